This is an optimization exercise on Yosys and OpenROAD, whose aim is small area and a short achievable clock period, not a production implementation. Where RTL was checked, it was by simulation tests only, not by an equivalence proof against the original. Runs are listed by start time; runs that overlapped did not see each other's results, and the first one shown may already differ from the original design. Not every run is shown, and edits may drop behaviour that the tests do not exercise. The RTL of run 3 was laid out without a check of its function.

===== design/flow/run.sh =====
#!/bin/bash
# synth_recipe.tcl (not shown) runs the flow's synth.tcl, then flattens the netlist and writes it again
# the make line also repeats each setting of config.mk as NAME=value (left out here)
make -C /OpenROAD-flow-scripts/flow DESIGN_CONFIG=/design/flow/config.mk WORK_HOME=/design/flow/orfs CLKGATE_MAP_FILE= SYNTH_SCRIPT=/design/flow/synth_recipe.tcl finish

===== design/flow/config.mk =====
export PLATFORM = sky130hd
export DESIGN_NAME = axis_fifo
export DESIGN_NICKNAME = axis_fifo
export VERILOG_FILES = /design/flow/design.v
export SDC_FILE = /design/flow/constraint.sdc
export NUM_CORES = 4
export LEC_CHECK = 0
export CAP_MARGIN = 20
export CORE_MARGIN = 2
export CORE_UTILIZATION = 40
export SLEW_MARGIN = 20

===== design/flow/constraint.sdc =====
create_clock -name core_clock -period 8.0 [get_ports {ACLK}]
set_input_delay 1.6000 -clock core_clock [delete_from_list [all_inputs] [get_ports {ACLK}]]
set_output_delay 1.6000 -clock core_clock [all_outputs]
set_load 0.01 [all_outputs]

===== design/flow/design.v =====
package axis_fifo_pkg;
    localparam int TLAST_BITS = 1;
    function automatic integer ptr_width(input integer depth);
        ptr_width = $clog2(depth) + 1;
    endfunction
    function automatic integer entry_width(input integer data_width);
        entry_width = data_width + TLAST_BITS;
    endfunction
endpackage
module axis_fifo_ram #(
    parameter int WIDTH  = 16,
    parameter int DEPTH  = 128,
    parameter int ADDR_W = $clog2(DEPTH)
) (
    input  logic              ACLK,
    input  logic              wr_en,
    input  logic [ADDR_W-1:0] wr_addr,
    input  logic [WIDTH-1:0]  wr_data,
    input  logic [ADDR_W-1:0] rd_addr,
    output logic [WIDTH-1:0]  rd_data
);
    logic [WIDTH-1:0] mem [DEPTH];
    always_ff @(posedge ACLK) begin
        if (wr_en) begin
            mem[wr_addr] <= wr_data;
        end
    end
    always_comb begin
        rd_data = mem[rd_addr];
    end
endmodule
module axis_fifo #(
    parameter int DATA_WIDTH = 16,
    parameter int DEPTH      = 128,
    parameter int AF_THRESH  = DEPTH - 4,
    parameter int AE_THRESH  = 4,
    localparam int PTR_W     = axis_fifo_pkg::ptr_width(DEPTH)
) (
    input  logic                  ACLK,
    input  logic                  ARESET_N,
    input  logic                  FLUSH,
    input  logic                  S_TVALID,
    output logic                  S_TREADY,
    input  logic [DATA_WIDTH-1:0] S_TDATA,
    input  logic                  S_TLAST,
    output logic                  M_TLAST,
    output logic [PTR_W-1:0]      PKT_CNT,
    output logic                  M_TVALID,
    input  logic                  M_TREADY,
    output logic [DATA_WIDTH-1:0] M_TDATA,
    output logic [PTR_W-1:0]      LEVEL,
    output logic                  ALMOST_FULL,
    output logic                  ALMOST_EMPTY
);
    localparam int ADDR_W  = PTR_W - 1;
    localparam int ENTRY_W = axis_fifo_pkg::entry_width(DATA_WIDTH);
    typedef logic [PTR_W-1:0] ptr_t;
    if (AF_THRESH < 1 || AF_THRESH > DEPTH) begin : g_bad_af
        $error("axis_fifo: AF_THRESH must be within 1..DEPTH");
    end
    if (AE_THRESH < 0 || AE_THRESH > DEPTH - 1) begin : g_bad_ae
        $error("axis_fifo: AE_THRESH must be within 0..DEPTH-1");
    end
    if (DEPTH < 4 || (DEPTH & (DEPTH - 1)) != 0) begin : g_bad_depth
        $error("axis_fifo: DEPTH must be a power of two and at least 4");
    end
    ptr_t wr_ptr;
    ptr_t rd_ptr;
    ptr_t level_next;
    logic empty;
    logic full;
    logic push;
    logic pop;
    logic [ENTRY_W-1:0] wr_entry;
    logic [ENTRY_W-1:0] rd_entry;
    always_comb begin
        empty    = (wr_ptr == rd_ptr);
        full     = (wr_ptr[ADDR_W-1:0] == rd_ptr[ADDR_W-1:0]) && (wr_ptr[ADDR_W] != rd_ptr[ADDR_W]);
        S_TREADY = ~full;
        M_TVALID = ~empty;
        push     = S_TVALID & ~full;
        pop      = M_TREADY & ~empty;
    end
    always_comb begin
        level_next = LEVEL;
        if (push && !pop) begin
            level_next = LEVEL + ptr_t'(1);
        end else if (pop && !push) begin
            level_next = LEVEL - ptr_t'(1);
        end
    end
    always_ff @(posedge ACLK or negedge ARESET_N) begin
        if (!ARESET_N) begin
            wr_ptr       <= '0;
            rd_ptr       <= '0;
            LEVEL        <= '0;
            ALMOST_FULL  <= 1'b0;
            ALMOST_EMPTY <= 1'b1;
        end else if (FLUSH) begin
            wr_ptr       <= '0;
            rd_ptr       <= '0;
            LEVEL        <= '0;
            ALMOST_FULL  <= 1'b0;
            ALMOST_EMPTY <= 1'b1;
        end else begin
            if (push) begin
                wr_ptr <= wr_ptr + ptr_t'(1);
            end
            if (pop) begin
                rd_ptr <= rd_ptr + ptr_t'(1);
            end
            LEVEL        <= level_next;
            ALMOST_FULL  <= (level_next >= ptr_t'(AF_THRESH));
            ALMOST_EMPTY <= (level_next <= ptr_t'(AE_THRESH));
        end
    end
    always_comb begin
        wr_entry = {S_TLAST, S_TDATA};
        M_TLAST  = ~empty & rd_entry[DATA_WIDTH];
    end
    always_ff @(posedge ACLK or negedge ARESET_N) begin
        if (!ARESET_N) begin
            PKT_CNT <= '0;
        end else if (FLUSH) begin
            PKT_CNT <= '0;
        end else if ((push && S_TLAST) && !(pop && M_TLAST)) begin
            PKT_CNT <= PKT_CNT + ptr_t'(1);
        end else if (!(push && S_TLAST) && (pop && M_TLAST)) begin
            PKT_CNT <= PKT_CNT - ptr_t'(1);
        end
    end
    always_comb begin
        M_TDATA = empty ? '0 : rd_entry[DATA_WIDTH-1:0];
    end
    axis_fifo_ram #(
        .WIDTH  (ENTRY_W),
        .DEPTH  (DEPTH),
        .ADDR_W (ADDR_W)
    ) u_ram (
        .ACLK    (ACLK),
        .wr_en   (push & ~FLUSH),
        .wr_addr (wr_ptr[ADDR_W-1:0]),
        .wr_data (wr_entry),
        .rd_addr (rd_ptr[ADDR_W-1:0]),
        .rd_data (rd_entry)
    );
endmodule

==> reports/qor.yml, run 1 <==
routed_wirelength_um: 210800
cts_buffer_depth: 3
worst_skew_pair.late_latency_ps: 870
timing.critical_path.arrival_ps: 5320
row_count: 169
max_clock_freq_mhz: 144.5
antenna_found_initial: 17
cts.sink_count: 2210
finalWorstSetupSlack_ps: 1080
antenna_violating_nets_post_route: 0
post_synth_main_area_contributors: "sky130_fd_sc_hd__edfxtp_1 (77%), sky130_fd_sc_hd__mux4_2 (19%), sky130_fd_sc_hd__dfrtp_1 (0.97%)"
drc: 0
synth_largest_type_area_fraction_pct: 76.60
synth_async_sr_flop_share_pct: 1.538
critical_path.max_stage_delay_ps: 1050
die_height_um: 465.8
number_of_global_route_vias_before_repair: 39630
finish.net_count: 3846
avgSynthCellArea_um2: 24.11
yosysWarningCount: 2
ys_ff_latch: 2210
synth-edff-count: 2176
total_standard_cell_area_after_synthesis_um2: 85300
pin_count_of_the_biggest_net_entering_global_routing: 97
clock-skew-final_ps: 30.81
slew_headroom_pct: 26.34
postSynth.topFlopCell: "sky130_fd_sc_hd__edfxtp_1"
layout-area-overhead-vs-synth_pct: 14.13
critPathBufInv: 2
synthDominantAreaCellType: "sky130_fd_sc_hd__edfxtp_1"
path_class: "reg -> out"
crit_path_top_delay_cell: "sky130_fd_sc_hd__dfrtp_4"
crit_required_ps: 6400
via_per_inst: 5.763
worstMarginPinSlew_ps: 1105
worst_setup_path_end_kind: "output port"
tns_ps: 0
fin_crit_ps: 6920
synth.lib_cells_used.distinct: 59
post_dp_cell_area_um2: 90480
post_synthesis_cell_count: 3538
cts_made_buffers: 219
ios: 59
worst_hold_path_type: "reg -> reg"
worst-path-max-fanout: 52
initial_utilization_pct: 40.22
clk_pin_slew_ps: 60
dieArea_um2: 217000
crit_chain: "buf_4 > mux4_2 > mux2i_1 > o32a_1 > o311a_1 > a31oi_1 > and2_1 > clkdlybuf4s50_1"
cts_root_buffer: "sky130_fd_sc_hd__clkbuf_16"
outcome: "timing/DRC/antenna clean"
setup_repair_after_global_routing_missed_its_margin: "no"
cts_tree: "built"
final_min_period_over_clock_period_pct: 86.50
detailroute.via_count: 39300
global_route.overflow_total: 0
max-cap-violations: 0
ctsHoldBuffers: 0
postSynthNetCount: 3571
final_area_um2: 97360
final-hold-violation-count: 0
pre_cts_slack_ps: 1885
global_route_wire_length_before_repair_um: 301200
stdcell_count: 6819
die_width_um: 465.8
cts_setup_buffers: 0
post-synth-top-count-cell: "sky130_fd_sc_hd__edfxtp_1"
post_route_cells_drive_above_1_share_pct: 33.37
path_delay_family: "buffers and inverters"
synth.cells.most_frequent: "sky130_fd_sc_hd__edfxtp_1 (2,176), sky130_fd_sc_hd__mux4_2 (701), sky130_fd_sc_hd__nor2_1 (181), sky130_fd_sc_hd__clkbuf_1 (118), sky130_fd_sc_hd__buf_2 (48)"
core_um2: 212100
maxSlewViolCount: 0
routedWlPerCell_um: 30.92
number_of_detailed_routing_iterations_run_before_antenna_repair: 22
place_hpwl_um: 121700
cts_resized: 0
htreeDepth: 4
gpl.final_weighted_congestion: 0.8095
groute.usage.overall_pct: 19.46
place_inst: 6412
critical_path.startpoint_type: "register"
numPortBuffers: 58
synth.yosys.seq_area_share_pct: 77.60
setup-violations-final: 0
final.fill_count: 17190
drt_iter0_drcs: 4328
final timing paths:
check / start / to / slack (ps) / depth (start not counted)
setup / recovery: rd_ptr[1]$_DFFE_PN0P_ / M_TLAST / 1080 / 8
hold / removal: wr_ptr[7]$_DFFE_PN0P_ / wr_ptr[7]$_DFFE_PN0P_ / 580 / 2
setup reg to reg: rd_ptr[1]$_DFFE_PN0P_ / PKT_CNT[6]$_DFFE_PN0P_ / 2140 / 17
hold reg to reg: wr_ptr[7]$_DFFE_PN0P_ / wr_ptr[7]$_DFFE_PN0P_ / 580 / 2
max in group asynchronous: ARESET_N / rd_ptr[3]$_DFFE_PN0P_ / 6790 / 1
min in group asynchronous: ARESET_N / PKT_CNT[4]$_DFFE_PN0P_ / 740 / 1
kinds of logic (layout without fill, tap and decap cells):
logic type	count (synthesis)	in the layout	share of synthesized area, %
AO/OA/AOI/OAI	59	59	0.4679
XOR/XNOR	33	33	0.3388
adder cells (fa/ha/maj)	11	11	0.1702
buffers and inverters	201	658	1.052
flip-flops	2210	2210	77.60
multiplexers	734	734	18.91
other	0	3	0
AND/OR/NAND/NOR	290	290	1.464
per-layer routing:
layer	part of all wire (%)	track usage, %	vias up
met2	48	30.43	1528
met3	6.6	3.010	267
met1	43	28.55	21740
li1	-	-	15760
met4	2.5	5.441	6
met5	0.018	0	-
area by class of cell:
type | instances | area, um^2 | area share [%]
diodes | 3 | 7.507 | 0.007711
clock buffers | 281 | 5806 | 5.963
clock inverters | 122 | 1036 | 1.064
inverters | 10 | 45.04 | 0.04627
multi-input cells | 1127 | 18570 | 19.07
flip-flops and latches | 2210 | 66210 | 68.01
well taps | 2821 | 3530 | 3.626
repair buffers | 245 | 2155 | 2.213
cells in the final DEF, fill, tap and decap left out, drive strengths merged, types with 8 or more instances in the layout:
cell type,n
edfxtp,2176
mux4,701
clkbuf,281
buf,206
nor2,181
clkinv,102
nand2,39
clkdlybuf4s50,39
dfrtp,33
mux2i,26
xnor2,25
nand3,19
a21oi,15
inv,15
o21ai,14
bufinv,11
nand4,10
ha,10
xor2,8
registers in the layout (all words and copies together), names as in the netlist:
| signal | count |
|---|---|
| u_ram.mem | 2176 |
| LEVEL | 8 |
| PKT_CNT | 8 |
| rd_ptr | 8 |
| wr_ptr | 8 |
| ALMOST_EMPTY | 1 |
| ALMOST_FULL | 1 |
metrics by stage:
step | hold WS (ps) | util [%]
detailed placement | 561.5 | 42.66
finish | 576.6 | 45.90
CTS | 571.2 | 45.89
global placement | 556.0 | 42.65
floorplan | 529.0 | -
global route | 599.8 | 45.90
worst register-to-register path: cells and delay by family (launching register included):
kind | cells | cell delay, ps
AO/OA/AOI/OAI | 10 | 2420
XOR/XNOR | 1 | 130
adder cells (fa/ha/maj) | 1 | 500
buffers and inverters | 3 | 1230
flip-flops | 1 | 1050
multiplexers | 2 | 450
Power of run 1 is not shown: the default activity estimate is doubtful for this run.
==> run 2, diff against run 1 <==
==> design/flow/design.v (replaced) <==
package axis_fifo_pkg;
    localparam int TLAST_BITS = 1;
    function automatic integer ptr_width(input integer depth);
        ptr_width = $clog2(depth) + 1;
    endfunction
    function automatic integer entry_width(input integer data_width);
        entry_width = data_width + TLAST_BITS;
    endfunction
endpackage
module axis_fifo_ram #(
    parameter int WIDTH  = 17,
    parameter int ADDR_W = 7
) (
    input  logic              ACLK,
    input  logic              wr_en,
    input  logic [ADDR_W-1:0] wr_code,
    input  logic [WIDTH-1:0]  wr_data,
    input  logic [ADDR_W-1:0] rd_code,
    output logic [WIDTH-1:0]  rd_data
);
    localparam int SLOTS = (1 << ADDR_W) - 1;
    localparam int G1    = SLOTS / 3;           
    localparam int R1    = SLOTS % 3;           
    localparam int N1    = G1 + (R1 != 0);      
    logic [WIDTH-1:0] mem [1:SLOTS];
    logic [SLOTS:1]   rsel;
    logic [SLOTS:1]   wsel;
    always_comb begin
        for (int k = 1; k <= SLOTS; k++) begin
            rsel[k] = (rd_code == ADDR_W'(k));
            wsel[k] = wr_en && (wr_code == ADDR_W'(k));
        end
    end
    for (genvar k = 1; k <= SLOTS; k++) begin : g_slot
        always_ff @(posedge ACLK) begin
            if (wsel[k]) begin
                mem[k] <= wr_data;
            end
        end
    end
    for (genvar b = 0; b < WIDTH; b++) begin : g_bit
        logic [N1-1:0] l1_n;
        for (genvar g = 0; g < G1; g++) begin : g_l1
            axis_fifo_aoi222 u_aoi (
                .a0(rsel[3*g+1]), .b0(mem[3*g+1][b]),
                .a1(rsel[3*g+2]), .b1(mem[3*g+2][b]),
                .a2(rsel[3*g+3]), .b2(mem[3*g+3][b]),
                .y (l1_n[g])
            );
        end
        if (R1 == 1) begin : g_r1
            axis_fifo_nand2 u_r (.a(rsel[SLOTS]), .b(mem[SLOTS][b]), .y(l1_n[G1]));
        end else if (R1 == 2) begin : g_r2
            axis_fifo_aoi22 u_r (
                .a0(rsel[SLOTS-1]), .b0(mem[SLOTS-1][b]),
                .a1(rsel[SLOTS]),   .b1(mem[SLOTS][b]),
                .y (l1_n[G1])
            );
        end
        axis_fifo_or_tree #(.N(N1)) u_tree (.in_n(l1_n), .y(rd_data[b]));
    end
endmodule
module axis_fifo_or_tree #(
    parameter int N = 43
) (
    input  logic [N-1:0] in_n,
    output logic         y
);
    localparam int N2 = (N  + 3) / 4;
    localparam int N3 = (N2 + 3) / 4;
    localparam int N4 = (N3 + 3) / 4;
    localparam int N5 = (N4 + 3) / 4;
    logic [N2-1:0] l2;       
    logic [N3-1:0] l3_n;     
    logic [N4-1:0] l4;       
    logic [N5-1:0] l5_n;     
    axis_fifo_reduce #(.N(N),  .INV_IN(1)) u_l2 (.in(in_n), .out(l2));
    if (N2 == 1) begin : g_e2
        assign y = l2[0];
    end else begin : g_c2
        axis_fifo_reduce #(.N(N2), .INV_IN(0)) u_l3 (.in(l2), .out(l3_n));
        if (N3 == 1) begin : g_e3
            axis_fifo_inv u_i (.a(l3_n[0]), .y(y));
        end else begin : g_c3
            axis_fifo_reduce #(.N(N3), .INV_IN(1)) u_l4 (.in(l3_n), .out(l4));
            if (N4 == 1) begin : g_e4
                assign y = l4[0];
            end else begin : g_c4
                axis_fifo_reduce #(.N(N4), .INV_IN(0)) u_l5 (.in(l4), .out(l5_n));
                axis_fifo_inv u_i (.a(l5_n[0]), .y(y));
            end
        end
    end
endmodule
module axis_fifo_reduce #(
    parameter int N      = 4,
    parameter bit INV_IN = 1
) (
    input  logic [N-1:0]         in,
    output logic [(N+3)/4-1:0]   out
);
    localparam int G = N / 4;
    localparam int R = N % 4;
    for (genvar g = 0; g < G; g++) begin : g_grp
        if (INV_IN) begin : g_nand
            axis_fifo_nand4 u (.a(in[4*g]), .b(in[4*g+1]), .c(in[4*g+2]), .d(in[4*g+3]), .y(out[g]));
        end else begin : g_nor
            axis_fifo_nor4 u (.a(in[4*g]), .b(in[4*g+1]), .c(in[4*g+2]), .d(in[4*g+3]), .y(out[g]));
        end
    end
    if (R == 1) begin : g_r1
        axis_fifo_inv u (.a(in[N-1]), .y(out[G]));
    end else if (R == 2) begin : g_r2
        if (INV_IN) begin : g_nand
            axis_fifo_nand2 u (.a(in[N-2]), .b(in[N-1]), .y(out[G]));
        end else begin : g_nor
            axis_fifo_nor2 u (.a(in[N-2]), .b(in[N-1]), .y(out[G]));
        end
    end else if (R == 3) begin : g_r3
        if (INV_IN) begin : g_nand
            axis_fifo_nand3 u (.a(in[N-3]), .b(in[N-2]), .c(in[N-1]), .y(out[G]));
        end else begin : g_nor
            axis_fifo_nor3 u (.a(in[N-3]), .b(in[N-2]), .c(in[N-1]), .y(out[G]));
        end
    end
endmodule
module axis_fifo_aoi222 (
    input  logic a0, b0, a1, b1, a2, b2,
    output logic y
);
    assign y = ~((a0 & b0) | (a1 & b1) | (a2 & b2));
endmodule
module axis_fifo_aoi22 (
    input  logic a0, b0, a1, b1,
    output logic y
);
    assign y = ~((a0 & b0) | (a1 & b1));
endmodule
module axis_fifo_nand4 (input logic a, b, c, d, output logic y);
    assign y = ~(a & b & c & d);
endmodule
module axis_fifo_nand3 (input logic a, b, c, output logic y);
    assign y = ~(a & b & c);
endmodule
module axis_fifo_nand2 (input logic a, b, output logic y);
    assign y = ~(a & b);
endmodule
module axis_fifo_nor4 (input logic a, b, c, d, output logic y);
    assign y = ~(a | b | c | d);
endmodule
module axis_fifo_nor3 (input logic a, b, c, output logic y);
    assign y = ~(a | b | c);
endmodule
module axis_fifo_nor2 (input logic a, b, output logic y);
    assign y = ~(a | b);
endmodule
module axis_fifo_inv (input logic a, output logic y);
    assign y = ~a;
endmodule
module axis_fifo #(
    parameter int DATA_WIDTH = 16,
    parameter int DEPTH      = 128,
    parameter int AF_THRESH  = DEPTH - 4,
    parameter int AE_THRESH  = 4,
    localparam int PTR_W     = axis_fifo_pkg::ptr_width(DEPTH)
) (
    input  logic                  ACLK,
    input  logic                  ARESET_N,
    input  logic                  FLUSH,
    input  logic                  S_TVALID,
    output logic                  S_TREADY,
    input  logic [DATA_WIDTH-1:0] S_TDATA,
    input  logic                  S_TLAST,
    output logic                  M_TLAST,
    output logic [PTR_W-1:0]      PKT_CNT,
    output logic                  M_TVALID,
    input  logic                  M_TREADY,
    output logic [DATA_WIDTH-1:0] M_TDATA,
    output logic [PTR_W-1:0]      LEVEL,
    output logic                  ALMOST_FULL,
    output logic                  ALMOST_EMPTY
);
    localparam int ADDR_W  = PTR_W - 1;
    localparam int ENTRY_W = axis_fifo_pkg::entry_width(DATA_WIDTH);
    typedef logic [PTR_W-1:0]  ptr_t;
    typedef logic [ADDR_W-1:0] code_t;
    if (AF_THRESH < 1 || AF_THRESH > DEPTH) begin : g_bad_af
        $error("axis_fifo: AF_THRESH must be within 1..DEPTH");
    end
    if (AE_THRESH < 0 || AE_THRESH > DEPTH - 1) begin : g_bad_ae
        $error("axis_fifo: AE_THRESH must be within 0..DEPTH-1");
    end
    if (DEPTH < 4 || (DEPTH & (DEPTH - 1)) != 0) begin : g_bad_depth
        $error("axis_fifo: DEPTH must be a power of two and at least 4");
    end
    function automatic code_t lfsr_step(input code_t s);
        logic fb;
        case (ADDR_W)
            2:       fb = s[1] ^ s[0];
            3:       fb = s[2] ^ s[1];
            4:       fb = s[3] ^ s[2];
            5:       fb = s[4] ^ s[2];
            6:       fb = s[5] ^ s[4];
            7:       fb = s[6] ^ s[5];
            8:       fb = s[7] ^ s[5] ^ s[4] ^ s[3];
            9:       fb = s[8] ^ s[4];
            10:      fb = s[9] ^ s[6];
            11:      fb = s[10] ^ s[8];
            12:      fb = s[11] ^ s[5] ^ s[3] ^ s[0];
            default: fb = s[ADDR_W-1] ^ s[ADDR_W-2];
        endcase
        lfsr_step = {s[ADDR_W-2:0], fb};
    endfunction
    localparam code_t SEED = code_t'(1);
    logic [ENTRY_W-1:0] head;        
    logic [ENTRY_W-1:0] wr_entry;
    logic [ENTRY_W-1:0] rd_entry;
    code_t wr_code;
    code_t rd_code;
    logic  one;                      
    logic  push;
    logic  pop;
    logic  to_store;                 
    logic  from_store;               
    ptr_t  level_next;
    assign M_TDATA = head[DATA_WIDTH-1:0];
    assign S_TREADY = ~LEVEL[PTR_W-1];
    always_comb begin
        push       = S_TVALID & ~LEVEL[PTR_W-1];
        pop        = M_TREADY & M_TVALID;
        to_store   = push & M_TVALID & ~(one & pop);
        from_store = pop & M_TVALID & ~one;
        level_next = LEVEL;
        if (push && !pop) begin
            level_next = LEVEL + ptr_t'(1);
        end else if (pop && !push) begin
            level_next = LEVEL - ptr_t'(1);
        end
    end
    always_ff @(posedge ACLK or negedge ARESET_N) begin
        if (!ARESET_N) begin
            wr_code      <= SEED;
            rd_code      <= SEED;
            LEVEL        <= '0;
            M_TVALID     <= 1'b0;
            one          <= 1'b0;
            ALMOST_FULL  <= 1'b0;
            ALMOST_EMPTY <= 1'b1;
        end else if (FLUSH) begin
            wr_code      <= SEED;
            rd_code      <= SEED;
            LEVEL        <= '0;
            M_TVALID     <= 1'b0;
            one          <= 1'b0;
            ALMOST_FULL  <= 1'b0;
            ALMOST_EMPTY <= 1'b1;
        end else begin
            if (to_store) begin
                wr_code <= lfsr_step(wr_code);
            end
            if (from_store) begin
                rd_code <= lfsr_step(rd_code);
            end
            LEVEL        <= level_next;
            M_TVALID     <= (level_next != '0);
            one          <= (level_next == ptr_t'(1));
            ALMOST_FULL  <= (level_next >= ptr_t'(AF_THRESH));
            ALMOST_EMPTY <= (level_next <= ptr_t'(AE_THRESH));
        end
    end
    always_ff @(posedge ACLK or negedge ARESET_N) begin
        if (!ARESET_N) begin
            head <= '0;
        end else if (FLUSH) begin
            head <= '0;
        end else if (push && (!M_TVALID || (one && pop))) begin
            head <= wr_entry;
        end else if (from_store) begin
            head <= rd_entry;
        end else if (pop) begin
            head <= '0;
        end
    end
    assign wr_entry = {S_TLAST, S_TDATA};
    assign M_TLAST  = head[DATA_WIDTH];
    always_ff @(posedge ACLK or negedge ARESET_N) begin
        if (!ARESET_N) begin
            PKT_CNT <= '0;
        end else if (FLUSH) begin
            PKT_CNT <= '0;
        end else if ((push && S_TLAST) && !(pop && M_TLAST)) begin
            PKT_CNT <= PKT_CNT + ptr_t'(1);
        end else if (!(push && S_TLAST) && (pop && M_TLAST)) begin
            PKT_CNT <= PKT_CNT - ptr_t'(1);
        end
    end
    axis_fifo_ram #(
        .WIDTH  (ENTRY_W),
        .ADDR_W (ADDR_W)
    ) u_ram (
        .ACLK    (ACLK),
        .wr_en   (~LEVEL[PTR_W-1]),
        .wr_code (wr_code),
        .wr_data (wr_entry),
        .rd_code (rd_code),
        .rd_data (rd_entry)
    );
endmodule
--- a/design/flow/config.mk
+++ b/design/flow/config.mk
@@ -9,3 +9,5 @@
 export CORE_MARGIN = 2
 export CORE_UTILIZATION = 40
 export SLEW_MARGIN = 20
+export SYNTH_HIERARCHICAL = 1
+export SYNTH_MINIMUM_KEEP_SIZE = 0
==> run 2 against run 1 <==
Still clean. Fmax up 53%. Clock-buffer cell count down 17. Die area down 7.8%. Critical path depth up 4. Clock skew up 40 ps. Worst hold slack worse by 10 ps. Synthesized cell count up 8.2%. First-iteration DRC count up 99%. Critical path type is now reg -> reg.
==> reports/qor.yml, run 2 <==
synth_largest_type_area_fraction_pct: 82.48  # was 76.60%
path_class: "reg -> reg"  # was reg -> out
post_synthesis_cell_count: 3829  # was 3,538
synth_async_sr_flop_share_pct: 2.308  # was 1.538%
routedWlPerCell_um: 32.14  # was 30.92 um
post_route_cells_drive_above_1_share_pct: 17.54  # was 33.37%
critPathBufInv: 2  # unchanged
post-synth-top-count-cell: "sky130_fd_sc_hd__edfxtp_1"  # unchanged
number_of_global_route_vias_before_repair: 42330  # was 39,630
detailroute.via_count: 44970  # was 39,300
worst_skew_pair.late_latency_ps: 860  # was 870 ps
worstMarginPinSlew_ps: 1138  # was 1105 ps
critical_path.startpoint_type: "register"  # unchanged
max-cap-violations: 0  # unchanged
worst_hold_path_type: "reg -> reg"  # unchanged
global_route_wire_length_before_repair_um: 318100  # was 301,200 um
clock-skew-final_ps: 70.93  # was 30.81 ps
met2_wirelength_um: 108600  # was 101,000 um
cts.sink_count: 2210  # unchanged
outcome: "timing/DRC/antenna clean"  # unchanged
numPortBuffers: 58  # unchanged
postSynth.topFlopCell: "sky130_fd_sc_hd__edfxtp_1"  # unchanged
synth.yosys.seq_area_share_pct: 84.11  # was 77.60%
final.fill_count: 16040  # was 17,190
clk_pin_slew_ps: 60  # about the same
postSynthNetCount: 3860  # was 3,571
post_synth_main_area_contributors: "sky130_fd_sc_hd__edfxtp_1 (82%), sky130_fd_sc_hd__a222oi_1 (9.1%), sky130_fd_sc_hd__dfrtp_1 (1.5%)"  # was sky130_fd_sc_hd__edfxtp_1 (77%), sky130_fd_sc_hd__mux4_2 (19%), sky130_fd_sc_hd__dfrtp_1 (0.97%)
global_route.overflow_total: 0  # unchanged
final_min_period_over_clock_period_pct: 56.68  # was 86.50%
finish.utilization_pct: 46.91  # was 45.90%
synthDominantAreaCellType: "sky130_fd_sc_hd__edfxtp_1"  # unchanged
pin_count_of_the_biggest_net_entering_global_routing: 87  # was 97
via_per_inst: 6.331  # was 5.763
met3WireLength_um: 22350  # was 14,020 um
largest_reg_flops: 2159  # was 2,176
biggestRegsByFlops: "u_ram.mem: 2159 flops, head: 17 flops"
critical_path.max_stage_delay_ps: 720  # was 1050 ps
drt_iter0_drcs: 8618  # was 4,328
htreeDepth: 4  # unchanged
gpl.final_weighted_congestion: 0.8901  # was 0.8095
worst-path-max-fanout: 18  # was 52
core_um2: 195200  # was 212,100 um^2
crit_chain: "nand4bb_1 > buf_4 > nor2_1 > buf_4 > a222oi_1 > nand4_1 > nor4_2 > nand3_1 > nand2_1 > o21ai_0 > a21oi_1 > nor2_1"  # was buf_4 > mux4_2 > mux2i_1 > o32a_1 > o311a_1 > a31oi_1 > and2_1 > clkdlybuf4s50_1
worst_setup_path_end_kind: "register"  # was output port
cts_resized: 0  # unchanged
avgSynthCellArea_um2: 20.53  # was 24.11 um^2
initial_utilization_pct: 40.27  # was 40.22%
setup_repair_after_global_routing_missed_its_margin: "no"  # unchanged
drc: 0  # unchanged
final-hold-violation-count: 0  # unchanged
layout.cells.most_common_list: "sky130_fd_sc_hd__edfxtp_1 (2,159), sky130_fd_sc_hd__a222oi_1 (714), sky130_fd_sc_hd__buf_4 (288)"  # was sky130_fd_sc_hd__edfxtp_1 (2,176), sky130_fd_sc_hd__mux4_2 (701), sky130_fd_sc_hd__clkbuf_16 (221)
finish.net_count: 4332  # was 3,846
synth.cells.most_frequent: "sky130_fd_sc_hd__edfxtp_1 (2,159), sky130_fd_sc_hd__a222oi_1 (714), sky130_fd_sc_hd__nor2_1 (209), sky130_fd_sc_hd__nand4_1 (174), sky130_fd_sc_hd__nor3_1 (78)"  # was sky130_fd_sc_hd__edfxtp_1 (2,176), sky130_fd_sc_hd__mux4_2 (701), sky130_fd_sc_hd__nor2_1 (181), sky130_fd_sc_hd__clkbuf_1 (118), sky130_fd_sc_hd__buf_2 (48)
cts_setup_buffers: 0  # unchanged
path_delay_family: "simple AND/OR/NAND/NOR gates"  # was buffers and inverters
layout_commonest_cell: "sky130_fd_sc_hd__edfxtp_1"  # unchanged
slew_headroom_pct: 24.07  # was 26.34%
die_width_um: 447.3  # was 465.8 um
maxSlewViolCount: 0  # unchanged
ctsHoldBuffers: 0  # unchanged
total_standard_cell_area_after_synthesis_um2: 78600  # was 85,300 um^2
cts_made_buffers: 212  # was 219
met1_routed_wirelength_after_detailed_routing_um: 89460  # was 90,510 um
cts_root_buffer: "sky130_fd_sc_hd__clkbuf_16"  # unchanged
route.top_layer_used: "met5"  # unchanged
routed_wirelength_um: 228300  # was 210,800 um
fin_crit_ps: 4535  # was 6920 ps
ios: 59  # unchanged
tns_ps: 0  # unchanged
timing.critical_path.arrival_ps: 5250  # was 5320 ps
antenna_found_initial: 3  # was 17
cts_tree: "built"  # unchanged
die_height_um: 447.3  # was 465.8 um
dieArea_um2: 200100  # was 217,000 um^2
layout-area-overhead-vs-synth_pct: 16.51  # was 14.13%
row_count: 162  # was 169
max_clock_freq_mhz: 220.5  # was 144.5 MHz
crit_path_top_delay_cell: "sky130_fd_sc_hd__nor4_2"  # was sky130_fd_sc_hd__dfrtp_4
setup-violations-final: 0  # unchanged
synth.lib_cells_used.distinct: 60  # was 59
cts_buffer_depth: 3  # unchanged
yosysWarningCount: 10  # was 2
groute.usage.overall_pct: 22.28  # was 19.46%
synth-edff-count: 2159  # was 2,176
number_of_detailed_routing_iterations_run_before_antenna_repair: 10  # was 22
largest_register: "u_ram.mem"  # unchanged
r2r_slack_ps: 3470  # was 2140 ps
place_hpwl_um: 136600  # was 121,700 um
ys_ff_latch: 2210  # unchanged
crit_required_ps: 8720  # was 6400 ps
antenna_violating_nets_post_route: 0  # unchanged
run 2: changes by cell type in the layout (fill, tap and decap cells not counted), sizes merged, moves of 16 or more:
cell,before,now
clkbuf,281,264
a211oi,1,17
nand4bb,0,16
a21oi,15,31
nand3,19,42
mux4,701,0
nor4,1,41
mux2i,26,8
nor3,6,105
nand4,10,174
nor2,181,210
edfxtp,2176,2159
a222oi,0,714
buf,206,301
run 2: stage by stage:
step | std cells | cell area, um^2 | hold WS (ps) | setup WS, ps
floorplan | 3829 | 78600 | 509.5 | 4330
global placement | 6710 | 84650 | 550.0 | 3242
CTS | 7098 | 91530 | 568.1 | 3625
detailed placement | 6710 | 84660 | 558.5 | 3291
global route | 7099 | 91570 | 601.9 | 3475
finish | 7103 | 91580 | 566.2 | 3465
run 2: path summary, 6_finish.rpt:
kind | startpoint | to | depth (start not counted)
min in group asynchronous | ARESET_N | LEVEL[5]$_DFF_PN0_ | 2
hold reg to reg | PKT_CNT[4]$_DFFE_PN0P_ | PKT_CNT[4]$_DFFE_PN0P_ | 2
hold / removal | PKT_CNT[4]$_DFFE_PN0P_ | PKT_CNT[4]$_DFFE_PN0P_ | 2
max in group asynchronous | ARESET_N | head[3]$_DFFE_PN0P_ | 2
setup / recovery | rd_code[0]$_DFFE_PN1P_ | head[16]$_DFFE_PN0P_ | 12
setup reg to reg | rd_code[0]$_DFFE_PN1P_ | head[16]$_DFFE_PN0P_ | 12
run 2: kinds of logic after synthesis:
group | Yosys count | synth area share [%]
DFF | 2210 | 84.11
AOI/OAI and AO/OA | 786 | 9.682
and+or+nand+nor | 706 | 5.260
buffers and inverters | 93 | 0.4982
xor gates and xnor gates | 16 | 0.1783
muxes | 9 | 0.1162
adders and majority gates | 9 | 0.1528
run 2: modules after synthesis, one instance, submodules excluded, excerpt:
| module | flops+latches | cells | copies in the design | cell area [um^2] |
|---|---|---|---|---|
| axis_fifo | 51 | 306 | 1 | 2820 |
| axis_fifo_aoi222 | 0 | 1 | 714 | 10.01 |
| axis_fifo_nand2 | 0 | 1 | 17 | 3.754 |
| axis_fifo_nand3 | 0 | 1 | 34 | 5.005 |
| axis_fifo_nand4 | 0 | 1 | 170 | 6.256 |
| axis_fifo_nor3 | 0 | 1 | 17 | 10.01 |
| axis_fifo_nor4 | 0 | 1 | 34 | 12.51 |
run 2: layout make-up:
| class | count | area, um^2 | area share, % |
|---|---|---|---|
| antenna | 4 | 10.01 | 0.01093 |
| clock buffer | 264 | 5583 | 6.096 |
| clock inverter | 124 | 1290 | 1.409 |
| inverter | 11 | 41.29 | 0.04509 |
| multi-input combinational | 1526 | 12570 | 13.73 |
| sequential | 2210 | 66110 | 72.19 |
| tap | 2624 | 3283 | 3.585 |
| timing repair buffer | 340 | 2686 | 2.933 |
run 2: worst min-delay path, cell delays in order (launching register included):
cell and delay, ps:
sky130_fd_sc_hd__dfrtp_1 400, sky130_fd_sc_hd__nand3_1 70, sky130_fd_sc_hd__a21oi_1 50
run 2: metal layers:
metal,global-route usage [%],vias to the layer above
li1,-,18470
met4,7.786,2
met2,35.33,2608
met5,0,-
met1,30.95,23570
met3,4.111,317
Power of run 2 is not shown: the default activity estimate is doubtful for this run.
==> run 3, diff against run 2 <==
--- a/design/flow/design.v
+++ b/design/flow/design.v
@@ -9,13 +9,16 @@
 endpackage
 module axis_fifo_ram #(
     parameter int WIDTH  = 17,
-    parameter int ADDR_W = 7
+    parameter int ADDR_W = 7,
+    parameter int LO_W   = 3,
+    localparam int LO_N  = 1 << LO_W,
+    localparam int HI_N  = 1 << (ADDR_W - LO_W)
 ) (
     input  logic              ACLK,
-    input  logic              wr_en,
-    input  logic [ADDR_W-1:0] wr_code,
+    input  logic              shift_en,
     input  logic [WIDTH-1:0]  wr_data,
-    input  logic [ADDR_W-1:0] rd_code,
+    input  logic [HI_N-1:0]   rd_hi,       
+    input  logic [LO_N-1:0]   rd_lo,       
     output logic [WIDTH-1:0]  rd_data
 );
     localparam int SLOTS = (1 << ADDR_W) - 1;
@@ -24,17 +27,20 @@
     localparam int N1    = G1 + (R1 != 0);      
     logic [WIDTH-1:0] mem [1:SLOTS];
     logic [SLOTS:1]   rsel;
-    logic [SLOTS:1]   wsel;
     always_comb begin
         for (int k = 1; k <= SLOTS; k++) begin
-            rsel[k] = (rd_code == ADDR_W'(k));
-            wsel[k] = wr_en && (wr_code == ADDR_W'(k));
+            rsel[k] = rd_hi[(k - 1) / LO_N] & rd_lo[(k - 1) % LO_N];
         end
     end
-    for (genvar k = 1; k <= SLOTS; k++) begin : g_slot
+    always_ff @(posedge ACLK) begin
+        if (shift_en) begin
+            mem[1] <= wr_data;
+        end
+    end
+    for (genvar k = 2; k <= SLOTS; k++) begin : g_slot
         always_ff @(posedge ACLK) begin
-            if (wsel[k]) begin
-                mem[k] <= wr_data;
+            if (shift_en) begin
+                mem[k] <= mem[k-1];
             end
         end
     end
@@ -182,8 +188,10 @@
 );
     localparam int ADDR_W  = PTR_W - 1;
     localparam int ENTRY_W = axis_fifo_pkg::entry_width(DATA_WIDTH);
-    typedef logic [PTR_W-1:0]  ptr_t;
-    typedef logic [ADDR_W-1:0] code_t;
+    localparam int LO_W    = ADDR_W / 2;
+    localparam int LO_N    = 1 << LO_W;
+    localparam int HI_N    = 1 << (ADDR_W - LO_W);
+    typedef logic [PTR_W-1:0] ptr_t;
     if (AF_THRESH < 1 || AF_THRESH > DEPTH) begin : g_bad_af
         $error("axis_fifo: AF_THRESH must be within 1..DEPTH");
     end
@@ -193,116 +201,130 @@
     if (DEPTH < 4 || (DEPTH & (DEPTH - 1)) != 0) begin : g_bad_depth
         $error("axis_fifo: DEPTH must be a power of two and at least 4");
     end
-    function automatic code_t lfsr_step(input code_t s);
-        logic fb;
-        case (ADDR_W)
-            2:       fb = s[1] ^ s[0];
-            3:       fb = s[2] ^ s[1];
-            4:       fb = s[3] ^ s[2];
-            5:       fb = s[4] ^ s[2];
-            6:       fb = s[5] ^ s[4];
-            7:       fb = s[6] ^ s[5];
-            8:       fb = s[7] ^ s[5] ^ s[4] ^ s[3];
-            9:       fb = s[8] ^ s[4];
-            10:      fb = s[9] ^ s[6];
-            11:      fb = s[10] ^ s[8];
-            12:      fb = s[11] ^ s[5] ^ s[3] ^ s[0];
-            default: fb = s[ADDR_W-1] ^ s[ADDR_W-2];
-        endcase
-        lfsr_step = {s[ADDR_W-2:0], fb};
-    endfunction
-    localparam code_t SEED = code_t'(1);
     logic [ENTRY_W-1:0] head;        
     logic [ENTRY_W-1:0] wr_entry;
     logic [ENTRY_W-1:0] rd_entry;
-    code_t wr_code;
-    code_t rd_code;
+    logic [HI_N-1:0] rd_hi;
+    logic [LO_N-1:0] rd_lo;
     logic  one;                      
+    logic  full;                     
     logic  push;
     logic  pop;
     logic  to_store;                 
     logic  from_store;               
-    ptr_t  level_next;
-    assign M_TDATA = head[DATA_WIDTH-1:0];
-    assign S_TREADY = ~LEVEL[PTR_W-1];
+    logic  up;                       
+    logic  down;                     
+    logic  pos_up;                   
+    logic  pos_dn;                   
+    logic  load_s;                   
+    logic  load_r;                   
+    logic  hold;                     
+    logic  pk_up;
+    logic  pk_dn;
+    ptr_t  level_inc;
+    ptr_t  level_dec;
+    ptr_t  pkt_inc;
+    ptr_t  pkt_dec;
+    assign full     = LEVEL[PTR_W-1];
+    assign S_TREADY = ~full;
+    assign M_TDATA  = head[DATA_WIDTH-1:0];
     always_comb begin
-        push       = S_TVALID & ~LEVEL[PTR_W-1];
+        push       = S_TVALID & ~full;
         pop        = M_TREADY & M_TVALID;
         to_store   = push & M_TVALID & ~(one & pop);
-        from_store = pop & M_TVALID & ~one;
-        level_next = LEVEL;
-        if (push && !pop) begin
-            level_next = LEVEL + ptr_t'(1);
-        end else if (pop && !push) begin
-            level_next = LEVEL - ptr_t'(1);
-        end
+        from_store = pop & ~one;
+        up         = push & ~pop;
+        down       = pop & ~push;
+        pos_up     = to_store & ~from_store;
+        pos_dn     = from_store & ~to_store;
+        load_s     = push & (~M_TVALID | (one & pop));
+        load_r     = from_store;
+        hold       = ~(load_s | load_r | pop);
+        level_inc  = LEVEL + ptr_t'(1);
+        level_dec  = LEVEL - ptr_t'(1);
+        pkt_inc    = PKT_CNT + ptr_t'(1);
+        pkt_dec    = PKT_CNT - ptr_t'(1);
     end
     always_ff @(posedge ACLK or negedge ARESET_N) begin
         if (!ARESET_N) begin
-            wr_code      <= SEED;
-            rd_code      <= SEED;
+            rd_hi        <= HI_N'(1) << (HI_N - 1);
+            rd_lo        <= LO_N'(1) << (LO_N - 1);
             LEVEL        <= '0;
             M_TVALID     <= 1'b0;
             one          <= 1'b0;
             ALMOST_FULL  <= 1'b0;
             ALMOST_EMPTY <= 1'b1;
         end else if (FLUSH) begin
-            wr_code      <= SEED;
-            rd_code      <= SEED;
+            rd_hi        <= HI_N'(1) << (HI_N - 1);
+            rd_lo        <= LO_N'(1) << (LO_N - 1);
             LEVEL        <= '0;
             M_TVALID     <= 1'b0;
             one          <= 1'b0;
             ALMOST_FULL  <= 1'b0;
             ALMOST_EMPTY <= 1'b1;
         end else begin
-            if (to_store) begin
-                wr_code <= lfsr_step(wr_code);
+            if (pos_up) begin
+                rd_lo <= {rd_lo[LO_N-2:0], rd_lo[LO_N-1]};
+                if (rd_lo[LO_N-1]) begin
+                    rd_hi <= {rd_hi[HI_N-2:0], rd_hi[HI_N-1]};
+                end
+            end else if (pos_dn) begin
+                rd_lo <= {rd_lo[0], rd_lo[LO_N-1:1]};
+                if (rd_lo[0]) begin
+                    rd_hi <= {rd_hi[0], rd_hi[HI_N-1:1]};
+                end
             end
-            if (from_store) begin
-                rd_code <= lfsr_step(rd_code);
+            if (up) begin
+                LEVEL        <= level_inc;
+                M_TVALID     <= 1'b1;
+                one          <= (LEVEL == ptr_t'(0));
+                ALMOST_FULL  <= (LEVEL >= ptr_t'(AF_THRESH - 1));
+                ALMOST_EMPTY <= (LEVEL <= ptr_t'(AE_THRESH - 1));
+            end else if (down) begin
+                LEVEL        <= level_dec;
+                M_TVALID     <= ~one;
+                one          <= (LEVEL == ptr_t'(2));
+                ALMOST_FULL  <= (LEVEL >= ptr_t'(AF_THRESH + 1));
+                ALMOST_EMPTY <= (LEVEL <= ptr_t'(AE_THRESH + 1));
             end
-            LEVEL        <= level_next;
-            M_TVALID     <= (level_next != '0);
-            one          <= (level_next == ptr_t'(1));
-            ALMOST_FULL  <= (level_next >= ptr_t'(AF_THRESH));
-            ALMOST_EMPTY <= (level_next <= ptr_t'(AE_THRESH));
         end
     end
     always_ff @(posedge ACLK or negedge ARESET_N) begin
         if (!ARESET_N) begin
             head <= '0;
-        end else if (FLUSH) begin
-            head <= '0;
-        end else if (push && (!M_TVALID || (one && pop))) begin
-            head <= wr_entry;
-        end else if (from_store) begin
-            head <= rd_entry;
-        end else if (pop) begin
-            head <= '0;
+        end else begin
+            head <= ~FLUSH ? ((wr_entry & {ENTRY_W{load_s}})
+                            | (rd_entry & {ENTRY_W{load_r}})
+                            | (head     & {ENTRY_W{hold}})) : '0;
         end
     end
     assign wr_entry = {S_TLAST, S_TDATA};
     assign M_TLAST  = head[DATA_WIDTH];
+    always_comb begin
+        pk_up = (push & S_TLAST) & ~(pop & M_TLAST);
+        pk_dn = ~(push & S_TLAST) & (pop & M_TLAST);
+    end
     always_ff @(posedge ACLK or negedge ARESET_N) begin
         if (!ARESET_N) begin
             PKT_CNT <= '0;
         end else if (FLUSH) begin
             PKT_CNT <= '0;
-        end else if ((push && S_TLAST) && !(pop && M_TLAST)) begin
-            PKT_CNT <= PKT_CNT + ptr_t'(1);
-        end else if (!(push && S_TLAST) && (pop && M_TLAST)) begin
-            PKT_CNT <= PKT_CNT - ptr_t'(1);
+        end else if (pk_up) begin
+            PKT_CNT <= pkt_inc;
+        end else if (pk_dn) begin
+            PKT_CNT <= pkt_dec;
         end
     end
     axis_fifo_ram #(
         .WIDTH  (ENTRY_W),
-        .ADDR_W (ADDR_W)
+        .ADDR_W (ADDR_W),
+        .LO_W   (LO_W)
     ) u_ram (
-        .ACLK    (ACLK),
-        .wr_en   (~LEVEL[PTR_W-1]),
-        .wr_code (wr_code),
-        .wr_data (wr_entry),
-        .rd_code (rd_code),
-        .rd_data (rd_entry)
+        .ACLK     (ACLK),
+        .shift_en (to_store & ~FLUSH),
+        .wr_data  (wr_entry),
+        .rd_hi    (rd_hi),
+        .rd_lo    (rd_lo),
+        .rd_data  (rd_entry)
     );
 endmodule
--- a/design/flow/config.mk
+++ b/design/flow/config.mk
@@ -8,6 +8,7 @@
 export CAP_MARGIN = 20
 export CORE_MARGIN = 2
 export CORE_UTILIZATION = 40
+export SETUP_SLACK_MARGIN = 5
 export SLEW_MARGIN = 20
 export SYNTH_HIERARCHICAL = 1
 export SYNTH_MINIMUM_KEEP_SIZE = 0
==> run 3 against run 2 <==
Still clean. Setup slack gained 1200 ps. Flip-flop and latch count grew 10. Design area grew 0.91%. Register-to-register slack gained 1200 ps. Routed wire length shrank 16%. Non-clock buffer count shrank 27. Fmax grew 36%. Worst hold slack lost 140 ps. Critical path type unchanged.
==> reports/qor.yml, run 3 <==
outcome: "timing/DRC/antenna clean"  # unchanged
max_clock_freq_mhz: 300.3  # was 220.5 MHz
gpl.final_weighted_congestion: 0.8122  # was 0.8901
final_min_period_over_clock_period_pct: 41.62  # was 56.68%
cts_buffer_depth: 3  # unchanged
final-hold-violation-count: 0  # unchanged
finalWorstSetupSlack_ps: 4670  # was 3465 ps
maxSlewViolCount: 0  # unchanged
worst_hold_path_type: "reg -> reg"  # unchanged
synth.cells.most_frequent: "sky130_fd_sc_hd__edfxtp_1 (2,159), sky130_fd_sc_hd__a222oi_1 (731), sky130_fd_sc_hd__nand4_1 (171), sky130_fd_sc_hd__and2_1 (127)"  # was sky130_fd_sc_hd__edfxtp_1 (2,159), sky130_fd_sc_hd__a222oi_1 (714), sky130_fd_sc_hd__nor2_1 (209), sky130_fd_sc_hd__nand4_1 (174), sky130_fd_sc_hd__nor3_1 (78)
slew_headroom_pct: 44.38  # was 24.07%
via_per_inst: 6.325  # was 6.331
worst-path-max-fanout: 10  # was 18
worst_skew_pair.late_latency_ps: 850  # was 860 ps
pre_cts_slack_ps: 3130  # was 3291 ps
ys_ff_latch: 2220  # was 2,210
antenna_found_initial: 3  # unchanged
global_route_wire_length_before_repair_um: 276500  # was 318,100 um
worst_setup_path_end_kind: "register"  # unchanged
layout.cells.most_common_list: "sky130_fd_sc_hd__edfxtp_1 (2,159), sky130_fd_sc_hd__a222oi_1 (731), sky130_fd_sc_hd__clkbuf_16 (220)"  # was sky130_fd_sc_hd__edfxtp_1 (2,159), sky130_fd_sc_hd__a222oi_1 (714), sky130_fd_sc_hd__buf_4 (288)
cts_root_buffer: "sky130_fd_sc_hd__clkbuf_16"  # unchanged
total_standard_cell_area_after_synthesis_um2: 78180  # was 78,600 um^2
final.fill_count: 15930  # was 16,040
post_dp_cell_area_um2: 82800  # was 84,660 um^2
ios: 59  # unchanged
path_delay_family: "simple AND/OR/NAND/NOR gates"  # unchanged
post_route_cells_drive_above_1_share_pct: 17.51  # was 17.54%
largest_reg_flops: 2159  # unchanged
crit_path_launch: "rd_lo[0]$_DFFE_PN0P_"  # was rd_code[0]$_DFFE_PN1P_
multi_input_area_um2: 12160  # was 12,570 um^2
path_class: "reg -> reg"  # unchanged
synth.yosys.seq_area_share_pct: 84.89  # was 84.11%
routedWlPerCell_um: 27.87  # was 32.14 um
dieArea_um2: 199000  # was 200,100 um^2
number_of_detailed_routing_iterations_run_before_antenna_repair: 7  # was 10
htreeDepth: 4  # unchanged
number_of_global_route_vias_before_repair: 41710  # was 42,330
initial_utilization_pct: 40.18  # was 40.27%
die_width_um: 446.1  # was 447.3 um
synth.lib_cells_used.distinct: 67  # was 60
critical_path.startpoint_type: "register"  # unchanged
detailroute.via_count: 43300  # was 44,970
max-cap-violations: 0  # unchanged
tns_ps: 0  # unchanged
place_hpwl_um: 110200  # was 136,600 um
drt_iter0_drcs: 9151  # was 8,618
biggestRegsByFlops: "u_ram.mem: 2159 flops, head: 17 flops, rd_hi: 16 flops"  # was u_ram.mem: 2159 flops, head: 17 flops
numPortBuffers: 58  # unchanged
post_synthesis_cell_count: 3638  # was 3,829
cts.sink_count: 2220  # was 2,210
setup_repair_after_global_routing_missed_its_margin: "yes"  # was no
yosysWarningCount: 10  # unchanged
critical_path.max_stage_delay_ps: 730  # was 720 ps
synth-edff-count: 2159  # unchanged
layout_commonest_cell: "sky130_fd_sc_hd__edfxtp_1"  # unchanged
post-synth-top-count-cell: "sky130_fd_sc_hd__edfxtp_1"  # unchanged
finish.net_count: 4168  # was 4,332
postSynthNetCount: 3674  # was 3,860
hold_start: "u_ram.mem[55][10]$_DFFE_PP_"  # was PKT_CNT[4]$_DFFE_PN0P_
crit_required_ps: 8710  # was 8720 ps
worst_hold_slack_ps: 429.6  # was 566.2 ps
cts_tree: "built"  # unchanged
groute.usage.overall_pct: 18.32  # was 22.28%
setup-violations-final: 0  # unchanged
post_synth_main_area_contributors: "sky130_fd_sc_hd__edfxtp_1 (83%), sky130_fd_sc_hd__a222oi_1 (9.4%), sky130_fd_sc_hd__dfrtp_1 (1.9%)"  # was sky130_fd_sc_hd__edfxtp_1 (82%), sky130_fd_sc_hd__a222oi_1 (9.1%), sky130_fd_sc_hd__dfrtp_1 (1.5%)
synthDominantAreaCellType: "sky130_fd_sc_hd__edfxtp_1"  # unchanged
avgSynthCellArea_um2: 21.49  # was 20.53 um^2
clock-skew-final_ps: 46.40  # was 70.93 ps
global_route.overflow_total: 0  # unchanged
clk_pin_slew_ps: 60  # about the same
routed_wirelength_um: 190800  # was 228,300 um
largest_register: "u_ram.mem"  # unchanged
postSynth.topFlopCell: "sky130_fd_sc_hd__edfxtp_1"  # unchanged
crit_chain: "buf_12 > and2_4 > buf_12 > a222oi_1 > nand4_1 > nor4_4 > nand3_2 > a222oi_1 > nor2_1"  # was nand4bb_1 > buf_4 > nor2_1 > buf_4 > a222oi_1 > nand4_1 > nor4_2 > nand3_1 > nand2_1 > o21ai_0 > a21oi_1 > nor2_1
critPathBufInv: 2  # unchanged
fin_crit_ps: 3330  # was 4535 ps
crit_path_top_delay_cell: "sky130_fd_sc_hd__nor4_4"  # was sky130_fd_sc_hd__nor4_2
cts_made_buffers: 206  # was 212
row_count: 162  # unchanged
timing.critical_path.arrival_ps: 4040  # was 5250 ps
die_height_um: 446.1  # was 447.3 um
antenna_violating_nets_post_route: 0  # unchanged
worstMarginPinSlew_ps: 834.3  # was 1138 ps
synth_async_sr_flop_share_pct: 2.748  # was 2.308%
drc: 0  # unchanged
pin_count_of_the_biggest_net_entering_global_routing: 105  # was 87
regToRegStartpoint: "rd_lo[0]$_DFFE_PN0P_"  # was rd_code[0]$_DFFE_PN1P_
synth_largest_type_area_fraction_pct: 82.93  # was 82.48%
layout-area-overhead-vs-synth_pct: 18.20  # was 16.51%
core_um2: 194600  # was 195,200 um^2
final_area_um2: 92410  # was 91,580 um^2
layout.area.seq_um2: 66390  # was 66,110 um^2
run 3: cell types whose count changed in the layout (fill, tap and decap cells not counted), sizes merged, moves of 11 or more:
cell | previous run | this run
nor2 | 210 | 59
and2 | 2 | 127
nor3 | 105 | 26
buf | 301 | 277
clkdlybuf4s50 | 39 | 17
a222oi | 714 | 731
a22oi | 0 | 17
nand4bb | 16 | 0
nor3b | 17 | 2
o21ai | 5 | 19
nand4b | 12 | 1
run 3: cell families after synthesis:
kind of cell / Yosys count / share of synthesized area, %
compound gates: 835 / 10.22
simple gates: 522 / 4.201
buf+inv: 38 / 0.3089
xor+xnor: 6 / 0.1008
mux: 3 / 0.04481
flops: 2220 / 84.89
fa+ha+maj: 14 / 0.2433
run 3: worst reg2reg max path, stage by stage (launching register included):
cell and delay, ps:
sky130_fd_sc_hd__dfrtp_2 440, sky130_fd_sc_hd__buf_12 160, sky130_fd_sc_hd__and2_4 170, sky130_fd_sc_hd__buf_12 120, sky130_fd_sc_hd__a222oi_1 480, sky130_fd_sc_hd__nand4_1 460, sky130_fd_sc_hd__nor4_4 740, sky130_fd_sc_hd__nand3_2 200
sky130_fd_sc_hd__a222oi_1 360, sky130_fd_sc_hd__nor2_1 80
run 3: stage by stage:
| stage | util, % | cells |
|---|---|---|
| 2_1_floorplan | - | 3638 |
| 3_3_place_gp | 42.55 | 6327 |
| 3_5_place_dp | 42.55 | 6327 |
| 4_1_cts | 47.03 | 6803 |
| 5_1_grt | 47.49 | 6843 |
| 6_report | 47.49 | 6845 |
run 3: path summary, 6_finish.rpt:
check                                               to  slack, ps  depth (start not counted)
setup / recovery                    head[12]$_DFF_PN0_       4670                          9
hold / removal             u_ram.mem[56][10]$_DFFE_PP_        430                          0
setup reg to reg                    head[12]$_DFF_PN0_       4670                          9
hold reg to reg            u_ram.mem[56][10]$_DFFE_PP_        430                          0
max in group asynchronous        rd_hi[10]$_DFFE_PN0P_       6440                          2
min in group asynchronous         LEVEL[7]$_DFFE_PN0P_        940                          2
run 3: metal layers:
layer  vias to the layer above  share of wire (%)  routed length [um]  global-route usage (%)
li1                      17970                  -                   -                       -
met1                     22560                 42               80830                   27.62
met2                      2488                 45               86760                   27.41
met3                       282                9.7               18540                   3.016
met4                         0                2.4                4657                   5.289
met5                         -                  0                   0                       0
run 3: timing repair:
action | CTS | global route
pin swaps | 108 | 118
hold buffers | 0 | 0
endpoints found under the setup margin | 2240 | 1014
gates resized for setup | 400 | 109
endpoints found under the hold margin | 0 | 0
gates cloned | 27 | 17
setup buffers | 72 | 23
run 3: modules after synthesis, one instance, submodules excluded, a selection:
module | flops+latches | copies in the design | cells
axis_fifo_nand2 | 0 | 17 | 1
axis_fifo_nor4 | 0 | 34 | 1
axis_fifo_aoi222 | 0 | 714 | 1
axis_fifo_nand3 | 0 | 34 | 1
axis_fifo | 61 | 1 | 358
axis_fifo_nand4 | 0 | 170 | 1
axis_fifo_nor3 | 0 | 17 | 1
run 3: layout make-up:
| type | count | share of cell area, % |
|---|---|---|
| timing repair buffer | 313 | 4.411 |
| inverter | 9 | 0.03656 |
| clock buffer | 250 | 5.780 |
| antenna | 2 | 0.005416 |
| sequential | 2220 | 71.85 |
| clock inverter | 127 | 1.322 |
| tap | 2542 | 3.442 |
| multi-input combinational | 1382 | 13.15 |
Power of run 3 is not shown: the default activity estimate is doubtful for this run.
==> run 4, diff against run 3 <==
--- a/design/flow/design.v
+++ b/design/flow/design.v
@@ -15,10 +15,11 @@
     localparam int HI_N  = 1 << (ADDR_W - LO_W)
 ) (
     input  logic              ACLK,
-    input  logic              shift_en,
+    input  logic              wr_en,
+    input  logic [ADDR_W-1:0] wr_pos,
     input  logic [WIDTH-1:0]  wr_data,
-    input  logic [HI_N-1:0]   rd_hi,       
-    input  logic [LO_N-1:0]   rd_lo,       
+    input  logic [HI_N-1:0]   rd_hi,
+    input  logic [LO_N-1:0]   rd_lo,
     output logic [WIDTH-1:0]  rd_data
 );
     localparam int SLOTS = (1 << ADDR_W) - 1;
@@ -27,20 +28,17 @@
     localparam int N1    = G1 + (R1 != 0);      
     logic [WIDTH-1:0] mem [1:SLOTS];
     logic [SLOTS:1]   rsel;
+    logic [SLOTS:1]   wsel;
     always_comb begin
         for (int k = 1; k <= SLOTS; k++) begin
             rsel[k] = rd_hi[(k - 1) / LO_N] & rd_lo[(k - 1) % LO_N];
+            wsel[k] = wr_en && (wr_pos == ADDR_W'(k - 1));
         end
     end
-    always_ff @(posedge ACLK) begin
-        if (shift_en) begin
-            mem[1] <= wr_data;
-        end
-    end
-    for (genvar k = 2; k <= SLOTS; k++) begin : g_slot
+    for (genvar k = 1; k <= SLOTS; k++) begin : g_slot
         always_ff @(posedge ACLK) begin
-            if (shift_en) begin
-                mem[k] <= mem[k-1];
+            if (wsel[k]) begin
+                mem[k] <= wr_data;
             end
         end
     end
@@ -206,6 +204,8 @@
     logic [ENTRY_W-1:0] rd_entry;
     logic [HI_N-1:0] rd_hi;
     logic [LO_N-1:0] rd_lo;
+    logic [ADDR_W-1:0] wr_pos;       
+    logic  rd_wrap;                  
     logic  one;                      
     logic  full;                     
     logic  push;
@@ -214,8 +214,6 @@
     logic  from_store;               
     logic  up;                       
     logic  down;                     
-    logic  pos_up;                   
-    logic  pos_dn;                   
     logic  load_s;                   
     logic  load_r;                   
     logic  hold;                     
@@ -228,6 +226,7 @@
     assign full     = LEVEL[PTR_W-1];
     assign S_TREADY = ~full;
     assign M_TDATA  = head[DATA_WIDTH-1:0];
+    assign rd_wrap = rd_hi[(DEPTH - 2) / LO_N] & rd_lo[(DEPTH - 2) % LO_N];
     always_comb begin
         push       = S_TVALID & ~full;
         pop        = M_TREADY & M_TVALID;
@@ -235,8 +234,6 @@
         from_store = pop & ~one;
         up         = push & ~pop;
         down       = pop & ~push;
-        pos_up     = to_store & ~from_store;
-        pos_dn     = from_store & ~to_store;
         load_s     = push & (~M_TVALID | (one & pop));
         load_r     = from_store;
         hold       = ~(load_s | load_r | pop);
@@ -247,31 +244,36 @@
     end
     always_ff @(posedge ACLK or negedge ARESET_N) begin
         if (!ARESET_N) begin
-            rd_hi        <= HI_N'(1) << (HI_N - 1);
-            rd_lo        <= LO_N'(1) << (LO_N - 1);
+            rd_hi        <= HI_N'(1);
+            rd_lo        <= LO_N'(1);
+            wr_pos       <= '0;
             LEVEL        <= '0;
             M_TVALID     <= 1'b0;
             one          <= 1'b0;
             ALMOST_FULL  <= 1'b0;
             ALMOST_EMPTY <= 1'b1;
         end else if (FLUSH) begin
-            rd_hi        <= HI_N'(1) << (HI_N - 1);
-            rd_lo        <= LO_N'(1) << (LO_N - 1);
+            rd_hi        <= HI_N'(1);
+            rd_lo        <= LO_N'(1);
+            wr_pos       <= '0;
             LEVEL        <= '0;
             M_TVALID     <= 1'b0;
             one          <= 1'b0;
             ALMOST_FULL  <= 1'b0;
             ALMOST_EMPTY <= 1'b1;
         end else begin
-            if (pos_up) begin
-                rd_lo <= {rd_lo[LO_N-2:0], rd_lo[LO_N-1]};
-                if (rd_lo[LO_N-1]) begin
-                    rd_hi <= {rd_hi[HI_N-2:0], rd_hi[HI_N-1]};
-                end
-            end else if (pos_dn) begin
-                rd_lo <= {rd_lo[0], rd_lo[LO_N-1:1]};
-                if (rd_lo[0]) begin
-                    rd_hi <= {rd_hi[0], rd_hi[HI_N-1:1]};
+            if (to_store) begin
+                wr_pos <= (wr_pos == ADDR_W'(DEPTH - 2)) ? '0 : wr_pos + ADDR_W'(1);
+            end
+            if (from_store) begin
+                if (rd_wrap) begin
+                    rd_lo <= LO_N'(1);
+                    rd_hi <= HI_N'(1);
+                end else begin
+                    rd_lo <= {rd_lo[LO_N-2:0], rd_lo[LO_N-1]};
+                    if (rd_lo[LO_N-1]) begin
+                        rd_hi <= {rd_hi[HI_N-2:0], rd_hi[HI_N-1]};
+                    end
                 end
             end
             if (up) begin
@@ -321,7 +323,8 @@
         .LO_W   (LO_W)
     ) u_ram (
         .ACLK     (ACLK),
-        .shift_en (to_store & ~FLUSH),
+        .wr_en    (~full),
+        .wr_pos   (wr_pos),
         .wr_data  (wr_entry),
         .rd_hi    (rd_hi),
         .rd_lo    (rd_lo),
--- a/design/flow/config.mk
+++ b/design/flow/config.mk
@@ -7,8 +7,12 @@
 export LEC_CHECK = 0
 export CAP_MARGIN = 20
 export CORE_MARGIN = 2
-export CORE_UTILIZATION = 40
+export CORE_UTILIZATION = 60
+export CTS_CLUSTER_DIAMETER = 80
+export CTS_CLUSTER_SIZE = 25
+export PLACE_DENSITY = 0.7
 export SETUP_SLACK_MARGIN = 5
 export SLEW_MARGIN = 20
 export SYNTH_HIERARCHICAL = 1
 export SYNTH_MINIMUM_KEEP_SIZE = 0
+export TNS_END_PERCENT = 5
==> run 4 against run 3 <==
Synthesized area grew 1.4%. Via count grew 5.1%. Design area shrank 4.6%. First-iteration DRC count grew 12%. Core utilization grew 20 points. Non-clock buffer count shrank 3. Sequential share of layout area grew 3.7 points. Clock-buffer cell count shrank 102. Critical path depth is the same. Largest cell class unchanged. Synthesized cell count grew 6.0%.
==> reports/qor.yml, run 4 <==
slew_headroom_pct: 25.53  # was 44.38%
clock-skew-final_ps: 49.27  # was 46.40 ps
layout.cells.most_common_list: "sky130_fd_sc_hd__edfxtp_1 (2,159), sky130_fd_sc_hd__a222oi_1 (731), sky130_fd_sc_hd__buf_4 (240)"  # was sky130_fd_sc_hd__edfxtp_1 (2,159), sky130_fd_sc_hd__a222oi_1 (731), sky130_fd_sc_hd__clkbuf_16 (220)
biggestRegsByFlops: "u_ram.mem: 2159 flops, head: 17 flops, rd_hi: 16 flops"  # unchanged
final.fill_count: 8363  # was 15,930
cts_buffer_depth: 3  # unchanged
worstMarginPinSlew_ps: 1117  # was 834.3 ps
clk_pin_slew_ps: 100  # was 60 ps
max-cap-violations: 0  # unchanged
worst-path-max-fanout: 11  # was 10
layout-area-overhead-vs-synth_pct: 11.23  # was 18.20%
postSynthNetCount: 3893  # was 3,674
synth_async_sr_flop_share_pct: 3.053  # was 2.748%
synth.yosys.seq_area_share_pct: 83.94  # was 84.89%
layout_commonest_cell: "sky130_fd_sc_hd__edfxtp_1"  # unchanged
drt_iter0_drcs: 10260  # was 9,151
postSynth.topFlopCell: "sky130_fd_sc_hd__edfxtp_1"  # unchanged
worstSetupEndpoint: "head[2]$_DFF_PN0_"  # was head[12]$_DFF_PN0_
synthDominantAreaCellType: "sky130_fd_sc_hd__edfxtp_1"  # unchanged
tns_ps: 0  # unchanged
die_height_um: 367.5  # was 446.1 um
worst_hold_path_type: "reg -> reg"  # unchanged
ios: 59  # unchanged
die_width_um: 367.5  # was 446.1 um
multi_input_area_um2: 13600  # was 12,160 um^2
detailroute.via_count: 45500  # was 43,300
synth.cells.most_frequent: "sky130_fd_sc_hd__edfxtp_1 (2,159), sky130_fd_sc_hd__a222oi_1 (731), sky130_fd_sc_hd__nand4_1 (173), sky130_fd_sc_hd__and2_1 (127), sky130_fd_sc_hd__nor3_1 (119)"  # was sky130_fd_sc_hd__edfxtp_1 (2,159), sky130_fd_sc_hd__a222oi_1 (731), sky130_fd_sc_hd__nand4_1 (171), sky130_fd_sc_hd__and2_1 (127)
antenna_found_initial: 13  # was 3
antenna_violating_nets_post_route: 0  # unchanged
global_route.overflow_total: 0  # unchanged
critical_path.startpoint_type: "register"  # unchanged
pin_count_of_the_biggest_net_entering_global_routing: 93  # was 105
dieArea_um2: 135000  # was 199,000 um^2
via_per_inst: 7.552  # was 6.325
cts_made_buffers: 103  # was 206
cts.sink_count: 2227  # was 2,220
cts_tree: "built"  # unchanged
ys_ff_latch: 2227  # was 2,220
crit_path_launch: "rd_lo[7]$_DFFE_PN0P_"  # was rd_lo[0]$_DFFE_PN0P_
synth_largest_type_area_fraction_pct: 81.79  # was 82.93%
ff2ff_path_depth: 9  # unchanged
timing.rr.end: "head[2]$_DFF_PN0_"  # was head[12]$_DFF_PN0_
initial_utilization_pct: 60.38  # was 40.18%
core_um2: 131300  # was 194,600 um^2
row_count: 133  # was 162
largest_register: "u_ram.mem"  # unchanged
setup-violations-final: 0  # unchanged
total_standard_cell_area_after_synthesis_um2: 79270  # was 78,180 um^2
worst_setup_path_end_kind: "register"  # unchanged
outcome: "timing/DRC/antenna clean"  # unchanged
setup_repair_after_global_routing_missed_its_margin: "yes"  # unchanged
max_clock_freq_mhz: 285.8  # was 300.3 MHz
post_synthesis_cell_count: 3855  # was 3,638
cts_root_buffer: "sky130_fd_sc_hd__clkbuf_16"  # unchanged
layout.area.seq_um2: 66580  # was 66,390 um^2
avgSynthCellArea_um2: 20.56  # was 21.49 um^2
final_min_period_over_clock_period_pct: 43.74  # was 41.62%
gpl.final_weighted_congestion: 0.9508  # was 0.8122
groute.usage.overall_pct: 32.05  # was 18.32%
post_route_cells_drive_above_1_share_pct: 16.75  # was 17.51%
routed_wirelength_um: 219700  # was 190,800 um
place_hpwl_um: 132300  # was 110,200 um
finish.net_count: 4242  # was 4,168
routedWlPerCell_um: 36.46  # was 27.87 um
number_of_detailed_routing_iterations_run_before_antenna_repair: 10  # was 7
path_class: "reg -> reg"  # unchanged
post-synth-top-count-cell: "sky130_fd_sc_hd__edfxtp_1"  # unchanged
fin_crit_ps: 3499  # was 3330 ps
number_of_global_route_vias_before_repair: 41840  # was 41,710
yosysWarningCount: 10  # unchanged
ctsHoldBuffers: 0  # unchanged
maxSlewViolCount: 0  # unchanged
r2r_slack_ps: 4500  # was 4670 ps
largest_reg_flops: 2159  # unchanged
timing.critical_path.arrival_ps: 4120  # was 4040 ps
final-hold-violation-count: 0  # unchanged
numPortBuffers: 58  # unchanged
crit_required_ps: 8620  # was 8710 ps
synth.lib_cells_used.distinct: 62  # was 67
post_synth_main_area_contributors: "sky130_fd_sc_hd__edfxtp_1 (82%), sky130_fd_sc_hd__a222oi_1 (9.2%), sky130_fd_sc_hd__dfrtp_1 (2.1%)"  # was sky130_fd_sc_hd__edfxtp_1 (83%), sky130_fd_sc_hd__a222oi_1 (9.4%), sky130_fd_sc_hd__dfrtp_1 (1.9%)
regToRegStartpoint: "rd_lo[7]$_DFFE_PN0P_"  # was rd_lo[0]$_DFFE_PN0P_
drc: 0  # unchanged
synth-edff-count: 2159  # unchanged
htreeDepth: 3  # was 4
global_route_wire_length_before_repair_um: 308500  # was 276,500 um
worst_skew_pair.late_latency_ps: 760  # was 850 ps
[run 4: cell types whose count changed in the layout (fill, tap and decap cells not counted), sizes merged, moves of 8 or more]
cell,delta
a22oi,-17
a21oi,-17
dlygate4sd2,+25
clkinv,-89
nor2,-12
nand2,+42
nor4,+11
nand3,+8
nand2b,+10
bufinv,-15
nor3,+111
o21ai,+14
clkbuf,-113
[run 4: stage by stage]
step / utilization, % / instance area (um^2) / setup slack, ps / hold WS [ps] / instances
6_report: 67.15 / 88170 / 4501 / 583.1 / 6025
3_5_place_dp: 63.94 / 83950 / 3874 / 568.0 / 5794
2_1_floorplan: - / 79420 / 4810 / 493.2 / 3855
3_3_place_gp: 63.93 / 83940 / 3892 / 558.8 / 5794
5_1_grt: 67.15 / 88170 / 4568 / 600.6 / 6024
4_1_cts: 66.94 / 87890 / 4638 / 583.2 / 6009
[run 4: kinds of logic (layout without fill, tap and decap cells)]
logic type      Yosys count  in the layout  share of synthesized area [%]
other cells               0              2                              0
mux                       4              4                        0.05209
flops                  2227           2227                          83.94
buf+inv                  77            489                         0.4341
xor+xnor                  7              7                        0.08682
fa+ha+maj                16             16                         0.2715
simple gates            711            712                          5.357
compound gates          813            813                          9.862
[run 4: Yosys stat by module, one instance, submodules excluded, a selection]
module | area [um^2] | cells | times used | flops+latches
axis_fifo_nand4 | 6.256 | 1 | 170 | 0
axis_fifo_nand2 | 3.754 | 1 | 17 | 0
axis_fifo_nor4 | 12.51 | 1 | 34 | 0
axis_fifo_aoi222 | 10.01 | 1 | 714 | 0
axis_fifo | 3551 | 380 | 1 | 68
axis_fifo_nand3 | 5.005 | 1 | 34 | 0
axis_fifo_nor3 | 10.01 | 1 | 17 | 0
[run 4: critical path, cell delays in order, from the launching register on]
cell and delay [ps]:
sky130_fd_sc_hd__dfrtp_2 450, sky130_fd_sc_hd__buf_12 160, sky130_fd_sc_hd__and2_4 140, sky130_fd_sc_hd__buf_12 140
sky130_fd_sc_hd__a222oi_1 400, sky130_fd_sc_hd__nand4_1 770, sky130_fd_sc_hd__nor4_4 690, sky130_fd_sc_hd__nand3_1 160
sky130_fd_sc_hd__a222oi_1 360, sky130_fd_sc_hd__nor2_1 70
[run 4: worst min path at each step]
stage,startpoint,end,depth (start not counted)
after detailed placement,ALMOST_FULL$_DFFE_PN0P_,ALMOST_FULL$_DFFE_PN0P_,2
after floorplan,rd_hi[0]$_DFFE_PN1P_,rd_hi[0]$_DFFE_PN1P_,2
after global placement,ALMOST_FULL$_DFFE_PN0P_,ALMOST_FULL$_DFFE_PN0P_,2
after global routing,ALMOST_FULL$_DFFE_PN0P_,ALMOST_FULL$_DFFE_PN0P_,2
after CTS,PKT_CNT[5]$_DFFE_PN0P_,PKT_CNT[5]$_DFFE_PN0P_,2
final,PKT_CNT[5]$_DFFE_PN0P_,PKT_CNT[5]$_DFFE_PN0P_,2
[run 4: per-layer routing]
| metal | wire, um | vias to the layer above | track usage, % |
|---|---|---|---|
| met2 | 101500 | 3572 | 49.20 |
| li1 | - | 18220 | - |
| met4 | 11520 | 6 | 14.01 |
| met1 | 78560 | 23260 | 45.65 |
| met3 | 28040 | 445 | 6.006 |
| met5 | 38 | - | 0 |
[run 4: area by class of cell]
cell class / instances / share of cell area (%)
flip-flops and latches: 2227 / 75.51
multi-input cells: 1552 / 15.43
clock buffers: 148 / 3.247
repair buffers: 310 / 3.011
well taps: 1755 / 2.490
clock inverters: 21 / 0.2611
inverters: 10 / 0.04683
diodes: 2 / 0.005676
[run 4: repair_timing]
item | CTS | global route
gates cloned | 1 | 1
setup endpoints to repair | 259 | 352
resized for setup | 189 | 46
pin swaps | 61 | 60
setup buffers | 45 | 13
Power of run 4 is not shown: the default activity estimate is doubtful for this run.
==> run 5, diff against run 4 <==
--- a/design/flow/design.v
+++ b/design/flow/design.v
@@ -161,6 +161,9 @@
 module axis_fifo_inv (input logic a, output logic y);
     assign y = ~a;
 endmodule
+module axis_fifo_ao21 (input logic a, b, c, output logic y);
+    assign y = (a & b) | c;
+endmodule
 module axis_fifo #(
     parameter int DATA_WIDTH = 16,
     parameter int DEPTH      = 128,
@@ -291,13 +294,22 @@
             end
         end
     end
+    logic               take_r;
+    logic [ENTRY_W-1:0] head_rest;
+    logic [ENTRY_W-1:0] head_d;
+    always_comb begin
+        take_r    = load_r & ~FLUSH;
+        head_rest = ((wr_entry & {ENTRY_W{load_s}}) | (head & {ENTRY_W{hold}}))
+                  & {ENTRY_W{~FLUSH}};
+    end
+    for (genvar b = 0; b < ENTRY_W; b++) begin : g_head
+        axis_fifo_ao21 u_ao (.a(rd_entry[b]), .b(take_r), .c(head_rest[b]), .y(head_d[b]));
+    end
     always_ff @(posedge ACLK or negedge ARESET_N) begin
         if (!ARESET_N) begin
             head <= '0;
         end else begin
-            head <= ~FLUSH ? ((wr_entry & {ENTRY_W{load_s}})
-                            | (rd_entry & {ENTRY_W{load_r}})
-                            | (head     & {ENTRY_W{hold}})) : '0;
+            head <= head_d;
         end
     end
     assign wr_entry = {S_TLAST, S_TDATA};
--- a/design/flow/config.mk
+++ b/design/flow/config.mk
@@ -15,4 +15,4 @@
 export SLEW_MARGIN = 20
 export SYNTH_HIERARCHICAL = 1
 export SYNTH_MINIMUM_KEEP_SIZE = 0
-export TNS_END_PERCENT = 5
+export TNS_END_PERCENT = 100
==> run 5 against run 4 <==
Still clean on timing, DRC and antenna. Non-clock buffer count down 20. Routed wire length fell by 3.4%. Core utilization is 0.15 points lower. Sequential share of layout area rose by 0.051 points. Die area up 0.14%. Global-route usage decreased by 1.2 points. Highest routed layer unchanged.
==> reports/qor.yml, run 5 <==
drc: 0  # unchanged
post_route_cells_drive_above_1_share_pct: 17.20  # was 16.75%
layout_commonest_cell: "sky130_fd_sc_hd__edfxtp_1"  # unchanged
r2r_slack_ps: 4830  # was 4500 ps
cts_buffer_depth: 3  # unchanged
layout.cells.most_common_list: "sky130_fd_sc_hd__edfxtp_1 (2,159), sky130_fd_sc_hd__a222oi_1 (714), sky130_fd_sc_hd__buf_4 (229)"  # was sky130_fd_sc_hd__edfxtp_1 (2,159), sky130_fd_sc_hd__a222oi_1 (731), sky130_fd_sc_hd__buf_4 (240)
synth.yosys.seq_area_share_pct: 83.82  # was 83.94%
worst_setup_path_end_kind: "register"  # unchanged
ctsHoldBuffers: 0  # unchanged
max_clock_freq_mhz: 315.8  # was 285.8 MHz
path_class: "reg -> reg"  # unchanged
setup-violations-final: 0  # unchanged
ff2ff_path_depth: 8  # was 9
die_height_um: 367.7  # was 367.5 um
critical_path.startpoint_type: "register"  # unchanged
outcome: "timing/DRC/antenna clean"  # unchanged
min_delay_path_depth: 2  # unchanged
finish.utilization_pct: 67.00  # was 67.15%
place_hpwl_um: 124100  # was 132,300 um
crit_path_top_delay_cell: "sky130_fd_sc_hd__nor4_4"  # was sky130_fd_sc_hd__nand4_1
core_um2: 131500  # was 131,300 um^2
cts.sink_count: 2227  # unchanged
gpl.final_weighted_congestion: 0.8857  # was 0.9508
clock-skew-final_ps: 29.13  # was 49.27 ps
critical_path.max_stage_delay_ps: 630  # was 770 ps
worstSetupEndpoint: "head[3]$_DFF_PN0_"  # was head[2]$_DFF_PN0_
routed_wirelength_um: 212100  # was 219,700 um
routedWlPerCell_um: 35.08  # was 36.46 um
ios: 59  # unchanged
antenna_violating_nets_post_route: 0  # unchanged
detailroute.via_count: 44870  # was 45,500
worst_skew_pair.late_latency_ps: 760  # about the same
postSynthNetCount: 3929  # was 3,893
via_per_inst: 7.421  # was 7.552
worstMarginPinSlew_ps: 1128  # was 1117 ps
regToRegStartpoint: "rd_lo[0]$_DFFE_PN1P_"  # was rd_lo[7]$_DFFE_PN0P_
biggestRegsByFlops: "u_ram.mem: 2159 flops, head: 17 flops, rd_hi: 16 flops"  # unchanged
numPortBuffers: 58  # unchanged
max-cap-violations: 0  # unchanged
number_of_detailed_routing_iterations_run_before_antenna_repair: 9  # was 10
cts_made_buffers: 102  # was 103
avgSynthCellArea_um2: 20.40  # was 20.56 um^2
post_synth_main_area_contributors: "sky130_fd_sc_hd__edfxtp_1 (82%), sky130_fd_sc_hd__a222oi_1 (9.0%), sky130_fd_sc_hd__dfrtp_1 (2.0%)"  # was sky130_fd_sc_hd__edfxtp_1 (82%), sky130_fd_sc_hd__a222oi_1 (9.2%), sky130_fd_sc_hd__dfrtp_1 (2.1%)
groute.usage.overall_pct: 30.81  # was 32.05%
post-synth-top-count-cell: "sky130_fd_sc_hd__edfxtp_1"  # unchanged
synth_async_sr_flop_share_pct: 3.053  # unchanged
crit_chain: "buf_12 > and2_4 > buf_12 > a222oi_1 > nand4_1 > nor4_4 > nand3_2 > a21o_1"  # was buf_12 > and2_4 > buf_12 > a222oi_1 > nand4_1 > nor4_4 > nand3_1 > a222oi_1 > nor2_1
global_route_wire_length_before_repair_um: 299300  # was 308,500 um
ys_ff_latch: 2227  # unchanged
final.fill_count: 8484  # was 8,363
place_inst: 5823  # was 5,794
fin_crit_ps: 3167  # was 3499 ps
htreeDepth: 3  # unchanged
timing.rr.end: "head[3]$_DFF_PN0_"  # was head[2]$_DFF_PN0_
slew_headroom_pct: 24.77  # was 25.53%
finalWorstSetupSlack_ps: 4833  # was 4501 ps
synth-edff-count: 2159  # unchanged
cts_root_buffer: "sky130_fd_sc_hd__clkbuf_16"  # unchanged
number_of_global_route_vias_before_repair: 41260  # was 41,840
worst-path-max-fanout: 11  # unchanged
global_route.overflow_total: 0  # unchanged
yosysWarningCount: 10  # unchanged
synth_largest_type_area_fraction_pct: 81.67  # was 81.79%
crit_required_ps: 8660  # was 8620 ps
pre_cts_slack_ps: 3335  # was 3874 ps
synth.cells.most_frequent: "sky130_fd_sc_hd__edfxtp_1 (2,159), sky130_fd_sc_hd__a222oi_1 (714), sky130_fd_sc_hd__nand4_1 (173), sky130_fd_sc_hd__and2_1 (127), sky130_fd_sc_hd__nor3_1 (119)"  # was sky130_fd_sc_hd__edfxtp_1 (2,159), sky130_fd_sc_hd__a222oi_1 (731), sky130_fd_sc_hd__nand4_1 (173), sky130_fd_sc_hd__and2_1 (127), sky130_fd_sc_hd__nor3_1 (119)
drt_iter0_drcs: 10370  # was 10,260
pin_count_of_the_biggest_net_entering_global_routing: 104  # was 93
crit_path_launch: "rd_lo[0]$_DFFE_PN1P_"  # was rd_lo[7]$_DFFE_PN0P_
stdcell_count: 6046  # was 6,025
tns_ps: 0  # unchanged
post_synthesis_cell_count: 3891  # was 3,855
total_standard_cell_area_after_synthesis_um2: 79380  # was 79,270 um^2
setup_repair_after_global_routing_missed_its_margin: "yes"  # unchanged
antenna_found_initial: 11  # was 13
layout-area-overhead-vs-synth_pct: 10.96  # was 11.23%
synthDominantAreaCellType: "sky130_fd_sc_hd__edfxtp_1"  # unchanged
synth.lib_cells_used.distinct: 61  # was 62
crit_top_cell: "sky130_fd_sc_hd__buf_12"
final-hold-violation-count: 0  # unchanged
postSynth.topFlopCell: "sky130_fd_sc_hd__edfxtp_1"  # unchanged
row_count: 133  # unchanged
timing.critical_path.arrival_ps: 3830  # was 4120 ps
initial_utilization_pct: 60.39  # was 60.38%
worst_hold_path_type: "reg -> reg"  # unchanged
maxSlewViolCount: 0  # unchanged
final_min_period_over_clock_period_pct: 39.58  # was 43.74%
cts_tree: "built"  # unchanged
finish.net_count: 4258  # was 4,242
largest_reg_flops: 2159  # unchanged
clk_pin_slew_ps: 100  # about the same
die_width_um: 367.7  # was 367.5 um
largest_register: "u_ram.mem"  # unchanged
dieArea_um2: 135200  # was 135,000 um^2
run 5: changes by cell type after synthesis, sizes merged, moves of 15 or more:
cell / before / now
a222oi: 731 / 714
nand2: 84 / 103
a21oi: 22 / 41
nand3: 48 / 63
a21o: 1 / 18
nor2: 47 / 31
run 5: final cells by class:
cell class | instances | area, um^2 | share of cell area (%)
Antenna cell | 5 | 12.51 | 0.01420
Clock buffer | 148 | 2766 | 3.141
Clock inverter | 22 | 250.2 | 0.2841
Inverter | 10 | 41.29 | 0.04687
Multi-Input combinational cell | 1589 | 14000 | 15.89
Sequential cell | 2227 | 66560 | 75.56
Tap cell | 1755 | 2196 | 2.493
Timing Repair Buffer | 290 | 2261 | 2.567
run 5: Yosys stat by module (local to each module, per instance), excerpt:
module,area (um^2),flip-flops and latches
axis_fifo_nand2,3.754,0
axis_fifo_ao21,7.507,0
axis_fifo_aoi222,10.01,0
axis_fifo_nand4,6.256,0
axis_fifo_nor4,12.51,0
axis_fifo_nor3,10.01,0
axis_fifo_nand3,5.005,0
axis_fifo,3537,68
run 5: logic make-up (layout without fill, tap and decap cells):
kind of cell,Yosys count,in the layout,share of synthesized area [%]
buffers and inverters,77,470,0.4240
AOI/OAI and AO/OA,832,832,9.914
adders and majority gates,16,16,0.2711
DFF,2227,2227,83.82
other,0,5,0
muxes,4,4,0.05201
xor gates and xnor gates,6,6,0.06621
and+or+nand+nor,729,731,5.457
run 5: metrics by stage:
step                hold WS, ps  area (um^2)
finish                    630.3        88080
global route              660.1        88070
CTS                       635.1        87740
detailed placement        561.6        84100
global placement          556.2        84090
floorplan                 493.3        79700
run 5: timing repair:
| action | in CTS | in global routing |
|---|---|---|
| setup buffers | 29 | 16 |
| setup endpoints to repair | 276 | 71 |
| gates resized for setup | 313 | 63 |
| cloned | 0 | 2 |
| pin swaps | 80 | 74 |
run 5: worst min-delay path by stage:
| stage | startpoint | endpoint | slack, ps |
|---|---|---|---|
| after floorplan | rd_hi[0]$_DFFE_PN1P_ | rd_hi[0]$_DFFE_PN1P_ | 490 |
| after global placement | ALMOST_FULL$_DFFE_PN0P_ | ALMOST_FULL$_DFFE_PN0P_ | 560 |
| after detailed placement | PKT_CNT[5]$_DFFE_PN0P_ | PKT_CNT[5]$_DFFE_PN0P_ | 560 |
| after CTS | LEVEL[3]$_DFFE_PN0P_ | LEVEL[3]$_DFFE_PN0P_ | 640 |
| after global routing | LEVEL[3]$_DFFE_PN0P_ | LEVEL[3]$_DFFE_PN0P_ | 660 |
| final | LEVEL[3]$_DFFE_PN0P_ | LEVEL[3]$_DFFE_PN0P_ | 630 |
run 5: metal layers:
| layer | up-vias | GRT usage, % | wire (um) |
|---|---|---|---|
| li1 | 18280 | - | - |
| met1 | 23070 | 46.81 | 80660 |
| met2 | 3216 | 46.29 | 96590 |
| met3 | 301 | 5.843 | 27820 |
| met4 | 2 | 9.042 | 7014 |
| met5 | - | 0 | 18 |
run 5: worst max-delay path: cells and delay by family, from the launching register on:
| kind | cells | cell delay [ps] |
|---|---|---|
| buffers and inverters | 2 | 290 |
| AND/OR/NAND/NOR | 4 | 1510 |
| AO/OA/AOI/OAI | 2 | 760 |
| flip-flops | 1 | 510 |
Power of run 5 is not shown: the default activity estimate is doubtful for this run.
==> run 6, diff against run 5 <==
--- a/design/flow/design.v
+++ b/design/flow/design.v
@@ -18,8 +18,8 @@
     input  logic              wr_en,
     input  logic [ADDR_W-1:0] wr_pos,
     input  logic [WIDTH-1:0]  wr_data,
-    input  logic [HI_N-1:0]   rd_hi,
-    input  logic [LO_N-1:0]   rd_lo,
+    input  logic [HI_N-1:0]   rd_hi_n,
+    input  logic [LO_N-1:0]   rd_lo_n,
     output logic [WIDTH-1:0]  rd_data
 );
     localparam int SLOTS = (1 << ADDR_W) - 1;
@@ -29,13 +29,19 @@
     logic [WIDTH-1:0] mem [1:SLOTS];
     logic [SLOTS:1]   rsel;
     logic [SLOTS:1]   wsel;
+    logic [HI_N-1:0]  wr_hi_n;                  
+    logic [LO_N-1:0]  wr_lo_n;                  
     always_comb begin
-        for (int k = 1; k <= SLOTS; k++) begin
-            rsel[k] = rd_hi[(k - 1) / LO_N] & rd_lo[(k - 1) % LO_N];
-            wsel[k] = wr_en && (wr_pos == ADDR_W'(k - 1));
+        for (int i = 0; i < HI_N; i++) begin
+            wr_hi_n[i] = ~((wr_pos >> LO_W) == ADDR_W'(i));
+        end
+        for (int j = 0; j < LO_N; j++) begin
+            wr_lo_n[j] = ~(wr_en & (wr_pos[LO_W-1:0] == LO_W'(j)));
         end
     end
     for (genvar k = 1; k <= SLOTS; k++) begin : g_slot
+        axis_fifo_nor2 u_rsel (.a(rd_hi_n[(k - 1) / LO_N]), .b(rd_lo_n[(k - 1) % LO_N]), .y(rsel[k]));
+        axis_fifo_nor2 u_wsel (.a(wr_hi_n[(k - 1) / LO_N]), .b(wr_lo_n[(k - 1) % LO_N]), .y(wsel[k]));
         always_ff @(posedge ACLK) begin
             if (wsel[k]) begin
                 mem[k] <= wr_data;
@@ -193,6 +199,8 @@
     localparam int LO_N    = 1 << LO_W;
     localparam int HI_N    = 1 << (ADDR_W - LO_W);
     typedef logic [PTR_W-1:0] ptr_t;
+    localparam logic [HI_N-1:0] HI_RST = {{(HI_N - 1){1'b1}}, 1'b0};
+    localparam logic [LO_N-1:0] LO_RST = {{(LO_N - 1){1'b1}}, 1'b0};
     if (AF_THRESH < 1 || AF_THRESH > DEPTH) begin : g_bad_af
         $error("axis_fifo: AF_THRESH must be within 1..DEPTH");
     end
@@ -205,12 +213,17 @@
     logic [ENTRY_W-1:0] head;        
     logic [ENTRY_W-1:0] wr_entry;
     logic [ENTRY_W-1:0] rd_entry;
-    logic [HI_N-1:0] rd_hi;
-    logic [LO_N-1:0] rd_lo;
+    logic [HI_N-1:0] rd_hi_n;
+    logic [LO_N-1:0] rd_lo_n;
     logic [ADDR_W-1:0] wr_pos;       
     logic  rd_wrap;                  
+    ptr_t  lvl;
+    ptr_t  pkt;
+    logic  vld;                      
     logic  one;                      
     logic  full;                     
+    logic  nae;                      
+    logic  full_o;                   
     logic  push;
     logic  pop;
     logic  to_store;                 
@@ -222,78 +235,97 @@
     logic  hold;                     
     logic  pk_up;
     logic  pk_dn;
-    ptr_t  level_inc;
-    ptr_t  level_dec;
-    ptr_t  pkt_inc;
-    ptr_t  pkt_dec;
-    assign full     = LEVEL[PTR_W-1];
-    assign S_TREADY = ~full;
-    assign M_TDATA  = head[DATA_WIDTH-1:0];
-    assign rd_wrap = rd_hi[(DEPTH - 2) / LO_N] & rd_lo[(DEPTH - 2) % LO_N];
+    logic  last_in;
+    ptr_t  lvl_nx;
+    ptr_t  pkt_nx;
+    logic  vld_nx;
+    logic  one_nx;
+    logic  af_nx;
+    logic  nae_nx;
+    assign full         = lvl[PTR_W-1];
+    assign S_TREADY     = ~full_o;
+    assign ALMOST_EMPTY = ~nae;
+    assign M_TDATA      = head[DATA_WIDTH-1:0];
+    assign rd_wrap      = ~rd_hi_n[(DEPTH - 2) / LO_N] & ~rd_lo_n[(DEPTH - 2) % LO_N];
     always_comb begin
         push       = S_TVALID & ~full;
-        pop        = M_TREADY & M_TVALID;
-        to_store   = push & M_TVALID & ~(one & pop);
+        pop        = M_TREADY & vld;
+        to_store   = push & vld & ~(one & pop);
         from_store = pop & ~one;
         up         = push & ~pop;
         down       = pop & ~push;
-        load_s     = push & (~M_TVALID | (one & pop));
+        load_s     = push & (~vld | (one & pop));
         load_r     = from_store;
         hold       = ~(load_s | load_r | pop);
-        level_inc  = LEVEL + ptr_t'(1);
-        level_dec  = LEVEL - ptr_t'(1);
-        pkt_inc    = PKT_CNT + ptr_t'(1);
-        pkt_dec    = PKT_CNT - ptr_t'(1);
+        lvl_nx = lvl;
+        vld_nx = vld;
+        one_nx = one;
+        af_nx  = ALMOST_FULL;
+        nae_nx = nae;
+        if (FLUSH) begin
+            lvl_nx = '0;
+            vld_nx = 1'b0;
+            one_nx = 1'b0;
+            af_nx  = 1'b0;
+            nae_nx = 1'b0;
+        end else if (up) begin
+            lvl_nx = lvl + ptr_t'(1);
+            vld_nx = 1'b1;
+            one_nx = (lvl == ptr_t'(0));
+            af_nx  = (lvl >= ptr_t'(AF_THRESH - 1));
+            nae_nx = (lvl >  ptr_t'(AE_THRESH - 1));
+        end else if (down) begin
+            lvl_nx = lvl - ptr_t'(1);
+            vld_nx = ~one;
+            one_nx = (lvl == ptr_t'(2));
+            af_nx  = (lvl >= ptr_t'(AF_THRESH + 1));
+            nae_nx = (lvl >  ptr_t'(AE_THRESH + 1));
+        end
     end
     always_ff @(posedge ACLK or negedge ARESET_N) begin
         if (!ARESET_N) begin
-            rd_hi        <= HI_N'(1);
-            rd_lo        <= LO_N'(1);
-            wr_pos       <= '0;
-            LEVEL        <= '0;
-            M_TVALID     <= 1'b0;
+            lvl          <= '0;
+            vld          <= 1'b0;
             one          <= 1'b0;
             ALMOST_FULL  <= 1'b0;
-            ALMOST_EMPTY <= 1'b1;
+            nae          <= 1'b0;
+        end else begin
+            lvl          <= lvl_nx;
+            vld          <= vld_nx;
+            one          <= one_nx;
+            ALMOST_FULL  <= af_nx;
+            nae          <= nae_nx;
+        end
+    end
+    always_ff @(posedge ACLK or negedge ARESET_N) begin
+        if (!ARESET_N) begin
+            rd_hi_n      <= HI_RST;
+            rd_lo_n      <= LO_RST;
+            wr_pos       <= '0;
         end else if (FLUSH) begin
-            rd_hi        <= HI_N'(1);
-            rd_lo        <= LO_N'(1);
+            rd_hi_n      <= HI_RST;
+            rd_lo_n      <= LO_RST;
             wr_pos       <= '0;
-            LEVEL        <= '0;
-            M_TVALID     <= 1'b0;
-            one          <= 1'b0;
-            ALMOST_FULL  <= 1'b0;
-            ALMOST_EMPTY <= 1'b1;
         end else begin
             if (to_store) begin
                 wr_pos <= (wr_pos == ADDR_W'(DEPTH - 2)) ? '0 : wr_pos + ADDR_W'(1);
             end
             if (from_store) begin
                 if (rd_wrap) begin
-                    rd_lo <= LO_N'(1);
-                    rd_hi <= HI_N'(1);
+                    rd_lo_n <= LO_RST;
+                    rd_hi_n <= HI_RST;
                 end else begin
-                    rd_lo <= {rd_lo[LO_N-2:0], rd_lo[LO_N-1]};
-                    if (rd_lo[LO_N-1]) begin
-                        rd_hi <= {rd_hi[HI_N-2:0], rd_hi[HI_N-1]};
+                    rd_lo_n <= {rd_lo_n[LO_N-2:0], rd_lo_n[LO_N-1]};
+                    if (!rd_lo_n[LO_N-1]) begin
+                        rd_hi_n <= {rd_hi_n[HI_N-2:0], rd_hi_n[HI_N-1]};
                     end
                 end
             end
-            if (up) begin
-                LEVEL        <= level_inc;
-                M_TVALID     <= 1'b1;
-                one          <= (LEVEL == ptr_t'(0));
-                ALMOST_FULL  <= (LEVEL >= ptr_t'(AF_THRESH - 1));
-                ALMOST_EMPTY <= (LEVEL <= ptr_t'(AE_THRESH - 1));
-            end else if (down) begin
-                LEVEL        <= level_dec;
-                M_TVALID     <= ~one;
-                one          <= (LEVEL == ptr_t'(2));
-                ALMOST_FULL  <= (LEVEL >= ptr_t'(AF_THRESH + 1));
-                ALMOST_EMPTY <= (LEVEL <= ptr_t'(AE_THRESH + 1));
-            end
         end
     end
+    axis_fifo_oreg #(.W(PTR_W)) u_level_o (.ACLK(ACLK), .ARESET_N(ARESET_N), .d(lvl_nx), .q(LEVEL));
+    axis_fifo_oreg #(.W(1)) u_valid_o (.ACLK(ACLK), .ARESET_N(ARESET_N), .d(vld_nx), .q(M_TVALID));
+    axis_fifo_oreg #(.W(1)) u_full_o (.ACLK(ACLK), .ARESET_N(ARESET_N), .d(lvl_nx[PTR_W-1]), .q(full_o));
     logic               take_r;
     logic [ENTRY_W-1:0] head_rest;
     logic [ENTRY_W-1:0] head_d;
@@ -314,21 +346,27 @@
     end
     assign wr_entry = {S_TLAST, S_TDATA};
     assign M_TLAST  = head[DATA_WIDTH];
+    assign last_in  = S_TLAST;
     always_comb begin
-        pk_up = (push & S_TLAST) & ~(pop & M_TLAST);
-        pk_dn = ~(push & S_TLAST) & (pop & M_TLAST);
+        pk_up  = (push & last_in) & ~(pop & head[DATA_WIDTH]);
+        pk_dn  = ~(push & last_in) & (pop & head[DATA_WIDTH]);
+        pkt_nx = pkt;
+        if (FLUSH) begin
+            pkt_nx = '0;
+        end else if (pk_up) begin
+            pkt_nx = pkt + ptr_t'(1);
+        end else if (pk_dn) begin
+            pkt_nx = pkt - ptr_t'(1);
+        end
     end
     always_ff @(posedge ACLK or negedge ARESET_N) begin
         if (!ARESET_N) begin
-            PKT_CNT <= '0;
-        end else if (FLUSH) begin
-            PKT_CNT <= '0;
-        end else if (pk_up) begin
-            PKT_CNT <= pkt_inc;
-        end else if (pk_dn) begin
-            PKT_CNT <= pkt_dec;
+            pkt <= '0;
+        end else begin
+            pkt <= pkt_nx;
         end
     end
+    axis_fifo_oreg #(.W(PTR_W)) u_pkt_o (.ACLK(ACLK), .ARESET_N(ARESET_N), .d(pkt_nx), .q(PKT_CNT));
     axis_fifo_ram #(
         .WIDTH  (ENTRY_W),
         .ADDR_W (ADDR_W),
@@ -338,8 +376,24 @@
         .wr_en    (~full),
         .wr_pos   (wr_pos),
         .wr_data  (wr_entry),
-        .rd_hi    (rd_hi),
-        .rd_lo    (rd_lo),
+        .rd_hi_n  (rd_hi_n),
+        .rd_lo_n  (rd_lo_n),
         .rd_data  (rd_entry)
     );
 endmodule
+module axis_fifo_oreg #(
+    parameter int W = 1
+) (
+    input  logic         ACLK,
+    input  logic         ARESET_N,
+    input  logic [W-1:0] d,
+    output logic [W-1:0] q
+);
+    always_ff @(posedge ACLK or negedge ARESET_N) begin
+        if (!ARESET_N) begin
+            q <= '0;
+        end else begin
+            q <= d;
+        end
+    end
+endmodule
==> run 6 against run 5 <==
Still clean on timing, DRC and antenna. Critical path type unchanged. Non-clock buffer count grew 148. Critical path depth is the same. Via count rose by 1.7%. Die area shrank 0.12%. Register-to-register slack better by 20 ps. Cell count rose by 1.7%. Highest routed layer unchanged.
==> reports/qor.yml, run 6 <==
outcome: "timing/DRC/antenna clean"  # unchanged
crit_required_ps: 8660  # about the same
cts.sink_count: 2245  # was 2,227
routed_wirelength_um: 214900  # was 212,100 um
hold_end: "nae$_DFFE_PN0P_"  # was LEVEL[3]$_DFFE_PN0P_
tns_ps: 0  # unchanged
met3WireLength_um: 30660  # was 27,820 um
layout_commonest_cell: "sky130_fd_sc_hd__edfxtp_1"  # unchanged
synthesized_area_fraction_occupied_by_ao_oa_aoi_and_oai_cells_pct: 9.934  # was 9.914%
detailroute.via_count: 45610  # was 44,870
postSynth.topFlopCell: "sky130_fd_sc_hd__edfxtp_1"  # unchanged
postSynthNetCount: 3880  # was 3,929
synth_async_sr_flop_share_pct: 3.831  # was 3.053%
ff2ff_path_depth: 8  # unchanged
gpl.final_weighted_congestion: 0.9020  # was 0.8857
r2r_slack_ps: 4850  # was 4830 ps
dieArea_um2: 135100  # was 135,200 um^2
cts_root_buffer: "sky130_fd_sc_hd__clkbuf_16"  # unchanged
row_count: 133  # unchanged
ios: 59  # unchanged
final_min_period_over_clock_period_pct: 39.37  # was 39.58%
met2_wirelength_um: 99350  # was 96,590 um
post_synthesis_cell_count: 3849  # was 3,891
total_standard_cell_area_after_synthesis_um2: 79290  # was 79,380 um^2
synth.yosys.seq_area_share_pct: 84.52  # was 83.82%
worst-path-max-fanout: 16  # was 11
worst_setup_path_end_kind: "register"  # unchanged
synth-edff-count: 2159  # unchanged
cts_buffer_depth: 3  # unchanged
critPathBufInv: 2  # unchanged
antenna_found_initial: 3  # was 11
die_width_um: 367.5  # was 367.7 um
routedWlPerCell_um: 34.94  # was 35.08 um
yosysWarningCount: 12  # was 10
clk_pin_slew_ps: 100  # about the same
groute.usage.overall_pct: 30.90  # was 30.81%
die_height_um: 367.5  # was 367.7 um
clock-skew-final_ps: 41.56  # was 29.13 ps
fin_crit_ps: 3150  # was 3167 ps
worst_hold_path_type: "reg -> reg"  # unchanged
regToRegStartpoint: "rd_lo_n[2]$_DFFE_PN1P_"  # was rd_lo[0]$_DFFE_PN1P_
number_of_global_route_vias_before_repair: 42140  # was 41,260
worstMarginPinSlew_ps: 1158  # was 1128 ps
setup_repair_after_global_routing_missed_its_margin: "yes"  # unchanged
post_route_cells_drive_above_1_share_pct: 16.36  # was 17.20%
ys_ff_latch: 2245  # was 2,227
final.fill_count: 8244  # was 8,484
synthDominantAreaCellType: "sky130_fd_sc_hd__edfxtp_1"  # unchanged
max-cap-violations: 0  # unchanged
maxSlewViolCount: 0  # unchanged
path_delay_family: "simple AND/OR/NAND/NOR gates"  # unchanged
numPortBuffers: 58  # unchanged
via_per_inst: 7.415  # was 7.421
path_class: "reg -> reg"  # unchanged
layout-area-overhead-vs-synth_pct: 11.83  # was 10.96%
worst_hold_slack_ps: 563.2  # was 630.3 ps
synth.lib_cells_used.distinct: 68  # was 61
crit_path_top_delay_cell: "sky130_fd_sc_hd__a222oi_1"  # was sky130_fd_sc_hd__nor4_4
global_route_wire_length_before_repair_um: 299700  # was 299,300 um
portion_of_netlist_area_occupied_by_mux_cells_pct: 0.08521  # was 0.05201%
post_synth_main_area_contributors: "sky130_fd_sc_hd__edfxtp_1 (82%), sky130_fd_sc_hd__a222oi_1 (9.0%), sky130_fd_sc_hd__dfrtp_1 (2.0%)"  # unchanged
antenna_violating_nets_post_route: 0  # unchanged
cts_tree: "built"  # unchanged
crit_chain: "buf_12 > nor2_1 > buf_4 > a222oi_1 > nand4_1 > nor4_4 > nand3_1 > a21o_1"  # was buf_12 > and2_4 > buf_12 > a222oi_1 > nand4_1 > nor4_4 > nand3_2 > a21o_1
timing.critical_path.arrival_ps: 3810  # was 3830 ps
critical_path.startpoint_type: "register"  # unchanged
setup-violations-final: 0  # unchanged
initial_utilization_pct: 60.39  # about the same
multi_input_area_um2: 12620  # was 14,000 um^2
global_route.overflow_total: 0  # unchanged
htreeDepth: 3  # unchanged
layout.area.seq_um2: 67070  # was 66,560 um^2
synth_comb_area_leader: "compound AO/OA/AOI/OAI gates"  # unchanged
min_delay_path_depth: 2  # unchanged
synth_fa_ha_area_share_pct: 0.1420  # was 0.2711%
avgSynthCellArea_um2: 20.60  # was 20.40 um^2
largest_register: "u_ram.mem"  # unchanged
biggestRegsByFlops: "u_ram.mem: 2159 flops, head: 17 flops, rd_hi_n: 16 flops"  # was u_ram.mem: 2159 flops, head: 17 flops, rd_hi: 16 flops
cts_made_buffers: 102  # unchanged
synth_largest_type_area_fraction_pct: 81.77  # was 81.67%
largest_reg_flops: 2159  # unchanged
post-synth-top-count-cell: "sky130_fd_sc_hd__edfxtp_1"  # unchanged
place_hpwl_um: 126900  # was 124,100 um
timing.rr.end: "head[16]$_DFF_PN0_"  # was head[3]$_DFF_PN0_
synth.cells.most_frequent: "sky130_fd_sc_hd__edfxtp_1 (2,159), sky130_fd_sc_hd__a222oi_1 (714), sky130_fd_sc_hd__nor2_1 (289), sky130_fd_sc_hd__nand4_1 (177), sky130_fd_sc_hd__nand3_1 (67)"  # was sky130_fd_sc_hd__edfxtp_1 (2,159), sky130_fd_sc_hd__a222oi_1 (714), sky130_fd_sc_hd__nand4_1 (173), sky130_fd_sc_hd__and2_1 (127), sky130_fd_sc_hd__nor3_1 (119)
number_of_detailed_routing_iterations_run_before_antenna_repair: 11  # was 9
worst-path-stages: 8  # unchanged
synth-xor-area-share_pct: 0.06470  # was 0.06620%
final-hold-violation-count: 0  # unchanged
route.top_layer_used: "met5"  # unchanged
max_clock_freq_mhz: 317.5  # was 315.8 MHz
core_um2: 131300  # was 131,500 um^2
drt_iter0_drcs: 10240  # was 10,370
pin_count_of_the_biggest_net_entering_global_routing: 99  # was 104
hold_start: "nae$_DFFE_PN0P_"  # was LEVEL[3]$_DFFE_PN0P_
post_synth_and_or_nand_nor_area_fraction_pct: 5.012  # was 5.457%
critical_path.max_stage_delay_ps: 750  # was 630 ps
slew_headroom_pct: 22.74  # was 24.77%
met1_routed_wirelength_after_detailed_routing_um: 77590  # was 80,660 um
layout.cells.most_common_list: "sky130_fd_sc_hd__edfxtp_1 (2,159), sky130_fd_sc_hd__a222oi_1 (714), sky130_fd_sc_hd__buf_4 (330)"  # was sky130_fd_sc_hd__edfxtp_1 (2,159), sky130_fd_sc_hd__a222oi_1 (714), sky130_fd_sc_hd__buf_4 (229)
worst_skew_pair.late_latency_ps: 760  # about the same
finish.net_count: 4392  # was 4,258
drc: 0  # unchanged
==> run 6: changes by cell type after synthesis, moves of 19 or more <==
cell / before / now
sky130_fd_sc_hd__clkbuf_1: 43 / 10
sky130_fd_sc_hd__nor3_1: 119 / 7
sky130_fd_sc_hd__nor2_1: 29 / 289
sky130_fd_sc_hd__and2_1: 127 / 1
sky130_fd_sc_hd__nand2_1: 103 / 64
sky130_fd_sc_hd__dfstp_2: 3 / 22
==> run 6: kinds of logic (layout without fill, tap and decap cells) <==
group	Yosys count	in the layout
buffers and inverters	41	586
and+or+nand+nor	721	721
AOI/OAI and AO/OA	822	822
muxes	6	6
other	0	2
xor gates and xnor gates	5	5
adders and majority gates	9	9
DFF	2245	2245
==> run 6: cell type report <==
cell class | instances | share of cell area (%)
well taps | 1755 | 2.476
clock buffers | 118 | 2.994
repair buffers | 438 | 4.307
clock inverters | 19 | 0.2977
flip-flops and latches | 2245 | 75.64
multi-input cells | 1563 | 14.23
diodes | 2 | 0.005644
inverters | 11 | 0.04657
==> run 6: worst max path at each step <==
stage,from,end
2_1_floorplan,M_TREADY,head[0]$_DFF_PN0_
3_3_place_gp,M_TREADY,rd_hi_n[0]$_DFFE_PN0P_
3_5_place_dp,M_TREADY,rd_hi_n[0]$_DFFE_PN0P_
4_1_cts,rd_lo_n[5]$_DFFE_PN1P_,head[16]$_DFF_PN0_
5_1_grt,rd_lo_n[1]$_DFFE_PN1P_,head[1]$_DFF_PN0_
6_report,rd_lo_n[2]$_DFFE_PN1P_,head[16]$_DFF_PN0_
==> run 6: layer usage <==
layer | vias to the layer above | GRT usage (%)
met4 | 4 | 10.04
met3 | 379 | 7.415
met1 | 23270 | 45.04
met2 | 3517 | 46.71
li1 | 18440 | -
met5 | - | 0
==> run 6: modules after synthesis (local to each module, per instance), a selection <==
module | cells | copies in the design | area, um^2 | flip-flops and latches
axis_fifo_nand3 | 1 | 34 | 5.005 | 0
axis_fifo_nand2 | 1 | 17 | 3.754 | 0
axis_fifo_nor2 | 1 | 254 | 3.754 | 0
axis_fifo_aoi222 | 1 | 714 | 10.01 | 0
axis_fifo | 387 | 1 | 3630 | 68
axis_fifo_ao21 | 1 | 17 | 7.507 | 0
axis_fifo_nand4 | 1 | 170 | 6.256 | 0
axis_fifo_nor4 | 1 | 34 | 12.51 | 0
axis_fifo_nor3 | 1 | 17 | 10.01 | 0
==> run 6: worst reg2reg max path, delay by kind of cell (launching register included) <==
family	cells	cell delay (ps)
buf+inv	2	360
compound gates	2	950
flops	1	680
simple gates	4	1060
==> run 6: metrics by stage <==
stage	cells	setup WS, ps	instance area, um^2	util [%]
floorplan	3849	5120	79290	-
global placement	5898	4135	84000	63.97
detailed placement	5898	4166	84000	63.97
CTS	6080	4965	87680	66.78
global route	6150	4904	88670	67.53
finish	6151	4850	88670	67.53
==> run 6: what timing repair did <==
action / CTS / global route
hold buffers: 0 / 0
gates resized for setup: 214 / 74
cloned: 0 / 9
setup buffers: 45 / 60
pin swaps: 35 / 100
endpoints found under the setup margin: 115 / 53
Power of run 6 is not shown: the default activity estimate is doubtful for this run.
==> run 7, diff against run 6 <==
==> design/flow/flow/run.sh (new file) <==
#!/bin/bash
set -euo pipefail
sed -e 's/ SETUP_SLACK_MARGIN=5 / SETUP_SLACK_MARGIN=5.4 /' standard.sh > standard_margin.sh
grep -q 'SETUP_SLACK_MARGIN=5.4 ' standard_margin.sh
bash standard_margin.sh > layout_make.log 2>&1
test -s out/final.def
==> design/flow/standard.sh (new file) <==
#!/bin/bash
# synth_recipe.tcl (not shown) runs the flow's synth.tcl, then flattens the netlist and writes it again
# the make line also repeats each setting of config.mk as NAME=value (left out here)
make -C /OpenROAD-flow-scripts/flow DESIGN_CONFIG=/design/flow/config.mk WORK_HOME=/design/flow/orfs CLKGATE_MAP_FILE= SYNTH_SCRIPT=/design/flow/synth_recipe.tcl "${@:-finish}"
--- a/design/flow/config.mk
+++ b/design/flow/config.mk
@@ -8,8 +8,8 @@
 export CAP_MARGIN = 20
 export CORE_MARGIN = 2
 export CORE_UTILIZATION = 60
-export CTS_CLUSTER_DIAMETER = 80
-export CTS_CLUSTER_SIZE = 25
+export CTS_CLUSTER_DIAMETER = 90
+export CTS_CLUSTER_SIZE = 28
 export PLACE_DENSITY = 0.7
 export SETUP_SLACK_MARGIN = 5
 export SLEW_MARGIN = 20
removed: design/flow/run.sh
==> run 7 against run 6 <==
Register-to-register slack better by 70 ps. Largest cell class unchanged. Critical path depth unchanged. Clock skew up 3.9 ps. Via count up 0.23%. Still clean on timing, DRC and antenna. Flip-flop and latch count unchanged. Global-route usage up 0.93 points. Critical path type unchanged.
==> reports/qor.yml, run 7 <==
worst-path-max-fanout: 5  # was 16
htreeDepth: 3  # unchanged
slew_headroom_pct: 25.69  # was 22.74%
post_synth_main_area_contributors: "sky130_fd_sc_hd__edfxtp_1 (82%), sky130_fd_sc_hd__a222oi_1 (9.0%), sky130_fd_sc_hd__dfrtp_1 (2.0%)"  # unchanged
layout.cells.most_common_list: "sky130_fd_sc_hd__edfxtp_1 (2,159), sky130_fd_sc_hd__a222oi_1 (714), sky130_fd_sc_hd__buf_4 (299)"  # was sky130_fd_sc_hd__edfxtp_1 (2,159), sky130_fd_sc_hd__a222oi_1 (714), sky130_fd_sc_hd__buf_4 (330)
final_min_period_over_clock_period_pct: 38.44  # was 39.37%
max_clock_freq_mhz: 325.2  # was 317.5 MHz
synth.cells.most_frequent: "sky130_fd_sc_hd__edfxtp_1 (2,159), sky130_fd_sc_hd__a222oi_1 (714), sky130_fd_sc_hd__nor2_1 (289), sky130_fd_sc_hd__nand4_1 (177), sky130_fd_sc_hd__nand3_1 (67)"  # unchanged
cts_tree: "built"  # unchanged
detailroute.via_count: 45720  # was 45,610
clk_pin_slew_ps: 110  # was 100 ps
ios: 59  # unchanged
number_of_detailed_routing_iterations_run_before_antenna_repair: 8  # was 11
critical_path.startpoint_type: "register"  # unchanged
fin_crit_ps: 3075  # was 3150 ps
cts_buffer_depth: 3  # unchanged
met3WireLength_um: 31290  # was 30,660 um
layout_commonest_cell: "sky130_fd_sc_hd__edfxtp_1"  # unchanged
worstMarginPinSlew_ps: 1115  # was 1158 ps
synth-edff-count: 2159  # unchanged
initial_utilization_pct: 60.39  # unchanged
worst_skew_pair.late_latency_ps: 760  # about the same
synth.lib_cells_used.distinct: 68  # unchanged
tns_ps: 0  # unchanged
biggestRegsByFlops: "u_ram.mem: 2159 flops, head: 17 flops, rd_hi_n: 16 flops"  # unchanged
post_route_cells_drive_above_1_share_pct: 18.12  # was 16.36%
outcome: "timing/DRC/antenna clean"  # unchanged
crit_required_ps: 8660  # about the same
ctsHoldBuffers: 0  # unchanged
largest_reg_flops: 2159  # unchanged
ys_ff_latch: 2245  # unchanged
cts_root_buffer: "sky130_fd_sc_hd__clkbuf_16"  # unchanged
route.top_layer_used: "met4"  # was met5
met2_wirelength_um: 100000  # was 99,350 um
layout-area-overhead-vs-synth_pct: 12.93  # was 11.83%
global_route.overflow_total: 0  # unchanged
routed_wirelength_um: 217800  # was 214,900 um
core_um2: 131300  # unchanged
post_synthesis_cell_count: 3849  # unchanged
via_per_inst: 7.383  # was 7.415
clock-skew-final_ps: 45.51  # was 41.56 ps
pin_count_of_the_biggest_net_entering_global_routing: 102  # was 99
global_route_wire_length_before_repair_um: 307000  # was 299,700 um
yosysWarningCount: 12  # unchanged
crit_chain: "buf_12 > nor2_4 > buf_6 > a222oi_1 > nand4_1 > nor4_4 > nand3_1 > a21o_1"  # was buf_12 > nor2_1 > buf_4 > a222oi_1 > nand4_1 > nor4_4 > nand3_1 > a21o_1
path_delay_family: "simple AND/OR/NAND/NOR gates"  # unchanged
cts_made_buffers: 91  # was 102
row_count: 133  # unchanged
synth_async_sr_flop_share_pct: 3.831  # unchanged
number_of_global_route_vias_before_repair: 42730  # was 42,140
synthDominantAreaCellType: "sky130_fd_sc_hd__edfxtp_1"  # unchanged
die_width_um: 367.5  # unchanged
worst_setup_path_end_kind: "register"  # unchanged
setup-violations-final: 0  # unchanged
place_hpwl_um: 122100  # was 126,900 um
crit_path_top_delay_cell: "sky130_fd_sc_hd__a222oi_1"  # unchanged
postSynthNetCount: 3880  # unchanged
finish.net_count: 4436  # was 4,392
path_class: "reg -> reg"  # unchanged
synth.yosys.seq_area_share_pct: 84.52  # unchanged
total_standard_cell_area_after_synthesis_um2: 79290  # unchanged
groute.usage.overall_pct: 31.82  # was 30.90%
timing.critical_path.arrival_ps: 3740  # was 3810 ps
critical_path.max_stage_delay_ps: 790  # was 750 ps
numPortBuffers: 58  # unchanged
routedWlPerCell_um: 35.18  # was 34.94 um
largest_register: "u_ram.mem"  # unchanged
setup_repair_after_global_routing_missed_its_margin: "yes"  # unchanged
gpl.final_weighted_congestion: 0.9031  # was 0.9020
met1_routed_wirelength_after_detailed_routing_um: 78220  # was 77,590 um
max-cap-violations: 0  # unchanged
antenna_violating_nets_post_route: 0  # unchanged
cts.sink_count: 2245  # unchanged
drc: 0  # unchanged
antenna_found_initial: 2  # was 3
die_height_um: 367.5  # unchanged
post-synth-top-count-cell: "sky130_fd_sc_hd__edfxtp_1"  # unchanged
dieArea_um2: 135100  # unchanged
drt_iter0_drcs: 10350  # was 10,240
postSynth.topFlopCell: "sky130_fd_sc_hd__edfxtp_1"  # unchanged
final-hold-violation-count: 0  # unchanged
worst_hold_path_type: "reg -> reg"  # unchanged
maxSlewViolCount: 0  # unchanged
avgSynthCellArea_um2: 20.60  # unchanged
critPathBufInv: 2  # unchanged
synth_largest_type_area_fraction_pct: 81.77  # unchanged
[run 7: cell counts after synthesis]
No cell type changed its count.
[run 7: final timing paths]
| path | cells after the start | endpoint | slack [ps] | start |
|---|---|---|---|---|
| setup / recovery | 8 | head[16]$_DFF_PN0_ | 4920 | rd_lo_n[7]$_DFFE_PN1P_ |
| hold reg to reg | 2 | rd_hi_n[3]$_DFFE_PN1P_ | 530 | rd_hi_n[3]$_DFFE_PN1P_ |
| max in group asynchronous | 2 | head[7]$_DFF_PN0_ | 6100 | ARESET_N |
| min in group asynchronous | 1 | u_pkt_o.q[0]$_DFF_PN0_ | 660 | ARESET_N |
| hold / removal | 2 | rd_hi_n[3]$_DFFE_PN1P_ | 530 | rd_hi_n[3]$_DFFE_PN1P_ |
| setup reg to reg | 8 | head[16]$_DFF_PN0_ | 4920 | rd_lo_n[7]$_DFFE_PN1P_ |
[run 7: metal layers]
metal / global-route usage [%] / vias up
met2: 48.20 / 3460
met3: 7.826 / 436
met4: 11.25 / 0
met1: 45.78 / 23280
li1: - / 18540
met5: 0 / -
[run 7: Yosys stat by module (local to each module, per instance), excerpt]
module | copies in the design | area, um^2 | flip-flops and latches
axis_fifo_aoi222 | 714 | 10.01 | 0
axis_fifo_nand3 | 34 | 5.005 | 0
axis_fifo_nor3 | 17 | 10.01 | 0
axis_fifo_nor2 | 254 | 3.754 | 0
axis_fifo_nand4 | 170 | 6.256 | 0
axis_fifo_nand2 | 17 | 3.754 | 0
axis_fifo | 1 | 3630 | 68
axis_fifo_ao21 | 17 | 7.507 | 0
axis_fifo_nor4 | 34 | 12.51 | 0
[run 7: what timing repair did]
| item | CTS | global route |
|---|---|---|
| setup endpoints to repair | 137 | 351 |
| setup buffers | 143 | 9 |
| endpoints found under the hold margin | 0 | 0 |
| pin swaps | 217 | 83 |
| resized for setup | 404 | 46 |
| cloned | 22 | 3 |
[run 7: kinds of logic (layout without fill, tap and decap cells)]
logic type	after synthesis	in the layout	share of synthesized area [%]
flip-flops	2245	2245	84.52
buffers and inverters	41	621	0.2462
multiplexers	6	6	0.08521
AO/OA/AOI/OAI	822	823	9.934
XOR/XNOR	5	5	0.06470
adder cells (fa/ha/maj)	9	9	0.1420
AND/OR/NAND/NOR	721	722	5.012
other	0	6	0
[run 7: final cells by class]
| type | instances | area [um^2] |
|---|---|---|
| Clock inverter | 8 | 120.1 |
| Clock buffer | 111 | 2395 |
| Timing Repair Buffer | 491 | 4825 |
| Tap cell | 1755 | 2196 |
| Inverter | 11 | 41.29 |
| Sequential cell | 2245 | 67080 |
| Fill cell | 8174 | 41750 |
| Antenna cell | 6 | 15.01 |
| Multi-Input combinational cell | 1565 | 12880 |
[run 7: metrics by stage]
step	util, %	std cells	setup slack [ps]	instance area, um^2	hold WS [ps]
floorplan	-	3849	5371	79350	495.6
global placement	63.98	5890	3917	84000	562.4
detailed placement	63.98	5890	3844	84000	575.4
CTS	67.93	6174	4923	89190	528.0
global route	68.19	6186	4912	89530	570.1
finish	68.20	6192	4925	89540	526.5
[run 7: worst reg2reg max path, cell delays in order (launching register included)]
cell and delay, ps:
sky130_fd_sc_hd__dfstp_4 690, sky130_fd_sc_hd__buf_12 130, sky130_fd_sc_hd__nor2_4 40, sky130_fd_sc_hd__buf_6 130, sky130_fd_sc_hd__a222oi_1 800, sky130_fd_sc_hd__nand4_1 460, sky130_fd_sc_hd__nor4_4 390, sky130_fd_sc_hd__nand3_1 150
sky130_fd_sc_hd__a21o_1 180
Power of run 7 is not shown: the default activity estimate is doubtful for this run.
==> run 8, diff against run 7 <==
--- a/design/flow/design.v
+++ b/design/flow/design.v
@@ -245,7 +245,6 @@
     assign full         = lvl[PTR_W-1];
     assign S_TREADY     = ~full_o;
     assign ALMOST_EMPTY = ~nae;
-    assign M_TDATA      = head[DATA_WIDTH-1:0];
     assign rd_wrap      = ~rd_hi_n[(DEPTH - 2) / LO_N] & ~rd_lo_n[(DEPTH - 2) % LO_N];
     always_comb begin
         push       = S_TVALID & ~full;
@@ -344,8 +343,8 @@
             head <= head_d;
         end
     end
+    axis_fifo_oreg #(.W(ENTRY_W)) u_head_o (.ACLK(ACLK), .ARESET_N(ARESET_N), .d(head_d), .q({M_TLAST, M_TDATA}));
     assign wr_entry = {S_TLAST, S_TDATA};
-    assign M_TLAST  = head[DATA_WIDTH];
     assign last_in  = S_TLAST;
     always_comb begin
         pk_up  = (push & last_in) & ~(pop & head[DATA_WIDTH]);
==> run 8 against run 7 <==
Still clean. Via count up 1.1%. Clock-buffer cell count up 11. Die area up 0.53%. First-iteration DRC count down 4.0%. Setup slack worse by 79 ps. Global-route usage down 0.14 points. Sequential share of layout area up 0.12 points. Core utilization up 0.15 points. Critical path depth up 4. Critical endpoint is now u_head_o.q[7]$_DFF_PN0_. Highest routed layer is now met5.
==> reports/qor.yml, run 8 <==
final-hold-violation-count: 0  # unchanged
routed_wirelength_um: 218900  # was 217,800 um
synth-xor-area-share_pct: 0.06435  # was 0.06470%
total_standard_cell_area_after_synthesis_um2: 79710  # was 79,290 um^2
detailroute.via_count: 46210  # was 45,720
synth_largest_type_area_fraction_pct: 81.33  # was 81.77%
number_of_detailed_routing_iterations_run_before_antenna_repair: 10  # was 8
drt_iter0_drcs: 9935  # was 10,350
setup_repair_after_global_routing_missed_its_margin: "yes"  # unchanged
htreeDepth: 3  # unchanged
cts_made_buffers: 91  # unchanged
pre_cts_slack_ps: 4062  # was 3844 ps
critPathBufInv: 6  # was 2
layout.area.seq_um2: 67500  # was 67,080 um^2
synth.yosys.seq_area_share_pct: 84.60  # was 84.52%
largest_reg_flops: 2159  # unchanged
stdcell_count: 6234  # was 6,192
gpl.final_weighted_congestion: 0.9059  # was 0.9031
synth.cells.most_frequent: "sky130_fd_sc_hd__edfxtp_1 (2,159), sky130_fd_sc_hd__a222oi_1 (714), sky130_fd_sc_hd__nor2_1 (289), sky130_fd_sc_hd__nand4_1 (177), sky130_fd_sc_hd__dfrtp_1 (81)"  # was sky130_fd_sc_hd__edfxtp_1 (2,159), sky130_fd_sc_hd__a222oi_1 (714), sky130_fd_sc_hd__nor2_1 (289), sky130_fd_sc_hd__nand4_1 (177), sky130_fd_sc_hd__nand3_1 (67)
routedWlPerCell_um: 35.11  # was 35.18 um
worst_skew_pair.late_latency_ps: 750  # was 760 ps
cts_root_buffer: "sky130_fd_sc_hd__clkbuf_16"  # unchanged
timing.critical_path.arrival_ps: 3800  # was 3740 ps
setup-violations-final: 0  # unchanged
crit_path_top_delay_cell: "sky130_fd_sc_hd__dfstp_2"  # was sky130_fd_sc_hd__a222oi_1
global_route_wire_length_before_repair_um: 305900  # was 307,000 um
die_width_um: 368.5  # was 367.5 um
ctsHoldBuffers: 0  # unchanged
clock-skew-final_ps: 40.24  # was 45.51 ps
finalWorstSetupSlack_ps: 4845  # was 4925 ps
worst-path-max-fanout: 5  # unchanged
core_um2: 131600  # was 131,300 um^2
max_clock_freq_mhz: 317.0  # was 325.2 MHz
avgSynthCellArea_um2: 20.62  # was 20.60 um^2
critical_path.max_stage_delay_ps: 630  # was 790 ps
final_min_period_over_clock_period_pct: 39.43  # was 38.44%
global_route.overflow_total: 0  # unchanged
worstMarginPinSlew_ps: 1263  # was 1115 ps
clk_pin_slew_ps: 110  # about the same
layout.cells.most_common_list: "sky130_fd_sc_hd__edfxtp_1 (2,159), sky130_fd_sc_hd__a222oi_1 (714), sky130_fd_sc_hd__buf_4 (320)"  # was sky130_fd_sc_hd__edfxtp_1 (2,159), sky130_fd_sc_hd__a222oi_1 (714), sky130_fd_sc_hd__buf_4 (299)
number_of_global_route_vias_before_repair: 42480  # was 42,730
synthesized_area_fraction_occupied_by_ao_oa_aoi_and_oai_cells_pct: 9.881  # was 9.934%
drc: 0  # unchanged
row_count: 133  # unchanged
portion_of_netlist_area_occupied_by_mux_cells_pct: 0.08476  # was 0.08521%
pin_count_of_the_biggest_net_entering_global_routing: 96  # was 102
synth_comb_area_leader: "compound AO/OA/AOI/OAI gates"  # unchanged
via_per_inst: 7.412  # was 7.383
groute.usage.overall_pct: 31.68  # was 31.82%
path_delay_family: "simple AND/OR/NAND/NOR gates"  # unchanged
postSynth.topFlopCell: "sky130_fd_sc_hd__edfxtp_1"  # unchanged
worst_setup_path_end_kind: "register"  # unchanged
antenna_found_initial: 6  # was 2
yosysWarningCount: 13  # was 12
crit_chain: "buf_6 > buf_16 > buf_6 > nor2_4 > buf_6 > buf_4 > buf_6 > a222oi_1 > nand4_1 > nor4_4 > nand3_1 > a21o_1"  # was buf_12 > nor2_4 > buf_6 > a222oi_1 > nand4_1 > nor4_4 > nand3_1 > a21o_1
outcome: "timing/DRC/antenna clean"  # unchanged
initial_utilization_pct: 60.56  # was 60.39%
path_class: "reg -> reg"  # unchanged
layout_commonest_cell: "sky130_fd_sc_hd__edfxtp_1"  # unchanged
place_inst: 5926  # was 5,890
numPortBuffers: 58  # unchanged
die_height_um: 368.5  # was 367.5 um
dieArea_um2: 135800  # was 135,100 um^2
synth.lib_cells_used.distinct: 68  # unchanged
worst_hold_path_type: "reg -> reg"  # unchanged
r2r_slack_ps: 4850  # was 4920 ps
post_synth_and_or_nand_nor_area_fraction_pct: 4.985  # was 5.012%
post_route_cells_drive_above_1_share_pct: 18.14  # was 18.12%
synth_async_sr_flop_share_pct: 4.553  # was 3.831%
biggestRegsByFlops: "u_ram.mem: 2159 flops, head: 17 flops, u_head_o.q: 17 flops"  # was u_ram.mem: 2159 flops, head: 17 flops, rd_hi_n: 16 flops
critical_path.startpoint_type: "register"  # unchanged
post_synthesis_cell_count: 3866  # was 3,849
ios: 59  # unchanged
synth_fa_ha_area_share_pct: 0.1413  # was 0.1420%
max-cap-violations: 0  # unchanged
tns_ps: 0  # unchanged
ys_ff_latch: 2262  # was 2,245
antenna_violating_nets_post_route: 0  # unchanged
place_hpwl_um: 125100  # was 122,100 um
cts_tree: "built"  # unchanged
cts_buffer_depth: 3  # unchanged
cts.sink_count: 2262  # was 2,245
largest_register: "u_ram.mem"  # unchanged
final.fill_count: 8139  # was 8,174
synth-edff-count: 2159  # unchanged
post_synth_main_area_contributors: "sky130_fd_sc_hd__edfxtp_1 (81%), sky130_fd_sc_hd__a222oi_1 (9.0%), sky130_fd_sc_hd__dfrtp_1 (2.5%)"  # was sky130_fd_sc_hd__edfxtp_1 (82%), sky130_fd_sc_hd__a222oi_1 (9.0%), sky130_fd_sc_hd__dfrtp_1 (2.0%)
synthDominantAreaCellType: "sky130_fd_sc_hd__edfxtp_1"  # unchanged
maxSlewViolCount: 0  # unchanged
finish.net_count: 4472  # was 4,436
multi_input_area_um2: 12840  # was 12,880 um^2
crit_required_ps: 8650  # was 8660 ps
layout-area-overhead-vs-synth_pct: 12.86  # was 12.93%
postSynthNetCount: 3897  # was 3,880
fin_crit_ps: 3155  # was 3075 ps
post-synth-top-count-cell: "sky130_fd_sc_hd__edfxtp_1"  # unchanged
slew_headroom_pct: 15.80  # was 25.69%
crit_top_cell: "sky130_fd_sc_hd__buf_6"
## run 8: cell count changes in the layout (fill, tap and decap cells not counted), sizes merged
cell	before	now
dfrtp	64	81
buf	484	508
clkbuf	114	123
diode	6	3
inv	14	12
bufbuf	3	0
## run 8: path summary, 6_finish.rpt
path                                        start                      end  cells past startpoint
max in group asynchronous                ARESET_N  u_head_o.q[2]$_DFF_PN0_                      2
max                        rd_lo_n[6]$_DFFE_PN1P_  u_head_o.q[7]$_DFF_PN0_                     12
min in group asynchronous                ARESET_N         pkt[7]$_DFF_PN0_                      1
min reg2reg                rd_hi_n[7]$_DFFE_PN1P_   rd_hi_n[7]$_DFFE_PN1P_                      2
min                        rd_hi_n[7]$_DFFE_PN1P_   rd_hi_n[7]$_DFFE_PN1P_                      2
max reg2reg                rd_lo_n[6]$_DFFE_PN1P_  u_head_o.q[7]$_DFF_PN0_                     12
## run 8: area by class of cell
class                      instances  share of cell area [%]
antenna                            3                0.008344
timing repair buffer             510                   5.409
sequential                      2262                   75.03
multi-input combinational       1565                   14.27
clock inverter                     6                 0.06675
inverter                          11                 0.05007
tap                             1755                   2.441
clock buffer                     122                   2.731
## run 8: tightest hold or removal path: cells and delay by family, from the launching register on
kind / cells / cell delay, ps
AO/OA/AOI/OAI: 1 / 70
flip-flops: 1 / 470
AND/OR/NAND/NOR: 1 / 90
## run 8: layer usage
metal  track usage [%]  wire, um
met1             46.48     79680
met2             46.82     98590
met3             8.496     32400
met4             10.61      8078
met5                 0       123
## run 8: stage by stage
| stage | utilization [%] | hold WS, ps | instance area, um^2 |
|---|---|---|---|
| 2_1_floorplan | - | 495.6 | 79780 |
| 3_3_place_gp | 64.21 | 548.2 | 84520 |
| 4_1_cts | 67.79 | 623.9 | 89230 |
| 6_report | 68.35 | 633.8 | 89970 |
| 5_1_grt | 68.34 | 642.5 | 89960 |
| 3_5_place_dp | 64.23 | 551.9 | 84540 |
## run 8: cell families after synthesis
| family | after synthesis |
|---|---|
| muxes | 6 |
| AOI/OAI and AO/OA | 822 |
| DFF | 2262 |
| xor gates and xnor gates | 5 |
| adders and majority gates | 9 |
| buffers and inverters | 41 |
| and+or+nand+nor | 721 |
## run 8: Yosys stat by module (local to each module, per instance), excerpt
module / times used / flops+latches
axis_fifo: 1 / 68
axis_fifo_nor4: 34 / 0
axis_fifo_aoi222: 714 / 0
axis_fifo_nor3: 17 / 0
axis_fifo_ao21: 17 / 0
axis_fifo_nand4: 170 / 0
axis_fifo_nand3: 34 / 0
axis_fifo_nand2: 17 / 0
axis_fifo_nor2: 254 / 0
## run 8: timing repair
| item | 4_1_cts | 5_1_grt |
|---|---|---|
| gates cloned | 13 | 4 |
| endpoints found under the setup margin | 701 | 793 |
| pin swaps | 171 | 106 |
| setup buffers | 106 | 53 |
| resized for setup | 362 | 68 |
Power of run 8 is not shown: the default activity estimate is doubtful for this run.
==> run 9, diff against run 8 <==
--- a/design/flow/design.v
+++ b/design/flow/design.v
@@ -199,8 +199,8 @@
     localparam int LO_N    = 1 << LO_W;
     localparam int HI_N    = 1 << (ADDR_W - LO_W);
     typedef logic [PTR_W-1:0] ptr_t;
-    localparam logic [HI_N-1:0] HI_RST = {{(HI_N - 1){1'b1}}, 1'b0};
-    localparam logic [LO_N-1:0] LO_RST = {{(LO_N - 1){1'b1}}, 1'b0};
+    localparam logic [HI_N-1:0] HI_RST = {{(HI_N - 1){1'b0}}, 1'b1};
+    localparam logic [LO_N-1:0] LO_RST = {{(LO_N - 1){1'b0}}, 1'b1};
     if (AF_THRESH < 1 || AF_THRESH > DEPTH) begin : g_bad_af
         $error("axis_fifo: AF_THRESH must be within 1..DEPTH");
     end
@@ -213,8 +213,8 @@
     logic [ENTRY_W-1:0] head;        
     logic [ENTRY_W-1:0] wr_entry;
     logic [ENTRY_W-1:0] rd_entry;
-    logic [HI_N-1:0] rd_hi_n;
-    logic [LO_N-1:0] rd_lo_n;
+    logic [HI_N-1:0] rd_hi;
+    logic [LO_N-1:0] rd_lo;
     logic [ADDR_W-1:0] wr_pos;       
     logic  rd_wrap;                  
     ptr_t  lvl;
@@ -245,7 +245,7 @@
     assign full         = lvl[PTR_W-1];
     assign S_TREADY     = ~full_o;
     assign ALMOST_EMPTY = ~nae;
-    assign rd_wrap      = ~rd_hi_n[(DEPTH - 2) / LO_N] & ~rd_lo_n[(DEPTH - 2) % LO_N];
+    assign rd_wrap      = rd_hi[(DEPTH - 2) / LO_N] & rd_lo[(DEPTH - 2) % LO_N];
     always_comb begin
         push       = S_TVALID & ~full;
         pop        = M_TREADY & vld;
@@ -298,12 +298,12 @@
     end
     always_ff @(posedge ACLK or negedge ARESET_N) begin
         if (!ARESET_N) begin
-            rd_hi_n      <= HI_RST;
-            rd_lo_n      <= LO_RST;
+            rd_hi        <= HI_RST;
+            rd_lo        <= LO_RST;
             wr_pos       <= '0;
         end else if (FLUSH) begin
-            rd_hi_n      <= HI_RST;
-            rd_lo_n      <= LO_RST;
+            rd_hi        <= HI_RST;
+            rd_lo        <= LO_RST;
             wr_pos       <= '0;
         end else begin
             if (to_store) begin
@@ -311,12 +311,12 @@
             end
             if (from_store) begin
                 if (rd_wrap) begin
-                    rd_lo_n <= LO_RST;
-                    rd_hi_n <= HI_RST;
+                    rd_lo <= LO_RST;
+                    rd_hi <= HI_RST;
                 end else begin
-                    rd_lo_n <= {rd_lo_n[LO_N-2:0], rd_lo_n[LO_N-1]};
-                    if (!rd_lo_n[LO_N-1]) begin
-                        rd_hi_n <= {rd_hi_n[HI_N-2:0], rd_hi_n[HI_N-1]};
+                    rd_lo <= {rd_lo[LO_N-2:0], rd_lo[LO_N-1]};
+                    if (rd_lo[LO_N-1]) begin
+                        rd_hi <= {rd_hi[HI_N-2:0], rd_hi[HI_N-1]};
                     end
                 end
             end
@@ -375,8 +375,8 @@
         .wr_en    (~full),
         .wr_pos   (wr_pos),
         .wr_data  (wr_entry),
-        .rd_hi_n  (rd_hi_n),
-        .rd_lo_n  (rd_lo_n),
+        .rd_hi_n  (~rd_hi),
+        .rd_lo_n  (~rd_lo),
         .rd_data  (rd_entry)
     );
 endmodule
==> design/flow/flow/run.sh (replaced) <==
#!/bin/bash
set -euo pipefail
sed -e 's/ SETUP_SLACK_MARGIN=5 / SETUP_SLACK_MARGIN=5.5 /' standard.sh > standard_margin.sh
grep -q 'SETUP_SLACK_MARGIN=5.5 ' standard_margin.sh
bash standard_margin.sh > layout_make.log 2>&1
test -s out/final.def
--- a/design/flow/config.mk
+++ b/design/flow/config.mk
@@ -8,8 +8,8 @@
 export CAP_MARGIN = 20
 export CORE_MARGIN = 2
 export CORE_UTILIZATION = 60
-export CTS_CLUSTER_DIAMETER = 90
-export CTS_CLUSTER_SIZE = 28
+export CTS_CLUSTER_DIAMETER = 80
+export CTS_CLUSTER_SIZE = 25
 export PLACE_DENSITY = 0.7
 export SETUP_SLACK_MARGIN = 5
 export SLEW_MARGIN = 20
==> run 9 against run 8 <==
Critical path depth decreased by 11. Register-to-register slack better by 110 ps. Synthesized cell count is 0.13% higher. Routed wire length increased by 0.75%. Cell count up 1.3%. Sequential share of layout area shrank 0.81 points. Highest routed layer unchanged.
==> reports/qor.yml, run 9 <==
synth.cells.most_frequent: "sky130_fd_sc_hd__edfxtp_1 (2,159), sky130_fd_sc_hd__a222oi_1 (714), sky130_fd_sc_hd__nor2_1 (275), sky130_fd_sc_hd__nand4_1 (177), sky130_fd_sc_hd__dfrtp_1 (101)"  # was sky130_fd_sc_hd__edfxtp_1 (2,159), sky130_fd_sc_hd__a222oi_1 (714), sky130_fd_sc_hd__nor2_1 (289), sky130_fd_sc_hd__nand4_1 (177), sky130_fd_sc_hd__dfrtp_1 (81)
synth_async_sr_flop_share_pct: 4.553  # unchanged
cts_buffer_depth: 3  # unchanged
row_count: 133  # unchanged
synth.lib_cells_used.distinct: 61  # was 68
yosysWarningCount: 13  # unchanged
layout.area.seq_um2: 67420  # was 67,500 um^2
cts_root_buffer: "sky130_fd_sc_hd__clkbuf_16"  # unchanged
post_synth_main_area_contributors: "sky130_fd_sc_hd__edfxtp_1 (81%), sky130_fd_sc_hd__a222oi_1 (9.0%), sky130_fd_sc_hd__dfrtp_1 (3.2%)"  # was sky130_fd_sc_hd__edfxtp_1 (81%), sky130_fd_sc_hd__a222oi_1 (9.0%), sky130_fd_sc_hd__dfrtp_1 (2.5%)
postSynthNetCount: 3902  # was 3,897
path_delay_family: "flip-flops"  # was simple AND/OR/NAND/NOR gates
ctsHoldBuffers: 0  # unchanged
critical_path.startpoint_type: "register"  # unchanged
ys_ff_latch: 2262  # unchanged
antenna_violating_nets_post_route: 0  # unchanged
crit_required_ps: 6400  # was 8650 ps
layout_commonest_cell: "sky130_fd_sc_hd__edfxtp_1"  # unchanged
synth.yosys.seq_area_share_pct: 84.62  # was 84.60%
finish.net_count: 4526  # was 4,472
tns_ps: 0  # unchanged
cts_tree: "built"  # unchanged
place_hpwl_um: 128900  # was 125,100 um
groute.usage.overall_pct: 31.79  # was 31.68%
path_class: "reg -> out"  # was reg -> reg
critical_path.max_stage_delay_ps: 520  # was 630 ps
post-synth-top-count-cell: "sky130_fd_sc_hd__edfxtp_1"  # unchanged
max_clock_freq_mhz: 328.5  # was 317.0 MHz
cts_made_buffers: 104  # was 91
worst_skew_pair.late_latency_ps: 770  # was 750 ps
synth_largest_type_area_fraction_pct: 81.39  # was 81.33%
cts.sink_count: 2262  # unchanged
crit_chain: "buf_6"  # was buf_6 > buf_16 > buf_6 > nor2_4 > buf_6 > buf_4 > buf_6 > a222oi_1 > nand4_1 > nor4_4 > nand3_1 > a21o_1
synthDominantAreaCellType: "sky130_fd_sc_hd__edfxtp_1"  # unchanged
outcome: "timing/DRC/antenna clean"  # unchanged
worst_hold_slack_ps: 546.9  # was 633.8 ps
biggestRegsByFlops: "u_ram.mem: 2159 flops, head: 17 flops, u_head_o.q: 17 flops"  # unchanged
avgSynthCellArea_um2: 20.58  # was 20.62 um^2
worst_hold_path_type: "reg -> reg"  # unchanged
max-cap-violations: 0  # unchanged
numPortBuffers: 58  # unchanged
post_synthesis_cell_count: 3871  # was 3,866
dieArea_um2: 135700  # was 135,800 um^2
worstMarginPinSlew_ps: 1125  # was 1263 ps
multi_input_area_um2: 12830  # was 12,840 um^2
slew_headroom_pct: 24.92  # was 15.80%
routed_wirelength_um: 220500  # was 218,900 um
layout.cells.most_common_list: "sky130_fd_sc_hd__edfxtp_1 (2,159), sky130_fd_sc_hd__a222oi_1 (714), sky130_fd_sc_hd__buf_4 (348)"  # was sky130_fd_sc_hd__edfxtp_1 (2,159), sky130_fd_sc_hd__a222oi_1 (714), sky130_fd_sc_hd__buf_4 (320)
initial_utilization_pct: 60.52  # was 60.56%
htreeDepth: 3  # unchanged
clock-skew-final_ps: 45.33  # was 40.24 ps
post_route_cells_drive_above_1_share_pct: 19.28  # was 18.14%
timing.critical_path.arrival_ps: 1440  # was 3800 ps
crit_path_top_delay_cell: "sky130_fd_sc_hd__dfrtp_2"  # was sky130_fd_sc_hd__dfstp_2
core_um2: 131600  # unchanged
worst_setup_path_end_kind: "output port"  # was register
largest_reg_flops: 2159  # unchanged
number_of_detailed_routing_iterations_run_before_antenna_repair: 9  # was 10
worst-path-max-fanout: 1  # was 5
synth-edff-count: 2159  # unchanged
gpl.final_weighted_congestion: 0.9147  # was 0.9059
total_standard_cell_area_after_synthesis_um2: 79660  # was 79,710 um^2
global_route_wire_length_before_repair_um: 308900  # was 305,900 um
setup-violations-final: 0  # unchanged
setup_repair_after_global_routing_missed_its_margin: "yes"  # unchanged
pin_count_of_the_biggest_net_entering_global_routing: 101  # was 96
die_width_um: 368.4  # was 368.5 um
largest_register: "u_ram.mem"  # unchanged
antenna_found_initial: 6  # unchanged
fin_crit_ps: 3044  # was 3155 ps
final_min_period_over_clock_period_pct: 38.05  # was 39.43%
clk_pin_slew_ps: 100  # was 110 ps
die_height_um: 368.4  # was 368.5 um
maxSlewViolCount: 0  # unchanged
critPathBufInv: 1  # was 6
number_of_global_route_vias_before_repair: 43130  # was 42,480
drc: 0  # unchanged
final.fill_count: 8088  # was 8,139
routedWlPerCell_um: 34.93  # was 35.11 um
drt_iter0_drcs: 9830  # was 9,935
via_per_inst: 7.368  # was 7.412
ios: 59  # unchanged
global_route.overflow_total: 0  # unchanged
layout-area-overhead-vs-synth_pct: 14.04  # was 12.86%
postSynth.topFlopCell: "sky130_fd_sc_hd__edfxtp_1"  # unchanged
final-hold-violation-count: 0  # unchanged
detailroute.via_count: 46520  # was 46,210
==> run 9: changes by cell type after synthesis, moves of 14 or more <==
cell and delta:
sky130_fd_sc_hd__o31ai_1 +15, sky130_fd_sc_hd__inv_1 +25, sky130_fd_sc_hd__o21ai_0 -14, sky130_fd_sc_hd__nor2_1 -14
sky130_fd_sc_hd__dfrtp_1 +20, sky130_fd_sc_hd__dfstp_2 -20
==> run 9: layer usage <==
metal  track usage, %  vias up  share of wire, %
met3            6.375      467                13
met2            48.70     3452                46
met4            11.86        6               4.4
met5                0        -             0.015
met1            46.02    23830                36
li1                 -    18770                 -
==> run 9: what timing repair did <==
action,4_1_cts,5_1_grt
endpoints found under the hold margin,0,0
resized for setup,442,55
pin swaps,211,111
gates cloned,15,9
setup buffers,147,39
endpoints found under the setup margin,1244,462
==> run 9: stage by stage <==
step / instance area, um^2 / worst slack, ps / utilization, % / std cells
after detailed placement: 84630 / 4185 / 64.30 / 5934
after global placement: 84630 / 4191 / 64.29 / 5934
after floorplan: 79960 / 5218 / - / 3871
final: 90840 / 4956 / 69.01 / 6313
after CTS: 90230 / 4938 / 68.55 / 6262
after global routing: 90830 / 4924 / 69.01 / 6310
==> run 9: kinds of logic after synthesis <==
| kind of cell | count (synthesis) | share of synthesized area, % |
|---|---|---|
| AO/OA/AOI/OAI | 829 | 9.958 |
| XOR/XNOR | 3 | 0.03299 |
| adder cells (fa/ha/maj) | 9 | 0.1414 |
| buffers and inverters | 63 | 0.3345 |
| flip-flops | 2262 | 84.62 |
| multiplexers | 9 | 0.1257 |
| AND/OR/NAND/NOR | 696 | 4.783 |
==> run 9: final cells by class <==
class	count	area share (%)
flip-flops and latches	2262	74.22
inverters	36	0.2383
clock inverters	19	0.1997
diodes	3	0.008264
clock buffers	147	3.217
repair buffers	545	5.576
well taps	1755	2.417
multi-input cells	1546	14.13
==> run 9: worst paths after layout <==
kind	startpoint	to	slack (ps)	cells after the start
max	u_head_o.q[7]$_DFF_PN0_	M_TDATA[7]	4960	1
min	rd_hi[2]$_DFFE_PN0P_	rd_hi[2]$_DFFE_PN0P_	550	2
min reg2reg	rd_hi[2]$_DFFE_PN0P_	rd_hi[2]$_DFFE_PN0P_	550	2
max in group asynchronous	ARESET_N	u_head_o.q[7]$_DFF_PN0_	5890	2
max reg2reg	rd_lo[4]$_DFFE_PN0P_	head[9]$_DFF_PN0_	4960	10
min in group asynchronous	ARESET_N	pkt[1]$_DFF_PN0_	800	1
==> run 9: per-module statistics from Yosys (local to each module, per instance), a selection <==
module	flops+latches	cells
axis_fifo	68	392
axis_fifo_nor4	0	1
axis_fifo_aoi222	0	1
axis_fifo_nor3	0	1
axis_fifo_ao21	0	1
axis_fifo_nand4	0	1
axis_fifo_nand3	0	1
axis_fifo_nand2	0	1
axis_fifo_nor2	0	1
Power of run 9 is not shown: the default activity estimate is doubtful for this run.
==> run 10, diff against run 9 <==
==> design/flow/run.sh (new file) <==
#!/bin/bash
# synth_recipe.tcl (not shown) runs the flow's synth.tcl, then flattens the netlist and writes it again
# the make line also repeats each setting of config.mk as NAME=value (left out here)
make -C /OpenROAD-flow-scripts/flow DESIGN_CONFIG=/design/flow/config.mk WORK_HOME=/design/flow/orfs CLKGATE_MAP_FILE= SYNTH_SCRIPT=/design/flow/synth_recipe.tcl finish
removed: design/flow/flow/run.sh
removed: design/flow/standard.sh
==> run 10 against run 9 <==
Die area unchanged. Sequential share of layout area up 1.9 points. Clock skew down 0.95 ps. Synthesized area unchanged. Flip-flop and latch count unchanged. Cell count down 2.3%. Critical path depth up 8. First-iteration DRC count down 1.7%. Design area down 2.4%. Largest cell class unchanged.
==> reports/qor.yml, run 10 <==
post_synth_main_area_contributors: "sky130_fd_sc_hd__edfxtp_1 (81%), sky130_fd_sc_hd__a222oi_1 (9.0%), sky130_fd_sc_hd__dfrtp_1 (3.2%)"  # unchanged
via_per_inst: 7.369  # was 7.368
die_width_um: 368.4  # unchanged
worstMarginPinSlew_ps: 1125  # about the same
cts_tree: "built"  # unchanged
worst-path-max-fanout: 13  # was 1
number_of_global_route_vias_before_repair: 41630  # was 43,130
drc: 0  # unchanged
cts.sink_count: 2262  # unchanged
final_min_period_over_clock_period_pct: 38.49  # was 38.05%
ys_ff_latch: 2262  # unchanged
largest_reg_flops: 2159  # unchanged
detailroute.via_count: 45460  # was 46,520
layout_commonest_cell: "sky130_fd_sc_hd__edfxtp_1"  # unchanged
row_count: 133  # unchanged
worst_skew_pair.late_latency_ps: 760  # was 770 ps
drt_iter0_drcs: 9667  # was 9,830
crit_path_launch: "rd_lo[0]$_DFFE_PN1P_"  # was u_head_o.q[7]$_DFF_PN0_
post-synth-top-count-cell: "sky130_fd_sc_hd__edfxtp_1"  # unchanged
yosysWarningCount: 13  # unchanged
die_height_um: 368.4  # unchanged
worst_setup_path_end_kind: "register"  # was output port
synth_comb_area_leader: "compound AO/OA/AOI/OAI gates"  # unchanged
place_inst: 5935  # was 5,934
critPathBufInv: 3  # was 1
regToRegStartpoint: "rd_lo[0]$_DFFE_PN1P_"  # was rd_lo[4]$_DFFE_PN0P_
synthDominantAreaCellType: "sky130_fd_sc_hd__edfxtp_1"  # unchanged
synth.yosys.seq_area_share_pct: 84.62  # unchanged
ff2ff_path_depth: 9  # was 10
number_of_detailed_routing_iterations_run_before_antenna_repair: 9  # unchanged
antenna_diodes: 0  # was 3
htreeDepth: 3  # unchanged
min_delay_path_depth: 2  # unchanged
largest_register: "u_ram.mem"  # unchanged
layout.cells.most_common_list: "sky130_fd_sc_hd__edfxtp_1 (2,159), sky130_fd_sc_hd__a222oi_1 (714), sky130_fd_sc_hd__buf_4 (329)"  # was sky130_fd_sc_hd__edfxtp_1 (2,159), sky130_fd_sc_hd__a222oi_1 (714), sky130_fd_sc_hd__buf_4 (348)
r2r_slack_ps: 4920  # was 4960 ps
setup_repair_after_global_routing_missed_its_margin: "yes"  # unchanged
timing.critical_path.arrival_ps: 3730  # was 1440 ps
synth_fa_ha_area_share_pct: 0.1414  # unchanged
clock-skew-final_ps: 44.39  # was 45.33 ps
biggestRegsByFlops: "u_ram.mem: 2159 flops, head: 17 flops, u_head_o.q: 17 flops"  # unchanged
critical_path.max_stage_delay_ps: 620  # was 520 ps
cts_buffer_depth: 3  # unchanged
worst_hold_path_type: "reg -> reg"  # unchanged
maxSlewViolCount: 0  # unchanged
synth-xor-area-share_pct: 0.03298  # unchanged
numPortBuffers: 58  # unchanged
synthesized_area_fraction_occupied_by_ao_oa_aoi_and_oai_cells_pct: 9.958  # unchanged
stdcell_count: 6169  # was 6,313
postSynth.topFlopCell: "sky130_fd_sc_hd__edfxtp_1"  # unchanged
fin_crit_ps: 3079  # was 3044 ps
antenna_violating_nets_post_route: 0  # unchanged
clk_pin_slew_ps: 100  # about the same
final.fill_count: 8413  # was 8,088
synth.lib_cells_used.distinct: 61  # unchanged
post_route_cells_drive_above_1_share_pct: 15.11  # was 19.28%
routed_wirelength_um: 212900  # was 220,500 um
cts_made_buffers: 104  # unchanged
cts_root_buffer: "sky130_fd_sc_hd__clkbuf_16"  # unchanged
max_clock_freq_mhz: 324.7  # was 328.5 MHz
finish.utilization_pct: 67.34  # was 69.01%
synth.cells.most_frequent: "sky130_fd_sc_hd__edfxtp_1 (2,159), sky130_fd_sc_hd__a222oi_1 (714), sky130_fd_sc_hd__nor2_1 (275), sky130_fd_sc_hd__nand4_1 (177), sky130_fd_sc_hd__dfrtp_1 (101)"  # unchanged
pin_count_of_the_biggest_net_entering_global_routing: 93  # was 101
slew_headroom_pct: 24.93  # was 24.92%
hold_start: "rd_lo[0]$_DFFE_PN1P_"  # was rd_hi[2]$_DFFE_PN0P_
synth_largest_type_area_fraction_pct: 81.39  # unchanged
crit_path_top_delay_cell: "sky130_fd_sc_hd__a222oi_1"  # was sky130_fd_sc_hd__dfrtp_2
synth_async_sr_flop_share_pct: 4.553  # unchanged
ios: 59  # unchanged
dieArea_um2: 135700  # unchanged
finish.net_count: 4386  # was 4,526
critical_path.startpoint_type: "register"  # unchanged
outcome: "timing/DRC/antenna clean"  # unchanged
place_hpwl_um: 125100  # was 128,900 um
antenna_found_initial: 4  # was 6
tns_ps: 0  # unchanged
global_route.overflow_total: 0  # unchanged
gpl.final_weighted_congestion: 0.8886  # was 0.9147
routedWlPerCell_um: 34.50  # was 34.93 um
layout-area-overhead-vs-synth_pct: 11.27  # was 14.04%
groute.usage.overall_pct: 30.59  # was 31.79%
final-hold-violation-count: 0  # unchanged
max-cap-violations: 0  # unchanged
path_delay_family: "simple AND/OR/NAND/NOR gates"  # was flip-flops
postSynthNetCount: 3902  # unchanged
portion_of_netlist_area_occupied_by_mux_cells_pct: 0.1257  # unchanged
post_synth_and_or_nand_nor_area_fraction_pct: 4.783  # unchanged
path_class: "reg -> reg"  # was reg -> out
post_dp_cell_area_um2: 84430  # was 84,630 um^2
crit_required_ps: 8650  # was 6400 ps
worst-path-stages: 9  # was 1
global_route_wire_length_before_repair_um: 297600  # was 308,900 um
core_um2: 131600  # unchanged
crit_chain: "clkinvlp_4 > buf_12 > nor2_1 > buf_6 > a222oi_1 > nand4_1 > nor4_4 > nand3_1 > a21o_1"  # was buf_6
avgSynthCellArea_um2: 20.58  # unchanged
total_standard_cell_area_after_synthesis_um2: 79660  # unchanged
synth-edff-count: 2159  # unchanged
setup-violations-final: 0  # unchanged
initial_utilization_pct: 60.52  # unchanged
final_area_um2: 88640  # was 90,840 um^2
post_synthesis_cell_count: 3871  # unchanged
run 10: cell types whose count changed in the layout (fill, tap and decap cells not counted), moves of 9 or more:
| cell | before | now |
|---|---|---|
| sky130_fd_sc_hd__nor2_4 | 27 | 3 |
| sky130_fd_sc_hd__buf_6 | 131 | 23 |
| sky130_fd_sc_hd__buf_4 | 348 | 329 |
| sky130_fd_sc_hd__nor2_2 | 36 | 27 |
| sky130_fd_sc_hd__buf_12 | 29 | 18 |
| sky130_fd_sc_hd__a21oi_2 | 11 | 0 |
| sky130_fd_sc_hd__nand3_1 | 50 | 59 |
| sky130_fd_sc_hd__a21oi_1 | 23 | 34 |
| sky130_fd_sc_hd__nor2_1 | 213 | 246 |
run 10: cell families (layout without fill, tap and decap cells):
group | count (synthesis) | count (layout)
buffers and inverters | 63 | 606
adder cells (fa/ha/maj) | 9 | 9
multiplexers | 9 | 9
flip-flops | 2262 | 2262
AO/OA/AOI/OAI | 829 | 829
XOR/XNOR | 3 | 3
AND/OR/NAND/NOR | 696 | 696
run 10: timing repair:
item                                    in CTS  in global routing
pin swaps                                   55                 37
hold buffers                                 0                  0
gates cloned                                 0                  7
gates resized for setup                    224                 50
setup buffers                               21                 41
endpoints found under the setup margin      79                 57
run 10: layout make-up:
| cell class | instances | area, um^2 | share of cell area [%] |
|---|---|---|---|
| sequential | 2262 | 67430 | 76.07 |
| multi-input combinational | 1546 | 12380 | 13.97 |
| timing repair buffer | 405 | 3342 | 3.770 |
| clock buffer | 151 | 2874 | 3.242 |
| tap | 1755 | 2196 | 2.477 |
| inverter | 36 | 214.0 | 0.2414 |
| clock inverter | 14 | 206.4 | 0.2329 |
run 10: worst paths after layout:
path	end
max reg2reg	u_head_o.q[2]$_DFF_PN0_
min in group asynchronous	pkt[0]$_DFF_PN0_
max	u_head_o.q[2]$_DFF_PN0_
min reg2reg	rd_lo[0]$_DFFE_PN1P_
max in group asynchronous	u_head_o.q[14]$_DFF_PN0_
min	rd_lo[0]$_DFFE_PN1P_
run 10: stage by stage:
stage                     hold slack [ps]  worst slack, ps
after floorplan                     446.2             5041
after global placement              459.0             3734
after detailed placement            465.8             3675
after CTS                           487.9             4939
after global routing                521.8             4911
final                               497.0             4921
run 10: tightest hold or removal path, stage by stage (launching register included):
cell	delay, ps
sky130_fd_sc_hd__dfstp_2	400
sky130_fd_sc_hd__nand2_1	50
sky130_fd_sc_hd__nand2_1	50
run 10: modules after synthesis, one instance, submodules excluded, excerpt:
module	flip-flops and latches	cell area [um^2]	times used	cells inside
axis_fifo	68	3576	1	392
axis_fifo_ao21	0	7.507	17	1
axis_fifo_aoi222	0	10.01	714	1
axis_fifo_nand2	0	3.754	17	1
axis_fifo_nand3	0	5.005	34	1
axis_fifo_nand4	0	6.256	170	1
axis_fifo_nor2	0	3.754	254	1
axis_fifo_nor3	0	10.01	17	1
axis_fifo_nor4	0	12.51	34	1
run 10: layer usage:
layer	GRT usage, %	vias up	wire length, um
met2	45.63	3203	97440
met3	8.491	327	29890
li1	-	18470	-
met4	8.721	0	6613
met5	0	-	0
met1	44.97	23460	78910
Power of run 10 is not shown: the default activity estimate is doubtful for this run.
==> run 11, diff against run 10 <==
==> design/flow/flow/run.sh (new file) <==
#!/bin/bash
set -euo pipefail
sed -e 's/ SETUP_SLACK_MARGIN=5 / SETUP_SLACK_MARGIN=5.5 /' standard.sh > standard_margin.sh
grep -q 'SETUP_SLACK_MARGIN=5.5 ' standard_margin.sh
bash standard_margin.sh > layout_make.log 2>&1
test -s out/final.def
==> design/flow/standard.sh (new file) <==
#!/bin/bash
# synth_recipe.tcl (not shown) runs the flow's synth.tcl, then flattens the netlist and writes it again
# the make line also repeats each setting of config.mk as NAME=value (left out here)
make -C /OpenROAD-flow-scripts/flow DESIGN_CONFIG=/design/flow/config.mk WORK_HOME=/design/flow/orfs CLKGATE_MAP_FILE= SYNTH_SCRIPT=/design/flow/synth_recipe.tcl "${@:-finish}"
--- a/design/flow/config.mk
+++ b/design/flow/config.mk
@@ -7,10 +7,10 @@
 export LEC_CHECK = 0
 export CAP_MARGIN = 20
 export CORE_MARGIN = 2
-export CORE_UTILIZATION = 60
+export CORE_UTILIZATION = 66
 export CTS_CLUSTER_DIAMETER = 80
 export CTS_CLUSTER_SIZE = 25
-export PLACE_DENSITY = 0.7
+export PLACE_DENSITY = 0.78
 export SETUP_SLACK_MARGIN = 5
 export SLEW_MARGIN = 20
 export SYNTH_HIERARCHICAL = 1
removed: design/flow/run.sh
==> run 11 against run 10 <==
Still clean on timing, DRC and antenna. Die area shrank 9.0%. Routed wire length rose by 4.7%. Design area grew 1.5%. Register-to-register slack got worse by 90 ps. Setup slack got worse by 91 ps. Clock skew up 14 ps. Non-clock buffer count is 98 higher. Highest routed layer is now met5.
==> reports/qor.yml, run 11 <==
row_count: 127  # was 133
dieArea_um2: 123500  # was 135,700 um^2
post_synth_main_area_contributors: "sky130_fd_sc_hd__edfxtp_1 (81%), sky130_fd_sc_hd__a222oi_1 (9.0%), sky130_fd_sc_hd__dfrtp_1 (3.2%)"  # unchanged
htreeDepth: 3  # unchanged
post_route_cells_drive_above_1_share_pct: 18.20  # was 15.11%
largest_reg_flops: 2159  # unchanged
numPortBuffers: 58  # unchanged
initial_utilization_pct: 66.49  # was 60.52%
worst_skew_pair.late_latency_ps: 750  # was 760 ps
die_height_um: 351.4  # was 368.4 um
synth_async_sr_flop_share_pct: 4.553  # unchanged
biggestRegsByFlops: "u_ram.mem: 2159 flops, head: 17 flops, u_head_o.q: 17 flops"  # unchanged
drt_iter0_drcs: 12200  # was 9,667
final-hold-violation-count: 0  # unchanged
worst_setup_path_end_kind: "register"  # unchanged
path_class: "reg -> reg"  # unchanged
ys_ff_latch: 2262  # unchanged
critical_path.startpoint_type: "register"  # unchanged
place_hpwl_um: 128400  # was 125,100 um
synthDominantAreaCellType: "sky130_fd_sc_hd__edfxtp_1"  # unchanged
tns_ps: 0  # unchanged
finish.net_count: 4483  # was 4,386
final_min_period_over_clock_period_pct: 39.63  # was 38.49%
synth.cells.most_frequent: "sky130_fd_sc_hd__edfxtp_1 (2,159), sky130_fd_sc_hd__a222oi_1 (714), sky130_fd_sc_hd__nor2_1 (275), sky130_fd_sc_hd__nand4_1 (177), sky130_fd_sc_hd__dfrtp_1 (101)"  # unchanged
gpl.final_weighted_congestion: 0.9613  # was 0.8886
synth-edff-count: 2159  # unchanged
worst-path-max-fanout: 17  # was 13
crit_required_ps: 8640  # was 8650 ps
synth_largest_type_area_fraction_pct: 81.39  # unchanged
cts_made_buffers: 101  # was 104
finalWorstSetupSlack_ps: 4830  # was 4921 ps
cts.sink_count: 2262  # unchanged
crit_path_top_delay_cell: "sky130_fd_sc_hd__a222oi_1"  # unchanged
drc: 0  # unchanged
cts_root_buffer: "sky130_fd_sc_hd__clkbuf_16"  # unchanged
yosysWarningCount: 13  # unchanged
post_dp_cell_area_um2: 84390  # was 84,430 um^2
post_synthesis_cell_count: 3871  # unchanged
setup_repair_after_global_routing_missed_its_margin: "yes"  # unchanged
ctsHoldBuffers: 0  # unchanged
max-cap-violations: 0  # unchanged
avgSynthCellArea_um2: 20.58  # unchanged
ios: 59  # unchanged
number_of_global_route_vias_before_repair: 43670  # was 41,630
groute.usage.overall_pct: 35.44  # was 30.59%
cts_buffer_depth: 3  # unchanged
post-synth-top-count-cell: "sky130_fd_sc_hd__edfxtp_1"  # unchanged
layout-area-overhead-vs-synth_pct: 12.94  # was 11.27%
outcome: "timing/DRC/antenna clean"  # unchanged
postSynthNetCount: 3902  # unchanged
die_width_um: 351.4  # was 368.4 um
worst_hold_path_type: "reg -> reg"  # unchanged
maxSlewViolCount: 0  # unchanged
pin_count_of_the_biggest_net_entering_global_routing: 96  # was 93
final_area_um2: 89970  # was 88,640 um^2
via_per_inst: 7.789  # was 7.369
synth.yosys.seq_area_share_pct: 84.62  # unchanged
critical_path.max_stage_delay_ps: 620  # about the same
fin_crit_ps: 3170  # was 3079 ps
global_route_wire_length_before_repair_um: 309400  # was 297,600 um
number_of_detailed_routing_iterations_run_before_antenna_repair: 20  # was 9
largest_register: "u_ram.mem"  # unchanged
layout.cells.most_common_list: "sky130_fd_sc_hd__edfxtp_1 (2,159), sky130_fd_sc_hd__a222oi_1 (714), sky130_fd_sc_hd__buf_4 (330)"  # was sky130_fd_sc_hd__edfxtp_1 (2,159), sky130_fd_sc_hd__a222oi_1 (714), sky130_fd_sc_hd__buf_4 (329)
worstMarginPinSlew_ps: 1125  # about the same
synth.lib_cells_used.distinct: 61  # unchanged
core_um2: 119800  # was 131,600 um^2
max_clock_freq_mhz: 315.4  # was 324.7 MHz
global_route.overflow_total: 0  # unchanged
slew_headroom_pct: 24.95  # was 24.93%
detailroute.via_count: 47660  # was 45,460
cts_tree: "built"  # unchanged
setup-violations-final: 0  # unchanged
antenna_found_initial: 4  # unchanged
clock-skew-final_ps: 58.53  # was 44.39 ps
postSynth.topFlopCell: "sky130_fd_sc_hd__edfxtp_1"  # unchanged
timing.critical_path.arrival_ps: 3810  # was 3730 ps
routed_wirelength_um: 222800  # was 212,900 um
crit_chain: "clkinvlp_4 > nor2_1 > buf_6 > a222oi_1 > nand4_1 > nor4_4 > nand3_1 > a21o_1"  # was clkinvlp_4 > buf_12 > nor2_1 > buf_6 > a222oi_1 > nand4_1 > nor4_4 > nand3_1 > a21o_1
clk_pin_slew_ps: 110  # was 100 ps
total_standard_cell_area_after_synthesis_um2: 79660  # unchanged
pre_cts_slack_ps: 3940  # was 3675 ps
antenna_violating_nets_post_route: 0  # unchanged
layout_commonest_cell: "sky130_fd_sc_hd__edfxtp_1"  # unchanged
routedWlPerCell_um: 36.41  # was 34.50 um
## run 11: worst paths after layout
path                                      start                        to  slack (ps)  depth (start not counted)
max                        rd_hi[9]$_DFFE_PN0P_   u_head_o.q[7]$_DFF_PN0_        4830                          8
min                        rd_lo[0]$_DFFE_PN1P_      rd_lo[0]$_DFFE_PN1P_         550                          2
max reg2reg                rd_hi[9]$_DFFE_PN0P_   u_head_o.q[7]$_DFF_PN0_        4830                          8
min reg2reg                rd_lo[0]$_DFFE_PN1P_      rd_lo[0]$_DFFE_PN1P_         550                          2
max in group asynchronous              ARESET_N  u_head_o.q[10]$_DFF_PN0_        5880                          2
min in group asynchronous              ARESET_N    u_pkt_o.q[7]$_DFF_PN0_         780                          1
## run 11: Yosys stat by module (local to each module, per instance), a selection
module,flops+latches,cell area [um^2],cells inside,copies in the design
axis_fifo,68,3576,392,1
axis_fifo_nor2,0,3.754,1,254
axis_fifo_nand2,0,3.754,1,17
axis_fifo_nand4,0,6.256,1,170
axis_fifo_nor4,0,12.51,1,34
axis_fifo_aoi222,0,10.01,1,714
axis_fifo_nand3,0,5.005,1,34
axis_fifo_ao21,0,7.507,1,17
axis_fifo_nor3,0,10.01,1,17
## run 11: through the flow
stage	hold WS (ps)	instances	util (%)
2_1_floorplan	446.2	3871	-
3_3_place_gp	471.3	5782	70.40
3_5_place_dp	461.1	5783	70.44
4_1_cts	491.4	6070	74.55
5_1_grt	567.8	6113	75.08
6_report	553.2	6118	75.09
## run 11: cell families (layout without fill, tap and decap cells)
group / after synthesis / in the layout / share of synthesized area (%)
compound gates: 829 / 831 / 9.958
xor+xnor: 3 / 3 / 0.03299
fa+ha+maj: 9 / 9 / 0.1414
buf+inv: 63 / 691 / 0.3345
flops: 2262 / 2262 / 84.62
mux: 9 / 9 / 0.1257
other cells: 0 / 5 / 0
simple gates: 696 / 696 / 4.783
## run 11: worst max-delay path, delay by kind of cell (launching register included)
kind / cells / cell delay [ps]
buffers and inverters: 2 / 460
flip-flops: 1 / 430
AO/OA/AOI/OAI: 2 / 840
AND/OR/NAND/NOR: 4 / 1300
## run 11: what timing repair did
action	4_1_cts	5_1_grt
pin swaps	171	67
setup buffers	116	38
setup endpoints to repair	2023	401
gates resized for setup	431	55
cloned	19	5
## run 11: area by class of cell
type,instances,area [um^2]
clock inverter,7,87.58
antenna,5,12.51
timing repair buffer,503,4606
tap,1612,2017
inverter,36,247.7
multi-input combinational,1548,12820
fill,6376,29840
sequential,2262,67430
clock buffer,145,2745
## run 11: routing by layer
| metal | vias to the layer above | track usage [%] | wire (um) |
|---|---|---|---|
| li1 | 18680 | - | - |
| met1 | 23800 | 49.00 | 72330 |
| met2 | 4508 | 54.21 | 102700 |
| met3 | 660 | 9.420 | 36270 |
| met4 | 4 | 15.42 | 11450 |
| met5 | - | 0 | 61 |
Power of run 11 is not shown: the default activity estimate is doubtful for this run.
==> run 12, diff against run 11 <==
--- a/design/flow/design.v
+++ b/design/flow/design.v
@@ -365,7 +365,7 @@
             pkt <= pkt_nx;
         end
     end
-    axis_fifo_oreg #(.W(PTR_W)) u_pkt_o (.ACLK(ACLK), .ARESET_N(ARESET_N), .d(pkt_nx), .q(PKT_CNT));
+    assign PKT_CNT = pkt;
     axis_fifo_ram #(
         .WIDTH  (ENTRY_W),
         .ADDR_W (ADDR_W),
--- a/design/flow/config.mk
+++ b/design/flow/config.mk
@@ -7,10 +7,10 @@
 export LEC_CHECK = 0
 export CAP_MARGIN = 20
 export CORE_MARGIN = 2
-export CORE_UTILIZATION = 66
-export CTS_CLUSTER_DIAMETER = 80
-export CTS_CLUSTER_SIZE = 25
-export PLACE_DENSITY = 0.78
+export CORE_UTILIZATION = 60
+export CTS_CLUSTER_DIAMETER = 90
+export CTS_CLUSTER_SIZE = 28
+export PLACE_DENSITY = 0.7
 export SETUP_SLACK_MARGIN = 5
 export SLEW_MARGIN = 20
 export SYNTH_HIERARCHICAL = 1
==> run 12 against run 11 <==
Core utilization down 6.3 points. Setup slack worse by 30 ps. Critical endpoint is now head[14]$_DFF_PN0_. Routed wire length fell by 0.46%. Cell count rose by 2.7%. Critical path depth is 2 higher. Largest cell class unchanged. Synthesized area shrank 0.31%.
==> reports/qor.yml, run 12 <==
setup-violations-final: 0  # unchanged
groute.usage.overall_pct: 31.84  # was 35.44%
timing.critical_path.arrival_ps: 3840  # was 3810 ps
worst_hold_path_type: "reg -> reg"  # unchanged
r2r_slack_ps: 4800  # was 4830 ps
pin_count_of_the_biggest_net_entering_global_routing: 100  # was 96
ys_ff_latch: 2254  # was 2,262
drc: 0  # unchanged
crit_required_ps: 8640  # about the same
cts_made_buffers: 90  # was 101
path_class: "reg -> reg"  # unchanged
layout.cells.most_common_list: "sky130_fd_sc_hd__edfxtp_1 (2,159), sky130_fd_sc_hd__a222oi_1 (714), sky130_fd_sc_hd__buf_4 (371)"  # was sky130_fd_sc_hd__edfxtp_1 (2,159), sky130_fd_sc_hd__a222oi_1 (714), sky130_fd_sc_hd__buf_4 (330)
cts_tree: "built"  # unchanged
critical_path.startpoint_type: "register"  # unchanged
number_of_global_route_vias_before_repair: 42440  # was 43,670
postSynthNetCount: 3894  # was 3,902
setup_repair_after_global_routing_missed_its_margin: "yes"  # unchanged
largest_register: "u_ram.mem"  # unchanged
row_count: 133  # was 127
via_per_inst: 7.362  # was 7.789
max_clock_freq_mhz: 312.5  # was 315.4 MHz
synth_largest_type_area_fraction_pct: 81.64  # was 81.39%
tns_ps: 0  # unchanged
global_route.overflow_total: 0  # unchanged
die_height_um: 367.8  # was 351.4 um
regToRegStartpoint: "rd_lo[1]$_DFFE_PN0P_"  # was rd_hi[9]$_DFFE_PN0P_
post-synth-top-count-cell: "sky130_fd_sc_hd__edfxtp_1"  # unchanged
drt_iter0_drcs: 10690  # was 12,200
worst_skew_pair.late_latency_ps: 760  # was 750 ps
layout_commonest_cell: "sky130_fd_sc_hd__edfxtp_1"  # unchanged
slew_headroom_pct: 31.38  # was 24.95%
routed_wirelength_um: 221700  # was 222,800 um
routedWlPerCell_um: 35.29  # was 36.41 um
dieArea_um2: 135300  # was 123,500 um^2
numPortBuffers: 58  # unchanged
worst_setup_path_end_kind: "register"  # unchanged
maxSlewViolCount: 0  # unchanged
fin_crit_ps: 3200  # was 3170 ps
largest_reg_flops: 2159  # unchanged
final.fill_count: 8141  # was 6,376
clock-skew-final_ps: 45.76  # was 58.53 ps
post_synth_main_area_contributors: "sky130_fd_sc_hd__edfxtp_1 (82%), sky130_fd_sc_hd__a222oi_1 (9.0%), sky130_fd_sc_hd__dfrtp_1 (2.9%)"  # was sky130_fd_sc_hd__edfxtp_1 (81%), sky130_fd_sc_hd__a222oi_1 (9.0%), sky130_fd_sc_hd__dfrtp_1 (3.2%)
worstMarginPinSlew_ps: 1028  # was 1125 ps
yosysWarningCount: 13  # unchanged
outcome: "timing/DRC/antenna clean"  # unchanged
cts_root_buffer: "sky130_fd_sc_hd__clkbuf_16"  # unchanged
avgSynthCellArea_um2: 20.58  # about the same
clk_pin_slew_ps: 120  # was 110 ps
die_width_um: 367.8  # was 351.4 um
worst-path-max-fanout: 5  # was 17
worstSetupEndpoint: "head[14]$_DFF_PN0_"  # was u_head_o.q[7]$_DFF_PN0_
gpl.final_weighted_congestion: 0.9022  # was 0.9613
synth.cells.most_frequent: "sky130_fd_sc_hd__edfxtp_1 (2,159), sky130_fd_sc_hd__a222oi_1 (714), sky130_fd_sc_hd__nor2_1 (282), sky130_fd_sc_hd__nand4_1 (175), sky130_fd_sc_hd__dfrtp_1 (93)"  # was sky130_fd_sc_hd__edfxtp_1 (2,159), sky130_fd_sc_hd__a222oi_1 (714), sky130_fd_sc_hd__nor2_1 (275), sky130_fd_sc_hd__nand4_1 (177), sky130_fd_sc_hd__dfrtp_1 (101)
biggestRegsByFlops: "u_ram.mem: 2159 flops, head: 17 flops, u_head_o.q: 17 flops"  # unchanged
core_um2: 131500  # was 119,800 um^2
synth_async_sr_flop_share_pct: 4.215  # was 4.553%
cts.sink_count: 2254  # was 2,262
post_synthesis_cell_count: 3858  # was 3,871
ff2ff_path_depth: 10  # was 8
final-hold-violation-count: 0  # unchanged
cts_buffer_depth: 3  # unchanged
number_of_detailed_routing_iterations_run_before_antenna_repair: 10  # was 20
finish.net_count: 4536  # was 4,483
synth.lib_cells_used.distinct: 61  # unchanged
total_standard_cell_area_after_synthesis_um2: 79410  # was 79,660 um^2
synth-edff-count: 2159  # unchanged
final_min_period_over_clock_period_pct: 40.00  # was 39.63%
crit_path_launch: "rd_lo[1]$_DFFE_PN0P_"  # was rd_hi[9]$_DFFE_PN0P_
htreeDepth: 3  # unchanged
post_route_cells_drive_above_1_share_pct: 19.54  # was 18.20%
synth.yosys.seq_area_share_pct: 84.64  # was 84.62%
antenna_found_initial: 3  # was 4
antenna_violating_nets_post_route: 0  # unchanged
synthDominantAreaCellType: "sky130_fd_sc_hd__edfxtp_1"  # unchanged
postSynth.topFlopCell: "sky130_fd_sc_hd__edfxtp_1"  # unchanged
initial_utilization_pct: 60.41  # was 66.49%
ios: 59  # unchanged
max-cap-violations: 0  # unchanged
place_hpwl_um: 127400  # was 128,400 um
detailroute.via_count: 46260  # was 47,660
layout-area-overhead-vs-synth_pct: 13.87  # was 12.94%
timing.rr.end: "head[14]$_DFF_PN0_"  # was u_head_o.q[7]$_DFF_PN0_
global_route_wire_length_before_repair_um: 307100  # was 309,400 um
-- run 12: worst max-delay path, stage by stage (launching register included) --
cell and delay (ps):
sky130_fd_sc_hd__dfrtp_1 450, sky130_fd_sc_hd__inv_4 130, sky130_fd_sc_hd__buf_6 110, sky130_fd_sc_hd__buf_6 120, sky130_fd_sc_hd__nor2_4 50, sky130_fd_sc_hd__buf_6 140
sky130_fd_sc_hd__a222oi_1 610, sky130_fd_sc_hd__nand4_1 540, sky130_fd_sc_hd__nor4_4 450, sky130_fd_sc_hd__nand3_2 220, sky130_fd_sc_hd__a21o_1 250
-- run 12: cell families after synthesis --
group           after synthesis  synth area share, %
compound gates              817                9.865
xor+xnor                     14               0.1544
fa+ha+maj                    14               0.2300
buf+inv                      57               0.3041
flops                      2254                84.64
mux                           4              0.05200
simple gates                698                4.757
-- run 12: area by class of cell --
type                       instances  area (um^2)  area share, %
timing repair buffer             569         5192          5.743
sequential                      2254        67220          74.34
timing repair inverter             1        7.507       0.008302
clock inverter                     4        51.30        0.05673
antenna                            4        10.01        0.01107
inverter                          35        222.7         0.2463
clock buffer                     112         2441          2.700
multi-input combinational       1549        13080          14.46
tap                             1755         2196          2.428
-- run 12: per-layer routing --
| layer | wire (um) | track usage (%) |
|---|---|---|
| met1 | 79370 | 46.39 |
| met3 | 33520 | 8.517 |
| met4 | 7162 | 9.341 |
| met5 | 33 | 0 |
| met2 | 101700 | 48.04 |
-- run 12: worst min-delay path by stage --
stage | depth (start not counted) | slack (ps) | from | end
after detailed placement | 2 | 470 | rd_hi[7]$_DFFE_PN0P_ | rd_hi[7]$_DFFE_PN0P_
after CTS | 2 | 550 | rd_hi[7]$_DFFE_PN0P_ | rd_hi[7]$_DFFE_PN0P_
after global placement | 2 | 470 | rd_hi[3]$_DFFE_PN0P_ | rd_hi[3]$_DFFE_PN0P_
after floorplan | 2 | 450 | rd_hi[10]$_DFFE_PN0P_ | rd_hi[10]$_DFFE_PN0P_
final | 2 | 560 | rd_hi[11]$_DFFE_PN0P_ | rd_hi[11]$_DFFE_PN0P_
after global routing | 2 | 600 | rd_hi[10]$_DFFE_PN0P_ | rd_hi[10]$_DFFE_PN0P_
-- run 12: what timing repair did --
item                                    in CTS  in global routing
gates resized for setup                    474                102
endpoints found under the setup margin    2570                306
gates cloned                                20                 10
pin swaps                                  240                167
hold endpoints to repair                     0                  0
setup buffers                              134                 79
hold buffers                                 0                  0
-- run 12: modules after synthesis (local to each module, per instance), a selection --
| module | cells inside | area [um^2] | flip-flops and latches | copies in the design |
|---|---|---|---|---|
| axis_fifo | 387 | 3527 | 68 | 1 |
| axis_fifo_nor4 | 1 | 12.51 | 0 | 34 |
| axis_fifo_aoi222 | 1 | 10.01 | 0 | 714 |
| axis_fifo_nor3 | 1 | 10.01 | 0 | 17 |
| axis_fifo_ao21 | 1 | 7.507 | 0 | 17 |
| axis_fifo_nand4 | 1 | 6.256 | 0 | 170 |
| axis_fifo_nand3 | 1 | 5.005 | 0 | 34 |
| axis_fifo_nand2 | 1 | 3.754 | 0 | 17 |
| axis_fifo_nor2 | 1 | 3.754 | 0 | 254 |
-- run 12: per-stage QoR --
step / worst slack, ps / std cells / hold slack [ps] / cell area (um^2) / utilization, %
floorplan: 4871 / 3858 / 448.5 / 79530 / -
global placement: 3762 / 5920 / 471.6 / 84220 / 64.07
detailed placement: 3665 / 5920 / 465.8 / 84240 / 64.08
CTS: 4927 / 6190 / 552.7 / 89280 / 67.91
global route: 4917 / 6280 / 601.0 / 90410 / 68.78
finish: 4800 / 6283 / 559.7 / 90420 / 68.78
Power of run 12 is not shown: the default activity estimate is doubtful for this run.
==> run 13, diff against run 12 <==
==> design/flow/run.sh (new file) <==
#!/bin/bash
# synth_recipe.tcl (not shown) runs the flow's synth.tcl, then flattens the netlist and writes it again
# the make line also repeats each setting of config.mk as NAME=value (left out here)
make -C /OpenROAD-flow-scripts/flow DESIGN_CONFIG=/design/flow/config.mk WORK_HOME=/design/flow/orfs CLKGATE_MAP_FILE= SYNTH_SCRIPT=/design/flow/synth_recipe.tcl finish
removed: design/flow/flow/run.sh
removed: design/flow/standard.sh
==> run 13 against run 12 <==
Still clean on timing, DRC and antenna. Flip-flop and latch count is the same. Setup slack better by 110 ps. Sequential share of layout area increased by 1.8 points. Via count down 1.4%. Cell count fell by 1.9%. Global-route usage decreased by 1.0 points. Die area unchanged. Routed wire length shrank 3.2%. Synthesized area stayed put. Highest routed layer unchanged.
==> reports/qor.yml, run 13 <==
outcome: "timing/DRC/antenna clean"  # unchanged
routedWlPerCell_um: 34.82  # was 35.29 um
antenna_found_initial: 6  # was 3
cts_buffer_depth: 3  # unchanged
postSynth.topFlopCell: "sky130_fd_sc_hd__edfxtp_1"  # unchanged
hold_end: "rd_hi[3]$_DFFE_PN0P_"  # was rd_hi[11]$_DFFE_PN0P_
largest_register: "u_ram.mem"  # unchanged
setup_repair_after_global_routing_missed_its_margin: "yes"  # unchanged
cts_made_buffers: 91  # was 90
crit_path_launch: "rd_lo[2]$_DFFE_PN0P_"  # was rd_lo[1]$_DFFE_PN0P_
finish.net_count: 4394  # was 4,536
synth.lib_cells_used.distinct: 61  # unchanged
detailroute.via_count: 45630  # was 46,260
place_hpwl_um: 125800  # was 127,400 um
cts_root_buffer: "sky130_fd_sc_hd__clkbuf_16"  # unchanged
crit_required_ps: 8640  # about the same
biggestRegsByFlops: "u_ram.mem: 2159 flops, head: 17 flops, u_head_o.q: 17 flops"  # unchanged
met2_wirelength_um: 98210  # was 101,700 um
synth_largest_type_area_fraction_pct: 81.64  # unchanged
layout-area-overhead-vs-synth_pct: 11.22  # was 13.87%
max_clock_freq_mhz: 323.7  # was 312.5 MHz
initial_utilization_pct: 60.41  # unchanged
die_width_um: 367.8  # unchanged
worst_hold_path_type: "reg -> reg"  # unchanged
min_delay_path_depth: 2  # unchanged
pre_cts_slack_ps: 3480  # was 3665 ps
met3WireLength_um: 29480  # was 33,520 um
slew_headroom_pct: 28.48  # was 31.38%
avgSynthCellArea_um2: 20.58  # unchanged
finalWorstSetupSlack_ps: 4910  # was 4800 ps
synth_async_sr_flop_share_pct: 4.215  # unchanged
post_route_cells_drive_above_1_share_pct: 15.10  # was 19.54%
post_synth_main_area_contributors: "sky130_fd_sc_hd__edfxtp_1 (82%), sky130_fd_sc_hd__a222oi_1 (9.0%), sky130_fd_sc_hd__dfrtp_1 (2.9%)"  # unchanged
final-hold-violation-count: 0  # unchanged
worst_hold_slack_ps: 525.3  # was 559.7 ps
largest_reg_flops: 2159  # unchanged
path_class: "reg -> reg"  # unchanged
fin_crit_ps: 3090  # was 3200 ps
via_per_inst: 7.402  # was 7.362
global_route_wire_length_before_repair_um: 299600  # was 307,100 um
core_um2: 131500  # unchanged
synthDominantAreaCellType: "sky130_fd_sc_hd__edfxtp_1"  # unchanged
post-synth-top-count-cell: "sky130_fd_sc_hd__edfxtp_1"  # unchanged
ys_ff_latch: 2254  # unchanged
htreeDepth: 3  # unchanged
routed_wirelength_um: 214700  # was 221,700 um
postSynthNetCount: 3894  # unchanged
hold_start: "rd_hi[3]$_DFFE_PN0P_"  # was rd_hi[11]$_DFFE_PN0P_
worstMarginPinSlew_ps: 1072  # was 1028 ps
synth.yosys.seq_area_share_pct: 84.64  # unchanged
met1_routed_wirelength_after_detailed_routing_um: 79600  # was 79,370 um
post_dp_cell_area_um2: 84250  # was 84,240 um^2
clk_pin_slew_ps: 110  # was 120 ps
critical_path.startpoint_type: "register"  # unchanged
worst_setup_path_end_kind: "register"  # unchanged
final_min_period_over_clock_period_pct: 38.62  # was 40.00%
synth-edff-count: 2159  # unchanged
groute.usage.overall_pct: 30.83  # was 31.84%
maxSlewViolCount: 0  # unchanged
numPortBuffers: 58  # unchanged
timing.critical_path.arrival_ps: 3730  # was 3840 ps
ios: 59  # unchanged
total_standard_cell_area_after_synthesis_um2: 79410  # unchanged
final_area_um2: 88320  # was 90,420 um^2
timing.rr.end: "head[0]$_DFF_PN0_"  # was head[14]$_DFF_PN0_
layout_commonest_cell: "sky130_fd_sc_hd__edfxtp_1"  # unchanged
cts.sink_count: 2254  # unchanged
global_route.overflow_total: 0  # unchanged
layout.cells.most_common_list: "sky130_fd_sc_hd__edfxtp_1 (2,159), sky130_fd_sc_hd__a222oi_1 (714), sky130_fd_sc_hd__buf_4 (346)"  # was sky130_fd_sc_hd__edfxtp_1 (2,159), sky130_fd_sc_hd__a222oi_1 (714), sky130_fd_sc_hd__buf_4 (371)
setup-violations-final: 0  # unchanged
drc: 0  # unchanged
r2r_slack_ps: 4910  # was 4800 ps
ff2ff_path_depth: 9  # was 10
row_count: 133  # unchanged
yosysWarningCount: 13  # unchanged
regToRegStartpoint: "rd_lo[2]$_DFFE_PN0P_"  # was rd_lo[1]$_DFFE_PN0P_
antenna_violating_nets_post_route: 0  # unchanged
pin_count_of_the_biggest_net_entering_global_routing: 93  # was 100
worst_skew_pair.late_latency_ps: 750  # was 760 ps
number_of_detailed_routing_iterations_run_before_antenna_repair: 13  # was 10
post_synthesis_cell_count: 3858  # unchanged
max-cap-violations: 0  # unchanged
dieArea_um2: 135300  # unchanged
drt_iter0_drcs: 10060  # was 10,690
cts_tree: "built"  # unchanged
synth.cells.most_frequent: "sky130_fd_sc_hd__edfxtp_1 (2,159), sky130_fd_sc_hd__a222oi_1 (714), sky130_fd_sc_hd__nor2_1 (282), sky130_fd_sc_hd__nand4_1 (175), sky130_fd_sc_hd__dfrtp_1 (93)"  # unchanged
worst-path-max-fanout: 17  # was 5
number_of_global_route_vias_before_repair: 41600  # was 42,440
gpl.final_weighted_congestion: 0.8818  # was 0.9022
route.top_layer_used: "met5"  # unchanged
clock-skew-final_ps: 40.45  # was 45.76 ps
die_height_um: 367.8  # unchanged
tns_ps: 0  # unchanged
-- run 13: cell counts after synthesis --
No cell type changed its count.
-- run 13: layout make-up --
cell class	instances	area [um^2]
Timing Repair Buffer	428	3611
Antenna cell	6	15.01
Tap cell	1755	2196
Multi-Input combinational cell	1548	12480
Inverter	35	207.7
Sequential cell	2254	67220
Fill cell	8460	43140
Clock inverter	4	61.31
Clock buffer	134	2524
-- run 13: worst max-delay path by stage --
stage                     cells after the start                       end
after floorplan                               9        pkt[6]$_DFFE_PN0P_
after global placement                        6      rd_hi[1]$_DFFE_PN0P_
after detailed placement                      6      rd_hi[9]$_DFFE_PN0P_
after CTS                                     9  u_head_o.q[10]$_DFF_PN0_
after global routing                          1               M_TDATA[11]
final                                         9         head[0]$_DFF_PN0_
-- run 13: worst max-delay path, cell delays in order (launching register included) --
cell	delay [ps]
sky130_fd_sc_hd__dfrtp_1	460
sky130_fd_sc_hd__inv_4	150
sky130_fd_sc_hd__buf_12	180
sky130_fd_sc_hd__nor2_1	60
sky130_fd_sc_hd__buf_4	220
sky130_fd_sc_hd__a222oi_1	410
sky130_fd_sc_hd__nand4_1	560
sky130_fd_sc_hd__nor4_4	510
sky130_fd_sc_hd__nand3_1	160
sky130_fd_sc_hd__a21o_1	240
-- run 13: metal layers --
metal | GRT usage [%] | vias to the layer above
met4 | 9.246 | 4
met1 | 45.76 | 23620
li1 | - | 18420
met2 | 46.31 | 3254
met5 | 0.2849 | -
met3 | 7.201 | 334
-- run 13: kinds of logic (layout without fill, tap and decap cells) --
family / count (synthesis) / after routing / synth area share [%]
XOR/XNOR: 14 / 14 / 0.1544
flip-flops: 2254 / 2254 / 84.64
AND/OR/NAND/NOR: 698 / 698 / 4.757
adder cells (fa/ha/maj): 14 / 14 / 0.2300
buffers and inverters: 57 / 601 / 0.3041
other: 0 / 6 / 0
AO/OA/AOI/OAI: 817 / 818 / 9.865
multiplexers: 4 / 4 / 0.05200
-- run 13: through the flow --
step | util [%] | cells
after floorplan | - | 3858
after global placement | 64.08 | 5925
after detailed placement | 64.08 | 5926
after CTS | 66.45 | 6094
after global routing | 67.18 | 6159
final | 67.18 | 6164
-- run 13: repair_timing --
item                                   in CTS  in global routing
resized for setup                         220                 76
setup buffers                              30                 57
setup endpoints to repair                 261                 74
cloned                                      0                  5
endpoints found under the hold margin       0                  0
hold buffers                                0                  0
pin swaps                                  68                 67
-- run 13: per-module statistics from Yosys, one instance, submodules excluded, a selection --
module,area [um^2],copies in the design,cells,flip-flops and latches
axis_fifo,3527,1,387,68
axis_fifo_nand2,3.754,17,1,0
axis_fifo_nand3,5.005,34,1,0
axis_fifo_nand4,6.256,170,1,0
axis_fifo_nor2,3.754,254,1,0
axis_fifo_nor3,10.01,17,1,0
Power of run 13 is not shown: the default activity estimate is doubtful for this run.

## separate check: timing with driven ports
How much do the figures lean on ideal ports? The routed layouts below were timed once more, with nothing changed but the port constraints.
Step 1 assumes that a clkbuf_16 drives the clock port and a buf_2 every other input.
Step 2 adds t to the input delays and takes it off the output delays; t is the mean of the earliest and latest rising clock arrival at the registers after step 1. Input paths then give back, and output paths get back, about the clock's delay inside the block.
Three values: no drivers, after step 1, after step 2; two values: the first two.
| run | t (ns) | setup slack, ns | worst hold slack (ns) | worst register clock-pin slew, ns | cell pins on the clock port's net |
|---|---|---|---|---|---|
| run 1 | 0.932 | 1.080 / 0.996 / 1.928 | 0.577 / 0.577 / 0.577 | 0.07 / 0.07 | 1 |
| run 2 | 0.913 | 3.465 / 3.465 / 3.206 | 0.566 / 0.566 / 0.566 | 0.07 / 0.07 | 1 |
| run 3 | 0.901 | 4.670 / 4.670 / 4.125 | 0.430 / 0.430 / 0.430 | 0.07 / 0.07 | 1 |
| run 4 | 0.818 | 4.501 / 4.501 / 4.172 | 0.583 / 0.583 / 0.583 | 0.10 / 0.10 | 1 |
| run 5 | 0.829 | 4.833 / 4.833 / 4.357 | 0.630 / 0.630 / 0.630 | 0.10 / 0.10 | 1 |
| run 6 | 0.824 | 4.850 / 4.850 / 4.348 | 0.563 / 0.563 / 0.563 | 0.10 / 0.10 | 1 |
| run 7 | 0.823 | 4.925 / 4.868 / 4.545 | 0.527 / 0.527 / 0.527 | 0.12 / 0.12 | 1 |
| run 8 | 0.812 | 4.845 / 4.845 / 4.589 | 0.634 / 0.634 / 0.634 | 0.11 / 0.11 | 1 |
| run 9 | 0.827 | 4.956 / 4.875 / 4.629 | 0.547 / 0.547 / 0.547 | 0.10 / 0.10 | 1 |
| run 10 | 0.823 | 4.921 / 4.863 / 4.311 | 0.497 / 0.497 / 0.497 | 0.10 / 0.10 | 1 |
| run 11 | 0.804 | 4.830 / 4.830 / 4.604 | 0.553 / 0.553 / 0.553 | 0.11 / 0.11 | 1 |
| run 12 | 0.818 | 4.800 / 4.800 / 4.583 | 0.560 / 0.560 / 0.560 | 0.12 / 0.12 | 1 |
| run 13 | 0.817 | 4.910 / 4.876 / 4.417 | 0.525 / 0.525 / 0.525 | 0.11 / 0.11 | 1 |
After both steps every run listed still meets setup and hold. The setup slack of run 10, which loses most, moves by -0.058 ns with the drivers and by -0.610 ns with both steps.
